From an optimization exercise on the open Yosys and OpenROAD flow, aimed at small area, a short achievable clock period and few clock cycles; shortcuts taken in it are not production practice.
RTL that was checked went through simulation tests only; none was proved equivalent to the original.
The runs stand in the order in which they began. Some may have run side by side, so a run need not build on the results above it, and the first need not be the original design.
Not every run is shown, and edits may drop behaviour that the tests do not exercise.
The RTL of runs 2 to 7, 9, 10, 12 to 14, 21 and 22 was laid out without a check of its function.
Power and IR drop assume default switching activity.

[flow/design.v]
package cihp_pkg;
   typedef enum logic [1:0] {
      KIND_HEAD    = 2'd0,
      KIND_PAYLOAD = 2'd1,
      KIND_ERROR   = 2'd2
   } kind_type;
   typedef enum logic [1:0] {
      ERR_BAD_INFO   = 2'd0,
      ERR_HEAD_TRUNC = 2'd1,
      ERR_PAY_TRUNC  = 2'd2
   } err_type;
   typedef enum logic [1:0] {
      PH_IDLE    = 2'd0,
      PH_EXT     = 2'd1,
      PH_PAYLOAD = 2'd2,
      PH_DROP    = 2'd3
   } phase_type;
   localparam int VALUE_W = 64;
   localparam int BYTE_W  = 8;
   localparam int MAJOR_W = 3;
   localparam int INFO_W  = 5;
   localparam int EXT_W   = 4;
   localparam logic [INFO_W-1:0] INFO_MASK  = 5'h1F;
   localparam logic [INFO_W-1:0] INFO_EXT_1 = 5'd24;
   localparam logic [INFO_W-1:0] INFO_EXT_2 = 5'd25;
   localparam logic [INFO_W-1:0] INFO_EXT_4 = 5'd26;
   localparam logic [INFO_W-1:0] INFO_EXT_8 = 5'd27;
   localparam logic [MAJOR_W-1:0] MAJ_BYTES = 3'd2;
   localparam logic [MAJOR_W-1:0] MAJ_TEXT  = 3'd3;
   localparam int Q_DEPTH = 4;
   localparam int Q_AW    = $clog2(Q_DEPTH);
   localparam int Q_CW    = $clog2(Q_DEPTH + 1);
   typedef struct packed {
      kind_type                 kind;
      logic [MAJOR_W-1:0]       major;
      logic [VALUE_W-1:0]       value;
      logic [BYTE_W-1:0]        pbyte;
      err_type                  ecode;
      logic                     done;
      logic                     two;
   } rec_type;
   localparam int REC_W = 2 + MAJOR_W + VALUE_W + BYTE_W + 2 + 1 + 1;
endpackage
module cihp_front (
   input  logic                         clock,
   input  logic                         reset,
   input  logic                         accept,
   input  logic [cihp_pkg::BYTE_W-1:0]  byte_in,
   input  logic                         final_byte,
   output logic                         rec_push,
   output cihp_pkg::rec_type            rec
);
   cihp_pkg::phase_type            phase_ff;
   cihp_pkg::phase_type            phase_in;
   logic [cihp_pkg::MAJOR_W-1:0]   major_ff, major_in;
   logic [cihp_pkg::EXT_W-1:0]     ext_left_ff, ext_left_in;
   logic [cihp_pkg::VALUE_W-1:0]   accum_ff, accum_in;
   logic [cihp_pkg::VALUE_W-1:0]   pay_left_ff, pay_left_in;
   logic [cihp_pkg::INFO_W-1:0]    info;
   logic [cihp_pkg::MAJOR_W-1:0]   fin_major;
   logic [cihp_pkg::VALUE_W-1:0]   fin_value;
   logic                 need_pay;
   logic                 ext_last;
   logic                 pay_last;
   always_comb begin
      info      = byte_in[cihp_pkg::INFO_W-1:0] & cihp_pkg::INFO_MASK;
      fin_major = (phase_ff == cihp_pkg::PH_IDLE) ? byte_in[cihp_pkg::BYTE_W-1:cihp_pkg::INFO_W] : major_ff;
      fin_value = (phase_ff == cihp_pkg::PH_IDLE) ? {{(cihp_pkg::VALUE_W-cihp_pkg::INFO_W){1'b0}}, info}
                                        : {accum_ff[cihp_pkg::VALUE_W-cihp_pkg::BYTE_W-1:0], byte_in};
      need_pay  = ((fin_major == cihp_pkg::MAJ_BYTES) || (fin_major == cihp_pkg::MAJ_TEXT))
                  && (fin_value != '0);
      ext_last  = (ext_left_ff == cihp_pkg::EXT_W'(1));
      pay_last  = (pay_left_ff == cihp_pkg::VALUE_W'(1));
   end
   always_comb begin
      phase_in    = phase_ff;
      major_in    = major_ff;
      ext_left_in = ext_left_ff;
      accum_in    = accum_ff;
      pay_left_in = pay_left_ff;
      case (phase_ff)
         cihp_pkg::PH_IDLE: begin
            major_in = fin_major;
            if (info < cihp_pkg::INFO_EXT_1) begin
               pay_left_in = fin_value;
               phase_in    = (need_pay && !final_byte) ? cihp_pkg::PH_PAYLOAD : cihp_pkg::PH_IDLE;
            end else if ((info >= cihp_pkg::INFO_EXT_1) && (info <= cihp_pkg::INFO_EXT_8)) begin
               ext_left_in = cihp_pkg::EXT_W'(1) << info[1:0];
               accum_in    = '0;
               phase_in    = final_byte ? cihp_pkg::PH_IDLE : cihp_pkg::PH_EXT;
            end else begin
               phase_in = final_byte ? cihp_pkg::PH_IDLE : cihp_pkg::PH_DROP;
            end
         end
         cihp_pkg::PH_EXT: begin
            accum_in    = fin_value;
            ext_left_in = ext_left_ff - cihp_pkg::EXT_W'(1);
            if (ext_last) begin
               pay_left_in = fin_value;
               phase_in    = (need_pay && !final_byte) ? cihp_pkg::PH_PAYLOAD : cihp_pkg::PH_IDLE;
            end else if (final_byte) begin
               phase_in = cihp_pkg::PH_IDLE;
            end
         end
         cihp_pkg::PH_PAYLOAD: begin
            pay_left_in = pay_left_ff - cihp_pkg::VALUE_W'(1);
            if (pay_last || final_byte) begin
               phase_in = cihp_pkg::PH_IDLE;
            end
         end
         cihp_pkg::PH_DROP: begin
            if (final_byte) begin
               phase_in = cihp_pkg::PH_IDLE;
            end
         end
         default: begin
            phase_in = cihp_pkg::PH_IDLE;
         end
      endcase
   end
   always_comb begin
      rec_push  = 1'b0;
      rec.kind  = cihp_pkg::KIND_HEAD;
      rec.major = fin_major;
      rec.value = '0;
      rec.pbyte = '0;
      rec.ecode = cihp_pkg::ERR_BAD_INFO;
      rec.done  = 1'b0;
      rec.two   = 1'b0;
      case (phase_ff)
         cihp_pkg::PH_IDLE: begin
            if (info < cihp_pkg::INFO_EXT_1) begin
               rec_push  = accept;
               rec.value = fin_value;
               rec.done  = !need_pay;
               rec.two   = need_pay && final_byte;
            end else if ((info >= cihp_pkg::INFO_EXT_1) && (info <= cihp_pkg::INFO_EXT_8)) begin
               rec_push  = accept && final_byte;
               rec.kind  = cihp_pkg::KIND_ERROR;
               rec.ecode = cihp_pkg::ERR_HEAD_TRUNC;
            end else begin
               rec_push  = accept;
               rec.kind  = cihp_pkg::KIND_ERROR;
               rec.ecode = cihp_pkg::ERR_BAD_INFO;
            end
         end
         cihp_pkg::PH_EXT: begin
            if (ext_last) begin
               rec_push  = accept;
               rec.value = fin_value;
               rec.done  = !need_pay;
               rec.two   = need_pay && final_byte;
            end else begin
               rec_push  = accept && final_byte;
               rec.kind  = cihp_pkg::KIND_ERROR;
               rec.ecode = cihp_pkg::ERR_HEAD_TRUNC;
            end
         end
         cihp_pkg::PH_PAYLOAD: begin
            rec_push  = accept;
            rec.kind  = cihp_pkg::KIND_PAYLOAD;
            rec.pbyte = byte_in;
            rec.done  = pay_last;
            rec.two   = !pay_last && final_byte;
         end
         default: begin
            rec_push = 1'b0;
         end
      endcase
   end
   always_ff @(posedge clock) begin
      if (reset) begin
         phase_ff    <= cihp_pkg::PH_IDLE;
         major_ff    <= '0;
         ext_left_ff <= '0;
         accum_ff    <= '0;
         pay_left_ff <= '0;
      end else if (accept) begin
         phase_ff    <= phase_in;
         major_ff    <= major_in;
         ext_left_ff <= ext_left_in;
         accum_ff    <= accum_in;
         pay_left_ff <= pay_left_in;
      end
   end
endmodule
module cihp_queue (
   input  logic               clock,
   input  logic               reset,
   input  logic               push,
   input  cihp_pkg::rec_type  wr_rec,
   output logic               full,
   input  logic               pop,
   output cihp_pkg::rec_type  rd_rec,
   output logic               empty
);
   logic [cihp_pkg::REC_W-1:0] entry_ff [0:cihp_pkg::Q_DEPTH-1];
   logic [cihp_pkg::Q_AW-1:0]      wr_ptr_ff, wr_ptr_in;
   logic [cihp_pkg::Q_AW-1:0]      rd_ptr_ff, rd_ptr_in;
   logic [cihp_pkg::Q_CW-1:0]      count_ff, count_in;
   always_comb begin
      full      = (count_ff == cihp_pkg::Q_CW'(cihp_pkg::Q_DEPTH));
      empty     = (count_ff == '0);
      wr_ptr_in = wr_ptr_ff + cihp_pkg::Q_AW'(push);
      rd_ptr_in = rd_ptr_ff + cihp_pkg::Q_AW'(pop);
      count_in  = count_ff + cihp_pkg::Q_CW'(push) - cihp_pkg::Q_CW'(pop);
      rd_rec    = entry_ff[rd_ptr_ff];
   end
   always_ff @(posedge clock) begin
      if (reset) begin
         wr_ptr_ff <= '0;
         rd_ptr_ff <= '0;
         count_ff  <= '0;
      end else begin
         wr_ptr_ff <= wr_ptr_in;
         rd_ptr_ff <= rd_ptr_in;
         count_ff  <= count_in;
      end
   end
   always_ff @(posedge clock) begin
      if (push) begin
         entry_ff[wr_ptr_ff] <= wr_rec;
      end
   end
endmodule
module cihp_back (
   input  logic                           clock,
   input  logic                           reset,
   input  cihp_pkg::rec_type              q_rec,
   input  logic                           q_empty,
   output logic                           q_pop,
   output logic                           rsp_empty,
   input  logic                           rsp_pop,
   output logic [1:0]                     rsp_kind,
   output logic [cihp_pkg::MAJOR_W-1:0]   rsp_major_type,
   output logic [cihp_pkg::VALUE_W-1:0]   rsp_head_value,
   output logic [cihp_pkg::BYTE_W-1:0]    rsp_payload_byte,
   output logic [1:0]                     rsp_error_code,
   output logic                           rsp_item_done,
   output logic                           rsp_run_end
);
   logic                 valid_ff, valid_in;
   logic                 pend_ff, pend_in;
   cihp_pkg::kind_type             kind_ff;
   cihp_pkg::kind_type             kind_in;
   logic [cihp_pkg::MAJOR_W-1:0]   major_ff, major_in;
   logic [cihp_pkg::VALUE_W-1:0]   value_ff, value_in;
   logic [cihp_pkg::BYTE_W-1:0]    pbyte_ff, pbyte_in;
   cihp_pkg::err_type              ecode_ff;
   cihp_pkg::err_type              ecode_in;
   logic                 done_ff, done_in;
   logic                 run_end_ff, run_end_in;
   logic                 load;
   always_comb begin
      load       = !valid_ff || rsp_pop;
      q_pop      = load && !pend_ff && !q_empty;
      valid_in   = valid_ff;
      pend_in    = pend_ff;
      kind_in    = kind_ff;
      major_in   = major_ff;
      value_in   = value_ff;
      pbyte_in   = pbyte_ff;
      ecode_in   = ecode_ff;
      done_in    = done_ff;
      run_end_in = run_end_ff;
      if (load) begin
         if (pend_ff) begin
            valid_in   = 1'b1;
            pend_in    = 1'b0;
            kind_in    = cihp_pkg::KIND_ERROR;
            value_in   = '0;
            pbyte_in   = '0;
            ecode_in   = cihp_pkg::ERR_PAY_TRUNC;
            done_in    = 1'b0;
            run_end_in = 1'b1;
         end else if (!q_empty) begin
            valid_in   = 1'b1;
            pend_in    = q_rec.two;
            kind_in    = q_rec.kind;
            major_in   = q_rec.major;
            value_in   = q_rec.value;
            pbyte_in   = q_rec.pbyte;
            ecode_in   = q_rec.ecode;
            done_in    = q_rec.done;
            run_end_in = !q_rec.two;
         end else begin
            valid_in = 1'b0;
         end
      end
   end
   always_ff @(posedge clock) begin
      if (reset) begin
         valid_ff <= 1'b0;
         pend_ff  <= 1'b0;
      end else begin
         valid_ff <= valid_in;
         pend_ff  <= pend_in;
      end
   end
   always_ff @(posedge clock) begin
      kind_ff    <= kind_in;
      major_ff   <= major_in;
      value_ff   <= value_in;
      pbyte_ff   <= pbyte_in;
      ecode_ff   <= ecode_in;
      done_ff    <= done_in;
      run_end_ff <= run_end_in;
   end
   assign rsp_empty        = !valid_ff;
   assign rsp_kind         = kind_ff;
   assign rsp_major_type   = major_ff;
   assign rsp_head_value   = value_ff;
   assign rsp_payload_byte = pbyte_ff;
   assign rsp_error_code   = ecode_ff;
   assign rsp_item_done    = done_ff;
   assign rsp_run_end      = run_end_ff;
endmodule
module cbor_item_head_parser_top (
   input  logic                           clock,
   input  logic                           reset,
   input  logic                           req_push,
   output logic                           req_full,
   input  logic [cihp_pkg::BYTE_W-1:0]    req_byte_in,
   input  logic                           req_final_byte,
   output logic                           rsp_empty,
   input  logic                           rsp_pop,
   output logic [1:0]                     rsp_kind,
   output logic [cihp_pkg::MAJOR_W-1:0]   rsp_major_type,
   output logic [cihp_pkg::VALUE_W-1:0]   rsp_head_value,
   output logic [cihp_pkg::BYTE_W-1:0]    rsp_payload_byte,
   output logic [1:0]                     rsp_error_code,
   output logic                           rsp_item_done,
   output logic                           rsp_run_end
);
   logic      accept;
   logic      rec_push;
   cihp_pkg::rec_type   wr_rec;
   cihp_pkg::rec_type   rd_rec;
   logic      q_full;
   logic      q_empty;
   logic      q_pop;
   assign req_full = q_full;
   assign accept   = req_push && !q_full;
   cihp_front u_front (
      .clock      (clock),
      .reset      (reset),
      .accept     (accept),
      .byte_in    (req_byte_in),
      .final_byte (req_final_byte),
      .rec_push   (rec_push),
      .rec        (wr_rec)
   );
   cihp_queue u_queue (
      .clock  (clock),
      .reset  (reset),
      .push   (rec_push),
      .wr_rec (wr_rec),
      .full   (q_full),
      .pop    (q_pop),
      .rd_rec (rd_rec),
      .empty  (q_empty)
   );
   cihp_back u_back (
      .clock            (clock),
      .reset            (reset),
      .q_rec            (rd_rec),
      .q_empty          (q_empty),
      .q_pop            (q_pop),
      .rsp_empty        (rsp_empty),
      .rsp_pop          (rsp_pop),
      .rsp_kind         (rsp_kind),
      .rsp_major_type   (rsp_major_type),
      .rsp_head_value   (rsp_head_value),
      .rsp_payload_byte (rsp_payload_byte),
      .rsp_error_code   (rsp_error_code),
      .rsp_item_done    (rsp_item_done),
      .rsp_run_end      (rsp_run_end)
   );
endmodule
[flow/constraint.sdc]
create_clock -name core_clock -period 4.0 [get_ports {clock}]
set_input_delay 0.8000 -clock core_clock [delete_from_list [all_inputs] [get_ports {clock}]]
set_output_delay 0.8000 -clock core_clock [all_outputs]
set_load 0.01 [all_outputs]
[flow/config.mk]
export PLATFORM = sky130hd
export DESIGN_NAME = cbor_item_head_parser_top
export DESIGN_NICKNAME = cbor_item_head_parser_top
export VERILOG_FILES = /design/flow/design.v
export SDC_FILE = /design/flow/constraint.sdc
export NUM_CORES = 4
export LEC_CHECK = 0
export CAP_MARGIN = 20
export CORE_MARGIN = 2
export CORE_UTILIZATION = 40
export SLEW_MARGIN = 20
[flow/run.sh]
#!/bin/bash
# synth_recipe.tcl (not shown) runs the flow's synth.tcl, then flattens the netlist and writes it again
# the make line also repeats each setting of config.mk as NAME=value (left out here)
make -C /OpenROAD-flow-scripts/flow DESIGN_CONFIG=/design/flow/config.mk WORK_HOME=/design/flow/orfs CLKGATE_MAP_FILE= SYNTH_SCRIPT=/design/flow/synth_recipe.tcl finish
==> impl_metrics.json, run 1 <==
{
  "syn_to_final_growth_pct": 17.3,
  "max_freq_mhz": 319,
  "finalNetCount": 1778,
  "cts_tree": "done",
  "firstDrtPassIters": 5,
  "rows": 86,
  "maxSlewHeadroom": 0.353,
  "syn_inst": 1653,
  "drtIter0Drc": 1196,
  "portBuffers": 95,
  "drive_gt1_frac": 0.142,
  "synthDistinctLibCells": 66,
  "synth-warning-count": 3,
  "ys_dominant_reg_cell": "edfxtp_1",
  "clk-insertion-delay-late_ns": 0.62,
  "tightestPinTransition_ns": 0.962,
  "avgSynthCellArea_um2": 13.5,
  "synth_async_sr_flop_share": 0,
  "cp.arrival_ns": 3.67,
  "hold_viol_final": 0,
  "grt_pass1_vias": 14200,
  "finalCriticalPeriod_ns": 3.14,
  "required_ns": 4.54,
  "clock_sinks": 539,
  "cap_violations": 0,
  "layout_commonest_cell": "edfxtp_1",
  "dieArea_um2": 57600,
  "worstSetupEndpointType": "flop",
  "chipHeight_um": 240,
  "slew_violations": 0,
  "cp_max_fo": 9,
  "cts_buffers": 54,
  "diodes": 0,
  "antenna_found_initial": 0,
  "synthesis.area_um2": 22300,
  "grt_pass1_wl_mm": 84.6,
  "skew_ns": 0.0248,
  "p_leak_nw": 8.77,
  "final_cell_mix": "401 x edfxtp_1, 144 x nand2_1, 135 x dfxtp_1, 108 x a21oi_1, 94 x clkdlybuf4s50_1",
  "fill_cells": 4892,
  "cts_resized": 0,
  "hold_ws_ns": 0.474,
  "outcome": "finished clean",
  "setup-tns-final_ns": 0,
  "clock_path_buffers": 3,
  "power_density_nw_per_um2": 646,
  "gr-total-overflow": 0,
  "cts_root_buf": "clkbuf_16",
  "min_period_over_period": 0.784,
  "hold_path_class": "flop to flop",
  "gp_congestion": 0.877,
  "detailed_place_hpwl_mm": 34.9,
  "worstSetupPathType": "flop to flop",
  "clkTransAtPathRegs_ns": 0.07,
  "core_um2": 55100,
  "detail_route.wl_per_cell_um": 21.5,
  "die_w_um": 240,
  "ir_drop_uv": 362,
  "initial_core_util": 0.405,
  "wl_mm": 54.8,
  "setup-violations-final": 0,
  "cts_setup_buffers": 0,
  "htree_levels": 2,
  "synth_edf_count": 401,
  "postCtsHoldBufs": 0,
  "grt_max_degree": 77,
  "final_antenna_net_count": 0,
  "synth_seq_cells": 539,
  "ys_seq_area_frac": 0.664,
  "viasPerCell": 5.69,
  "rsz0062_at_grt": "false",
  "grt_use_total": 0.191,
  "drc": 0,
  "io_pins": 96,
  "synth.net_count": 1675,
  "power_mw": 16.9,
  "routed-via-count": 14500,
  "startpoint_type": "flop"
}
## through the flow
stage | setup slack, ns | util | cell area [um^2] | std cells
CTS | 0.882 | 0.474 | 26100 | 2549
global route | 0.655 | 0.474 | 26100 | 2549
global placement | 0.473 | 0.444 | 24400 | 2448
floorplan | 0.000895 | - | 22300 | 1653
finish | 0.864 | 0.474 | 26100 | 2549
detailed placement | 0.425 | 0.444 | 24400 | 2448
## critical path, cell delays in order (launching register included)
cell	delay, ns
dfxtp_1	0.38
nor4_1	0.85
nand2_1	0.51
nor2_1	0.37
nand4_1	0.35
or3_1	0.43
a31oi_1	0.18
## sequential cells by signal (all words and copies together) (netlist names)
name,cells
u_back.done_ff,1
u_back.ecode_ff,2
u_back.kind_ff,2
u_back.major_ff,3
u_back.pbyte_ff,8
u_back.pend_ff,1
u_back.run_end_ff,1
u_back.valid_ff,1
u_back.value_ff,64
u_front.accum_ff,56
u_front.ext_left_ff,4
u_front.major_ff,3
u_front.pay_left_ff,64
u_front.phase_ff,2
u_queue.count_ff,3
u_queue.entry_ff,320
u_queue.rd_ptr_ff,2
u_queue.wr_ptr_ff,2
## cell usage after synthesis, drive strengths merged, types with 6 or more instances
cell | n | share of area
a21oi | 109 | 0.024
mux2i | 7 | 0.0031
nand3 | 79 | 0.018
nor3 | 41 | 0.0092
a22oi | 16 | 0.0054
nor2 | 67 | 0.011
or4 | 21 | 0.0072
mux4 | 80 | 0.081
o31ai | 11 | 0.0037
a32o | 9 | 0.0040
and3 | 75 | 0.021
edfxtp | 401 | 0.54
o211ai | 11 | 0.0037
nor4 | 40 | 0.012
nand2 | 144 | 0.024
buf | 15 | 0.0027
o22ai | 6 | 0.0017
o21ai | 54 | 0.012
a31oi | 9 | 0.0025
dfxtp | 138 | 0.12
inv | 21 | 0.0035
or3 | 13 | 0.0036
nand4 | 13 | 0.0042
clkbuf | 97 | 0.016
ha | 8 | 0.0045
and2 | 79 | 0.022
## path summary, 6_finish.rpt
| check | start | endpoint | cells after the start | slack (ns) |
|---|---|---|---|---|
| setup / recovery | u_front.pay_left_ff[4]$_SDFFE_PP0P_ | u_front.pay_left_ff[49]$_SDFFE_PP0P_ | 6 | 0.86 |
| hold / removal | u_front.pay_left_ff[39]$_SDFFE_PP0P_ | u_front.pay_left_ff[39]$_SDFFE_PP0P_ | 2 | 0.47 |
| setup reg to reg | u_front.pay_left_ff[4]$_SDFFE_PP0P_ | u_front.pay_left_ff[49]$_SDFFE_PP0P_ | 6 | 0.86 |
| hold reg to reg | u_front.pay_left_ff[39]$_SDFFE_PP0P_ | u_front.pay_left_ff[39]$_SDFFE_PP0P_ | 2 | 0.47 |
## layout make-up
cell class              instances  area, um^2  share of cell area
inverters                      22        82.6             0.00316
clock buffers                  74        1470              0.0561
flip-flops and latches        539       14800               0.567
well taps                     748         936              0.0358
clock inverters                27         231             0.00886
repair buffers                159        1550              0.0595
multi-input cells             980        7050               0.270
## logic make-up after synthesis
logic type	after synthesis	synth area share
compound gates	273	0.0765
xor+xnor	6	0.00236
fa+ha+maj	9	0.00539
buf+inv	134	0.0228
flops	539	0.664
mux	90	0.0855
simple gates	602	0.143
## routing by layer
layer  up-vias  routed length [um]  global-route usage  share of wire
met3       109                3200              0.0319          0.059
met1      7297               23900               0.261           0.44
met4         0                1590              0.0649          0.029
met5         -                   0                   0              0
li1       6600                   -                   -              -
met2       506               26000               0.311           0.48
## power breakdown
group          switching [mW]  internal, mW
logic                    2.33          2.12
clock network            2.11          2.76
registers               0.399          7.16
Testbench counts, summed over its fixed seeds: cycles 24,017.
==> run 2, diff against run 1 <==
==> flow/design.v (replaced) <==
package cihp_pkg;
   localparam logic [1:0] KIND_HEAD    = 2'd0;
   localparam logic [1:0] KIND_PAYLOAD = 2'd1;
   localparam logic [1:0] KIND_ERROR   = 2'd2;
   localparam logic [1:0] ERR_BAD_INFO   = 2'd0;
   localparam logic [1:0] ERR_HEAD_TRUNC = 2'd1;
   localparam logic [1:0] ERR_PAY_TRUNC  = 2'd2;
   localparam logic [1:0] PH_IDLE    = 2'd0;
   localparam logic [1:0] PH_EXT     = 2'd1;
   localparam logic [1:0] PH_PAYLOAD = 2'd2;
   localparam logic [1:0] PH_DROP    = 2'd3;
   localparam int VALUE_W = 64;
   localparam int BYTE_W  = 8;
   localparam int MAJOR_W = 3;
   localparam int INFO_W  = 5;
   localparam logic [MAJOR_W-1:0] MAJ_BYTES = 3'd2;
   localparam logic [MAJOR_W-1:0] MAJ_TEXT  = 3'd3;
endpackage
module cihp_front (
   input  logic                         clock,
   input  logic                         reset,
   input  logic                         in_valid,
   input  logic [cihp_pkg::BYTE_W-1:0]  byte_in,
   input  logic                         final_byte,
   input  logic                         res_free,    
   input  logic                         res_pend,    
   output logic                         step,        
   output logic                         res_new,     
   output logic [1:0]                   res_kind,
   output logic [1:0]                   res_ecode,
   output logic                         res_done,
   output logic                         res_two,
   output logic [cihp_pkg::MAJOR_W-1:0] res_major,
   output logic [cihp_pkg::VALUE_W-1:0] value
);
   logic [1:0]                     phase_ff, phase_in;
   logic [cihp_pkg::MAJOR_W-1:0]   major_ff, major_in;
   logic [2:0]                     ext_left_ff, ext_left_in;
   logic [cihp_pkg::VALUE_W-1:0]   x_ff, x_in;
   logic [cihp_pkg::INFO_W-1:0]    info;
   logic                           info_imm, info_ext;
   logic [cihp_pkg::VALUE_W-1:0]   shifted;
   logic                           need_pay;
   logic                           ext_last;
   logic                           pay_last;
   logic                           str_major;
   assign value = x_ff;
   always_comb begin
      info      = byte_in[cihp_pkg::INFO_W-1:0];
      info_imm  = (info < 5'd24);
      info_ext  = !info_imm && (info <= 5'd27);
      shifted   = {x_ff[cihp_pkg::VALUE_W-cihp_pkg::BYTE_W-1:0], byte_in};
      ext_last  = (ext_left_ff == 3'd0);
      pay_last  = (x_ff == cihp_pkg::VALUE_W'(1));
      phase_in    = phase_ff;
      major_in    = major_ff;
      ext_left_in = ext_left_ff;
      x_in        = x_ff;
      res_new     = 1'b0;
      res_kind    = cihp_pkg::KIND_HEAD;
      res_ecode   = cihp_pkg::ERR_BAD_INFO;
      res_done    = 1'b0;
      res_two     = 1'b0;
      str_major   = (major_ff == cihp_pkg::MAJ_BYTES) || (major_ff == cihp_pkg::MAJ_TEXT);
      need_pay    = 1'b0;
      case (phase_ff)
         cihp_pkg::PH_IDLE: begin
            major_in    = byte_in[cihp_pkg::BYTE_W-1:cihp_pkg::INFO_W];
            str_major   = (major_in == cihp_pkg::MAJ_BYTES) || (major_in == cihp_pkg::MAJ_TEXT);
            x_in        = info_imm ? cihp_pkg::VALUE_W'(info) : '0;
            ext_left_in = {info[1] & info[0], info[1], info[1] | info[0]};
            if (info_imm) begin
               need_pay = str_major && (info != '0);
               res_new  = 1'b1;
               res_done = !need_pay;
               res_two  = need_pay && final_byte;
               phase_in = (need_pay && !final_byte) ? cihp_pkg::PH_PAYLOAD : cihp_pkg::PH_IDLE;
            end else if (info_ext) begin
               res_new   = final_byte;
               res_kind  = cihp_pkg::KIND_ERROR;
               res_ecode = cihp_pkg::ERR_HEAD_TRUNC;
               phase_in  = final_byte ? cihp_pkg::PH_IDLE : cihp_pkg::PH_EXT;
            end else begin
               res_new   = 1'b1;
               res_kind  = cihp_pkg::KIND_ERROR;
               res_ecode = cihp_pkg::ERR_BAD_INFO;
               phase_in  = final_byte ? cihp_pkg::PH_IDLE : cihp_pkg::PH_DROP;
            end
         end
         cihp_pkg::PH_EXT: begin
            x_in        = shifted;
            ext_left_in = ext_left_ff - 3'd1;
            if (ext_last) begin
               need_pay = str_major && (shifted != '0);
               res_new  = 1'b1;
               res_done = !need_pay;
               res_two  = need_pay && final_byte;
               phase_in = (need_pay && !final_byte) ? cihp_pkg::PH_PAYLOAD : cihp_pkg::PH_IDLE;
            end else begin
               res_new   = final_byte;
               res_kind  = cihp_pkg::KIND_ERROR;
               res_ecode = cihp_pkg::ERR_HEAD_TRUNC;
               phase_in  = final_byte ? cihp_pkg::PH_IDLE : cihp_pkg::PH_EXT;
            end
         end
         cihp_pkg::PH_PAYLOAD: begin
            x_in     = x_ff - cihp_pkg::VALUE_W'(1);
            res_new  = 1'b1;
            res_kind = cihp_pkg::KIND_PAYLOAD;
            res_done = pay_last;
            res_two  = !pay_last && final_byte;
            phase_in = (pay_last || final_byte) ? cihp_pkg::PH_IDLE : cihp_pkg::PH_PAYLOAD;
         end
         default: begin
            phase_in = final_byte ? cihp_pkg::PH_IDLE : cihp_pkg::PH_DROP;
         end
      endcase
      res_major = major_in;
      step = in_valid && res_free && (!res_pend || !res_new);
   end
   always_ff @(posedge clock) begin
      if (reset) begin
         phase_ff <= cihp_pkg::PH_IDLE;
      end else if (step) begin
         phase_ff <= phase_in;
      end
   end
   always_ff @(posedge clock) begin
      if (step) begin
         major_ff    <= major_in;
         ext_left_ff <= ext_left_in;
         x_ff        <= x_in;
      end
   end
endmodule
module cihp_queue (
   input  logic                         clock,
   input  logic                         reset,
   input  logic                         push,
   input  logic [cihp_pkg::BYTE_W-1:0]  byte_in,
   input  logic                         final_in,
   output logic                         full,
   input  logic                         pop,
   output logic                         valid,
   output logic [cihp_pkg::BYTE_W-1:0]  byte_out,
   output logic                         final_out
);
   logic                        m_valid_ff, s_valid_ff;
   logic [cihp_pkg::BYTE_W-1:0] m_byte_ff, s_byte_ff;
   logic                        m_fin_ff, s_fin_ff;
   logic                        accept;
   assign full      = s_valid_ff;
   assign accept    = push && !s_valid_ff;
   assign valid     = m_valid_ff;
   assign byte_out  = m_byte_ff;
   assign final_out = m_fin_ff;
   always_ff @(posedge clock) begin
      if (reset) begin
         m_valid_ff <= 1'b0;
         s_valid_ff <= 1'b0;
      end else begin
         if (s_valid_ff) begin
            if (pop) s_valid_ff <= 1'b0;
         end else if (accept) begin
            if (m_valid_ff && !pop) s_valid_ff <= 1'b1;
            else                    m_valid_ff <= 1'b1;
         end else if (pop) begin
            m_valid_ff <= 1'b0;
         end
      end
   end
   always_ff @(posedge clock) begin
      if (!m_valid_ff || pop) begin
         m_byte_ff <= s_valid_ff ? s_byte_ff : byte_in;
         m_fin_ff  <= s_valid_ff ? s_fin_ff  : final_in;
      end
      if (!s_valid_ff) begin
         s_byte_ff <= byte_in;
         s_fin_ff  <= final_in;
      end
   end
endmodule
module cihp_back (
   input  logic                           clock,
   input  logic                           reset,
   input  logic                           step,
   input  logic                           res_new,
   input  logic [1:0]                     res_kind,
   input  logic [1:0]                     res_ecode,
   input  logic                           res_done,
   input  logic                           res_two,
   input  logic [cihp_pkg::MAJOR_W-1:0]   res_major,
   input  logic [cihp_pkg::BYTE_W-1:0]    res_byte,
   input  logic [cihp_pkg::VALUE_W-1:0]   value,
   output logic                           res_free,
   output logic                           res_pend,
   output logic                           rsp_empty,
   input  logic                           rsp_pop,
   output logic [1:0]                     rsp_kind,
   output logic [cihp_pkg::MAJOR_W-1:0]   rsp_major_type,
   output logic [cihp_pkg::VALUE_W-1:0]   rsp_head_value,
   output logic [cihp_pkg::BYTE_W-1:0]    rsp_payload_byte,
   output logic [1:0]                     rsp_error_code,
   output logic                           rsp_item_done,
   output logic                           rsp_run_end
);
   logic                         valid_ff, pend_ff;
   logic [1:0]                   kind_ff, ecode_ff;
   logic                         done_ff;
   logic [cihp_pkg::MAJOR_W-1:0] major_ff;
   logic [cihp_pkg::BYTE_W-1:0]  pbyte_ff;
   assign res_free = !valid_ff || rsp_pop;
   assign res_pend = pend_ff;
   always_ff @(posedge clock) begin
      if (reset) begin
         valid_ff <= 1'b0;
         pend_ff  <= 1'b0;
      end else if (res_free) begin
         if (pend_ff) begin
            valid_ff <= 1'b1;
            pend_ff  <= 1'b0;
         end else begin
            valid_ff <= step && res_new;
            pend_ff  <= step && res_new && res_two;
         end
      end
   end
   always_ff @(posedge clock) begin
      if (res_free) begin
         if (pend_ff) begin
            kind_ff  <= cihp_pkg::KIND_ERROR;
            ecode_ff <= cihp_pkg::ERR_PAY_TRUNC;
            done_ff  <= 1'b0;
            pbyte_ff <= '0;
         end else begin
            kind_ff  <= res_kind;
            ecode_ff <= res_ecode;
            done_ff  <= res_done;
            major_ff <= res_major;
            pbyte_ff <= (res_kind == cihp_pkg::KIND_PAYLOAD) ? res_byte : '0;
         end
      end
   end
   assign rsp_empty        = !valid_ff;
   assign rsp_kind         = kind_ff;
   assign rsp_major_type   = major_ff;
   assign rsp_head_value   = (kind_ff == cihp_pkg::KIND_HEAD) ? value : '0;
   assign rsp_payload_byte = pbyte_ff;
   assign rsp_error_code   = ecode_ff;
   assign rsp_item_done    = done_ff;
   assign rsp_run_end      = !pend_ff;
endmodule
module cbor_item_head_parser_top (
   input  logic                           clock,
   input  logic                           reset,
   input  logic                           req_push,
   output logic                           req_full,
   input  logic [cihp_pkg::BYTE_W-1:0]    req_byte_in,
   input  logic                           req_final_byte,
   output logic                           rsp_empty,
   input  logic                           rsp_pop,
   output logic [1:0]                     rsp_kind,
   output logic [cihp_pkg::MAJOR_W-1:0]   rsp_major_type,
   output logic [cihp_pkg::VALUE_W-1:0]   rsp_head_value,
   output logic [cihp_pkg::BYTE_W-1:0]    rsp_payload_byte,
   output logic [1:0]                     rsp_error_code,
   output logic                           rsp_item_done,
   output logic                           rsp_run_end
);
   logic                         b_valid;
   logic [cihp_pkg::BYTE_W-1:0]  b_byte;
   logic                         b_final;
   logic                         step;
   logic                         res_free, res_pend, res_new, res_done, res_two;
   logic [1:0]                   res_kind, res_ecode;
   logic [cihp_pkg::MAJOR_W-1:0] res_major;
   logic [cihp_pkg::VALUE_W-1:0] value;
   cihp_queue u_queue (
      .clock     (clock),
      .reset     (reset),
      .push      (req_push),
      .byte_in   (req_byte_in),
      .final_in  (req_final_byte),
      .full      (req_full),
      .pop       (step),
      .valid     (b_valid),
      .byte_out  (b_byte),
      .final_out (b_final)
   );
   cihp_front u_front (
      .clock      (clock),
      .reset      (reset),
      .in_valid   (b_valid),
      .byte_in    (b_byte),
      .final_byte (b_final),
      .res_free   (res_free),
      .res_pend   (res_pend),
      .step       (step),
      .res_new    (res_new),
      .res_kind   (res_kind),
      .res_ecode  (res_ecode),
      .res_done   (res_done),
      .res_two    (res_two),
      .res_major  (res_major),
      .value      (value)
   );
   cihp_back u_back (
      .clock            (clock),
      .reset            (reset),
      .step             (step),
      .res_new          (res_new),
      .res_kind         (res_kind),
      .res_ecode        (res_ecode),
      .res_done         (res_done),
      .res_two          (res_two),
      .res_major        (res_major),
      .res_byte         (b_byte),
      .value            (value),
      .res_free         (res_free),
      .res_pend         (res_pend),
      .rsp_empty        (rsp_empty),
      .rsp_pop          (rsp_pop),
      .rsp_kind         (rsp_kind),
      .rsp_major_type   (rsp_major_type),
      .rsp_head_value   (rsp_head_value),
      .rsp_payload_byte (rsp_payload_byte),
      .rsp_error_code   (rsp_error_code),
      .rsp_item_done    (rsp_item_done),
      .rsp_run_end      (rsp_run_end)
   );
endmodule
==> impl_metrics.json, run 2 <==
{
  "slowest_delay_ns": 0.55,
  "ys_seq_area_frac": 0.491,
  "diodes": 0,
  "worstSetupEndpointType": "output port",
  "slew_violations": 0,
  "worstSetupPathType": "flop to output port",
  "synth-warning-count": 3,
  "tightestPinTransition_ns": 0.723,
  "cts_resized": 0,
  "setup-tns-final_ns": 0,
  "final_antenna_net_count": 0,
  "synth_area_leaders": "edfxtp_1 44%, and2_1 7.1%, xor2_1 5.2%, dfxtp_1 4.7%, nand2_1 4.6%",
  "clk-insertion-delay-late_ns": 0.37,
  "min_period_over_period": 0.750,
  "ys_dominant_reg_cell": "edfxtp_1",
  "chipHeight_um": 131,
  "hold_viol_final": 0,
  "gr-total-overflow": 0,
  "syn_to_final_growth_pct": 23.3,
  "die_w_um": 131,
  "r2r-end": "u_front.x_ff[50]$_DFFE_PP_",
  "synth_top_area_share": 0.444,
  "finalNetCount": 739,
  "detailed_place_hpwl_mm": 11.7,
  "startpoint_type": "flop",
  "clkTransAtPathRegs_ns": 0.08,
  "crit_buf_inv": 2,
  "instances_no_fill": 937,
  "hold_path_class": "flop to flop",
  "grt_pass1_wl_mm": 26.3,
  "required_ns": 3.20,
  "core_um2": 15800,
  "r2r-start": "u_front.x_ff[21]$_DFFE_PP_",
  "outcome": "finished clean",
  "synth.net_count": 655,
  "synth_async_sr_flop_share": 0,
  "grt_use_total": 0.199,
  "fill_cells": 1465,
  "cts_tree": "done",
  "finalCriticalPeriod_ns": 3.00,
  "cap_violations": 0,
  "dieArea_um2": 17100,
  "routed-via-count": 5047,
  "synth_edf_count": 95,
  "initial_core_util": 0.407,
  "ir_drop_uv": 228,
  "skew_ns": 0.0100,
  "setup-violations-final": 0,
  "path_delay_family": "buffers and inverters",
  "syn_inst": 632,
  "p_leak_nw": 2.61,
  "path_cells": "nor2_2, buf_4, and2_1, clkdlybuf4s50_1",
  "largest_register_ff_count": 64,
  "final_cell_mix": "95 x clkdlybuf4s50_1, 95 x edfxtp_1, 79 x nand2_1, 73 x and2_1, 51 x o21ai_0",
  "cpMaxStageDelayCell": "clkdlybuf4s50_1",
  "multi_input_area_um2": 3110,
  "drive_gt1_frac": 0.0777,
  "wl_mm": 16.4,
  "synth_common_cells": "95 x edfxtp_1, 79 x nand2_1, 73 x and2_1",
  "maxSlewHeadroom": 0.514,
  "reg2reg_depth": 6,
  "cp_max_fo": 61,
  "cp-endpoint": "rsp_head_value[6]",
  "gp_congestion": 0.855,
  "cp.arrival_ns": 2.20,
  "io_pins": 96,
  "antenna_found_initial": 0,
  "portBuffers": 95,
  "hp-start": "u_queue.s_byte_ff[3]$_DFF_P_",
  "clock_sinks": 110,
  "synthDistinctLibCells": 56,
  "register_area_um2": 3150,
  "clock_path_buffers": 2,
  "power_density_nw_per_um2": 370,
  "detail_route.wl_per_cell_um": 17.5,
  "rsz0062_at_grt": "false",
  "synth_largest_area_cell": "edfxtp_1",
  "largest_register": "u_front.x_ff",
  "drc": 0,
  "cts_buffers": 9,
  "rows": 46,
  "cts_root_buf": "clkbuf_16",
  "cts_setup_buffers": 0,
  "synthesis.area_um2": 6420,
  "cp_num_cells": 4,
  "r2r_slack_ns": 1.05,
  "yosysMostFrequentCell": "edfxtp_1",
  "viasPerCell": 5.39,
  "placed_cells": 921,
  "grt_max_degree": 62,
  "max_freq_mhz": 333,
  "htree_levels": 3,
  "avgSynthCellArea_um2": 10.2,
  "postCtsHoldBufs": 0,
  "firstDrtPassIters": 5,
  "grt_pass1_vias": 4898,
  "drtIter0Drc": 553,
  "synth_seq_cells": 110,
  "startpoint": "u_back.kind_ff[1]$_SDFFCE_PP1N_"
}
==> run 2: cell count changes in the layout (fill, tap and decap cells not counted), moves of 26 or more <==
cell	change
edfxtp_1	-306
dfxtp_1	-120
a21oi_1	-100
mux4_2	-80
and3_1	-74
nand3_1	-71
nand2_1	-65
buf_4	-50
clkbuf_16	-45
xor2_1	+37
nor2_1	-36
nor4_1	-26
==> run 2: cell type report <==
type,instances,area share
clock buffers,10,0.0302
repair buffers,102,0.130
multi-input cells,476,0.393
clock inverters,6,0.00695
well taps,216,0.0341
inverters,17,0.00806
flip-flops and latches,110,0.398
==> run 2: per-layer routing <==
| layer | vias up | track usage | share of wire |
|---|---|---|---|
| li1 | 2410 | - | - |
| met1 | 2478 | 0.277 | 0.46 |
| met2 | 141 | 0.323 | 0.48 |
| met3 | 18 | 0.0236 | 0.042 |
| met4 | 0 | 0.0745 | 0.016 |
| met5 | - | 0 | 0 |
==> run 2: metrics by stage <==
step	hold slack (ns)	area, um^2	worst slack, ns	total power [mW]	util
3_3_place_gp	0.456	7620	1.12	2.04	0.483
6_report	0.480	7920	0.999	2.93	0.502
3_5_place_dp	0.464	7620	0.988	2.06	0.483
2_1_floorplan	0.446	6430	0.373	1.73	-
5_1_grt	0.499	7920	0.766	3.05	0.502
4_1_cts	0.485	7910	0.960	2.95	0.502
==> run 2: logic make-up (layout without fill, tap and decap cells) <==
| logic type | Yosys count | count (layout) | synth area share |
|---|---|---|---|
| simple gates | 297 | 297 | 0.268 |
| flops | 110 | 110 | 0.491 |
| compound gates | 96 | 96 | 0.0892 |
| xor+xnor | 59 | 59 | 0.0804 |
| buf+inv | 46 | 135 | 0.0280 |
| mux | 14 | 14 | 0.0242 |
| fa+ha+maj | 10 | 10 | 0.0195 |
==> run 2: how the worst min path moves through the flow <==
stage | endpoint | slack, ns | cells after the start
finish | u_queue.s_byte_ff[3]$_DFF_P_ | 0.48 | 1
global route | u_queue.s_byte_ff[5]$_DFF_P_ | 0.50 | 1
CTS | u_queue.s_byte_ff[3]$_DFF_P_ | 0.48 | 1
detailed placement | u_queue.s_byte_ff[2]$_DFF_P_ | 0.46 | 1
global placement | u_queue.s_byte_ff[0]$_DFF_P_ | 0.46 | 1
floorplan | u_queue.s_fin_ff$_DFF_P_ | 0.45 | 1
==> run 2: worst reg2reg max path: stages (launching register included) <==
cell and delay, ns:
edfxtp_1 0.47, nor4_1 0.53, nand4_1 0.43, nor3_2 0.68, nor4b_2 0.35, xnor2_1 0.15, o21ai_1 0.07
==> run 2: report_power, final <==
group          internal (mW)  switching (mW)
sequential              1.35           0.106
combinational          0.308           0.268
clock                  0.453           0.451
==> run 3, diff against run 2 <==
--- a/flow/config.mk
+++ b/flow/config.mk
@@ -6,6 +6,8 @@
 export NUM_CORES = 4
 export LEC_CHECK = 0
+export ABC_CLOCK_PERIOD_IN_PS = 1500
 export CAP_MARGIN = 20
 export CORE_MARGIN = 2
 export CORE_UTILIZATION = 40
+export SETUP_SLACK_MARGIN = 2.2
 export SLEW_MARGIN = 20
==> impl_metrics.json, run 3 <==
{
  "synth-warning-count": 3,
  "drive_gt1_frac": 0.499,
  "p_leak_nw": 4.01,
  "path_delay_family": "simple AND/OR/NAND/NOR gates",
  "yosysMostFrequentCell": "edfxtp_1",
  "ys_seq_area_frac": 0.491,
  "setup-violations-final": 0,
  "maxSlewHeadroom": 0.396,
  "finalCriticalPeriod_ns": 2.60,
  "grt_max_degree": 46,
  "critical_path.most_common_cell": "buf_6",
  "r2r-start": "u_front.x_ff[0]$_DFFE_PP_",
  "gr-total-overflow": 0,
  "chipHeight_um": 131,
  "core_um2": 15800,
  "synth_area_leaders": "edfxtp_1 44%, and2_1 7.1%, xor2_1 5.2%, dfxtp_1 4.7%, nand2_1 4.6%",
  "cp.arrival_ns": 2.69,
  "fill_cells": 1146,
  "placed_cell_area_um2": 7920,
  "setup-tns-final_ns": 0,
  "synthDistinctLibCells": 56,
  "r2r-end": "u_front.x_ff[49]$_DFFE_PP_",
  "syn_to_final_growth_pct": 62.0,
  "synthesis.area_um2": 6420,
  "clkTransAtPathRegs_ns": 0.08,
  "worstSetupEndpointType": "flop",
  "diodes": 0,
  "synth_largest_area_cell": "edfxtp_1",
  "finalNetCount": 876,
  "skew_ns": 0.0104,
  "routed-via-count": 6078,
  "rsz0062_at_grt": "true",
  "synth.net_count": 655,
  "max_freq_mhz": 385,
  "final_cell_mix": "103 x buf_6, 95 x edfxtp_1, 74 x buf_4, 69 x nand2_1, 61 x and2_4",
  "cts_root_buf": "clkbuf_16",
  "final_cell_area_um2": 10400,
  "synth_common_cells": "95 x edfxtp_1, 79 x nand2_1, 73 x and2_1",
  "drc": 0,
  "portBuffers": 95,
  "grt_pass1_wl_mm": 33.0,
  "synth_async_sr_flop_share": 0,
  "antenna_found_initial": 0,
  "required_ns": 4.09,
  "grt_pass1_vias": 5783,
  "ys_dominant_reg_cell": "edfxtp_1",
  "cpMaxStageDelayCell": "or4_4",
  "path_cells": "buf_6, or4_4, nor4_4, buf_6, buf_12, nand4b_4, nor3_2, xnor2_1, o21ai_0",
  "syn_inst": 632,
  "detailed_place_hpwl_mm": 11.7,
  "final_antenna_net_count": 0,
  "clock_path_buffers": 2,
  "synth_seq_cells": 110,
  "initial_core_util": 0.407,
  "die_w_um": 131,
  "largest_register": "u_front.x_ff",
  "crit_buf_inv": 3,
  "clk-insertion-delay-late_ns": 0.37,
  "io_pins": 96,
  "drtIter0Drc": 737,
  "viasPerCell": 5.66,
  "cts_buffers": 9,
  "slew_violations": 0,
  "rows": 46,
  "dieArea_um2": 17100,
  "hold_path_class": "flop to flop",
  "wl_mm": 23.1,
  "hold_depth": 1,
  "cp_max_fo": 5,
  "firstDrtPassIters": 6,
  "hp-start": "u_queue.s_byte_ff[6]$_DFF_P_",
  "slowest_delay_ns": 0.57,
  "ir_drop_uv": 252,
  "avgSynthCellArea_um2": 10.2,
  "gp_congestion": 0.823,
  "largest_register_ff_count": 64,
  "outcome": "finished clean",
  "detail_route.wl_per_cell_um": 21.5,
  "startpoint_type": "flop",
  "postCtsHoldBufs": 0,
  "tightestPinTransition_ns": 0.901,
  "hold_viol_final": 0,
  "layout_commonest_cell": "buf_6",
  "reg2reg_depth": 9,
  "worstSetupPathType": "flop to flop",
  "cap_violations": 0,
  "worst_hold_path.endpoint": "u_queue.s_byte_ff[6]$_DFF_P_",
  "cts_tree": "done",
  "synth_edf_count": 95,
  "grt_use_total": 0.257,
  "clock_sinks": 110,
  "htree_levels": 3,
  "r2r_slack_ns": 1.40,
  "min_period_over_period": 0.650,
  "power_density_nw_per_um2": 336,
  "synth_top_area_share": 0.444
}
==> run 3: cell counts after synthesis <==
No cell type changed its count.
==> run 3: metal layers <==
metal  GRT usage  wire [um]  vias to the layer above
met5           0          0                        -
met4       0.111        976                        0
met3      0.0619       1720                       87
met2       0.418      11300                      325
met1       0.329       9100                     2970
li1            -          -                     2696
==> run 3: power breakdown <==
group / internal (mW) / total [mW] / switching, mW
Combinational: 0.632 / 1.10 / 0.472
Clock: 0.477 / 0.942 / 0.465
Sequential: 1.34 / 1.45 / 0.102
==> run 3: how the worst max path moves through the flow <==
stage	startpoint	to	slack (ns)	cells past startpoint
after detailed placement	rsp_pop	u_front.x_ff[43]$_DFFE_PP_	1.26	6
after global routing	u_front.x_ff[0]$_DFFE_PP_	u_front.x_ff[49]$_DFFE_PP_	1.42	9
after global placement	rsp_pop	u_front.x_ff[39]$_DFFE_PP_	1.26	6
after CTS	u_front.x_ff[42]$_DFFE_PP_	u_back.done_ff$_SDFFCE_PP0N_	1.52	6
after floorplan	u_front.ext_left_ff[0]$_DFFE_PP_	u_front.x_ff[0]$_DFFE_PP_	1.28	7
final	u_front.x_ff[0]$_DFFE_PP_	u_front.x_ff[49]$_DFFE_PP_	1.40	9
==> run 3: logic make-up after synthesis <==
family | synth area share
multiplexers | 0.0242
flip-flops | 0.491
XOR/XNOR | 0.0804
AO/OA/AOI/OAI | 0.0892
AND/OR/NAND/NOR | 0.268
adder cells (fa/ha/maj) | 0.0195
buffers and inverters | 0.0280
==> run 3: area by class of cell <==
type | instances | area (um^2) | area share
Clock inverter | 6 | 61.3 | 0.00589
Clock buffer | 10 | 250 | 0.0240
Tap cell | 216 | 270 | 0.0260
Inverter | 17 | 80.1 | 0.00769
Multi-Input combinational cell | 479 | 4010 | 0.386
Timing Repair Buffer | 236 | 2570 | 0.247
Sequential cell | 110 | 3160 | 0.304
==> run 3: what timing repair did <==
action                                  4_1_cts  5_1_grt
gates cloned                                 16        1
endpoints found under the setup margin      232      229
gates resized for setup                     495       86
setup buffers                                93       29
pin swaps                                    55       63
==> run 3: metrics by stage <==
| step | hold slack (ns) | cells | utilization | total power [mW] | worst slack [ns] |
|---|---|---|---|---|---|
| 6_report | 0.475 | 1074 | 0.660 | 3.49 | 1.40 |
| 5_1_grt | 0.493 | 1074 | 0.660 | 3.61 | 1.42 |
| 4_1_cts | 0.483 | 1044 | 0.626 | 3.43 | 1.52 |
| 3_5_place_dp | 0.464 | 919 | 0.502 | 2.14 | 1.26 |
| 3_3_place_gp | 0.455 | 919 | 0.502 | 2.13 | 1.26 |
| 2_1_floorplan | 0.446 | 632 | - | 1.85 | 1.28 |
==> run 4, diff against run 3 <==
--- a/flow/design.v
+++ b/flow/design.v
@@ -31,5 +31,5 @@
    output logic                         res_done,
    output logic                         res_two,
-   output logic [cihp_pkg::MAJOR_W-1:0] res_major,
+   output logic [cihp_pkg::MAJOR_W-1:0] major,       
    output logic [cihp_pkg::VALUE_W-1:0] value
 );
@@ -37,24 +37,25 @@
    logic [cihp_pkg::MAJOR_W-1:0]   major_ff, major_in;
    logic [2:0]                     ext_left_ff, ext_left_in;
-   logic [cihp_pkg::VALUE_W-1:0]   x_ff, x_in;
+   logic [cihp_pkg::VALUE_W-1:0]   xn_ff, xn_in;    
    logic [cihp_pkg::INFO_W-1:0]    info;
    logic                           info_imm, info_ext;
-   logic [cihp_pkg::VALUE_W-1:0]   shifted;
+   logic [cihp_pkg::VALUE_W-1:0]   shifted_n;
    logic                           need_pay;
    logic                           ext_last;
    logic                           pay_last;
    logic                           str_major;
-   assign value = x_ff;
+   assign value = ~xn_ff;
+   assign major = major_ff;
    always_comb begin
       info      = byte_in[cihp_pkg::INFO_W-1:0];
       info_imm  = (info < 5'd24);
       info_ext  = !info_imm && (info <= 5'd27);
-      shifted   = {x_ff[cihp_pkg::VALUE_W-cihp_pkg::BYTE_W-1:0], byte_in};
+      shifted_n = {xn_ff[cihp_pkg::VALUE_W-cihp_pkg::BYTE_W-1:0], ~byte_in};
       ext_last  = (ext_left_ff == 3'd0);
-      pay_last  = (x_ff == cihp_pkg::VALUE_W'(1));
+      pay_last  = (xn_ff == ~(cihp_pkg::VALUE_W'(1)));
       phase_in    = phase_ff;
       major_in    = major_ff;
       ext_left_in = ext_left_ff;
-      x_in        = x_ff;
+      xn_in       = xn_ff;
       res_new     = 1'b0;
       res_kind    = cihp_pkg::KIND_HEAD;
@@ -68,5 +69,5 @@
             major_in    = byte_in[cihp_pkg::BYTE_W-1:cihp_pkg::INFO_W];
             str_major   = (major_in == cihp_pkg::MAJ_BYTES) || (major_in == cihp_pkg::MAJ_TEXT);
-            x_in        = info_imm ? cihp_pkg::VALUE_W'(info) : '0;
+            xn_in       = info_imm ? ~(cihp_pkg::VALUE_W'(info)) : '1;
             ext_left_in = {info[1] & info[0], info[1], info[1] | info[0]};
             if (info_imm) begin
@@ -89,8 +90,8 @@
          end
          cihp_pkg::PH_EXT: begin
-            x_in        = shifted;
+            xn_in       = shifted_n;
             ext_left_in = ext_left_ff - 3'd1;
             if (ext_last) begin
-               need_pay = str_major && (shifted != '0);
+               need_pay = str_major && (shifted_n != '1);
                res_new  = 1'b1;
                res_done = !need_pay;
@@ -105,5 +106,5 @@
          end
          cihp_pkg::PH_PAYLOAD: begin
-            x_in     = x_ff - cihp_pkg::VALUE_W'(1);
+            xn_in    = xn_ff + cihp_pkg::VALUE_W'(1);
             res_new  = 1'b1;
             res_kind = cihp_pkg::KIND_PAYLOAD;
@@ -116,6 +117,5 @@
          end
       endcase
-      res_major = major_in;
-      step = in_valid && res_free && (!res_pend || !res_new);
+      step = in_valid && res_free && !res_pend;
    end
    always_ff @(posedge clock) begin
@@ -130,5 +130,5 @@
          major_ff    <= major_in;
          ext_left_ff <= ext_left_in;
-         x_ff        <= x_in;
+         xn_ff       <= xn_in;
       end
    end
@@ -146,36 +146,24 @@
    output logic                         final_out
 );
-   logic                        m_valid_ff, s_valid_ff;
-   logic [cihp_pkg::BYTE_W-1:0] m_byte_ff, s_byte_ff;
-   logic                        m_fin_ff, s_fin_ff;
+   logic                        valid_ff;
+   logic [cihp_pkg::BYTE_W-1:0] byte_ff;
+   logic                        fin_ff;
    logic                        accept;
-   assign full      = s_valid_ff;
-   assign accept    = push && !s_valid_ff;
-   assign valid     = m_valid_ff;
-   assign byte_out  = m_byte_ff;
-   assign final_out = m_fin_ff;
+   assign full      = valid_ff && !pop;
+   assign accept    = push && !full;
+   assign valid     = valid_ff;
+   assign byte_out  = byte_ff;
+   assign final_out = fin_ff;
    always_ff @(posedge clock) begin
       if (reset) begin
-         m_valid_ff <= 1'b0;
-         s_valid_ff <= 1'b0;
-      end else begin
-         if (s_valid_ff) begin
-            if (pop) s_valid_ff <= 1'b0;
-         end else if (accept) begin
-            if (m_valid_ff && !pop) s_valid_ff <= 1'b1;
-            else                    m_valid_ff <= 1'b1;
-         end else if (pop) begin
-            m_valid_ff <= 1'b0;
-         end
+         valid_ff <= 1'b0;
+      end else if (!full) begin
+         valid_ff <= push;
       end
    end
    always_ff @(posedge clock) begin
-      if (!m_valid_ff || pop) begin
-         m_byte_ff <= s_valid_ff ? s_byte_ff : byte_in;
-         m_fin_ff  <= s_valid_ff ? s_fin_ff  : final_in;
-      end
-      if (!s_valid_ff) begin
-         s_byte_ff <= byte_in;
-         s_fin_ff  <= final_in;
+      if (accept) begin
+         byte_ff <= byte_in;
+         fin_ff  <= final_in;
       end
    end
@@ -190,5 +178,5 @@
    input  logic                           res_done,
    input  logic                           res_two,
-   input  logic [cihp_pkg::MAJOR_W-1:0]   res_major,
+   input  logic [cihp_pkg::MAJOR_W-1:0]   major,
    input  logic [cihp_pkg::BYTE_W-1:0]    res_byte,
    input  logic [cihp_pkg::VALUE_W-1:0]   value,
@@ -208,5 +196,4 @@
    logic [1:0]                   kind_ff, ecode_ff;
    logic                         done_ff;
-   logic [cihp_pkg::MAJOR_W-1:0] major_ff;
    logic [cihp_pkg::BYTE_W-1:0]  pbyte_ff;
    assign res_free = !valid_ff || rsp_pop;
@@ -237,5 +224,4 @@
             ecode_ff <= res_ecode;
             done_ff  <= res_done;
-            major_ff <= res_major;
             pbyte_ff <= (res_kind == cihp_pkg::KIND_PAYLOAD) ? res_byte : '0;
          end
@@ -244,5 +230,5 @@
    assign rsp_empty        = !valid_ff;
    assign rsp_kind         = kind_ff;
-   assign rsp_major_type   = major_ff;
+   assign rsp_major_type   = major;
    assign rsp_head_value   = (kind_ff == cihp_pkg::KIND_HEAD) ? value : '0;
    assign rsp_payload_byte = pbyte_ff;
@@ -274,5 +260,5 @@
    logic                         res_free, res_pend, res_new, res_done, res_two;
    logic [1:0]                   res_kind, res_ecode;
-   logic [cihp_pkg::MAJOR_W-1:0] res_major;
+   logic [cihp_pkg::MAJOR_W-1:0] major;
    logic [cihp_pkg::VALUE_W-1:0] value;
    cihp_queue u_queue (
@@ -302,5 +288,5 @@
       .res_done   (res_done),
       .res_two    (res_two),
-      .res_major  (res_major),
+      .major      (major),
       .value      (value)
    );
@@ -314,5 +300,5 @@
       .res_done         (res_done),
       .res_two          (res_two),
-      .res_major        (res_major),
+      .major            (major),
       .res_byte         (b_byte),
       .value            (value),
==> flow/flow/run.sh (new file) <==
#!/bin/bash
# The standard layout, with plain buf_1 cells as the port buffers instead of
# the default delay cells. Each tool's output is kept in flow_standard.log.
set -euo pipefail
bash standard.sh BUFFER_PORTS_ARGS="-buffer_cell sky130_fd_sc_hd__buf_1" finish > flow_standard.log 2>&1
==> flow/standard.sh (new file) <==
#!/bin/bash
# synth_recipe.tcl (not shown) runs the flow's synth.tcl, then flattens the netlist and writes it again
# the make line also repeats each setting of config.mk as NAME=value (left out here)
make -C /OpenROAD-flow-scripts/flow DESIGN_CONFIG=/design/flow/config.mk WORK_HOME=/design/flow/orfs CLKGATE_MAP_FILE= SYNTH_SCRIPT=/design/flow/synth_recipe.tcl "${@:-finish}"
--- a/flow/config.mk
+++ b/flow/config.mk
@@ -6,8 +6,7 @@
 export NUM_CORES = 4
 export LEC_CHECK = 0
-export ABC_CLOCK_PERIOD_IN_PS = 1500
 export CAP_MARGIN = 20
 export CORE_MARGIN = 2
-export CORE_UTILIZATION = 40
-export SETUP_SLACK_MARGIN = 2.2
+export CORE_UTILIZATION = 60
+export CTS_BUF_LIST = sky130_fd_sc_hd__clkbuf_8
 export SLEW_MARGIN = 20
removed: flow/run.sh
==> impl_metrics.json, run 4 <==
{
  "skew_ns": 0.0131,
  "core_um2": 9330,
  "cts_resized": 0,
  "synth_async_sr_flop_share": 0,
  "setup-violations-final": 0,
  "hp-start": "u_back.pend_ff$_SDFFE_PP0N_",
  "avgSynthCellArea_um2": 10.2,
  "worstSetupPathType": "flop to flop",
  "final_cell_area_um2": 6460,
  "synth_edf_count": 92,
  "setup-tns-final_ns": 0,
  "synthDistinctLibCells": 53,
  "placed_cell_area_um2": 6240,
  "rsz0062_at_grt": "false",
  "hold_path_class": "flop to flop",
  "cts_setup_buffers": 0,
  "worstSetupEndpointType": "flop",
  "routed-via-count": 4933,
  "reg_top3": "u_front.xn_ff (64), u_back.pbyte_ff (8), u_queue.byte_ff (8)",
  "clkTransAtPathRegs_ns": 0.10,
  "chipHeight_um": 103,
  "maxSlewHeadroom": 0.289,
  "p_switching_uw": 616,
  "tightestPinTransition_ns": 1.07,
  "htree_levels": 3,
  "postCtsHoldBufs": 0,
  "synthesis.area_um2": 5820,
  "drtIter0Drc": 375,
  "wl_mm": 15.2,
  "startpoint_type": "flop",
  "r2r-start": "u_front.xn_ff[1]$_DFFE_PP_",
  "detail_route.wl_per_cell_um": 19.6,
  "largest_register": "u_front.xn_ff",
  "portBuffers": 95,
  "cts_root_buf": "clkbuf_8",
  "reg2reg_depth": 7,
  "finalCriticalPeriod_ns": 2.97,
  "combPwrFrac": 0.135,
  "worst_hold_path.endpoint": "u_back.ecode_ff[1]$_SDFFCE_PP1N_",
  "hold_depth": 0,
  "gp_congestion": 0.920,
  "largest_register_ff_count": 64,
  "initial_core_util": 0.624,
  "syn_inst": 572,
  "min_period_over_period": 0.742,
  "outcome": "finished clean",
  "cp_max_fo": 14,
  "syn_to_final_growth_pct": 10.9,
  "drive_gt1_frac": 0.0556,
  "final_antenna_net_count": 0,
  "pwr-share-clk": 0.322,
  "synth-warning-count": 3,
  "grt_use_total": 0.288,
  "final_cell_mix": "95 x buf_1, 92 x edfxtp_1, 89 x nor2_1, 45 x a221o_1, 32 x xnor2_1",
  "synth_seq_cells": 97,
  "detailed_place_hpwl_mm": 10.2,
  "diodes": 0,
  "synth_area_leaders": "edfxtp_1 47%, a221o_1 7.7%, nor2_1 5.8%, xnor2_1 4.8%, xor2_1 4.5%",
  "synth.net_count": 594,
  "ys_dominant_reg_cell": "edfxtp_1",
  "dieArea_um2": 10500,
  "synth_top_area_share": 0.474,
  "drc": 0,
  "ys_seq_area_frac": 0.492,
  "firstDrtPassIters": 6,
  "hold_viol_final": 0,
  "synth_common_cells": "92 x edfxtp_1, 90 x nor2_1, 45 x a221o_1",
  "grt_pass1_wl_mm": 23.5,
  "grt_max_degree": 65,
  "power_mw": 2.25,
  "fill_cells": 768,
  "rows": 35,
  "yosysMostFrequentCell": "edfxtp_1",
  "hold_ws_ns": 0.557,
  "clk-insertion-delay-late_ns": 0.37,
  "cts_buffers": 9,
  "die_w_um": 103,
  "cap_violations": 0,
  "layout_commonest_cell": "buf_1",
  "power_density_nw_per_um2": 348,
  "max_freq_mhz": 337,
  "io_pins": 96,
  "slew_violations": 0,
  "cts_tree": "done",
  "p_int_mw": 1.63,
  "viasPerCell": 6.36,
  "finalNetCount": 664,
  "required_ns": 4.12,
  "synth_largest_area_cell": "edfxtp_1",
  "antenna_found_initial": 0,
  "ir_drop_uv": 220,
  "r2r-end": "u_front.xn_ff[40]$_DFFE_PP_",
  "clock_path_buffers": 2,
  "grt_pass1_vias": 4538,
  "cp.arrival_ns": 3.09,
  "r2r_slack_ns": 1.03,
  "gr-total-overflow": 0,
  "clock_sinks": 97,
  "p_leak_nw": 2.13,
  "p_sw_frac": 0.275,
  "power_frac_seq": 0.543
}
run 4: cell families (layout without fill, tap and decap cells):
family,after synthesis,after routing,share of synthesized area
and+or+nand+nor,246,246,0.217
DFF,97,97,0.492
xor gates and xnor gates,62,62,0.0932
adders and majority gates,9,9,0.0193
buffers and inverters,67,142,0.0451
AOI/OAI and AO/OA,91,91,0.134
run 4: cell type report:
cell class | count | area (um^2) | area share
inverters | 23 | 86.3 | 0.0134
multi-input cells | 408 | 2710 | 0.420
repair buffers | 103 | 417 | 0.0645
clock buffers | 9 | 124 | 0.0192
well taps | 129 | 161 | 0.0250
flip-flops and latches | 97 | 2860 | 0.443
clock inverters | 7 | 98.8 | 0.0153
run 4: layer usage:
metal,GRT usage,part of all wire
met1,0.409,0.44
met2,0.456,0.47
met3,0.0563,0.082
met4,0.0800,0.015
met5,0,0
run 4: power by group through the flow:
stage	registers (mW)	logic [mW]	clock network [mW]
after CTS	1.22	0.303	0.731
after global placement	1.24	0.293	0
final	1.22	0.302	0.723
after global routing	1.23	0.335	0.763
after detailed placement	1.24	0.300	0
after floorplan	1.23	0.215	0
run 4: worst max-delay path by stage:
| stage | startpoint | to | slack (ns) | cells after the start |
|---|---|---|---|---|
| global placement | u_front.phase_ff[0]$_SDFFE_PP0P_ | u_front.xn_ff[50]$_DFFE_PP_ | 1.15 | 5 |
| CTS | u_front.phase_ff[0]$_SDFFE_PP0P_ | u_front.xn_ff[2]$_DFFE_PP_ | 1.03 | 6 |
| global route | u_front.phase_ff[0]$_SDFFE_PP0P_ | u_back.pend_ff$_SDFFE_PP0N_ | 0.87 | 5 |
| finish | u_front.xn_ff[1]$_DFFE_PP_ | u_front.xn_ff[40]$_DFFE_PP_ | 1.03 | 7 |
| detailed placement | u_front.phase_ff[0]$_SDFFE_PP0P_ | u_front.xn_ff[2]$_DFFE_PP_ | 1.06 | 6 |
| floorplan | rsp_pop | u_front.phase_ff[1]$_SDFFE_PP0P_ | 0.09 | 6 |
run 4: stage by stage:
| stage | setup slack (ns) | instances | util |
|---|---|---|---|
| floorplan | 0.0854 | 572 | - |
| global placement | 1.15 | 760 | 0.669 |
| detailed placement | 1.06 | 760 | 0.669 |
| CTS | 1.03 | 776 | 0.692 |
| global route | 0.873 | 776 | 0.693 |
| finish | 1.03 | 776 | 0.693 |
run 4: critical path: stages (launching register included):
cell and delay (ns):
edfxtp_1 0.46, ha_1 0.22, nand3_1 0.17, or2_0 0.62, nor4_4 0.63, nand4_1 0.17, xnor2_1 0.15, a221o_1 0.30
==> run 5, diff against run 4 <==
==> flow/run.sh (new file) <==
#!/bin/bash
# synth_recipe.tcl (not shown) runs the flow's synth.tcl, then flattens the netlist and writes it again
# the make line also repeats each setting of config.mk as NAME=value (left out here)
make -C /OpenROAD-flow-scripts/flow DESIGN_CONFIG=/design/flow/config.mk WORK_HOME=/design/flow/orfs CLKGATE_MAP_FILE= SYNTH_SCRIPT=/design/flow/synth_recipe.tcl finish
removed: flow/flow/run.sh
removed: flow/standard.sh
==> impl_metrics.json, run 5 <==
{
  "core_um2": 9330,
  "firstDrtPassIters": 5,
  "portBuffers": 95,
  "synth_top_area_share": 0.474,
  "clkTransAtPathRegs_ns": 0.10,
  "p_leak_nw": 2.36,
  "hold_path_class": "flop to flop",
  "dieArea_um2": 10500,
  "reg2reg_depth": 7,
  "cts_root_buf": "clkbuf_8",
  "drive_gt1_frac": 0.0556,
  "final_cell_mix": "95 x clkdlybuf4s50_1, 92 x edfxtp_1, 89 x nor2_1, 45 x a221o_1, 32 x xnor2_1",
  "hold_viol_final": 0,
  "syn_to_final_growth_pct": 20.9,
  "synth_common_cells": "92 x edfxtp_1, 90 x nor2_1, 45 x a221o_1",
  "rows": 35,
  "grt_max_degree": 65,
  "drtIter0Drc": 392,
  "setup-violations-final": 0,
  "synth_comb_area_leader": "simple AND/OR/NAND/NOR gates",
  "diodes": 0,
  "skew_ns": 0.0112,
  "hold_ws_ns": 0.531,
  "r2r_slack_ns": 1.03,
  "worst_hold_path.endpoint": "u_back.ecode_ff[1]$_SDFFCE_PP1N_",
  "combPwrFrac": 0.164,
  "avgSynthCellArea_um2": 10.2,
  "layout_commonest_cell": "clkdlybuf4s50_1",
  "synth_edf_count": 92,
  "cp.arrival_ns": 2.36,
  "clk-insertion-delay-late_ns": 0.37,
  "synthesis.area_um2": 5820,
  "yosysMostFrequentCell": "edfxtp_1",
  "reg_top3": "u_front.xn_ff (64), u_back.pbyte_ff (8), u_queue.byte_ff (8)",
  "synth-warning-count": 3,
  "max_freq_mhz": 317,
  "synth_area_leaders": "edfxtp_1 47%, a221o_1 7.7%, nor2_1 5.8%, xnor2_1 4.8%, xor2_1 4.5%",
  "postCtsHoldBufs": 0,
  "io_pins": 96,
  "min_period_over_period": 0.789,
  "hold_depth": 0,
  "ys_dominant_reg_cell": "edfxtp_1",
  "synthDistinctLibCells": 53,
  "power_frac_seq": 0.543,
  "drc": 0,
  "clock_path_buffers": 2,
  "yosys-mux-area-fraction": 0,
  "final_core_util": 0.755,
  "largest_register": "u_front.xn_ff",
  "viasPerCell": 6.41,
  "pwr-share-clk": 0.292,
  "cts_tree": "done",
  "worstSetupEndpointType": "output port",
  "startpoint_type": "input pin",
  "wl_mm": 15.1,
  "synthXorXnorAreaFrac": 0.0932,
  "r2r-end": "u_front.xn_ff[40]$_DFFE_PP_",
  "setup-tns-final_ns": 0,
  "p_switching_uw": 617,
  "synth.net_count": 594,
  "grt_use_total": 0.297,
  "final_antenna_net_count": 0,
  "fill_cells": 692,
  "required_ns": 3.20,
  "largest_register_ff_count": 64,
  "initial_core_util": 0.624,
  "synth_compound_area_frac": 0.134,
  "power_mw": 2.24,
  "cap_violations": 0,
  "htree_levels": 3,
  "finalCriticalPeriod_ns": 3.16,
  "p_sw_frac": 0.275,
  "outcome": "finished clean",
  "chipHeight_um": 103,
  "ir_drop_uv": 248,
  "synth_seq_cells": 97,
  "instances_no_fill": 776,
  "detail_route.wl_per_cell_um": 19.5,
  "finalNetCount": 664,
  "gr-total-overflow": 0,
  "rsz0062_at_grt": "false",
  "gp_congestion": 0.950,
  "die_w_um": 103,
  "synth_largest_area_cell": "edfxtp_1",
  "placed_cells": 760,
  "r2r-start": "u_front.xn_ff[1]$_DFFE_PP_",
  "ys_seq_area_frac": 0.492,
  "maxSlewHeadroom": 0.330,
  "synth_async_sr_flop_share": 0,
  "slew_violations": 0,
  "synthSimpleGateAreaFrac": 0.217,
  "cts_setup_buffers": 0,
  "tightestPinTransition_ns": 1.01,
  "power_density_nw_per_um2": 319,
  "cp_max_fo": 16,
  "clock_sinks": 97,
  "antenna_found_initial": 0,
  "cts_resized": 0,
  "grt_pass1_wl_mm": 24.2,
  "cts_buffers": 9,
  "grt_pass1_vias": 4621,
  "worstSetupPathType": "input pin to output port",
  "p_int_mw": 1.63,
  "syn_inst": 572,
  "synth_adder_area_share": 0.0193,
  "routed-via-count": 4976,
  "hp-start": "u_back.pend_ff$_SDFFE_PP0N_",
  "detailed_place_hpwl_mm": 10.1
}
## run 5: cells by family (layout without fill, tap and decap cells)
logic type | count (synthesis) | after routing
buf+inv | 67 | 142
fa+ha+maj | 9 | 9
simple gates | 246 | 246
flops | 97 | 97
xor+xnor | 62 | 62
compound gates | 91 | 91
## run 5: worst max-delay path by stage
stage | startpoint | to | slack [ns] | cells past startpoint
after floorplan | rsp_pop | u_front.phase_ff[1]$_SDFFE_PP0P_ | 0.09 | 6
after global routing | rsp_pop | req_full | 0.75 | 6
after CTS | u_back.kind_ff[1]$_SDFFCE_PP1N_ | rsp_head_value[42] | 0.81 | 3
final | rsp_pop | req_full | 0.84 | 6
after detailed placement | rsp_pop | req_full | 0.85 | 6
after global placement | rsp_pop | req_full | 0.88 | 6
## run 5: cell type report
cell class | instances | area (um^2) | share of cell area
Clock buffer | 9 | 124 | 0.0176
Clock inverter | 7 | 72.6 | 0.0103
Inverter | 23 | 86.3 | 0.0123
Multi-Input combinational cell | 408 | 2710 | 0.385
Sequential cell | 97 | 2860 | 0.407
Tap cell | 129 | 161 | 0.0229
Timing Repair Buffer | 103 | 1020 | 0.145
## run 5: through the flow
step | instance area [um^2] | setup WS [ns]
finish | 7040 | 0.843
global route | 7040 | 0.749
CTS | 7040 | 0.807
detailed placement | 6840 | 0.850
global placement | 6840 | 0.885
floorplan | 5830 | 0.0854
## run 5: power groups by stage
stage | registers (mW) | logic [mW] | clock network, mW
3_3_place_gp | 1.24 | 0.356 | 0
3_5_place_dp | 1.24 | 0.365 | 0
4_1_cts | 1.22 | 0.368 | 0.660
2_1_floorplan | 1.23 | 0.215 | 0
5_1_grt | 1.23 | 0.402 | 0.691
6_report | 1.22 | 0.368 | 0.656
## run 5: worst max-delay path: stages
cell             delay [ns]
clkdlybuf4s50_1        0.39
nand2b_1               0.13
buf_4                  0.20
nand2_1                0.10
and2_1                 0.18
clkdlybuf4s50_1        0.56
## run 5: metal layers
metal | up-vias | wire length (um) | track usage
li1 | 2281 | - | -
met1 | 2401 | 6540 | 0.445
met2 | 273 | 7130 | 0.460
met3 | 21 | 1250 | 0.0468
met4 | 0 | 194 | 0.0708
met5 | - | 0 | 0
==> run 6, diff against run 5 <==
--- a/flow/design.v
+++ b/flow/design.v
@@ -134,39 +134,4 @@
    end
 endmodule
-module cihp_queue (
-   input  logic                         clock,
-   input  logic                         reset,
-   input  logic                         push,
-   input  logic [cihp_pkg::BYTE_W-1:0]  byte_in,
-   input  logic                         final_in,
-   output logic                         full,
-   input  logic                         pop,
-   output logic                         valid,
-   output logic [cihp_pkg::BYTE_W-1:0]  byte_out,
-   output logic                         final_out
-);
-   logic                        valid_ff;
-   logic [cihp_pkg::BYTE_W-1:0] byte_ff;
-   logic                        fin_ff;
-   logic                        accept;
-   assign full      = valid_ff && !pop;
-   assign accept    = push && !full;
-   assign valid     = valid_ff;
-   assign byte_out  = byte_ff;
-   assign final_out = fin_ff;
-   always_ff @(posedge clock) begin
-      if (reset) begin
-         valid_ff <= 1'b0;
-      end else if (!full) begin
-         valid_ff <= push;
-      end
-   end
-   always_ff @(posedge clock) begin
-      if (accept) begin
-         byte_ff <= byte_in;
-         fin_ff  <= final_in;
-      end
-   end
-endmodule
 module cihp_back (
    input  logic                           clock,
@@ -254,7 +219,4 @@
    output logic                           rsp_run_end
 );
-   logic                         b_valid;
-   logic [cihp_pkg::BYTE_W-1:0]  b_byte;
-   logic                         b_final;
    logic                         step;
    logic                         res_free, res_pend, res_new, res_done, res_two;
@@ -262,22 +224,11 @@
    logic [cihp_pkg::MAJOR_W-1:0] major;
    logic [cihp_pkg::VALUE_W-1:0] value;
-   cihp_queue u_queue (
-      .clock     (clock),
-      .reset     (reset),
-      .push      (req_push),
-      .byte_in   (req_byte_in),
-      .final_in  (req_final_byte),
-      .full      (req_full),
-      .pop       (step),
-      .valid     (b_valid),
-      .byte_out  (b_byte),
-      .final_out (b_final)
-   );
+   assign req_full = res_pend || !res_free;
    cihp_front u_front (
       .clock      (clock),
       .reset      (reset),
-      .in_valid   (b_valid),
-      .byte_in    (b_byte),
-      .final_byte (b_final),
+      .in_valid   (req_push),
+      .byte_in    (req_byte_in),
+      .final_byte (req_final_byte),
       .res_free   (res_free),
       .res_pend   (res_pend),
@@ -301,5 +252,5 @@
       .res_two          (res_two),
       .major            (major),
-      .res_byte         (b_byte),
+      .res_byte         (req_byte_in),
       .value            (value),
       .res_free         (res_free),
==> flow/flow/run.sh (new file) <==
#!/bin/bash
# The standard layout, with plain buf_1 cells as the port buffers instead of
# the default delay cells. Each tool's output is kept in flow_standard.log.
set -euo pipefail
bash standard.sh BUFFER_PORTS_ARGS="-buffer_cell sky130_fd_sc_hd__buf_1" finish > flow_standard.log 2>&1
==> flow/standard.sh (new file) <==
#!/bin/bash
# synth_recipe.tcl (not shown) runs the flow's synth.tcl, then flattens the netlist and writes it again
# the make line also repeats each setting of config.mk as NAME=value (left out here)
make -C /OpenROAD-flow-scripts/flow DESIGN_CONFIG=/design/flow/config.mk WORK_HOME=/design/flow/orfs CLKGATE_MAP_FILE= SYNTH_SCRIPT=/design/flow/synth_recipe.tcl "${@:-finish}"
--- a/flow/config.mk
+++ b/flow/config.mk
@@ -8,5 +8,6 @@
 export CAP_MARGIN = 20
 export CORE_MARGIN = 2
-export CORE_UTILIZATION = 60
+export CORE_UTILIZATION = 65
 export CTS_BUF_LIST = sky130_fd_sc_hd__clkbuf_8
+export SETUP_SLACK_MARGIN = 1.3
 export SLEW_MARGIN = 20
removed: flow/run.sh
==> impl_metrics.json, run 6 <==
{
  "outcome": "finished clean",
  "drtIter0Drc": 557,
  "routed-via-count": 5650,
  "combPwrFrac": 0.227,
  "hold_depth": 2,
  "grt_pass1_wl_mm": 26.1,
  "ys_dominant_reg_cell": "edfxtp_1",
  "tightestPinTransition_ns": 0.940,
  "synth_comb_area_leader": "simple AND/OR/NAND/NOR gates",
  "power_frac_seq": 0.505,
  "chipHeight_um": 98.7,
  "diodes": 0,
  "synth_seq_cells": 87,
  "synth_top_area_share": 0.427,
  "yosys-mux-area-fraction": 0.00172,
  "cts_buffers": 9,
  "gr-total-overflow": 0,
  "p_int_mw": 1.52,
  "synthSimpleGateAreaFrac": 0.299,
  "cap_violations": 0,
  "worstSetupPathType": "flop to flop",
  "detailed_place_hpwl_mm": 10.5,
  "cp_num_cells": 6,
  "skew_ns": 0.0174,
  "synthesis.area_um2": 5830,
  "setup-tns-final_ns": 0,
  "final_cell_area_um2": 6560,
  "setup-violations-final": 0,
  "clock_sinks": 87,
  "ys_seq_area_frac": 0.441,
  "power_density_nw_per_um2": 351,
  "layout_commonest_cell": "buf_1",
  "detail_route.wl_per_cell_um": 19.7,
  "maxSlewHeadroom": 0.373,
  "wl_mm": 16.4,
  "drive_gt1_frac": 0.0902,
  "path_delay_family": "simple AND/OR/NAND/NOR gates",
  "antenna_found_initial": 0,
  "finalNetCount": 738,
  "io_pins": 96,
  "grt_use_total": 0.330,
  "synthXorXnorAreaFrac": 0.0480,
  "cpMaxStageDelayCell": "or4_2",
  "synth_async_sr_flop_share": 0,
  "synth_compound_area_frac": 0.140,
  "largest_register": "u_front.xn_ff",
  "syn_to_final_growth_pct": 12.5,
  "reg2reg_depth": 6,
  "reg_top3": "u_front.xn_ff (64), u_back.pbyte_ff (8)",
  "initial_core_util": 0.669,
  "htree_levels": 3,
  "grt_pass1_vias": 5156,
  "drc": 0,
  "min_period_over_period": 0.669,
  "rows": 34,
  "synth-warning-count": 2,
  "finalCriticalPeriod_ns": 2.68,
  "p_sw_frac": 0.342,
  "viasPerCell": 6.82,
  "cp.arrival_ns": 2.81,
  "dieArea_um2": 9750,
  "hold_viol_final": 0,
  "cts_root_buf": "clkbuf_8",
  "die_w_um": 98.7,
  "clock_path_buffers": 2,
  "firstDrtPassIters": 5,
  "required_ns": 4.13,
  "cp_max_fo": 7,
  "synth_largest_area_cell": "edfxtp_1",
  "grt_max_degree": 74,
  "clk-insertion-delay-late_ns": 0.38,
  "max_freq_mhz": 374,
  "final_cell_mix": "95 x buf_1, 89 x nor2_1, 83 x edfxtp_1, 70 x nand2_1, 33 x nand4_1",
  "clkTransAtPathRegs_ns": 0.11,
  "rsz0062_at_grt": "true",
  "portBuffers": 95,
  "crit_buf_inv": 1,
  "core_um2": 8720,
  "synth_edf_count": 83,
  "synth_common_cells": "90 x nor2_1, 83 x edfxtp_1, 70 x nand2_1",
  "power_mw": 2.30,
  "p_switching_uw": 789,
  "synth.net_count": 660,
  "p_leak_nw": 2.12,
  "pwr-share-clk": 0.268,
  "worstSetupEndpointType": "flop",
  "postCtsHoldBufs": 0,
  "startpoint_type": "flop",
  "synth_area_leaders": "edfxtp_1 43%, nor2_1 5.8%, nand2_1 4.5%, a221o_1 4.1%, nand4_1 3.5%",
  "gp_congestion": 0.927,
  "largest_register_ff_count": 64,
  "yosysMostFrequentCell": "nor2_1",
  "ir_drop_uv": 228,
  "slew_violations": 0,
  "synth_adder_area_share": 0.0193,
  "placed_cell_area_um2": 6180,
  "slowest_delay_ns": 0.83,
  "synthDistinctLibCells": 57,
  "syn_inst": 638,
  "cts_tree": "done",
  "avgSynthCellArea_um2": 9.14,
  "final_antenna_net_count": 0,
  "path_cells": "nand4_4, or4_2, buf_4, nor4_1, xor2_1, a221o_1",
  "hold_path_class": "flop to flop"
}
-- run 6: changes by cell type in the layout (fill, tap and decap cells not counted), sizes merged, moves of 14 or more --
cell	change
clkdlybuf4s50	-95
xor2	-16
nand2	+40
a21oi	+14
a221o	-22
buf	+111
nand4b	+19
xnor2	-14
-- run 6: metal layers --
layer	vias to the layer above	GRT usage	wire, um
li1	2580	-	-
met1	2659	0.479	6870
met2	384	0.514	7640
met3	27	0.0518	1610
met4	0	0.107	243
met5	-	0	0
-- run 6: repair_timing --
action / CTS / global route
pin swaps: 0 / 2
setup endpoints to repair: 28 / 23
endpoints found under the hold margin: 0 / 0
gates cloned: 0 / 1
gates resized for setup: 4 / 8
setup buffers: 2 / 15
-- run 6: worst paths after layout --
path                                                        from                          endpoint  slack, ns
worst max-delay path                 u_front.xn_ff[12]$_DFFE_PP_       u_front.xn_ff[29]$_DFFE_PP_       1.32
worst min-delay path            u_front.phase_ff[0]$_SDFFE_PP0P_  u_front.phase_ff[0]$_SDFFE_PP0P_       0.57
worst max register to register       u_front.xn_ff[12]$_DFFE_PP_       u_front.xn_ff[29]$_DFFE_PP_       1.32
worst min register to register  u_front.phase_ff[0]$_SDFFE_PP0P_  u_front.phase_ff[0]$_SDFFE_PP0P_       0.57
-- run 6: area by class of cell --
type / count / area [um^2]
clock buffers: 10 / 138
clock inverters: 6 / 50.0
fillers: 647 / 2160
inverters: 23 / 86.3
multi-input cells: 476 / 3040
flip-flops and latches: 87 / 2570
well taps: 108 / 135
repair buffers: 119 / 541
-- run 6: power by group through the flow --
stage                     logic (mW)  registers (mW)  clock network, mW
after floorplan                0.354            1.16                  0
final                          0.524            1.16              0.617
after global placement         0.471            1.18                  0
after CTS                      0.494            1.16              0.611
after detailed placement       0.482            1.18                  0
after global routing           0.573            1.17              0.641
-- run 6: through the flow --
stage / instances / util / setup slack [ns] / hold slack [ns]
2_1_floorplan: 638 / - / 1.33 / 0.510
3_3_place_gp: 795 / 0.709 / 1.14 / 0.547
3_5_place_dp: 795 / 0.709 / 0.978 / 0.553
4_1_cts: 813 / 0.734 / 1.31 / 0.575
5_1_grt: 829 / 0.752 / 1.25 / 0.590
6_report: 829 / 0.752 / 1.32 / 0.573
-- run 6: worst min-delay path: stages, from the launching register on --
cell and delay [ns]:
dfxtp_1 0.36, a21oi_1 0.13, nor2_1 0.05
-- run 6: cell families after synthesis --
kind of cell | count (synthesis)
adder cells (fa/ha/maj) | 9
XOR/XNOR | 32
buffers and inverters | 76
flip-flops | 87
multiplexers | 1
AND/OR/NAND/NOR | 329
AO/OA/AOI/OAI | 104
==> run 7, diff against run 6 <==
--- a/flow/config.mk
+++ b/flow/config.mk
@@ -10,4 +10,3 @@
 export CORE_UTILIZATION = 65
 export CTS_BUF_LIST = sky130_fd_sc_hd__clkbuf_8
-export SETUP_SLACK_MARGIN = 1.3
 export SLEW_MARGIN = 20
==> impl_metrics.json, run 7 <==
{
  "outcome": "finished clean",
  "detail_route.wl_per_cell_um": 20.1,
  "portBuffers": 95,
  "startpoint_type": "flop",
  "reg_top3": "u_front.xn_ff (64), u_back.pbyte_ff (8)",
  "grt_max_degree": 74,
  "core_um2": 8720,
  "maxSlewHeadroom": 0.343,
  "cts_setup_buffers": 0,
  "rows": 34,
  "path_delay_family": "simple AND/OR/NAND/NOR gates",
  "synth_largest_area_cell": "edfxtp_1",
  "grt_pass1_vias": 5200,
  "finalCriticalPeriod_ns": 3.05,
  "synth_seq_cells": 87,
  "worstSetupEndpointType": "flop",
  "synth_async_sr_flop_share": 0,
  "final_cell_mix": "95 x buf_1, 89 x nor2_1, 83 x edfxtp_1, 70 x nand2_1, 33 x nand4_1",
  "drtIter0Drc": 502,
  "final_cell_area_um2": 6360,
  "largest_register": "u_front.xn_ff",
  "layout_commonest_cell": "buf_1",
  "dieArea_um2": 9750,
  "clock_path_buffers": 2,
  "skew_ns": 0.0235,
  "grt_use_total": 0.328,
  "syn_inst": 638,
  "hold_viol_final": 0,
  "cp_max_fo": 16,
  "cts_buffers": 9,
  "timing.final.ws_setup_ns": 0.950,
  "ys_seq_area_frac": 0.441,
  "cts_tree": "done",
  "synthDistinctLibCells": 57,
  "clock_sinks": 87,
  "worstSetupPathType": "flop to flop",
  "cap_violations": 0,
  "synth_common_cells": "90 x nor2_1, 83 x edfxtp_1, 70 x nand2_1",
  "clk-insertion-delay-late_ns": 0.37,
  "synth_area_leaders": "edfxtp_1 43%, nor2_1 5.8%, nand2_1 4.5%, a221o_1 4.1%, nand4_1 3.5%",
  "synth.net_count": 660,
  "chipHeight_um": 98.7,
  "final_core_util": 0.729,
  "synth_edf_count": 83,
  "drive_gt1_frac": 0.0513,
  "cts_root_buf": "clkbuf_8",
  "cp.arrival_ns": 3.15,
  "gp_congestion": 0.905,
  "p_leak_nw": 2.02,
  "path_cells": "nand4_2, or4_1, or3_1, o311ai_0, nand4_1",
  "antenna_found_initial": 0,
  "io_pins": 96,
  "viasPerCell": 6.81,
  "placed_cell_area_um2": 6180,
  "synth_top_area_share": 0.427,
  "firstDrtPassIters": 5,
  "detailed_place_hpwl_mm": 10.6,
  "drc": 0,
  "initial_core_util": 0.669,
  "rsz0062_at_grt": "false",
  "slowest_delay_ns": 0.85,
  "synthesis.area_um2": 5830,
  "power_density_nw_per_um2": 352,
  "finalNetCount": 719,
  "htree_levels": 3,
  "routed-via-count": 5514,
  "grt_pass1_wl_mm": 26.2,
  "crit_buf_inv": 0,
  "clkTransAtPathRegs_ns": 0.11,
  "avgSynthCellArea_um2": 9.14,
  "setup-violations-final": 0,
  "die_w_um": 98.7,
  "tightestPinTransition_ns": 0.984,
  "max_freq_mhz": 328,
  "hold_path_class": "flop to flop",
  "yosysMostFrequentCell": "nor2_1",
  "final_antenna_net_count": 0,
  "required_ns": 4.10,
  "hold_ws_ns": 0.574,
  "gr-total-overflow": 0,
  "slew_violations": 0,
  "wl_mm": 16.3,
  "cpMaxStageDelayCell": "or4_1",
  "synth-warning-count": 2,
  "ir_drop_uv": 217,
  "pre_cts_slack_ns": 0.999,
  "cts_resized": 0,
  "postCtsHoldBufs": 0,
  "syn_to_final_growth_pct": 9.01,
  "largest_register_ff_count": 64,
  "diodes": 0,
  "min_period_over_period": 0.763,
  "setup-tns-final_ns": 0,
  "fill_cells": 692,
  "ys_dominant_reg_cell": "edfxtp_1"
}
[run 7: cells by family after synthesis]
| kind of cell | after synthesis | share of synthesized area |
|---|---|---|
| DFF | 87 | 0.441 |
| muxes | 1 | 0.00172 |
| buffers and inverters | 76 | 0.0511 |
| adders and majority gates | 9 | 0.0193 |
| and+or+nand+nor | 329 | 0.299 |
| xor gates and xnor gates | 32 | 0.0480 |
| AOI/OAI and AO/OA | 104 | 0.140 |
[run 7: final cells by class]
cell class | count | area [um^2] | share of cell area
clock inverter | 7 | 48.8 | 0.00767
sequential | 87 | 2570 | 0.405
multi-input combinational | 475 | 2980 | 0.468
timing repair buffer | 101 | 414 | 0.0651
tap | 108 | 135 | 0.0213
clock buffer | 9 | 124 | 0.0195
inverter | 23 | 86.3 | 0.0136
[run 7: path summary, 6_finish.rpt]
| path | startpoint | end | slack (ns) | cells after the start |
|---|---|---|---|---|
| worst max-delay path | u_front.xn_ff[12]$_DFFE_PP_ | u_front.xn_ff[40]$_DFFE_PP_ | 0.95 | 5 |
| worst min-delay path | u_back.pend_ff$_SDFFE_PP0N_ | u_back.ecode_ff[1]$_SDFFCE_PP1N_ | 0.57 | 0 |
| worst max register to register | u_front.xn_ff[12]$_DFFE_PP_ | u_front.xn_ff[40]$_DFFE_PP_ | 0.95 | 5 |
| worst min register to register | u_back.pend_ff$_SDFFE_PP0N_ | u_back.ecode_ff[1]$_SDFFCE_PP1N_ | 0.57 | 0 |
[run 7: where the power goes]
group	total, mW	internal, mW	switching (mW)
sequential	1.17	1.08	0.0812
clock	0.578	0.227	0.351
combinational	0.493	0.162	0.330
[run 7: stage by stage]
| stage | std cells | power, mW |
|---|---|---|
| floorplan | 638 | 1.51 |
| global placement | 794 | 1.65 |
| detailed placement | 794 | 1.67 |
| CTS | 810 | 2.22 |
| global route | 810 | 2.32 |
| finish | 810 | 2.24 |
[run 7: layer usage]
metal	vias up	global-route usage	routed length, um
li1	2538	-	-
met1	2589	0.471	6760
met2	362	0.535	7770
met3	25	0.0362	1510
met4	0	0.0906	214
met5	-	0	0
==> run 8, diff against run 7 <==
--- a/flow/design.v
+++ b/flow/design.v
@@ -36,14 +36,16 @@
    logic [1:0]                     phase_ff, phase_in;
    logic [cihp_pkg::MAJOR_W-1:0]   major_ff, major_in;
-   logic [2:0]                     ext_left_ff, ext_left_in;
-   logic [cihp_pkg::VALUE_W-1:0]   xn_ff, xn_in;    
+   logic [cihp_pkg::VALUE_W-1:0]   xn_ff;
+   logic [cihp_pkg::VALUE_W-1:0]   x, x_in;
    logic [cihp_pkg::INFO_W-1:0]    info;
    logic                           info_imm, info_ext;
-   logic [cihp_pkg::VALUE_W-1:0]   shifted_n;
+   logic [cihp_pkg::VALUE_W-1:0]   shifted;
+   logic [cihp_pkg::VALUE_W-1:0]   marker;
    logic                           need_pay;
    logic                           ext_last;
    logic                           pay_last;
    logic                           str_major;
-   assign value = ~xn_ff;
+   assign x     = ~xn_ff;
+   assign value = x;
    assign major = major_ff;
    always_comb begin
@@ -51,11 +53,15 @@
       info_imm  = (info < 5'd24);
       info_ext  = !info_imm && (info <= 5'd27);
-      shifted_n = {xn_ff[cihp_pkg::VALUE_W-cihp_pkg::BYTE_W-1:0], ~byte_in};
-      ext_last  = (ext_left_ff == 3'd0);
-      pay_last  = (xn_ff == ~(cihp_pkg::VALUE_W'(1)));
+      shifted   = {x[cihp_pkg::VALUE_W-cihp_pkg::BYTE_W-1:0], byte_in};
+      marker     = '0;
+      marker[56] = (info[1:0] == 2'd0);
+      marker[48] = (info[1:0] == 2'd1);
+      marker[32] = (info[1:0] == 2'd2);
+      marker[0]  = (info[1:0] == 2'd3);
+      ext_last  = x[cihp_pkg::VALUE_W-cihp_pkg::BYTE_W];
+      pay_last  = (x == cihp_pkg::VALUE_W'(1));
       phase_in    = phase_ff;
       major_in    = major_ff;
-      ext_left_in = ext_left_ff;
-      xn_in       = xn_ff;
+      x_in        = x;
       res_new     = 1'b0;
       res_kind    = cihp_pkg::KIND_HEAD;
@@ -69,6 +75,5 @@
             major_in    = byte_in[cihp_pkg::BYTE_W-1:cihp_pkg::INFO_W];
             str_major   = (major_in == cihp_pkg::MAJ_BYTES) || (major_in == cihp_pkg::MAJ_TEXT);
-            xn_in       = info_imm ? ~(cihp_pkg::VALUE_W'(info)) : '1;
-            ext_left_in = {info[1] & info[0], info[1], info[1] | info[0]};
+            x_in        = info_imm ? cihp_pkg::VALUE_W'(info) : marker;
             if (info_imm) begin
                need_pay = str_major && (info != '0);
@@ -90,8 +95,7 @@
          end
          cihp_pkg::PH_EXT: begin
-            xn_in       = shifted_n;
-            ext_left_in = ext_left_ff - 3'd1;
+            x_in = shifted;
             if (ext_last) begin
-               need_pay = str_major && (shifted_n != '1);
+               need_pay = str_major && (shifted != '0);
                res_new  = 1'b1;
                res_done = !need_pay;
@@ -106,5 +110,5 @@
          end
          cihp_pkg::PH_PAYLOAD: begin
-            xn_in    = xn_ff + cihp_pkg::VALUE_W'(1);
+            x_in     = x - cihp_pkg::VALUE_W'(1);
             res_new  = 1'b1;
             res_kind = cihp_pkg::KIND_PAYLOAD;
@@ -128,7 +132,6 @@
    always_ff @(posedge clock) begin
       if (step) begin
-         major_ff    <= major_in;
-         ext_left_ff <= ext_left_in;
-         xn_ff       <= xn_in;
+         major_ff <= major_in;
+         xn_ff    <= ~x_in;
       end
    end
--- a/flow/config.mk
+++ b/flow/config.mk
@@ -10,3 +10,4 @@
 export CORE_UTILIZATION = 65
 export CTS_BUF_LIST = sky130_fd_sc_hd__clkbuf_8
+export SETUP_SLACK_MARGIN = 1.8
 export SLEW_MARGIN = 20
==> impl_metrics.json, run 8 <==
{
  "wl_mm": 19.0,
  "hold_viol_final": 0,
  "cp_max_fo": 16,
  "worstSetupEndpointType": "output port",
  "gr-total-overflow": 0,
  "antenna_found_initial": 1,
  "p_int_mw": 1.43,
  "p_leak_nw": 2.48,
  "path_delay_family": "simple AND/OR/NAND/NOR gates",
  "crit_buf_inv": 1,
  "max_freq_mhz": 401,
  "ys_seq_area_frac": 0.469,
  "r2r_slack_ns": 1.68,
  "synth_compound_area_frac": 0.102,
  "synthXorXnorAreaFrac": 0.101,
  "core_um2": 7810,
  "cts_root_buf": "clkbuf_8",
  "cts_buffers": 9,
  "rsz0062_at_grt": "true",
  "rows": 32,
  "p_sw_frac": 0.317,
  "viasPerCell": 6.74,
  "synthesis.area_um2": 5290,
  "worstSetupPathType": "flop to output port",
  "postCtsHoldBufs": 0,
  "hold_path_class": "flop to flop",
  "finalNetCount": 754,
  "outcome": "finished clean",
  "skew_ns": 0.00986,
  "setup-tns-final_ns": 0,
  "combPwrFrac": 0.196,
  "maxSlewHeadroom": 0.431,
  "synth_adder_area_share": 0.00473,
  "drive_gt1_frac": 0.250,
  "synth_area_leaders": "edfxtp_1 45%, nor2_1 9.4%, xnor2_1 6.8%, a21oi_1 5.4%, xor2_1 3.3%",
  "layout_commonest_cell": "nor2_1",
  "hold_ws_ns": 0.529,
  "cpMaxStageDelayCell": "edfxtp_1",
  "ir_drop_uv": 234,
  "routed-via-count": 5706,
  "final_cell_mix": "120 x nor2_1, 80 x edfxtp_1, 79 x buf_1, 72 x buf_4, 56 x a21oi_1",
  "required_ns": 3.20,
  "initial_core_util": 0.677,
  "drtIter0Drc": 910,
  "synth-warning-count": 2,
  "startpoint_type": "flop",
  "fill_cells": 392,
  "pwr-share-clk": 0.313,
  "cp_num_cells": 3,
  "synth.net_count": 597,
  "clock_path_buffers": 2,
  "path_cells": "or2_4, nor2_1, buf_1",
  "cp.arrival_ns": 1.69,
  "dieArea_um2": 8870,
  "synth_largest_area_cell": "edfxtp_1",
  "synthSimpleGateAreaFrac": 0.279,
  "die_w_um": 94.2,
  "grt_use_total": 0.343,
  "finalCriticalPeriod_ns": 2.49,
  "cap_violations": 0,
  "synth_common_cells": "133 x nor2_1, 80 x edfxtp_1, 57 x a21oi_1",
  "final_antenna_net_count": 0,
  "synth_comb_area_leader": "simple AND/OR/NAND/NOR gates",
  "reg2reg_depth": 8,
  "cp-endpoint": "rsp_head_value[31]",
  "detailed_place_hpwl_mm": 8.81,
  "cts_tree": "done",
  "syn_to_final_growth_pct": 31.0,
  "grt_pass1_vias": 4530,
  "slew_violations": 0,
  "synthDistinctLibCells": 51,
  "firstDrtPassIters": 6,
  "clk-insertion-delay-late_ns": 0.37,
  "io_pins": 96,
  "tightestPinTransition_ns": 0.849,
  "yosysMostFrequentCell": "nor2_1",
  "syn_inst": 582,
  "slowest_delay_ns": 0.53,
  "clkTransAtPathRegs_ns": 0.10,
  "portBuffers": 95,
  "final_core_util": 0.888,
  "avgSynthCellArea_um2": 9.09,
  "gp_congestion": 0.875,
  "yosys-mux-area-fraction": 0,
  "synth_seq_cells": 84,
  "synth_async_sr_flop_share": 0,
  "drc": 0,
  "clock_sinks": 84,
  "grt_pass1_wl_mm": 23.3,
  "p_switching_uw": 664,
  "setup-violations-final": 0,
  "startpoint": "u_back.kind_ff[0]$_SDFFCE_PP0N_",
  "synth_top_area_share": 0.454,
  "synth_edf_count": 80,
  "grt_max_degree": 45,
  "ys_dominant_reg_cell": "edfxtp_1",
  "min_period_over_period": 0.624,
  "detail_route.wl_per_cell_um": 22.4,
  "chipHeight_um": 94.2,
  "diodes": 0,
  "power_frac_seq": 0.491,
  "power_density_nw_per_um2": 302,
  "htree_levels": 3
}
-- run 8: area by class of cell --
cell class,count,area [um^2],area share
clock inverter,7,80.1,0.0116
tap,102,128,0.0184
multi-input combinational,452,3010,0.434
clock buffer,9,124,0.0179
timing repair buffer,174,1030,0.148
inverter,18,71.3,0.0103
sequential,84,2490,0.359
-- run 8: routing by layer --
layer / GRT usage / wire (um)
met1: 0.481 / 6520
met2: 0.545 / 8610
met3: 0.0433 / 2680
met4: 0.135 / 1160
met5: 0 / 0
-- run 8: timing repair --
item | 4_1_cts | 5_1_grt
gates resized for setup | 43 | 45
gates cloned | 5 | 5
setup endpoints to repair | 161 | 160
setup buffers | 15 | 61
pin swaps | 7 | 18
-- run 8: power by group through the flow --
| stage | Clock [mW] | Sequential (mW) | Combinational (mW) |
|---|---|---|---|
| after global routing | 0.673 | 1.03 | 0.427 |
| after detailed placement | 0 | 1.04 | 0.275 |
| after floorplan | 0 | 1.04 | 0.205 |
| after global placement | 0 | 1.04 | 0.268 |
| after CTS | 0.637 | 1.03 | 0.326 |
| final | 0.657 | 1.03 | 0.410 |
-- run 8: cells by family after synthesis --
logic type,after synthesis
AOI/OAI and AO/OA,90
buffers and inverters,56
xor gates and xnor gates,61
and+or+nand+nor,289
adders and majority gates,2
DFF,84
-- run 8: stage by stage --
step / power (mW) / instances / instance area (um^2) / worst slack [ns]
finish: 2.10 / 846 / 6930 / 1.51
global route: 2.13 / 846 / 6930 / 1.51
CTS: 1.99 / 780 / 6180 / 1.61
detailed placement: 1.31 / 744 / 5700 / 1.23
global placement: 1.31 / 744 / 5700 / 1.37
floorplan: 1.24 / 582 / 5320 / 1.14
-- run 8: worst min-delay path by stage --
stage                                 from                          endpoint  depth (start not counted)
6_report       u_back.pend_ff$_SDFFE_PP0N_  u_back.ecode_ff[1]$_SDFFCE_PP1N_                          0
5_1_grt        u_back.pend_ff$_SDFFE_PP0N_  u_back.ecode_ff[1]$_SDFFCE_PP1N_                          0
4_1_cts        u_back.pend_ff$_SDFFE_PP0N_  u_back.ecode_ff[1]$_SDFFCE_PP1N_                          0
3_5_place_dp   u_back.pend_ff$_SDFFE_PP0N_  u_back.ecode_ff[1]$_SDFFCE_PP1N_                          0
3_3_place_gp   u_back.pend_ff$_SDFFE_PP0N_  u_back.ecode_ff[1]$_SDFFCE_PP1N_                          0
2_1_floorplan  u_back.pend_ff$_SDFFE_PP0N_  u_back.ecode_ff[1]$_SDFFCE_PP1N_                          0
Testbench counts for the RTL of run 8, summed over its fixed seeds: cycles 24,277.
==> run 9, diff against run 8 <==
--- a/flow/design.v
+++ b/flow/design.v
@@ -61,7 +61,10 @@
       ext_last  = x[cihp_pkg::VALUE_W-cihp_pkg::BYTE_W];
       pay_last  = (x == cihp_pkg::VALUE_W'(1));
+      x_in = ({cihp_pkg::VALUE_W{phase_ff[0]}} & shifted)
+           | ({cihp_pkg::VALUE_W{phase_ff[1]}} & (x - cihp_pkg::VALUE_W'(1)))
+           | ({cihp_pkg::VALUE_W{phase_ff == cihp_pkg::PH_IDLE}}
+              & (info_imm ? cihp_pkg::VALUE_W'(info) : marker));
       phase_in    = phase_ff;
       major_in    = major_ff;
-      x_in        = x;
       res_new     = 1'b0;
       res_kind    = cihp_pkg::KIND_HEAD;
@@ -75,5 +78,4 @@
             major_in    = byte_in[cihp_pkg::BYTE_W-1:cihp_pkg::INFO_W];
             str_major   = (major_in == cihp_pkg::MAJ_BYTES) || (major_in == cihp_pkg::MAJ_TEXT);
-            x_in        = info_imm ? cihp_pkg::VALUE_W'(info) : marker;
             if (info_imm) begin
                need_pay = str_major && (info != '0);
@@ -95,5 +97,4 @@
          end
          cihp_pkg::PH_EXT: begin
-            x_in = shifted;
             if (ext_last) begin
                need_pay = str_major && (shifted != '0);
@@ -110,5 +111,4 @@
          end
          cihp_pkg::PH_PAYLOAD: begin
-            x_in     = x - cihp_pkg::VALUE_W'(1);
             res_new  = 1'b1;
             res_kind = cihp_pkg::KIND_PAYLOAD;
@@ -162,5 +162,6 @@
 );
    logic                         valid_ff, pend_ff;
-   logic [1:0]                   kind_ff, ecode_ff;
+   logic                         nhead_ff, err_ff;    
+   logic [1:0]                   ecode_ff;
    logic                         done_ff;
    logic [cihp_pkg::BYTE_W-1:0]  pbyte_ff;
@@ -184,10 +185,12 @@
       if (res_free) begin
          if (pend_ff) begin
-            kind_ff  <= cihp_pkg::KIND_ERROR;
+            nhead_ff <= 1'b1;
+            err_ff   <= 1'b1;
             ecode_ff <= cihp_pkg::ERR_PAY_TRUNC;
             done_ff  <= 1'b0;
             pbyte_ff <= '0;
          end else begin
-            kind_ff  <= res_kind;
+            nhead_ff <= (res_kind != cihp_pkg::KIND_HEAD);
+            err_ff   <= (res_kind == cihp_pkg::KIND_ERROR);
             ecode_ff <= res_ecode;
             done_ff  <= res_done;
@@ -197,7 +200,7 @@
    end
    assign rsp_empty        = !valid_ff;
-   assign rsp_kind         = kind_ff;
+   assign rsp_kind         = {err_ff, nhead_ff && !err_ff};
    assign rsp_major_type   = major;
-   assign rsp_head_value   = (kind_ff == cihp_pkg::KIND_HEAD) ? value : '0;
+   assign rsp_head_value   = nhead_ff ? '0 : value;
    assign rsp_payload_byte = pbyte_ff;
    assign rsp_error_code   = ecode_ff;
==> impl_metrics.json, run 9 <==
{
  "outcome": "finished clean",
  "firstDrtPassIters": 6,
  "gr-total-overflow": 0,
  "core_um2": 8300,
  "rows": 33,
  "drc": 0,
  "synthesis.area_um2": 5630,
  "synth_area_leaders": "edfxtp_1 43%, nor2_1 6.1%, nand4_1 3.6%, a2bb2oi_1 2.6%, inv_1 2.6%",
  "synthDistinctLibCells": 59,
  "synth_common_cells": "91 x nor2_1, 80 x edfxtp_1, 39 x inv_1",
  "synth-warning-count": 2,
  "cts_tree": "done",
  "p_int_mw": 1.36,
  "reg_top3": "u_front.xn_ff (64), u_back.pbyte_ff (8), u_front.major_ff (3)",
  "gp_congestion": 0.901,
  "hold_path_class": "flop to flop",
  "p_leak_nw": 2.63,
  "htree_levels": 3,
  "ys_seq_area_frac": 0.441,
  "combPwrFrac": 0.147,
  "synth_async_sr_flop_share": 0,
  "p_switching_uw": 554,
  "antenna_found_initial": 0,
  "pwr-share-clk": 0.328,
  "synth_edf_count": 80,
  "ir_drop_uv": 237,
  "fill_cells": 430,
  "slowest_delay_ns": 0.49,
  "syn_to_final_growth_pct": 23.6,
  "min_period_over_period": 0.629,
  "placed_cell_area_um2": 6040,
  "syn_inst": 607,
  "clock_path_buffers": 2,
  "grt_pass1_vias": 5217,
  "clkTransAtPathRegs_ns": 0.09,
  "startpoint_type": "flop",
  "detailed_place_hpwl_mm": 11.3,
  "hp-start": "u_back.pend_ff$_SDFFE_PP0N_",
  "maxSlewHeadroom": 0.537,
  "r2r-end": "u_front.xn_ff[35]$_DFFE_PP_",
  "grt_use_total": 0.361,
  "grt_max_degree": 66,
  "power_mw": 1.92,
  "reg2reg_depth": 8,
  "register_area_um2": 2490,
  "largest_register_ff_count": 64,
  "max_freq_mhz": 397,
  "setup-violations-final": 0,
  "cp.arrival_ns": 2.70,
  "placed_cells": 775,
  "portBuffers": 95,
  "dr_wl_met2_mm": 9.01,
  "required_ns": 4.19,
  "final_cell_mix": "93 x buf_1, 84 x nor2_1, 80 x edfxtp_1, 76 x buf_4, 37 x inv_1",
  "finalNetCount": 770,
  "viasPerCell": 7.34,
  "cap_violations": 0,
  "worstSetupPathType": "flop to flop",
  "yosysMostFrequentCell": "nor2_1",
  "grt_pass1_wl_mm": 27.5,
  "cpMaxStageDelayCell": "edfxtp_1",
  "finalCriticalPeriod_ns": 2.52,
  "chipHeight_um": 97.0,
  "dr_wl_met3_mm": 2.82,
  "path_cells": "nand4_1, buf_4, nor4_4, nand4_1, buf_6, buf_6, or4_1, a32oi_1",
  "layout_commonest_cell": "buf_1",
  "worstSetupEndpointType": "flop",
  "wl_mm": 20.2,
  "power_frac_seq": 0.526,
  "top_layer_used": "met4",
  "routed-via-count": 6343,
  "met1_length_mm": 6.95,
  "die_w_um": 97.0,
  "worst_hold_path.endpoint": "u_back.ecode_ff[1]$_SDFFCE_PP1N_",
  "instances_no_fill": 864,
  "p_sw_frac": 0.289,
  "largest_register": "u_front.xn_ff",
  "initial_core_util": 0.678,
  "cp_max_fo": 6,
  "final_antenna_net_count": 0,
  "synth_largest_area_cell": "edfxtp_1",
  "hold_depth": 0,
  "ys_dominant_reg_cell": "edfxtp_1",
  "synth_seq_cells": 84,
  "avgSynthCellArea_um2": 9.27,
  "skew_ns": 0.00960,
  "clock_sinks": 84,
  "drtIter0Drc": 1091,
  "r2r_slack_ns": 1.48,
  "final_cell_area_um2": 6960,
  "tightestPinTransition_ns": 0.689,
  "synth_top_area_share": 0.427,
  "diodes": 0,
  "multi_input_area_um2": 2980,
  "cts_buffers": 9,
  "io_pins": 96,
  "slew_violations": 0,
  "rsz0062_at_grt": "true",
  "final_core_util": 0.838,
  "setup-tns-final_ns": 0,
  "hold_viol_final": 0,
  "power_density_nw_per_um2": 276,
  "synth.net_count": 623,
  "dieArea_um2": 9420,
  "drive_gt1_frac": 0.182,
  "clk-insertion-delay-late_ns": 0.37,
  "r2r-start": "u_front.xn_ff[24]$_DFFE_PP_",
  "cts_root_buf": "clkbuf_8",
  "detail_route.wl_per_cell_um": 23.3
}
-- run 9: changes by cell type after synthesis, moves of 11 or more --
| cell | previous run | this run |
|---|---|---|
| nand4_1 | 16 | 32 |
| o21ai_0 | 2 | 20 |
| xnor2_1 | 41 | 15 |
| a32oi_1 | 1 | 15 |
| nor3_1 | 30 | 12 |
| nor4_1 | 6 | 18 |
| or3_1 | 0 | 11 |
| inv_1 | 18 | 39 |
| nor2_1 | 133 | 91 |
| a21oi_1 | 57 | 11 |
| a2bb2oi_1 | 1 | 17 |
-- run 9: logic make-up (layout without fill, tap and decap cells) --
kind of cell    after synthesis  in the layout  synth area share
mux                           1              1           0.00178
xor+xnor                     27             27            0.0420
compound gates              130            130             0.177
buf+inv                      80            232            0.0567
fa+ha+maj                     3              3           0.00667
simple gates                282            282             0.275
flops                        84             84             0.441
-- run 9: how the worst max path moves through the flow --
stage,startpoint,endpoint,slack (ns),cells past startpoint
after floorplan,rsp_pop,u_back.pend_ff$_SDFFE_PP0N_,1.44,6
after global placement,rsp_pop,u_back.pend_ff$_SDFFE_PP0N_,1.39,8
after detailed placement,u_front.xn_ff[13]$_DFFE_PP_,u_front.xn_ff[41]$_DFFE_PP_,1.28,5
after CTS,u_front.xn_ff[13]$_DFFE_PP_,u_back.done_ff$_SDFFCE_PP0N_,1.65,5
after global routing,u_front.xn_ff[24]$_DFFE_PP_,u_front.xn_ff[35]$_DFFE_PP_,1.50,8
final,u_front.xn_ff[24]$_DFFE_PP_,u_front.xn_ff[35]$_DFFE_PP_,1.48,8
-- run 9: critical path, delay by kind of cell (launching register included) --
family | cells | cell delay [ns]
and+or+nand+nor | 4 | 1.09
DFF | 1 | 0.49
buffers and inverters | 3 | 0.49
AOI/OAI and AO/OA | 1 | 0.26
-- run 9: routing by layer --
| layer | up-vias | GRT usage |
|---|---|---|
| met5 | - | 0 |
| met4 | 0 | 0.126 |
| met3 | 164 | 0.0643 |
| met2 | 690 | 0.572 |
| met1 | 2854 | 0.504 |
| li1 | 2635 | - |
-- run 9: timing repair --
action	in CTS	in global routing
setup endpoints to repair	109	52
resized for setup	17	27
setup buffers	16	55
hold buffers	0	0
pin swaps	4	18
gates cloned	2	0
-- run 9: layout make-up --
| cell class | instances | share of cell area |
|---|---|---|
| multi-input combinational | 443 | 0.429 |
| timing repair buffer | 175 | 0.143 |
| timing repair inverter | 2 | 0.00180 |
| tap | 105 | 0.0189 |
| clock inverter | 7 | 0.00989 |
| clock buffer | 9 | 0.0178 |
| sequential | 84 | 0.358 |
| inverter | 39 | 0.0225 |
-- run 9: through the flow --
stage | hold slack (ns) | setup slack (ns)
final | 0.579 | 1.48
after global routing | 0.589 | 1.50
after CTS | 0.640 | 1.65
after detailed placement | 0.617 | 1.28
after global placement | 0.627 | 1.39
after floorplan | 0.406 | 1.44
-- run 9: power groups by stage --
stage / clock, mW / combinational, mW / sequential, mW
5_1_grt: 0.654 / 0.297 / 1.01
2_1_floorplan: 0 / 0.157 / 1.02
6_report: 0.629 / 0.282 / 1.01
4_1_cts: 0.609 / 0.247 / 1.01
3_5_place_dp: 0 / 0.227 / 1.03
3_3_place_gp: 0 / 0.223 / 1.03
==> run 10, diff against run 9 <==
--- a/flow/config.mk
+++ b/flow/config.mk
@@ -10,4 +10,4 @@
 export CORE_UTILIZATION = 65
 export CTS_BUF_LIST = sky130_fd_sc_hd__clkbuf_8
-export SETUP_SLACK_MARGIN = 1.8
+export SETUP_SLACK_MARGIN = 1.4
 export SLEW_MARGIN = 20
==> impl_metrics.json, run 10 <==
{
  "outcome": "finished clean",
  "hold_ws_ns": 0.639,
  "initial_core_util": 0.678,
  "r2r-start": "u_front.xn_ff[23]$_DFFE_PP_",
  "slew_violations": 0,
  "placed_cells": 773,
  "io_pins": 96,
  "portBuffers": 95,
  "syn_inst": 607,
  "synth_seq_cells": 84,
  "power_mw": 1.96,
  "grt_pass1_vias": 5124,
  "detailed_place_hpwl_mm": 11.0,
  "core_um2": 8300,
  "rows": 33,
  "rsz0062_at_grt": "true",
  "ys_seq_area_frac": 0.441,
  "detail_route.wl_per_cell_um": 20.4,
  "multi_input_area_um2": 2850,
  "gr-total-overflow": 0,
  "power_frac_seq": 0.512,
  "synthesis.area_um2": 5630,
  "reg_top3": "u_front.xn_ff (64), u_back.pbyte_ff (8), u_front.major_ff (3)",
  "viasPerCell": 6.88,
  "startpoint_type": "flop",
  "setup-violations-final": 0,
  "antenna_found_initial": 0,
  "p_int_mw": 1.42,
  "synth-warning-count": 2,
  "synth_area_leaders": "edfxtp_1 43%, nor2_1 6.1%, nand4_1 3.6%, a2bb2oi_1 2.6%, inv_1 2.6%",
  "combPwrFrac": 0.120,
  "hold_depth": 3,
  "firstDrtPassIters": 6,
  "p_switching_uw": 546,
  "synth_edf_count": 80,
  "synth_top_area_share": 0.427,
  "skew_ns": 0.0133,
  "worstSetupEndpointType": "flop",
  "dieArea_um2": 9420,
  "ys_dominant_reg_cell": "edfxtp_1",
  "synth_async_sr_flop_share": 0,
  "final_core_util": 0.762,
  "hold_viol_final": 0,
  "register_area_um2": 2480,
  "grt_pass1_wl_mm": 26.1,
  "pwr-share-clk": 0.368,
  "htree_levels": 3,
  "maxSlewHeadroom": 0.406,
  "postCtsHoldBufs": 0,
  "required_ns": 4.15,
  "worst_hold_path.endpoint": "u_front.phase_ff[0]$_SDFFE_PP0P_",
  "chipHeight_um": 97.0,
  "timing.final.ws_setup_ns": 1.50,
  "reg2reg_depth": 5,
  "clock_path_buffers": 2,
  "finalCriticalPeriod_ns": 2.50,
  "hp-start": "u_front.phase_ff[1]$_SDFFE_PP0P_",
  "avgSynthCellArea_um2": 9.27,
  "setup-tns-final_ns": 0,
  "layout_commonest_cell": "buf_1",
  "cts_buffers": 9,
  "final_cell_mix": "95 x buf_1, 90 x nor2_1, 80 x edfxtp_1, 37 x inv_1, 36 x nand2_1",
  "power_density_nw_per_um2": 311,
  "hold_path_class": "flop to flop",
  "grt_use_total": 0.342,
  "drive_gt1_frac": 0.0737,
  "p_sw_frac": 0.278,
  "synth_common_cells": "91 x nor2_1, 80 x edfxtp_1, 39 x inv_1",
  "cap_violations": 0,
  "largest_register": "u_front.xn_ff",
  "synthDistinctLibCells": 59,
  "finalNetCount": 703,
  "final_antenna_net_count": 0,
  "cts_root_buf": "clkbuf_8",
  "synth.net_count": 623,
  "fill_cells": 611,
  "clock_sinks": 84,
  "largest_register_ff_count": 64,
  "cts_tree": "done",
  "min_period_over_period": 0.624,
  "instances_no_fill": 797,
  "grt_max_degree": 83,
  "die_w_um": 97.0,
  "syn_to_final_growth_pct": 12.4,
  "final_cell_area_um2": 6320,
  "clkTransAtPathRegs_ns": 0.10,
  "yosysMostFrequentCell": "nor2_1",
  "r2r-end": "u_front.xn_ff[52]$_DFFE_PP_",
  "placed_cell_area_um2": 6030,
  "ir_drop_uv": 197,
  "drc": 0,
  "worstSetupPathType": "flop to flop",
  "synth_largest_area_cell": "edfxtp_1",
  "drtIter0Drc": 567,
  "cp.arrival_ns": 2.64,
  "diodes": 0,
  "p_leak_nw": 2.31,
  "pre_cts_slack_ns": 1.09,
  "wl_mm": 16.2,
  "routed-via-count": 5483,
  "r2r_slack_ns": 1.50,
  "clk-insertion-delay-late_ns": 0.38,
  "cp_max_fo": 5,
  "max_freq_mhz": 401,
  "gp_congestion": 0.951,
  "tightestPinTransition_ns": 0.889
}
-- run 10: changes by cell type in the layout (fill, tap and decap cells not counted), sizes merged --
cell      before  now
buf          173  109
bufinv         1    2
clkbuf        11    9
clkinv         4    0
clkinvlp       5    3
inv           38   42
-- run 10: metal layers --
| metal | vias up | share of wire | GRT usage |
|---|---|---|---|
| li1 | 2502 | - | - |
| met1 | 2590 | 0.40 | 0.467 |
| met2 | 356 | 0.47 | 0.538 |
| met3 | 35 | 0.097 | 0.0636 |
| met4 | 0 | 0.024 | 0.143 |
| met5 | - | 0 | 0 |
-- run 10: layout make-up --
| type | instances | area share |
|---|---|---|
| Timing Repair Buffer | 109 | 0.0750 |
| Multi-Input combinational cell | 443 | 0.450 |
| Clock inverter | 7 | 0.0166 |
| Tap cell | 105 | 0.0208 |
| Timing Repair inverter | 1 | 0.000791 |
| Inverter | 39 | 0.0241 |
| Sequential cell | 84 | 0.393 |
| Clock buffer | 9 | 0.0196 |
-- run 10: timing repair --
action,in CTS,in global routing
setup buffers,5,2
setup endpoints to repair,11,4
pin swaps,2,1
resized for setup,1,2
gates cloned,0,1
-- run 10: cell families after synthesis --
family / Yosys count / share of synthesized area
AOI/OAI and AO/OA: 130 / 0.177
muxes: 1 / 0.00178
and+or+nand+nor: 282 / 0.275
adders and majority gates: 3 / 0.00667
buffers and inverters: 80 / 0.0567
DFF: 84 / 0.441
xor gates and xnor gates: 27 / 0.0420
-- run 10: critical path, stage by stage (launching register included) --
cell	delay (ns)
edfxtp_1	0.45
nand4_1	0.29
nor4_1	0.56
nand2_1	0.32
or4_1	0.52
o211a_1	0.12
-- run 10: worst max-delay path by stage --
stage                                startpoint                          endpoint  slack [ns]  cells past startpoint
floorplan                               rsp_pop       u_back.pend_ff$_SDFFE_PP0N_        1.42                      6
global placement                        rsp_pop  u_front.phase_ff[1]$_SDFFE_PP0P_        1.18                      9
detailed placement                      rsp_pop  u_front.phase_ff[1]$_SDFFE_PP0P_        1.09                      9
CTS                  u_front.xn_ff[9]$_DFFE_PP_       u_front.xn_ff[52]$_DFFE_PP_        1.45                      5
global route        u_front.xn_ff[23]$_DFFE_PP_       u_front.xn_ff[52]$_DFFE_PP_        1.38                      5
finish              u_front.xn_ff[23]$_DFFE_PP_       u_front.xn_ff[52]$_DFFE_PP_        1.50                      5
-- run 10: power by group through the flow --
stage,clock (mW),combinational [mW],sequential [mW]
floorplan,0,0.157,1.02
global placement,0,0.223,1.02
detailed placement,0,0.225,1.03
CTS,0.714,0.230,1.01
global route,0.751,0.255,1.01
finish,0.723,0.235,1.01
==> run 11, diff against run 10 <==
==> flow/design.v: back to that of run 8 <==
--- a/flow/config.mk
+++ b/flow/config.mk
@@ -10,4 +10,4 @@
 export CORE_UTILIZATION = 65
 export CTS_BUF_LIST = sky130_fd_sc_hd__clkbuf_8
-export SETUP_SLACK_MARGIN = 1.4
+export SETUP_SLACK_MARGIN = 1.3
 export SLEW_MARGIN = 20
==> impl_metrics.json, run 11 <==
{
  "outcome": "finished clean",
  "max_freq_mhz": 398,
  "synth_common_cells": "133 x nor2_1, 80 x edfxtp_1, 57 x a21oi_1",
  "io_pins": 96,
  "die_w_um": 94.2,
  "synth.net_count": 597,
  "slowest_delay_ns": 0.84,
  "synth_largest_area_cell": "edfxtp_1",
  "hold_ws_ns": 0.585,
  "hold_path_class": "flop to flop",
  "syn_inst": 582,
  "rsz0062_at_grt": "false",
  "detail_route.wl_per_cell_um": 17.2,
  "cts_setup_buffers": 0,
  "synth_seq_cells": 84,
  "cap_violations": 0,
  "power_mw": 1.94,
  "synthDistinctLibCells": 51,
  "syn_to_final_growth_pct": 12.1,
  "required_ns": 4.21,
  "finalNetCount": 668,
  "diodes": 0,
  "final_cell_mix": "133 x nor2_1, 95 x buf_1, 80 x edfxtp_1, 56 x a21oi_1, 41 x xnor2_1",
  "synth_edf_count": 80,
  "p_leak_nw": 1.98,
  "gp_congestion": 0.875,
  "rows": 32,
  "crit_buf_inv": 1,
  "synthesis.area_um2": 5290,
  "worstSetupEndpointType": "flop",
  "cp_max_fo": 25,
  "routed-via-count": 4663,
  "slew_violations": 0,
  "skew_ns": 0.0155,
  "initial_core_util": 0.677,
  "portBuffers": 95,
  "clkTransAtPathRegs_ns": 0.10,
  "synth_top_area_share": 0.454,
  "worstSetupPathType": "flop to flop",
  "htree_levels": 3,
  "cts_buffers": 9,
  "gr-total-overflow": 0,
  "grt_use_total": 0.305,
  "maxSlewHeadroom": 0.350,
  "cpMaxStageDelayCell": "dfxtp_1",
  "cts_root_buf": "clkbuf_8",
  "viasPerCell": 6.14,
  "timing.final.ws_setup_ns": 1.49,
  "path_delay_family": "simple AND/OR/NAND/NOR gates",
  "yosysMostFrequentCell": "nor2_1",
  "power_density_nw_per_um2": 328,
  "clock_sinks": 84,
  "detailed_place_hpwl_mm": 8.81,
  "layout_commonest_cell": "nor2_1",
  "drc": 0,
  "dieArea_um2": 8870,
  "grt_pass1_wl_mm": 21.2,
  "ir_drop_uv": 225,
  "setup-violations-final": 0,
  "final_antenna_net_count": 0,
  "wl_mm": 13.1,
  "drive_gt1_frac": 0.0669,
  "finalCriticalPeriod_ns": 2.51,
  "ys_seq_area_frac": 0.469,
  "startpoint_type": "flop",
  "grt_pass1_vias": 4263,
  "firstDrtPassIters": 5,
  "drtIter0Drc": 369,
  "core_um2": 7810,
  "hold_viol_final": 0,
  "clk-insertion-delay-late_ns": 0.37,
  "fill_cells": 610,
  "antenna_found_initial": 0,
  "cts_tree": "done",
  "clock_path_buffers": 2,
  "min_period_over_period": 0.628,
  "tightestPinTransition_ns": 0.974,
  "grt_max_degree": 65,
  "cp.arrival_ns": 2.72,
  "path_cells": "nand2b_1, buf_4, nor2_1, a21oi_1",
  "setup-tns-final_ns": 0,
  "synth_area_leaders": "edfxtp_1 45%, nor2_1 9.4%, xnor2_1 6.8%, a21oi_1 5.4%, xor2_1 3.3%",
  "chipHeight_um": 94.2,
  "avgSynthCellArea_um2": 9.09,
  "synth_async_sr_flop_share": 0,
  "synth-warning-count": 2,
  "pre_cts_slack_ns": 1.23,
  "ys_dominant_reg_cell": "edfxtp_1"
}
## run 11: cell types whose count changed after synthesis, sizes merged, moves of 18 or more
cell / before / now
nand4: 38 / 20
nor3: 13 / 31
nor2: 92 / 134
inv: 39 / 18
o21ai: 20 / 2
xnor2: 15 / 41
a21oi: 11 / 57
## run 11: cell type report
type,instances,area [um^2],share of cell area
clock buffer,9,124,0.0209
clock inverter,7,80.1,0.0135
inverter,18,67.6,0.0114
multi-input combinational,442,2640,0.446
sequential,84,2480,0.419
tap,102,128,0.0215
timing repair buffer,98,404,0.0682
## run 11: cell families after synthesis
family          Yosys count  share of synthesized area
flops                    84                      0.469
fa+ha+maj                 2                    0.00473
buf+inv                  56                     0.0440
simple gates            289                      0.279
xor+xnor                 61                      0.101
compound gates           90                      0.102
## run 11: layer usage
metal  vias to the layer above  track usage  wire length, um
met5                         -            0                0
met4                         0       0.0954              143
met3                        13       0.0369              929
met2                       218        0.497             6350
met1                      2227        0.428             5670
li1                       2205            -                -
## run 11: metrics by stage
step                 util  area (um^2)  cells
global placement    0.730         5700    744
global route        0.759         5930    760
floorplan               -         5320    582
finish              0.759         5930    760
detailed placement  0.730         5700    744
CTS                 0.757         5910    760
## run 11: power breakdown
part	switching [mW]	total [mW]	internal, mW
clock network	0.346	0.642	0.296
logic	0.194	0.280	0.0864
registers	0.0260	1.02	0.995
## run 11: final timing paths
| check | from | end | slack (ns) | cells past startpoint |
|---|---|---|---|---|
| min | u_back.pend_ff$_SDFFE_PP0N_ | u_back.ecode_ff[1]$_SDFFCE_PP1N_ | 0.59 | 0 |
| min reg2reg | u_back.pend_ff$_SDFFE_PP0N_ | u_back.ecode_ff[1]$_SDFFCE_PP1N_ | 0.59 | 0 |
| max | u_front.phase_ff[1]$_SDFFE_PP0P_ | flop | 1.49 | 4 |
| max reg2reg | u_front.phase_ff[1]$_SDFFE_PP0P_ | flop | 1.49 | 4 |
## run 11: what timing repair did
action                                 CTS  global route
setup endpoints to repair                6             4
gates resized for setup                  2             3
hold buffers                             0             0
endpoints found under the hold margin    0             0
## run 11: worst register-to-register path, stage by stage (launching register included)
cell	delay, ns
dfxtp_1	0.84
nand2b_1	0.85
buf_4	0.44
nor2_1	0.07
a21oi_1	0.15
Testbench counts for the RTL of run 11, summed over its fixed seeds: cycles 24,277.
==> run 12, diff against run 11 <==
--- a/flow/design.v
+++ b/flow/design.v
@@ -162,5 +162,6 @@
 );
    logic                         valid_ff, pend_ff;
-   logic [1:0]                   kind_ff, ecode_ff;
+   logic                         nhead_ff, err_ff;    
+   logic [1:0]                   ecode_ff;
    logic                         done_ff;
    logic [cihp_pkg::BYTE_W-1:0]  pbyte_ff;
@@ -184,10 +185,12 @@
       if (res_free) begin
          if (pend_ff) begin
-            kind_ff  <= cihp_pkg::KIND_ERROR;
+            nhead_ff <= 1'b1;
+            err_ff   <= 1'b1;
             ecode_ff <= cihp_pkg::ERR_PAY_TRUNC;
             done_ff  <= 1'b0;
             pbyte_ff <= '0;
          end else begin
-            kind_ff  <= res_kind;
+            nhead_ff <= (res_kind != cihp_pkg::KIND_HEAD);
+            err_ff   <= (res_kind == cihp_pkg::KIND_ERROR);
             ecode_ff <= res_ecode;
             done_ff  <= res_done;
@@ -197,7 +200,7 @@
    end
    assign rsp_empty        = !valid_ff;
-   assign rsp_kind         = kind_ff;
+   assign rsp_kind         = {err_ff, nhead_ff && !err_ff};
    assign rsp_major_type   = major;
-   assign rsp_head_value   = (kind_ff == cihp_pkg::KIND_HEAD) ? value : '0;
+   assign rsp_head_value   = nhead_ff ? '0 : value;
    assign rsp_payload_byte = pbyte_ff;
    assign rsp_error_code   = ecode_ff;
--- a/flow/config.mk
+++ b/flow/config.mk
@@ -10,4 +10,4 @@
 export CORE_UTILIZATION = 65
 export CTS_BUF_LIST = sky130_fd_sc_hd__clkbuf_8
-export SETUP_SLACK_MARGIN = 1.3
+export SETUP_SLACK_MARGIN = 1.5
 export SLEW_MARGIN = 20
==> impl_metrics.json, run 12 <==
{
  "outcome": "finished clean",
  "placed_cells": 754,
  "gp_congestion": 0.928,
  "synth_common_cells": "140 x nor2_1, 80 x edfxtp_1, 59 x a21oi_1",
  "p_int_mw": 1.31,
  "cts_buffers": 9,
  "power_density_nw_per_um2": 298,
  "io_pins": 96,
  "worst_hold_path.endpoint": "u_back.ecode_ff[1]$_SDFFCE_PP1N_",
  "final_cell_mix": "139 x nor2_1, 95 x buf_1, 80 x edfxtp_1, 58 x a21oi_1, 37 x xnor2_1",
  "combPwrFrac": 0.136,
  "synth_async_sr_flop_share": 0,
  "clkTransAtPathRegs_ns": 0.09,
  "grt_use_total": 0.317,
  "grt_pass1_vias": 4383,
  "ys_dominant_reg_cell": "edfxtp_1",
  "setup-violations-final": 0,
  "firstDrtPassIters": 5,
  "finalCriticalPeriod_ns": 2.46,
  "yosysMostFrequentCell": "nor2_1",
  "gr-total-overflow": 0,
  "ys_seq_area_frac": 0.466,
  "rows": 33,
  "fill_cells": 614,
  "synth_edf_count": 80,
  "instances_no_fill": 799,
  "tightestPinTransition_ns": 0.875,
  "synth_seq_cells": 84,
  "dieArea_um2": 8940,
  "min_period_over_period": 0.616,
  "drive_gt1_frac": 0.114,
  "hold_viol_final": 0,
  "synth_top_area_share": 0.451,
  "cap_violations": 0,
  "cts_root_buf": "clkbuf_8",
  "setup-tns-final_ns": 0,
  "synthDistinctLibCells": 54,
  "hold_depth": 0,
  "p_sw_frac": 0.290,
  "htree_levels": 3,
  "skew_ns": 0.0142,
  "grt_pass1_wl_mm": 22.0,
  "chipHeight_um": 94.5,
  "core_um2": 8090,
  "avgSynthCellArea_um2": 9.05,
  "power_mw": 1.84,
  "grt_max_degree": 66,
  "drc": 0,
  "cts_tree": "done",
  "rsz0062_at_grt": "true",
  "portBuffers": 95,
  "synth-warning-count": 2,
  "cp.arrival_ns": 2.58,
  "p_leak_nw": 2.09,
  "reg2reg_depth": 6,
  "die_w_um": 94.5,
  "ir_drop_uv": 198,
  "required_ns": 4.12,
  "syn_inst": 589,
  "worstSetupPathType": "flop to flop",
  "hold_path_class": "flop to flop",
  "synthesis.area_um2": 5330,
  "clk-insertion-delay-late_ns": 0.37,
  "clock_sinks": 84,
  "clock_path_buffers": 2,
  "antenna_found_initial": 0,
  "synth_largest_area_cell": "edfxtp_1",
  "synth_area_leaders": "edfxtp_1 45%, nor2_1 9.9%, xnor2_1 6.1%, a21oi_1 5.5%, xor2_1 3.6%",
  "diodes": 0,
  "pwr-share-clk": 0.314,
  "synth.net_count": 604,
  "final_antenna_net_count": 0,
  "max_freq_mhz": 406,
  "r2r_slack_ns": 1.54,
  "initial_core_util": 0.658,
  "slew_violations": 0,
  "startpoint_type": "flop",
  "syn_to_final_growth_pct": 15.8,
  "power_frac_seq": 0.550,
  "worstSetupEndpointType": "flop",
  "maxSlewHeadroom": 0.417,
  "cp_max_fo": 5,
  "drtIter0Drc": 467,
  "detail_route.wl_per_cell_um": 17.9,
  "layout_commonest_cell": "nor2_1",
  "p_switching_uw": 534,
  "finalNetCount": 704,
  "detailed_place_hpwl_mm": 9.41,
  "hp-start": "u_back.pend_ff$_SDFFE_PP0N_",
  "routed-via-count": 4962,
  "viasPerCell": 6.21,
  "wl_mm": 14.3,
  "hold_ws_ns": 0.546
}
==> run 12: routing by layer <==
layer  wire, um  part of all wire  global-route usage  up-vias
li1           -                 -                   -     2310
met1       6060              0.42               0.455     2330
met2       6700              0.47               0.501      294
met3       1230             0.086              0.0375       28
met4        276             0.019               0.111        0
met5          0                 0                   0        -
==> run 12: cell families (layout without fill, tap and decap cells) <==
group | after synthesis | in the layout | share of synthesized area
AND/OR/NAND/NOR | 304 | 304 | 0.296
AO/OA/AOI/OAI | 88 | 88 | 0.0954
flip-flops | 84 | 84 | 0.466
XOR/XNOR | 59 | 59 | 0.0970
buffers and inverters | 51 | 156 | 0.0388
adder cells (fa/ha/maj) | 2 | 2 | 0.00470
multiplexers | 1 | 1 | 0.00188
==> run 12: critical path, stage by stage, from the launching register on <==
cell and delay, ns:
edfxtp_1 0.45, nand4_1 0.18, or4_4 0.63, nor3_4 0.33
nand4_1 0.16, and2_0 0.19, o32a_1 0.29
==> run 12: per-stage QoR <==
stage / instance area, um^2 / worst slack, ns / util
after floorplan: 5360 / 1.36 / -
after global placement: 5730 / 1.28 / 0.708
after detailed placement: 5730 / 1.13 / 0.708
after CTS: 5980 / 1.50 / 0.739
after global routing: 6170 / 1.46 / 0.762
final: 6170 / 1.54 / 0.762
==> run 12: how the worst max path moves through the flow <==
stage | start | end | slack (ns) | cells after the start
after CTS | flop | flop | 1.50 | 6
final | flop | flop | 1.54 | 6
after global routing | flop | flop | 1.46 | 6
after detailed placement | flop | flop | 1.13 | 6
after global placement | flop | flop | 1.28 | 6
after floorplan | rsp_pop | flop | 1.36 | 3
==> run 12: cell type report <==
type                       instances  area (um^2)  area share
multi-input combinational        454         2720       0.441
clock buffer                       9          124      0.0201
tap                              105          131      0.0213
inverter                          11         41.3     0.00669
clock inverter                     7         58.8     0.00953
sequential                        84         2480       0.402
timing repair buffer             129          612      0.0992
==> run 12: repair_timing <==
| item | 4_1_cts | 5_1_grt |
|---|---|---|
| endpoints found under the setup margin | 39 | 25 |
| pin swaps | 3 | 5 |
| setup buffers | 8 | 21 |
| hold buffers | 0 | 0 |
| resized for setup | 2 | 6 |
==> run 12: power by group through the flow <==
stage	sequential, mW	combinational, mW	clock [mW]
global placement	1.03	0.227	0
floorplan	1.03	0.168	0
detailed placement	1.03	0.231	0
CTS	1.01	0.238	0.579
finish	1.01	0.251	0.577
global route	1.01	0.273	0.613
==> run 13, diff against run 12 <==
--- a/flow/design.v
+++ b/flow/design.v
@@ -46,4 +46,10 @@
    logic                           pay_last;
    logic                           str_major;
+   localparam int GRP_W = 16;
+   localparam int N_GRP = cihp_pkg::VALUE_W / GRP_W;
+   logic [N_GRP-2:0]               gz_ff, gz_in;    
+   logic [N_GRP-1:0]               borrow;          
+   logic [cihp_pkg::VALUE_W-1:0]   dec;             
+   logic                           low_zero;
    assign x     = ~xn_ff;
    assign value = x;
@@ -60,5 +66,39 @@
       marker[0]  = (info[1:0] == 2'd3);
       ext_last  = x[cihp_pkg::VALUE_W-cihp_pkg::BYTE_W];
-      pay_last  = (x == cihp_pkg::VALUE_W'(1));
+      pay_last  = (x[GRP_W-1:0] == GRP_W'(1)) && (&gz_ff[N_GRP-2:1])
+                  && (x[cihp_pkg::VALUE_W-1:cihp_pkg::VALUE_W-GRP_W] == '0);
+      borrow[0] = 1'b1;
+      for (int k = 1; k < N_GRP; k++) begin
+         borrow[k] = borrow[k-1] && gz_ff[k-1];
+      end
+      for (int i = 0; i < cihp_pkg::VALUE_W; i++) begin
+         low_zero = borrow[i / GRP_W];
+         for (int j = (i / GRP_W) * GRP_W; j < i; j++) begin
+            low_zero = low_zero && !x[j];
+         end
+         dec[i] = x[i] ^ low_zero;
+      end
+      gz_in = gz_ff;
+      case (phase_ff)
+         cihp_pkg::PH_IDLE: begin
+            gz_in[0] = info_imm ? (info == '0) : (info[1:0] != 2'd3);
+            gz_in[1] = 1'b1;
+            gz_in[2] = info_imm || (info[1:0] != 2'd2);
+         end
+         cihp_pkg::PH_EXT: begin
+            gz_in[0] = (x[7:0] == '0) && (byte_in == '0);
+            for (int k = 1; k < N_GRP - 1; k++) begin
+               gz_in[k] = (x[k*GRP_W-cihp_pkg::BYTE_W +: GRP_W] == '0);
+            end
+         end
+         cihp_pkg::PH_PAYLOAD: begin
+            for (int k = 0; k < N_GRP - 1; k++) begin
+               gz_in[k] = borrow[k] ? (x[k*GRP_W +: GRP_W] == GRP_W'(1)) : gz_ff[k];
+            end
+         end
+         default: begin
+            gz_in = gz_ff;
+         end
+      endcase
       phase_in    = phase_ff;
       major_in    = major_ff;
@@ -110,5 +150,5 @@
          end
          cihp_pkg::PH_PAYLOAD: begin
-            x_in     = x - cihp_pkg::VALUE_W'(1);
+            x_in     = dec;
             res_new  = 1'b1;
             res_kind = cihp_pkg::KIND_PAYLOAD;
@@ -134,4 +174,5 @@
          major_ff <= major_in;
          xn_ff    <= ~x_in;
+         gz_ff    <= gz_in;
       end
    end
==> impl_metrics.json, run 13 <==
{
  "detailed_place_hpwl_mm": 9.42,
  "max_freq_mhz": 291,
  "antenna_found_initial": 0,
  "chipHeight_um": 92.1,
  "clock_path_buffers": 2,
  "critical_path.most_common_cell": "ha_4",
  "ys_seq_area_frac": 0.510,
  "core_um2": 7610,
  "cts_buffers": 9,
  "die_w_um": 92.1,
  "postCtsHoldBufs": 0,
  "dieArea_um2": 8480,
  "slew_violations": 0,
  "min_period_over_period": 0.859,
  "startpoint_type": "flop",
  "path_delay_family": "adder cells",
  "portBuffers": 95,
  "tightestPinTransition_ns": 0.674,
  "synth_largest_area_cell": "edfxtp_1",
  "viasPerCell": 6.53,
  "synth-warning-count": 2,
  "yosys-mux-area-fraction": 0,
  "synthSimpleGateAreaFrac": 0.142,
  "worstSetupEndpointType": "flop",
  "crit_buf_inv": 0,
  "path_cells": "and3_4, ha_4, ha_4, ha_4, ha_4, ha_4, ha_4, ha_4, ha_4, ha_4, ha_4, ha_4, ha_4, ha_4, ha_4, ha_4, xnor2_2, a2bb2oi_2",
  "synth_comb_area_leader": "adder cells",
  "drive_gt1_frac": 0.193,
  "synthesis.area_um2": 5040,
  "cap_violations": 0,
  "clk-insertion-delay-late_ns": 0.36,
  "final_cell_mix": "95 x buf_1, 83 x edfxtp_1, 79 x nor2_1, 58 x ha_4, 47 x o22a_1",
  "gp_congestion": 0.901,
  "worstSetupPathType": "flop to flop",
  "synth_async_sr_flop_share": 0,
  "multi_input_area_um2": 3110,
  "maxSlewHeadroom": 0.549,
  "routed-via-count": 4182,
  "synth_adder_area_share": 0.161,
  "layout_commonest_cell": "buf_1",
  "ys_dominant_reg_cell": "edfxtp_1",
  "required_ns": 4.10,
  "cp_max_fo": 3,
  "gr-total-overflow": 0,
  "clkTransAtPathRegs_ns": 0.09,
  "synthDistinctLibCells": 44,
  "drtIter0Drc": 311,
  "cts_tree": "done",
  "ir_drop_uv": 234,
  "detail_route.wl_per_cell_um": 20.9,
  "register_area_um2": 2570,
  "hold_viol_final": 0,
  "final_antenna_net_count": 0,
  "finalNetCount": 611,
  "clock_sinks": 87,
  "outcome": "finished clean",
  "synth_seq_cells": 87,
  "skew_ns": 0.00898,
  "diodes": 0,
  "drc": 0,
  "grt_pass1_vias": 4126,
  "synth_compound_area_frac": 0.150,
  "io_pins": 96,
  "rsz0062_at_grt": "true",
  "power_density_nw_per_um2": 318,
  "avgSynthCellArea_um2": 11.5,
  "synthXorXnorAreaFrac": 0.00695,
  "p_leak_nw": 2.09,
  "hold_path_class": "flop to flop",
  "setup-violations-final": 0,
  "power_mw": 2.08,
  "synth_edf_count": 83,
  "grt_use_total": 0.323,
  "htree_levels": 3,
  "syn_to_final_growth_pct": 29.6,
  "rows": 32,
  "grt_use_met1": 0.440,
  "synth_top_area_share": 0.494,
  "busiest_layer": "met2",
  "synth_common_cells": "83 x edfxtp_1, 79 x nor2_1, 65 x ha_1",
  "synth_area_leaders": "edfxtp_1 49%, ha_1 16%, o22a_1 8.2%, nor2_1 5.9%, nand4_1 2.1%",
  "slowest_delay_ns": 0.42,
  "synth.net_count": 515,
  "grt_max_degree": 37,
  "wl_mm": 13.4,
  "cp.arrival_ns": 3.54,
  "initial_core_util": 0.663,
  "cts_root_buf": "clkbuf_8",
  "firstDrtPassIters": 6,
  "fill_cells": 389,
  "setup-tns-final_ns": 0,
  "syn_inst": 437,
  "grt_pass1_wl_mm": 21.3,
  "met3_usage": 0.0468,
  "finalCriticalPeriod_ns": 3.43,
  "grt_use_met2": 0.531,
  "yosysMostFrequentCell": "edfxtp_1",
  "cpMaxStageDelayCell": "edfxtp_1"
}
run 13: cell count changes after synthesis, moves of 12 or more:
cell | previous run | this run
clkbuf_1 | 33 | 20
o22a_1 | 2 | 47
xnor2_1 | 37 | 4
and3_1 | 16 | 2
nand2_1 | 29 | 7
nor2_1 | 140 | 79
a21oi_1 | 59 | 7
xor2_1 | 22 | 0
a2bb2oi_1 | 0 | 12
ha_1 | 2 | 65
nand3_1 | 20 | 7
run 13: cell type report:
cell class / instances / share of cell area
multi-input combinational: 311 / 0.476
sequential: 87 / 0.394
timing repair buffer: 108 / 0.0695
tap: 102 / 0.0195
clock buffer: 9 / 0.0190
clock inverter: 7 / 0.0121
inverter: 16 / 0.00977
run 13: power by group:
part,internal [mW],switching (mW),leakage [nW]
combinational,0.169,0.206,1.31
clock,0.296,0.350,0.0929
sequential,1.03,0.0258,0.684
total,1.50,0.582,2.09
run 13: cell families (layout without fill, tap and decap cells):
kind of cell    count (synthesis)  after routing
xor+xnor                        4              4
flops                          87             87
buf+inv                        39            140
simple gates                  148            148
fa+ha+maj                      65             65
compound gates                 94             94
run 13: routing by layer:
metal / vias up / part of all wire
met4: 0 / 0.015
met3: 22 / 0.067
met1: 2056 / 0.42
met2: 217 / 0.50
met5: - / 0
li1: 1887 / -
run 13: repair_timing:
item / in CTS / in global routing
setup buffers: 4 / 2
pin swaps: 4 / 3
setup endpoints to repair: 29 / 30
resized for setup: 7 / 2
run 13: worst paths after layout:
path                                                        from                               end  slack, ns  depth (start not counted)
worst max-delay path                  u_front.gz_ff[1]$_DFFE_PP_                              flop       0.57                         18
worst min-delay path            u_front.phase_ff[0]$_SDFFE_PP0P_  u_front.phase_ff[0]$_SDFFE_PP0P_       0.57                          2
worst max register to register        u_front.gz_ff[1]$_DFFE_PP_                              flop       0.57                         18
worst min register to register  u_front.phase_ff[0]$_SDFFE_PP0P_  u_front.phase_ff[0]$_SDFFE_PP0P_       0.57                          2
run 13: worst min-delay path: cells and delay by family, from the launching register on:
| family | cells | cell delay, ns |
|---|---|---|
| AO/OA/AOI/OAI | 1 | 0.13 |
| AND/OR/NAND/NOR | 1 | 0.05 |
| flip-flops | 1 | 0.36 |
run 13: stage by stage:
stage	utilization	worst slack [ns]	hold slack (ns)	instances	area, um^2
after floorplan	-	0.693	0.406	437	5780
after global placement	0.818	0.628	0.547	618	6220
after detailed placement	0.818	0.524	0.561	618	6220
after CTS	0.855	0.592	0.571	638	6500
after global routing	0.859	0.507	0.609	640	6530
final	0.859	0.566	0.570	640	6530
==> run 14, diff against run 13 <==
--- a/flow/config.mk
+++ b/flow/config.mk
@@ -10,4 +10,4 @@
 export CORE_UTILIZATION = 65
 export CTS_BUF_LIST = sky130_fd_sc_hd__clkbuf_8
-export SETUP_SLACK_MARGIN = 1.5
+export SETUP_SLACK_MARGIN = 1.9
 export SLEW_MARGIN = 20
==> impl_metrics.json, run 14 <==
{
  "worst-ep-kind": "sequential cell input",
  "htree_levels": 3,
  "gp_congestion": 0.900,
  "synthSimpleGateAreaFrac": 0.142,
  "cts_root_buf": "clkbuf_8",
  "ys_dominant_reg_cell": "edfxtp_1",
  "die_w_um": 92.1,
  "synthDistinctLibCells": 44,
  "cts_buffers": 9,
  "portBuffers": 95,
  "avgSynthCellArea_um2": 11.5,
  "synth_async_sr_flop_share": 0,
  "postCtsHoldBufs": 0,
  "pre_cts_slack_ns": 0.523,
  "ys_seq_area_frac": 0.510,
  "chipHeight_um": 92.1,
  "synth_compound_area_frac": 0.150,
  "clock_sinks": 87,
  "firstError": "[ERROR DPL-0038] Utilization greater than 100%, impossible to legalize",
  "placed_cell_area_um2": 6240,
  "synth_common_cells": "83 x edfxtp_1, 79 x nor2_1, 65 x ha_1",
  "synth.net_count": 515,
  "clock_path_buffers": 2,
  "synthesis.area_um2": 5040,
  "grt_max_degree": 41,
  "syn_inst": 437,
  "yosys-mux-area-fraction": 0,
  "grt_worst_setup_endpoint": "_746_/D",
  "synth_comb_area_leader": "adder cells",
  "synth_top_area_share": 0.494,
  "synth_area_leaders": "edfxtp_1 49%, ha_1 16%, o22a_1 8.2%, nor2_1 5.9%, nand4_1 2.1%",
  "haltStage": "5_1_grt",
  "synth_edf_count": 83,
  "initial_core_util": 0.663,
  "outcome": "did not finish",
  "synth_largest_area_cell": "edfxtp_1",
  "detailed_place_hpwl_mm": 9.11,
  "synth-warning-count": 2,
  "yosysMostFrequentCell": "edfxtp_1",
  "synthXorXnorAreaFrac": 0.00695,
  "rows": 32,
  "synth_adder_area_share": 0.161,
  "io_pins": 96,
  "synth_seq_cells": 87
}
## run 14: cell counts after synthesis
Identical to the previous run, type by type.
## run 14: worst max-delay path by stage
stage          slack, ns    to
2_1_floorplan       0.69  flop
3_3_place_gp        0.63  flop
3_5_place_dp        0.52  flop
4_1_cts             0.58  flop
## run 14: power by group through the flow
stage               clock (mW)  sequential, mW  combinational, mW
CTS                      0.702            1.06              0.564
detailed placement           0            1.08              0.354
global placement             0            1.08              0.335
floorplan                    0            1.08              0.249
## run 14: metrics by stage
step	total power, mW	utilization	instances	hold slack, ns
after floorplan	1.33	-	437	0.406
after global placement	1.41	0.820	617	0.556
after detailed placement	1.43	0.820	617	0.590
after CTS	2.32	0.985	659	0.540
## run 14: cell families after synthesis
| kind of cell | count (synthesis) |
|---|---|
| XOR/XNOR | 4 |
| AND/OR/NAND/NOR | 148 |
| AO/OA/AOI/OAI | 94 |
| buffers and inverters | 39 |
| flip-flops | 87 |
| adder cells (fa/ha/maj) | 65 |
## run 14: timing repair
item                       CTS
pin swaps                   47
setup buffers               15
gates cloned                11
setup endpoints to repair  146
resized for setup          177
==> run 15, diff against run 14 <==
--- a/flow/design.v
+++ b/flow/design.v
@@ -73,8 +73,6 @@
       end
       for (int i = 0; i < cihp_pkg::VALUE_W; i++) begin
-         low_zero = borrow[i / GRP_W];
-         for (int j = (i / GRP_W) * GRP_W; j < i; j++) begin
-            low_zero = low_zero && !x[j];
-         end
+         low_zero = borrow[i / GRP_W]
+                    && !(|(x[(i / GRP_W) * GRP_W +: GRP_W] & GRP_W'((1 << (i % GRP_W)) - 1)));
          dec[i] = x[i] ^ low_zero;
       end
@@ -137,5 +135,5 @@
             x_in = shifted;
             if (ext_last) begin
-               need_pay = str_major && (shifted != '0);
+               need_pay = str_major && !((&gz_ff) && (x[55:48] == '0) && (byte_in == '0));
                res_new  = 1'b1;
                res_done = !need_pay;
--- a/flow/config.mk
+++ b/flow/config.mk
@@ -10,4 +10,4 @@
 export CORE_UTILIZATION = 65
 export CTS_BUF_LIST = sky130_fd_sc_hd__clkbuf_8
-export SETUP_SLACK_MARGIN = 1.9
+export SETUP_SLACK_MARGIN = 1.5
 export SLEW_MARGIN = 20
==> impl_metrics.json, run 15 <==
{
  "r2r-start": "u_front.phase_ff[0]$_SDFFE_PP0P_",
  "detailed_place_hpwl_mm": 8.38,
  "cp.arrival_ns": 2.39,
  "rows": 32,
  "hold_viol_final": 0,
  "avgSynthCellArea_um2": 10.4,
  "clk-insertion-delay-late_ns": 0.36,
  "wl_mm": 12.5,
  "diodes": 0,
  "clock_path_buffers": 2,
  "r2r_slack_ns": 1.83,
  "placed_cells": 669,
  "p_sw_frac": 0.268,
  "detail_route.wl_per_cell_um": 18.1,
  "outcome": "finished clean",
  "reg2reg_depth": 6,
  "setup-tns-final_ns": 0,
  "instances_no_fill": 689,
  "maxSlewHeadroom": 0.506,
  "p_int_mw": 1.52,
  "required_ns": 4.04,
  "startpoint_type": "input pin",
  "synth-warning-count": 2,
  "power_density_nw_per_um2": 356,
  "max_freq_mhz": 425,
  "viasPerCell": 6.25,
  "clkTransAtPathRegs_ns": 0.09,
  "ir_drop_uv": 232,
  "worst_hold_path.endpoint": "u_front.phase_ff[0]$_SDFFE_PP0P_",
  "grt_pass1_wl_mm": 20.4,
  "syn_to_final_growth_pct": 13.8,
  "synthDistinctLibCells": 50,
  "grt_use_met1": 0.413,
  "slowest_delay_ns": 0.62,
  "synth_async_sr_flop_share": 0,
  "postCtsHoldBufs": 0,
  "rsz0062_at_grt": "false",
  "grt_use_total": 0.304,
  "cts_buffers": 9,
  "hold_depth": 2,
  "ys_dominant_reg_cell": "edfxtp_1",
  "worstSetupPathType": "input pin to flop",
  "portBuffers": 95,
  "p_switching_uw": 557,
  "setup-violations-final": 0,
  "antenna_found_initial": 0,
  "core_um2": 7690,
  "htree_levels": 3,
  "path_cells": "buf_1, nand2b_4, nand3_4, nor2_4, buf_4",
  "cap_violations": 0,
  "synth.net_count": 520,
  "skew_ns": 0.00983,
  "gp_congestion": 0.859,
  "busiest_layer": "met2",
  "hold_ws_ns": 0.549,
  "met3_usage": 0.0504,
  "syn_inst": 494,
  "power_mw": 2.08,
  "routed-via-count": 4306,
  "cpMaxStageDelayCell": "nor2_4",
  "grt_use_met2": 0.508,
  "grt_pass1_vias": 4015,
  "synth_top_area_share": 0.486,
  "synth_edf_count": 83,
  "synth_seq_cells": 87,
  "power_frac_seq": 0.515,
  "io_pins": 96,
  "cts_tree": "done",
  "ys_seq_area_frac": 0.501,
  "synth_largest_area_cell": "edfxtp_1",
  "synthesis.area_um2": 5130,
  "slew_violations": 0,
  "final_antenna_net_count": 0,
  "finalNetCount": 608,
  "chipHeight_um": 92.9,
  "firstDrtPassIters": 6,
  "tightestPinTransition_ns": 0.739,
  "drc": 0,
  "final_core_util": 0.759,
  "die_w_um": 92.9,
  "clock_sinks": 87,
  "p_leak_nw": 1.97,
  "drive_gt1_frac": 0.0664,
  "cp_max_fo": 24,
  "cts_root_buf": "clkbuf_8",
  "finalCriticalPeriod_ns": 2.35,
  "initial_core_util": 0.667,
  "hp-start": "u_front.phase_ff[0]$_SDFFE_PP0P_",
  "dieArea_um2": 8620,
  "gr-total-overflow": 0,
  "synth_area_leaders": "edfxtp_1 49%, a2bb2oi_1 8.2%, nor2_1 5.9%, xor2_1 4.3%, xnor2_1 4.1%",
  "hold_path_class": "flop to flop",
  "pwr-share-clk": 0.325,
  "drtIter0Drc": 274,
  "combPwrFrac": 0.159,
  "final_cell_mix": "95 x buf_1, 83 x edfxtp_1, 80 x nor2_1, 48 x a2bb2oi_1, 31 x nand2_1",
  "worstSetupEndpointType": "flop",
  "layout_commonest_cell": "buf_1",
  "yosysMostFrequentCell": "edfxtp_1",
  "grt_max_degree": 56,
  "min_period_over_period": 0.588,
  "synth_common_cells": "83 x edfxtp_1, 81 x nor2_1, 48 x a2bb2oi_1",
  "r2r-end": "u_back.done_ff$_SDFFCE_PP0N_"
}
-- run 15: cell count changes after synthesis, moves of 5 or more --
cell       before  now
a2bb2oi_1      12   48
xor2_1          0   25
a22oi_1         2    7
ha_1           65   13
o21ai_0         4    9
nand3_1         7   21
o22a_1         47    1
xnor2_1         4   24
nand2_1         7   31
a21oi_1         7   12
-- run 15: power groups by stage --
stage	clock [mW]	combinational, mW	sequential [mW]
after floorplan	0	0.229	1.08
after global placement	0	0.296	1.10
after detailed placement	0	0.304	1.10
after CTS	0.675	0.329	1.07
after global routing	0.713	0.364	1.07
final	0.676	0.331	1.07
-- run 15: what timing repair did --
item,in CTS,in global routing
gates cloned,0,0
gates resized for setup,0,4
setup buffers,4,0
endpoints found under the hold margin,0,0
endpoints found under the setup margin,64,17
-- run 15: worst max-delay path, delay by kind of cell --
family	cells	cell delay, ns
AND/OR/NAND/NOR	3	1.05
buffers and inverters	2	0.52
-- run 15: how the worst max path moves through the flow --
stage | startpoint | endpoint | depth (start not counted)
global placement | rsp_pop | flop | 5
floorplan | rsp_pop | u_back.pend_ff$_SDFFE_PP0N_ | 5
CTS | u_front.phase_ff[1]$_SDFFE_PP0P_ | flop | 5
finish | rsp_pop | flop | 5
global route | rsp_pop | flop | 5
detailed placement | rsp_pop | flop | 5
-- run 15: metrics by stage --
step | cell area (um^2) | worst slack, ns
final | 5840 | 1.65
after CTS | 5830 | 1.56
after floorplan | 5160 | 1.24
after global placement | 5580 | 1.35
after global routing | 5840 | 1.54
after detailed placement | 5580 | 1.26
-- run 15: area by class of cell --
cell class | instances | area (um^2)
clock buffer | 10 | 138
inverter | 20 | 81.3
multi-input combinational | 360 | 2410
timing repair buffer | 104 | 428
fill | 581 | 1850
sequential | 87 | 2570
tap | 102 | 128
clock inverter | 6 | 78.8
-- run 15: logic make-up after synthesis --
| logic type | Yosys count | synth area share |
|---|---|---|
| and+or+nand+nor | 190 | 0.184 |
| xor gates and xnor gates | 49 | 0.0836 |
| adders and majority gates | 13 | 0.0317 |
| DFF | 87 | 0.501 |
| buffers and inverters | 47 | 0.0358 |
| AOI/OAI and AO/OA | 108 | 0.164 |
-- run 15: layer usage --
| layer | vias to the layer above | share of wire | wire length (um) |
|---|---|---|---|
| met5 | - | 0 | 0 |
| li1 | 2007 | - | - |
| met2 | 183 | 0.49 | 6150 |
| met4 | 0 | 0.017 | 216 |
| met3 | 29 | 0.060 | 743 |
| met1 | 2087 | 0.43 | 5370 |
Testbench counts for the RTL of run 15, summed over its fixed seeds: cycles 24,277.
==> run 16, diff against run 15 <==
--- a/flow/config.mk
+++ b/flow/config.mk
@@ -8,6 +8,6 @@
 export CAP_MARGIN = 20
 export CORE_MARGIN = 2
-export CORE_UTILIZATION = 65
+export CORE_UTILIZATION = 60
 export CTS_BUF_LIST = sky130_fd_sc_hd__clkbuf_8
-export SETUP_SLACK_MARGIN = 1.5
+export SETUP_SLACK_MARGIN = 2.0
 export SLEW_MARGIN = 20
==> impl_metrics.json, run 16 <==
{
  "cts_buffers": 9,
  "synth-warning-count": 2,
  "clkTransAtPathRegs_ns": 0.09,
  "power_mw": 2.13,
  "synth_adder_area_share": 0.0317,
  "synth_async_sr_flop_share": 0,
  "reg2reg_depth": 5,
  "slew_violations": 0,
  "cp_max_fo": 24,
  "clock_path_buffers": 2,
  "hold_path_class": "flop to flop",
  "hold_viol_final": 0,
  "ys_dominant_reg_cell": "edfxtp_1",
  "max_freq_mhz": 460,
  "avgSynthCellArea_um2": 10.4,
  "yosys-mux-area-fraction": 0,
  "dieArea_um2": 9310,
  "synth_common_cells": "83 x edfxtp_1, 81 x nor2_1, 48 x a2bb2oi_1",
  "rows": 33,
  "worstSetupPathType": "flop to output port",
  "htree_levels": 3,
  "firstDrtPassIters": 5,
  "setup-tns-final_ns": 0,
  "drtIter0Drc": 261,
  "grt_pass1_vias": 4010,
  "outcome": "finished clean",
  "chipHeight_um": 96.5,
  "diodes": 0,
  "r2r_slack_ns": 2.09,
  "viasPerCell": 6.18,
  "clk-insertion-delay-late_ns": 0.36,
  "gr-total-overflow": 0,
  "synth_area_leaders": "edfxtp_1 49%, a2bb2oi_1 8.2%, nor2_1 5.9%, xor2_1 4.3%, xnor2_1 4.1%",
  "tightestPinTransition_ns": 0.429,
  "initial_core_util": 0.621,
  "hp-start": "u_back.pend_ff$_SDFFE_PP0N_",
  "min_period_over_period": 0.544,
  "detail_route.wl_per_cell_um": 19.0,
  "pre_cts_slack_ns": 1.42,
  "p_leak_nw": 2.38,
  "ys_seq_area_frac": 0.501,
  "synthDistinctLibCells": 50,
  "wl_mm": 13.5,
  "drc": 0,
  "startpoint_type": "flop",
  "die_w_um": 96.5,
  "grt_max_degree": 57,
  "synthSimpleGateAreaFrac": 0.184,
  "yosysMostFrequentCell": "edfxtp_1",
  "hold_depth": 0,
  "grt_pass1_wl_mm": 20.1,
  "synth_top_area_share": 0.486,
  "drive_gt1_frac": 0.294,
  "synthesis.area_um2": 5130,
  "syn_inst": 494,
  "detailed_place_hpwl_mm": 8.26,
  "finalNetCount": 627,
  "cts_root_buf": "clkbuf_8",
  "skew_ns": 0.0133,
  "required_ns": 3.20,
  "maxSlewHeadroom": 0.712,
  "final_antenna_net_count": 0,
  "worstSetupEndpointType": "output port",
  "rsz0062_at_grt": "true",
  "synth_comb_area_leader": "simple AND/OR/NAND/NOR gates",
  "synth_compound_area_frac": 0.164,
  "antenna_found_initial": 0,
  "synth_largest_area_cell": "edfxtp_1",
  "final_cell_mix": "83 x edfxtp_1, 49 x buf_2, 48 x a2bb2oi_1, 40 x nor2_1, 30 x nand2_1",
  "cp.arrival_ns": 1.37,
  "cap_violations": 0,
  "syn_to_final_growth_pct": 27.3,
  "synthXorXnorAreaFrac": 0.0836,
  "placed_cell_area_um2": 5590,
  "cts_tree": "done",
  "io_pins": 96,
  "finalCriticalPeriod_ns": 2.17,
  "synth_edf_count": 83,
  "r2r-end": "u_back.pend_ff$_SDFFE_PP0N_",
  "grt_use_total": 0.280,
  "routed-via-count": 4393,
  "power_density_nw_per_um2": 326,
  "clock_sinks": 87,
  "portBuffers": 95,
  "gp_congestion": 0.870,
  "final_cell_area_um2": 6530,
  "layout_commonest_cell": "edfxtp_1",
  "timing.final.ws_setup_ns": 1.83,
  "worst_hold_path.endpoint": "u_back.ecode_ff[1]$_SDFFCE_PP1N_",
  "setup-violations-final": 0,
  "synth_seq_cells": 87,
  "synth.net_count": 520,
  "ir_drop_uv": 241,
  "hold_ws_ns": 0.541,
  "core_um2": 8260
}
-- run 16: cell count changes in the layout (fill, tap and decap cells not counted), sizes merged --
| cell | previous run | this run |
|---|---|---|
| inv | 22 | 21 |
| buf | 104 | 119 |
| clkinv | 0 | 4 |
| clkbuf | 10 | 13 |
| clkinvlp | 2 | 1 |
| bufinv | 2 | 1 |
-- run 16: power by group --
part / leakage [nW] / internal (mW) / switching, mW
clock network: 0.0953 / 0.291 / 0.340
logic: 1.60 / 0.175 / 0.252
registers: 0.687 / 1.04 / 0.0311
total: 2.38 / 1.50 / 0.623
-- run 16: area by class of cell --
type / count / area (um^2)
Multi-Input combinational cell: 360 / 2670
Sequential cell: 87 / 2570
Clock inverter: 7 / 71.3
Inverter: 20 / 81.3
Tap cell: 105 / 131
Fill cell: 551 / 1730
Clock buffer: 9 / 124
Timing Repair Buffer: 123 / 881
-- run 16: cell families after synthesis --
kind of cell / Yosys count
AND/OR/NAND/NOR: 190
AO/OA/AOI/OAI: 108
flip-flops: 87
XOR/XNOR: 49
buffers and inverters: 47
adder cells (fa/ha/maj): 13
-- run 16: critical path: stages (launching register included) --
cell      delay, ns
edfxtp_1       0.41
buf_4          0.16
buf_12         0.16
nor2_2         0.14
buf_2          0.14
-- run 16: metrics by stage --
stage,instances,utilization
final,711,0.791
after global placement,670,0.677
after floorplan,494,-
after detailed placement,670,0.677
after CTS,694,0.734
after global routing,711,0.791
-- run 16: worst max path at each step --
stage	startpoint	end	slack, ns	cells past startpoint
CTS	u_back.nhead_ff$_SDFFCE_PP1N_	rsp_head_value[17]	1.85	4
global route	u_back.nhead_ff$_SDFFCE_PP1N_	rsp_head_value[41]	1.77	4
detailed placement	rsp_pop	u_back.pend_ff$_SDFFE_PP0N_	1.42	7
floorplan	rsp_pop	u_back.pend_ff$_SDFFE_PP0N_	1.24	5
finish	u_back.nhead_ff$_SDFFCE_PP1N_	rsp_head_value[41]	1.83	4
global placement	rsp_pop	u_back.pend_ff$_SDFFE_PP0N_	1.47	7
-- run 16: per-layer routing --
layer	global-route usage	up-vias	share of wire
met5	0	-	0
met4	0.0869	0	0.018
met1	0.393	2123	0.42
li1	-	2047	-
met3	0.0388	20	0.066
met2	0.454	203	0.50
-- run 16: timing repair --
action	4_1_cts	5_1_grt
hold buffers	0	0
cloned	1	3
pin swaps	2	20
resized for setup	97	76
setup endpoints to repair	168	94
setup buffers	7	14
==> run 17, diff against run 16 <==
--- a/flow/config.mk
+++ b/flow/config.mk
@@ -8,6 +8,6 @@
 export CAP_MARGIN = 20
 export CORE_MARGIN = 2
-export CORE_UTILIZATION = 60
+export CORE_UTILIZATION = 55
 export CTS_BUF_LIST = sky130_fd_sc_hd__clkbuf_8
-export SETUP_SLACK_MARGIN = 2.0
+export SETUP_SLACK_MARGIN = 2.25
 export SLEW_MARGIN = 20
==> impl_metrics.json, run 17 <==
{
  "power_frac_seq": 0.499,
  "viasPerCell": 5.96,
  "pre_cts_slack_ns": 1.52,
  "setup-tns-final_ns": 0,
  "outcome": "finished clean",
  "skew_ns": 0.0140,
  "synth_top_area_share": 0.486,
  "io_pins": 96,
  "r2r_slack_ns": 2.05,
  "core_um2": 9150,
  "synthesis.area_um2": 5130,
  "syn_to_final_growth_pct": 36.4,
  "synth_async_sr_flop_share": 0,
  "required_ns": 3.20,
  "ys_dominant_reg_cell": "edfxtp_1",
  "startpoint_type": "flop",
  "synthDistinctLibCells": 50,
  "antenna_found_initial": 0,
  "layout_commonest_cell": "edfxtp_1",
  "clock_path_buffers": 2,
  "synth_largest_area_cell": "edfxtp_1",
  "initial_core_util": 0.561,
  "synth-warning-count": 2,
  "combPwrFrac": 0.216,
  "gr-total-overflow": 0,
  "synth_edf_count": 83,
  "slew_violations": 0,
  "p_int_mw": 1.48,
  "rsz0062_at_grt": "true",
  "avgSynthCellArea_um2": 10.4,
  "timing.final.ws_setup_ns": 1.85,
  "synth_seq_cells": 87,
  "yosysMostFrequentCell": "edfxtp_1",
  "hold_ws_ns": 0.548,
  "wl_mm": 15.0,
  "path_cells": "buf_12, nor2_1, clkbuf_2",
  "hold_viol_final": 0,
  "clk-insertion-delay-late_ns": 0.37,
  "p_sw_frac": 0.307,
  "slowest_delay_ns": 0.44,
  "htree_levels": 3,
  "worstSetupEndpointType": "output port",
  "cts_tree": "done",
  "max_freq_mhz": 465,
  "grt_use_total": 0.272,
  "maxSlewHeadroom": 0.680,
  "worstSetupPathType": "flop to output port",
  "finalNetCount": 686,
  "diodes": 0,
  "setup-violations-final": 0,
  "tightestPinTransition_ns": 0.475,
  "instances_no_fill": 776,
  "p_leak_nw": 2.66,
  "reg2reg_depth": 5,
  "drive_gt1_frac": 0.340,
  "postCtsHoldBufs": 0,
  "cp.arrival_ns": 1.35,
  "routed-via-count": 4622,
  "detailed_place_hpwl_mm": 8.59,
  "grt_pass1_wl_mm": 21.3,
  "fill_cells": 644,
  "chipHeight_um": 101,
  "syn_inst": 494,
  "detail_route.wl_per_cell_um": 19.3,
  "drtIter0Drc": 252,
  "hold_path_class": "flop to flop",
  "placed_cells": 677,
  "clkTransAtPathRegs_ns": 0.10,
  "cp_max_fo": 52,
  "p_switching_uw": 657,
  "finalCriticalPeriod_ns": 2.15,
  "die_w_um": 101,
  "pwr-share-clk": 0.285,
  "grt_pass1_vias": 4127,
  "dieArea_um2": 10100,
  "final_cell_mix": "83 x edfxtp_1, 75 x nor2_1, 66 x buf_4, 47 x clkbuf_2, 46 x a2bb2oi_1",
  "cts_buffers": 9,
  "startpoint": "u_back.nhead_ff$_SDFFCE_PP1N_",
  "grt_max_degree": 56,
  "power_density_nw_per_um2": 306,
  "firstDrtPassIters": 4,
  "gp_congestion": 0.889,
  "cpMaxStageDelayCell": "edfxtp_1",
  "clock_sinks": 87,
  "synth_area_leaders": "edfxtp_1 49%, a2bb2oi_1 8.2%, nor2_1 5.9%, xor2_1 4.3%, xnor2_1 4.1%",
  "rows": 35,
  "ir_drop_uv": 206,
  "synth_common_cells": "83 x edfxtp_1, 81 x nor2_1, 48 x a2bb2oi_1",
  "cts_root_buf": "clkbuf_8",
  "portBuffers": 95,
  "cp-endpoint": "rsp_head_value[25]",
  "synth.net_count": 520,
  "r2r-end": "u_front.phase_ff[1]$_SDFFE_PP0P_",
  "min_period_over_period": 0.538,
  "ys_seq_area_frac": 0.501,
  "drc": 0,
  "cap_violations": 0,
  "final_antenna_net_count": 0
}
-- run 17: kinds of logic after synthesis --
group,after synthesis,synth area share
xor gates and xnor gates,49,0.0836
adders and majority gates,13,0.0317
AOI/OAI and AO/OA,108,0.164
and+or+nand+nor,190,0.184
DFF,87,0.501
buffers and inverters,47,0.0358
-- run 17: what timing repair did --
action | in CTS | in global routing
pin swaps | 16 | 27
setup buffers | 36 | 45
endpoints found under the setup margin | 214 | 174
resized for setup | 61 | 101
gates cloned | 1 | 1
-- run 17: area by class of cell --
type | count | area, um^2 | share of cell area
clock inverters | 7 | 61.3 | 0.00876
inverters | 20 | 93.8 | 0.0134
well taps | 111 | 139 | 0.0198
multi-input cells | 360 | 2720 | 0.388
flip-flops and latches | 87 | 2580 | 0.369
clock buffers | 9 | 124 | 0.0177
repair buffers | 182 | 1280 | 0.183
-- run 17: power groups by stage --
stage / Sequential (mW) / Clock [mW] / Combinational (mW)
2_1_floorplan: 1.08 / 0 / 0.231
3_3_place_gp: 1.09 / 0 / 0.305
3_5_place_dp: 1.09 / 0 / 0.311
4_1_cts: 1.06 / 0.614 / 0.384
5_1_grt: 1.07 / 0.645 / 0.498
6_report: 1.07 / 0.610 / 0.463
-- run 17: worst max-delay path: cells and delay by family (launching register included) --
| family | cells | cell delay [ns] |
|---|---|---|
| simple gates | 1 | 0.14 |
| buf+inv | 2 | 0.35 |
| flops | 1 | 0.44 |
-- run 17: layer usage --
metal / share of wire / GRT usage / wire length (um)
met3: 0.049 / 0.0423 / 740
met1: 0.43 / 0.368 / 6430
met4: 0.014 / 0.0959 / 215
met5: 0 / 0 / 0
met2: 0.51 / 0.445 / 7590
-- run 17: how the worst min path moves through the flow --
stage / end / start / cells after the start / slack, ns
2_1_floorplan: u_front.phase_ff[0]$_SDFFE_PP0P_ / u_front.phase_ff[0]$_SDFFE_PP0P_ / 2 / 0.46
3_3_place_gp: u_front.phase_ff[0]$_SDFFE_PP0P_ / u_front.phase_ff[0]$_SDFFE_PP0P_ / 2 / 0.48
3_5_place_dp: u_front.phase_ff[0]$_SDFFE_PP0P_ / u_front.phase_ff[0]$_SDFFE_PP0P_ / 2 / 0.49
4_1_cts: u_front.phase_ff[0]$_SDFFE_PP0P_ / u_front.phase_ff[0]$_SDFFE_PP0P_ / 2 / 0.55
5_1_grt: u_front.phase_ff[0]$_SDFFE_PP0P_ / u_front.phase_ff[0]$_SDFFE_PP0P_ / 2 / 0.57
6_report: u_front.phase_ff[0]$_SDFFE_PP0P_ / u_front.phase_ff[0]$_SDFFE_PP0P_ / 2 / 0.55
-- run 17: stage by stage --
step / power [mW] / cell area (um^2) / utilization
global placement: 1.40 / 5580 / 0.610
floorplan: 1.31 / 5170 / -
global route: 2.21 / 7000 / 0.764
detailed placement: 1.40 / 5580 / 0.610
finish: 2.14 / 7000 / 0.764
CTS: 2.06 / 6320 / 0.691
==> run 18, diff against run 17 <==
--- a/flow/config.mk
+++ b/flow/config.mk
@@ -8,6 +8,6 @@
 export CAP_MARGIN = 20
 export CORE_MARGIN = 2
-export CORE_UTILIZATION = 55
+export CORE_UTILIZATION = 60
 export CTS_BUF_LIST = sky130_fd_sc_hd__clkbuf_8
-export SETUP_SLACK_MARGIN = 2.25
+export SETUP_SLACK_MARGIN = 1.75
 export SLEW_MARGIN = 20
==> impl_metrics.json, run 18 <==
{
  "clkTransAtPathRegs_ns": 0.08,
  "setup-tns-final_ns": 0,
  "grt_use_met1": 0.409,
  "tightestPinTransition_ns": 0.616,
  "slowest_delay_ns": 0.38,
  "firstDrtPassIters": 5,
  "power_density_nw_per_um2": 363,
  "reg2reg_depth": 5,
  "cp.arrival_ns": 1.41,
  "hold_viol_final": 0,
  "setup-violations-final": 0,
  "portBuffers": 95,
  "synth_largest_area_cell": "edfxtp_1",
  "path_cells": "buf_4, buf_12, nor2_1, buf_1",
  "hold_path_class": "flop to flop",
  "worstSetupPathType": "flop to output port",
  "final_cell_area_um2": 5950,
  "drtIter0Drc": 226,
  "slew_violations": 0,
  "required_ns": 3.20,
  "yosysMostFrequentCell": "edfxtp_1",
  "busiest_layer": "met2",
  "syn_inst": 494,
  "antenna_found_initial": 0,
  "clock_path_buffers": 2,
  "grt_pass1_wl_mm": 19.8,
  "cap_violations": 0,
  "rsz0062_at_grt": "true",
  "synth_async_sr_flop_share": 0,
  "die_w_um": 96.5,
  "synth_area_leaders": "edfxtp_1 49%, a2bb2oi_1 8.2%, nor2_1 5.9%, xor2_1 4.3%, xnor2_1 4.1%",
  "htree_levels": 3,
  "cts_buffers": 9,
  "r2r-start": "u_front.gz_ff[0]$_DFFE_PP_",
  "dieArea_um2": 9310,
  "grt_pass1_vias": 3817,
  "syn_to_final_growth_pct": 16.0,
  "placed_cell_area_um2": 5580,
  "min_period_over_period": 0.551,
  "synthesis.area_um2": 5130,
  "detailed_place_hpwl_mm": 8.34,
  "cts_tree": "done",
  "initial_core_util": 0.621,
  "maxSlewHeadroom": 0.586,
  "synth_top_area_share": 0.486,
  "p_leak_nw": 2.02,
  "instances_no_fill": 692,
  "placed_cells": 670,
  "drive_gt1_frac": 0.0835,
  "diodes": 0,
  "synth_common_cells": "83 x edfxtp_1, 81 x nor2_1, 48 x a2bb2oi_1",
  "cts_root_buf": "clkbuf_8",
  "crit_buf_inv": 3,
  "routed-via-count": 4260,
  "synth_seq_cells": 87,
  "grt_use_total": 0.280,
  "grt_use_met2": 0.433,
  "chipHeight_um": 96.5,
  "ys_dominant_reg_cell": "edfxtp_1",
  "worst_hold_path.endpoint": "u_front.phase_ff[0]$_SDFFE_PP0P_",
  "final_core_util": 0.721,
  "synth_edf_count": 83,
  "gr-total-overflow": 0,
  "worstSetupEndpointType": "output port",
  "clock_sinks": 87,
  "r2r_slack_ns": 1.95,
  "cp_max_fo": 16,
  "cpMaxStageDelayCell": "edfxtp_1",
  "gp_congestion": 0.888,
  "ys_seq_area_frac": 0.501,
  "synth-warning-count": 2,
  "detail_route.wl_per_cell_um": 18.8,
  "max_freq_mhz": 453,
  "finalNetCount": 608,
  "core_um2": 8260,
  "final_antenna_net_count": 0,
  "postCtsHoldBufs": 0,
  "hp-start": "u_front.phase_ff[0]$_SDFFE_PP0P_",
  "grt_max_degree": 56,
  "synthDistinctLibCells": 50,
  "layout_commonest_cell": "buf_1",
  "outcome": "finished clean",
  "ir_drop_uv": 246,
  "io_pins": 96,
  "drc": 0,
  "fill_cells": 651,
  "finalCriticalPeriod_ns": 2.21,
  "rows": 33,
  "startpoint_type": "flop",
  "wl_mm": 13.0,
  "final_cell_mix": "89 x buf_1, 83 x edfxtp_1, 79 x nor2_1, 48 x a2bb2oi_1, 31 x nand2_1",
  "hold_depth": 2,
  "avgSynthCellArea_um2": 10.4,
  "skew_ns": 0.0173,
  "met3_usage": 0.0481,
  "synth.net_count": 520,
  "viasPerCell": 6.16,
  "clk-insertion-delay-late_ns": 0.37,
  "path_delay_family": "buffers and inverters"
}
run 18: power breakdown:
group | total, mW | internal [mW] | switching [mW]
logic | 0.358 | 0.136 | 0.223
registers | 1.06 | 1.04 | 0.0281
clock network | 0.734 | 0.404 | 0.329
total | 2.16 | 1.58 | 0.580
run 18: timing repair:
| action | 4_1_cts | 5_1_grt |
|---|---|---|
| setup buffers | 1 | 2 |
| endpoints found under the setup margin | 90 | 74 |
| resized for setup | 6 | 9 |
| cloned | 2 | 1 |
| pin swaps | 1 | 0 |
run 18: kinds of logic (layout without fill, tap and decap cells):
logic type,Yosys count,in the layout,synth area share
fa+ha+maj,13,13,0.0317
compound gates,108,108,0.164
simple gates,190,191,0.184
xor+xnor,49,49,0.0836
buf+inv,47,139,0.0358
flops,87,87,0.501
run 18: worst max path at each step:
stage | from | endpoint | cells after the start
after floorplan | rsp_pop | u_back.pend_ff$_SDFFE_PP0N_ | 5
after global placement | rsp_pop | u_front.gz_ff[1]$_DFFE_PP_ | 6
after detailed placement | rsp_pop | u_front.gz_ff[1]$_DFFE_PP_ | 6
after CTS | u_back.nhead_ff$_SDFFCE_PP1N_ | rsp_head_value[32] | 3
after global routing | u_back.nhead_ff$_SDFFCE_PP1N_ | rsp_head_value[21] | 4
final | u_back.nhead_ff$_SDFFCE_PP1N_ | rsp_head_value[47] | 4
run 18: metal layers:
| layer | share of wire | vias to the layer above |
|---|---|---|
| met4 | 0.014 | 0 |
| li1 | - | 2007 |
| met2 | 0.48 | 161 |
| met5 | 0 | - |
| met1 | 0.45 | 2075 |
| met3 | 0.058 | 17 |
run 18: layout make-up:
cell class / count / area [um^2] / share of cell area
tap: 105 / 131 / 0.0221
sequential: 87 / 2570 / 0.432
clock inverter: 4 / 76.3 / 0.0128
timing repair buffer: 103 / 494 / 0.0831
inverter: 20 / 81.3 / 0.0137
clock buffer: 12 / 165 / 0.0278
multi-input combinational: 361 / 2430 / 0.408
run 18: tightest hold or removal path: stages, from the launching register on:
cell     delay (ns)
dfxtp_1        0.35
nand2_1        0.07
a21oi_1        0.06
run 18: through the flow:
stage | power (mW) | hold WS (ns) | setup WS [ns]
floorplan | 1.31 | 0.460 | 1.24
global placement | 1.39 | 0.481 | 1.35
detailed placement | 1.40 | 0.502 | 1.32
CTS | 2.14 | 0.519 | 1.70
global route | 2.23 | 0.555 | 1.74
finish | 2.16 | 0.520 | 1.79
==> run 19, diff against run 18 <==
--- a/flow/config.mk
+++ b/flow/config.mk
@@ -10,4 +10,4 @@
 export CORE_UTILIZATION = 60
 export CTS_BUF_LIST = sky130_fd_sc_hd__clkbuf_8
-export SETUP_SLACK_MARGIN = 1.75
+export SETUP_SLACK_MARGIN = 1.85
 export SLEW_MARGIN = 20
==> impl_metrics.json, run 19 <==
{
  "setup-violations-final": 0,
  "required_ns": 3.20,
  "synth_top_area_share": 0.486,
  "cpMaxStageDelayCell": "edfxtp_1",
  "cp.arrival_ns": 1.47,
  "clkTransAtPathRegs_ns": 0.08,
  "synthDistinctLibCells": 50,
  "syn_inst": 494,
  "gr-total-overflow": 0,
  "synth_largest_area_cell": "edfxtp_1",
  "path_cells": "buf_4, buf_12, nor2_1, buf_2",
  "ys_seq_area_frac": 0.501,
  "setup-tns-final_ns": 0,
  "synthesis.area_um2": 5130,
  "htree_levels": 3,
  "grt_max_degree": 56,
  "worstSetupEndpointType": "output port",
  "gp_congestion": 0.888,
  "startpoint_type": "flop",
  "drc": 0,
  "routed-via-count": 4444,
  "cts_tree": "done",
  "core_um2": 8260,
  "drive_gt1_frac": 0.252,
  "firstDrtPassIters": 4,
  "tightestPinTransition_ns": 0.584,
  "cp_max_fo": 8,
  "finalNetCount": 621,
  "yosysMostFrequentCell": "edfxtp_1",
  "final_cell_mix": "83 x edfxtp_1, 53 x nor2_1, 48 x a2bb2oi_1, 44 x buf_2, 31 x nand2_1",
  "clk-insertion-delay-late_ns": 0.36,
  "synth_seq_cells": 87,
  "grt_use_total": 0.297,
  "grt_pass1_vias": 3953,
  "slew_violations": 0,
  "wl_mm": 14.1,
  "clock_path_buffers": 2,
  "cts_root_buf": "clkbuf_8",
  "timing.final.ws_setup_ns": 1.73,
  "path_delay_family": "flip-flops",
  "grt_pass1_wl_mm": 20.8,
  "min_period_over_period": 0.566,
  "ys_dominant_reg_cell": "edfxtp_1",
  "hold_viol_final": 0,
  "drtIter0Drc": 329,
  "synth-warning-count": 2,
  "postCtsHoldBufs": 0,
  "synth_area_leaders": "edfxtp_1 49%, a2bb2oi_1 8.2%, nor2_1 5.9%, xor2_1 4.3%, xnor2_1 4.1%",
  "portBuffers": 95,
  "synth.net_count": 520,
  "diodes": 0,
  "chipHeight_um": 96.5,
  "worstSetupPathType": "flop to output port",
  "synth_common_cells": "83 x edfxtp_1, 81 x nor2_1, 48 x a2bb2oi_1",
  "die_w_um": 96.5,
  "crit_buf_inv": 3,
  "finalCriticalPeriod_ns": 2.27,
  "cap_violations": 0,
  "io_pins": 96,
  "viasPerCell": 6.30,
  "detailed_place_hpwl_mm": 8.34,
  "final_antenna_net_count": 0,
  "rows": 33,
  "synth_edf_count": 83,
  "layout_commonest_cell": "edfxtp_1",
  "synth_async_sr_flop_share": 0,
  "detail_route.wl_per_cell_um": 19.9,
  "maxSlewHeadroom": 0.611,
  "clock_sinks": 87,
  "pre_cts_slack_ns": 1.32,
  "max_freq_mhz": 441,
  "outcome": "finished clean",
  "dieArea_um2": 9310,
  "fill_cells": 555,
  "rsz0062_at_grt": "true",
  "p_leak_nw": 2.37,
  "skew_ns": 0.0115,
  "ir_drop_uv": 248,
  "power_density_nw_per_um2": 348,
  "cts_buffers": 9,
  "initial_core_util": 0.621,
  "avgSynthCellArea_um2": 10.4,
  "slowest_delay_ns": 0.49,
  "hold_path_class": "flop to flop",
  "syn_to_final_growth_pct": 26.3,
  "antenna_found_initial": 0
}
[run 19: cell counts after synthesis]
No cell type changed its count.
[run 19: repair_timing]
| action | 4_1_cts | 5_1_grt |
|---|---|---|
| endpoints found under the setup margin | 179 | 78 |
| pin swaps | 6 | 14 |
| gates cloned | 6 | 1 |
| gates resized for setup | 78 | 65 |
| endpoints found under the hold margin | 0 | 0 |
| setup buffers | 6 | 6 |
[run 19: through the flow]
stage	util	std cells	hold WS (ns)	area [um^2]	total power [mW]
floorplan	-	494	0.460	5160	1.31
global placement	0.676	670	0.481	5580	1.39
detailed placement	0.676	670	0.502	5580	1.40
CTS	0.744	698	0.521	6140	2.20
global route	0.785	705	0.555	6480	2.33
finish	0.785	705	0.518	6480	2.25
[run 19: final cells by class]
type                    instances  area [um^2]  area share
multi-input cells             361         2600       0.401
flip-flops and latches         87         2570       0.397
inverters                      20         78.8      0.0122
clock inverters                 4         76.3      0.0118
clock buffers                  12          165      0.0255
well taps                     105          131      0.0203
repair buffers                116          856       0.132
[run 19: worst paths after layout]
| path | start | to | slack, ns | cells after the start |
|---|---|---|---|---|
| worst max-delay path | u_back.nhead_ff$_SDFFCE_PP1N_ | rsp_head_value[33] | 1.73 | 4 |
| worst min-delay path | u_front.phase_ff[0]$_SDFFE_PP0P_ | u_front.phase_ff[0]$_SDFFE_PP0P_ | 0.52 | 2 |
| worst max register to register | flop | flop | 2.00 | 5 |
| worst min register to register | u_front.phase_ff[0]$_SDFFE_PP0P_ | u_front.phase_ff[0]$_SDFFE_PP0P_ | 0.52 | 2 |
[run 19: cells by family after synthesis]
family / Yosys count / share of synthesized area
XOR/XNOR: 49 / 0.0836
AO/OA/AOI/OAI: 108 / 0.164
flip-flops: 87 / 0.501
adder cells (fa/ha/maj): 13 / 0.0317
buffers and inverters: 47 / 0.0358
AND/OR/NAND/NOR: 190 / 0.184
[run 19: power breakdown]
part           leakage [nW]  internal (mW)  switching [mW]
Clock                 0.119          0.405           0.327
Sequential            0.686           1.04          0.0319
Combinational          1.56          0.190           0.263
Total                  2.37           1.63           0.622
[run 19: worst min-delay path, delay by kind of cell, from the launching register on]
kind | cells | cell delay [ns]
AND/OR/NAND/NOR | 1 | 0.07
flip-flops | 1 | 0.35
AO/OA/AOI/OAI | 1 | 0.05
[run 19: per-layer routing]
layer,GRT usage,vias to the layer above,wire length [um]
met5,0,-,0
met4,0.0998,0,243
met3,0.0396,22,1000
met2,0.466,214,6940
met1,0.429,2170,5880
li1,-,2038,-
==> run 20, diff against run 19 <==
--- a/flow/config.mk
+++ b/flow/config.mk
@@ -10,4 +10,5 @@
 export CORE_UTILIZATION = 60
 export CTS_BUF_LIST = sky130_fd_sc_hd__clkbuf_8
-export SETUP_SLACK_MARGIN = 1.85
+export PLACE_DENSITY = 0.75
+export SETUP_SLACK_MARGIN = 1.75
 export SLEW_MARGIN = 20
==> impl_metrics.json, run 20 <==
{
  "avgSynthCellArea_um2": 10.4,
  "grt_pass1_vias": 3804,
  "drive_gt1_frac": 0.0951,
  "chipHeight_um": 96.5,
  "layout_commonest_cell": "edfxtp_1",
  "wl_mm": 12.7,
  "grt_pass1_wl_mm": 19.7,
  "portBuffers": 95,
  "hold_path_class": "flop to flop",
  "detail_route.wl_per_cell_um": 18.3,
  "grt_max_degree": 62,
  "power_density_nw_per_um2": 335,
  "pre_cts_slack_ns": 1.28,
  "finalCriticalPeriod_ns": 2.20,
  "synth_largest_area_cell": "edfxtp_1",
  "antenna_found_initial": 0,
  "cp.arrival_ns": 1.40,
  "cts_tree": "done",
  "drtIter0Drc": 301,
  "placed_cells": 672,
  "cap_violations": 0,
  "p_leak_nw": 2.01,
  "synth_common_cells": "83 x edfxtp_1, 81 x nor2_1, 48 x a2bb2oi_1",
  "register_area_um2": 2570,
  "r2r_slack_ns": 1.91,
  "startpoint_type": "flop",
  "firstDrtPassIters": 6,
  "gp_congestion": 0.859,
  "initial_core_util": 0.621,
  "ys_dominant_reg_cell": "edfxtp_1",
  "skew_ns": 0.0111,
  "placed_cell_area_um2": 5590,
  "detailed_place_hpwl_mm": 8.45,
  "final_cell_area_um2": 5830,
  "clock_path_buffers": 2,
  "synth_async_sr_flop_share": 0,
  "grt_use_total": 0.281,
  "finalNetCount": 610,
  "crit_buf_inv": 2,
  "path_delay_family": "flip-flops",
  "instances_no_fill": 694,
  "clk-insertion-delay-late_ns": 0.38,
  "slew_violations": 0,
  "drc": 0,
  "dieArea_um2": 9310,
  "timing.final.ws_setup_ns": 1.80,
  "ir_drop_uv": 225,
  "yosysMostFrequentCell": "edfxtp_1",
  "gr-total-overflow": 0,
  "postCtsHoldBufs": 0,
  "core_um2": 8260,
  "fill_cells": 671,
  "synthesis.area_um2": 5130,
  "outcome": "finished clean",
  "setup-tns-final_ns": 0,
  "clock_sinks": 87,
  "rsz0062_at_grt": "true",
  "worstSetupPathType": "flop to output port",
  "synth_top_area_share": 0.486,
  "ys_seq_area_frac": 0.501,
  "routed-via-count": 4265,
  "rows": 33,
  "diodes": 0,
  "synth-warning-count": 2,
  "cp_max_fo": 11,
  "setup-violations-final": 0,
  "io_pins": 96,
  "synth_edf_count": 83,
  "power_mw": 1.96,
  "synthDistinctLibCells": 50,
  "final_core_util": 0.707,
  "worstSetupEndpointType": "output port",
  "clkTransAtPathRegs_ns": 0.09,
  "viasPerCell": 6.15,
  "required_ns": 3.20,
  "synth_area_leaders": "edfxtp_1 49%, a2bb2oi_1 8.2%, nor2_1 5.9%, xor2_1 4.3%, xnor2_1 4.1%",
  "tightestPinTransition_ns": 0.783,
  "maxSlewHeadroom": 0.478,
  "min_period_over_period": 0.549,
  "cts_root_buf": "clkbuf_8",
  "slowest_delay_ns": 0.48,
  "synth_seq_cells": 87,
  "hold_viol_final": 0,
  "cpMaxStageDelayCell": "edfxtp_1",
  "cts_buffers": 9,
  "synth.net_count": 520,
  "final_antenna_net_count": 0,
  "final_cell_mix": "83 x edfxtp_1, 81 x buf_1, 80 x nor2_1, 48 x a2bb2oi_1, 31 x nand2_1",
  "multi_input_area_um2": 2430,
  "max_freq_mhz": 455,
  "hold_ws_ns": 0.511,
  "syn_to_final_growth_pct": 13.7,
  "syn_inst": 494,
  "htree_levels": 3,
  "path_cells": "buf_4, nor2_1, buf_1",
  "die_w_um": 96.5
}
-- run 20: final cells by class --
class / instances / share of cell area
clock inverter: 7 / 0.00729
inverter: 20 / 0.0131
sequential: 87 / 0.441
timing repair buffer: 105 / 0.0791
tap: 105 / 0.0225
multi-input combinational: 361 / 0.416
clock buffer: 9 / 0.0212
-- run 20: worst paths after layout --
path / from / endpoint / cells after the start
worst min-delay path: u_front.phase_ff[0]$_SDFFE_PP0P_ / u_front.phase_ff[0]$_SDFFE_PP0P_ / 2
worst max register to register: u_front.phase_ff[1]$_SDFFE_PP0P_ / flop / 5
worst min register to register: u_front.phase_ff[0]$_SDFFE_PP0P_ / u_front.phase_ff[0]$_SDFFE_PP0P_ / 2
worst max-delay path: u_back.nhead_ff$_SDFFCE_PP1N_ / rsp_head_value[9] / 3
-- run 20: report_power, final --
group / internal, mW / leakage, nW / switching (mW) / total (mW)
registers: 1.04 / 0.686 / 0.0298 / 1.07
clock network: 0.221 / 0.0916 / 0.335 / 0.556
logic: 0.121 / 1.23 / 0.213 / 0.333
total: 1.38 / 2.01 / 0.577 / 1.96
-- run 20: worst register-to-register path: stages (launching register included) --
cell	delay [ns]
dfxtp_1	0.38
inv_1	0.11
ha_1	0.19
clkinv_2	0.62
o22ai_1	0.45
a21oi_1	0.08
-- run 20: what timing repair did --
item / in CTS / in global routing
gates resized for setup: 0 / 17
endpoints found under the setup margin: 108 / 31
gates cloned: 1 / 0
setup buffers: 2 / 3
pin swaps: 1 / 0
-- run 20: cell families (layout without fill, tap and decap cells) --
family | count (synthesis) | count (layout) | share of synthesized area
AND/OR/NAND/NOR | 190 | 191 | 0.184
XOR/XNOR | 49 | 49 | 0.0836
buffers and inverters | 47 | 141 | 0.0358
adder cells (fa/ha/maj) | 13 | 13 | 0.0317
flip-flops | 87 | 87 | 0.501
AO/OA/AOI/OAI | 108 | 108 | 0.164
-- run 20: metal layers --
| layer | global-route usage | vias up | part of all wire | routed length [um] |
|---|---|---|---|---|
| met5 | 0 | - | 0 | 0 |
| met4 | 0.0751 | 0 | 0.017 | 212 |
| met3 | 0.0729 | 24 | 0.073 | 928 |
| met2 | 0.433 | 183 | 0.47 | 5970 |
| met1 | 0.396 | 2044 | 0.44 | 5570 |
| li1 | - | 2014 | - | - |
==> run 21, diff against run 20 <==
--- a/flow/design.v
+++ b/flow/design.v
@@ -84,10 +84,4 @@
             gz_in[2] = info_imm || (info[1:0] != 2'd2);
          end
-         cihp_pkg::PH_EXT: begin
-            gz_in[0] = (x[7:0] == '0) && (byte_in == '0);
-            for (int k = 1; k < N_GRP - 1; k++) begin
-               gz_in[k] = (x[k*GRP_W-cihp_pkg::BYTE_W +: GRP_W] == '0);
-            end
-         end
          cihp_pkg::PH_PAYLOAD: begin
             for (int k = 0; k < N_GRP - 1; k++) begin
@@ -96,10 +90,13 @@
          end
          default: begin
-            gz_in = gz_ff;
+            gz_in[0] = (x[7:0] == '0) && (byte_in == '0);
+            for (int k = 1; k < N_GRP - 1; k++) begin
+               gz_in[k] = (x[k*GRP_W-cihp_pkg::BYTE_W +: GRP_W] == '0);
+            end
          end
       endcase
       phase_in    = phase_ff;
       major_in    = major_ff;
-      x_in        = x;
+      x_in        = shifted;    
       res_new     = 1'b0;
       res_kind    = cihp_pkg::KIND_HEAD;
@@ -133,5 +130,4 @@
          end
          cihp_pkg::PH_EXT: begin
-            x_in = shifted;
             if (ext_last) begin
                need_pay = str_major && !((&gz_ff) && (x[55:48] == '0) && (byte_in == '0));
--- a/flow/config.mk
+++ b/flow/config.mk
@@ -10,5 +10,4 @@
 export CORE_UTILIZATION = 60
 export CTS_BUF_LIST = sky130_fd_sc_hd__clkbuf_8
-export PLACE_DENSITY = 0.75
 export SETUP_SLACK_MARGIN = 1.75
 export SLEW_MARGIN = 20
==> impl_metrics.json, run 21 <==
{
  "max_freq_mhz": 466,
  "routed-via-count": 4308,
  "finalCriticalPeriod_ns": 2.15,
  "io_pins": 96,
  "cp.arrival_ns": 1.35,
  "synth_largest_area_cell": "edfxtp_1",
  "antenna_found_initial": 0,
  "avgSynthCellArea_um2": 10.2,
  "synth_edf_count": 83,
  "ys_seq_area_frac": 0.494,
  "cts_buffers": 9,
  "gr-total-overflow": 0,
  "grt_pass1_wl_mm": 20.1,
  "setup-violations-final": 0,
  "hold_viol_final": 0,
  "synth_seq_cells": 87,
  "ys_dominant_reg_cell": "edfxtp_1",
  "final_cell_mix": "95 x buf_1, 87 x nor2_1, 83 x edfxtp_1, 40 x a2bb2oi_1, 29 x nand2_1",
  "syn_inst": 510,
  "grt_max_degree": 66,
  "final_core_util": 0.701,
  "maxSlewHeadroom": 0.505,
  "slew_violations": 0,
  "drive_gt1_frac": 0.0690,
  "cap_violations": 0,
  "synth_common_cells": "88 x nor2_1, 83 x edfxtp_1, 40 x a2bb2oi_1",
  "fill_cells": 677,
  "detail_route.wl_per_cell_um": 17.7,
  "layout_commonest_cell": "buf_1",
  "grt_use_total": 0.262,
  "reg_top3": "u_front.xn_ff (64), u_back.pbyte_ff (8)",
  "largest_register": "u_front.xn_ff",
  "initial_core_util": 0.627,
  "synthesis.area_um2": 5210,
  "clkTransAtPathRegs_ns": 0.10,
  "dr_wl_met2_mm": 6.15,
  "clock_sinks": 87,
  "syn_to_final_growth_pct": 11.8,
  "detailed_place_hpwl_mm": 8.27,
  "final_antenna_net_count": 0,
  "rsz0062_at_grt": "false",
  "required_ns": 3.20,
  "yosysMostFrequentCell": "nor2_1",
  "portBuffers": 95,
  "placed_cells": 682,
  "synth_area_leaders": "edfxtp_1 48%, a2bb2oi_1 6.7%, nor2_1 6.3%, xor2_1 4.4%, xnor2_1 3.4%",
  "startpoint_type": "input pin",
  "instances_no_fill": 699,
  "hold_path_class": "flop to flop",
  "drc": 0,
  "cts_tree": "done",
  "postCtsHoldBufs": 0,
  "die_w_um": 97.2,
  "dr_wl_met3_um": 707,
  "diodes": 0,
  "synth.net_count": 531,
  "synth-warning-count": 2,
  "firstDrtPassIters": 4,
  "worstSetupPathType": "input pin to output port",
  "outcome": "finished clean",
  "gp_congestion": 0.867,
  "cts_root_buf": "clkbuf_8",
  "rows": 33,
  "grt_pass1_vias": 3989,
  "dieArea_um2": 9440,
  "viasPerCell": 6.16,
  "p_leak_nw": 1.93,
  "top_layer_used": "met4",
  "ir_drop_uv": 198,
  "synth_async_sr_flop_share": 0,
  "chipHeight_um": 97.2,
  "htree_levels": 3,
  "power_density_nw_per_um2": 334,
  "tightestPinTransition_ns": 0.741,
  "clock_path_buffers": 2,
  "skew_ns": 0.0109,
  "drtIter0Drc": 284,
  "met1_length_mm": 5.44,
  "setup-tns-final_ns": 0,
  "finalNetCount": 610,
  "min_period_over_period": 0.537,
  "cp_max_fo": 3,
  "worstSetupEndpointType": "output port",
  "core_um2": 8300,
  "clk-insertion-delay-late_ns": 0.36,
  "wl_mm": 12.4,
  "synth_top_area_share": 0.479,
  "cts_setup_buffers": 0,
  "largest_register_ff_count": 64,
  "synthDistinctLibCells": 56
}
## run 21: cell count changes in the layout (fill, tap and decap cells not counted), sizes merged, moves of 6 or more
cell	delta
and3	+7
buf	+9
o21ai	+6
inv	-6
nor2b	+7
clkbuf	-13
a2bb2oi	-8
and2	-6
## run 21: report_power, final
part	internal (mW)	switching, mW
Combinational	0.107	0.195
Clock	0.245	0.325
Sequential	1.04	0.0340
Total	1.39	0.554
## run 21: cell type report
cell class	instances	area, um^2	area share
timing repair buffer	100	423	0.0727
inverter	15	60.1	0.0103
tap	105	131	0.0226
multi-input combinational	376	2450	0.421
clock inverter	6	46.3	0.00796
sequential	87	2570	0.442
clock buffer	10	138	0.0237
## run 21: cells by family after synthesis
family,synth area share
and+or+nand+nor,0.209
muxes,0.00216
xor gates and xnor gates,0.0774
adders and majority gates,0.0192
buffers and inverters,0.0430
DFF,0.494
AOI/OAI and AO/OA,0.155
## run 21: repair_timing
action | in CTS | in global routing
resized for setup | 1 | 4
cloned | 1 | 0
setup endpoints to repair | 68 | 54
## run 21: critical path, stage by stage
cell     delay (ns)
buf_1          0.10
nor2b_4        0.17
nor2_4         0.06
inv_1          0.06
buf_1          0.15
## run 21: per-stage QoR
stage / instance area [um^2] / power [mW] / hold WS (ns) / setup WS (ns)
after floorplan: 5230 / 1.31 / 0.556 / 1.48
after global placement: 5610 / 1.38 / 0.605 / 1.45
after detailed placement: 5610 / 1.39 / 0.596 / 1.42
after CTS: 5810 / 1.95 / 0.622 / 1.75
after global routing: 5820 / 2.03 / 0.649 / 1.77
final: 5820 / 1.94 / 0.624 / 1.85
## run 21: per-layer routing
layer / vias to the layer above / global-route usage
li1: 2045 / -
met1: 2107 / 0.363
met2: 147 / 0.433
met3: 9 / 0.0460
met4: 0 / 0.0607
met5: - / 0
## run 21: path summary, 6_finish.rpt
path                            slack (ns)                             start  cells past startpoint                          endpoint
worst max-delay path                  1.85                           rsp_pop                      5                          req_full
worst min-delay path                  0.62       u_back.pend_ff$_SDFFE_PP0N_                      0  u_back.ecode_ff[1]$_SDFFCE_PP1N_
worst max register to register        1.88  u_front.phase_ff[1]$_SDFFE_PP0P_                      4       u_front.xn_ff[35]$_DFFE_PP_
worst min register to register        0.62       u_back.pend_ff$_SDFFE_PP0N_                      0  u_back.ecode_ff[1]$_SDFFCE_PP1N_
==> run 22, diff against run 21 <==
--- a/flow/config.mk
+++ b/flow/config.mk
@@ -10,4 +10,5 @@
 export CORE_UTILIZATION = 60
 export CTS_BUF_LIST = sky130_fd_sc_hd__clkbuf_8
+export PLACE_DENSITY = 0.75
 export SETUP_SLACK_MARGIN = 1.75
 export SLEW_MARGIN = 20
==> impl_metrics.json, run 22 <==
{
  "outcome": "finished clean",
  "dieArea_um2": 9440,
  "cts_tree": "done",
  "firstDrtPassIters": 6,
  "synth_adder_area_share": 0.0192,
  "clock_sinks": 87,
  "cap_violations": 0,
  "drive_gt1_frac": 0.0690,
  "grt_pass1_vias": 4080,
  "largest_register_ff_count": 64,
  "drtIter0Drc": 322,
  "ys_dominant_reg_cell": "edfxtp_1",
  "clk-insertion-delay-late_ns": 0.36,
  "synth_top_area_share": 0.479,
  "clock_path_buffers": 2,
  "detail_route.wl_per_cell_um": 18.0,
  "wl_mm": 12.6,
  "largest_register": "u_front.xn_ff",
  "finalNetCount": 610,
  "p_switching_uw": 576,
  "drc": 0,
  "cp_max_fo": 65,
  "min_period_over_period": 0.543,
  "met3_usage": 0.0324,
  "path_cells": "buf_8, nor2_1, buf_1",
  "clkTransAtPathRegs_ns": 0.10,
  "final_antenna_net_count": 0,
  "max_freq_mhz": 461,
  "ir_drop_uv": 161,
  "rows": 33,
  "synth-warning-count": 2,
  "final_cell_mix": "95 x buf_1, 87 x nor2_1, 83 x edfxtp_1, 40 x a2bb2oi_1, 29 x nand2_1",
  "grt_max_degree": 68,
  "hold_viol_final": 0,
  "setup-violations-final": 0,
  "cts_buffers": 9,
  "p_int_mw": 1.50,
  "avgSynthCellArea_um2": 10.2,
  "slowest_delay_ns": 0.40,
  "syn_inst": 510,
  "grt_use_total": 0.269,
  "detailed_place_hpwl_mm": 8.38,
  "yosys-mux-area-fraction": 0.00216,
  "yosysMostFrequentCell": "nor2_1",
  "gp_congestion": 0.882,
  "postCtsHoldBufs": 0,
  "synthesis.area_um2": 5210,
  "busiest_layer": "met2",
  "htree_levels": 3,
  "p_sw_frac": 0.278,
  "synth_compound_area_frac": 0.155,
  "grt_pass1_wl_mm": 20.7,
  "synth_common_cells": "88 x nor2_1, 83 x edfxtp_1, 40 x a2bb2oi_1",
  "p_leak_nw": 1.95,
  "routed-via-count": 4363,
  "cpMaxStageDelayCell": "edfxtp_1",
  "worstSetupEndpointType": "output port",
  "initial_core_util": 0.627,
  "diodes": 0,
  "hold_path_class": "flop to flop",
  "syn_to_final_growth_pct": 12.3,
  "tightestPinTransition_ns": 0.777,
  "maxSlewHeadroom": 0.481,
  "io_pins": 96,
  "synth_comb_area_leader": "simple AND/OR/NAND/NOR gates",
  "skew_ns": 0.00933,
  "rsz0062_at_grt": "false",
  "instances_no_fill": 699,
  "slew_violations": 0,
  "gr-total-overflow": 0,
  "synth_async_sr_flop_share": 0,
  "antenna_found_initial": 0,
  "setup-tns-final_ns": 0,
  "finalCriticalPeriod_ns": 2.17,
  "fill_cells": 649,
  "synthXorXnorAreaFrac": 0.0774,
  "required_ns": 3.20,
  "cts_resized": 1,
  "synth_seq_cells": 87,
  "power_frac_seq": 0.517,
  "cts_setup_buffers": 0,
  "placed_cells": 683,
  "synth_area_leaders": "edfxtp_1 48%, a2bb2oi_1 6.7%, nor2_1 6.3%, xor2_1 4.4%, xnor2_1 3.4%",
  "chipHeight_um": 97.2,
  "synthDistinctLibCells": 56,
  "synth_edf_count": 83,
  "die_w_um": 97.2,
  "synth.net_count": 531,
  "cts_root_buf": "clkbuf_8",
  "worstSetupPathType": "flop to output port",
  "grt_use_met1": 0.385,
  "reg_top3": "u_front.xn_ff (64), u_back.pbyte_ff (8)",
  "synthSimpleGateAreaFrac": 0.209,
  "layout_commonest_cell": "buf_1",
  "core_um2": 8300,
  "startpoint_type": "flop",
  "power_mw": 2.07,
  "cp.arrival_ns": 1.37,
  "power_density_nw_per_um2": 355,
  "combPwrFrac": 0.146,
  "synth_largest_area_cell": "edfxtp_1",
  "portBuffers": 95,
  "ys_seq_area_frac": 0.494,
  "pwr-share-clk": 0.336,
  "viasPerCell": 6.24,
  "grt_use_met2": 0.424
}
-- run 22: cell counts after synthesis --
Identical to the previous run, type by type.
-- run 22: final timing paths --
path	end	depth (start not counted)	slack [ns]	startpoint
setup / recovery	rsp_head_value[34]	3	1.83	u_back.nhead_ff$_SDFFCE_PP1N_
hold / removal	u_back.ecode_ff[1]$_SDFFCE_PP1N_	0	0.63	u_back.pend_ff$_SDFFE_PP0N_
setup reg to reg	u_front.gz_ff[2]$_DFFE_PP_	6	1.92	u_front.phase_ff[0]$_SDFFE_PP0P_
hold reg to reg	u_back.ecode_ff[1]$_SDFFCE_PP1N_	0	0.63	u_back.pend_ff$_SDFFE_PP0N_
-- run 22: cell type report --
type	instances	area (um^2)	area share
clock buffers	9	124	0.0212
inverters	15	60.1	0.0103
well taps	105	131	0.0225
clock inverters	7	95.1	0.0163
multi-input cells	375	2440	0.417
flip-flops and latches	87	2570	0.440
repair buffers	101	422	0.0721
-- run 22: worst max-delay path, delay by kind of cell, from the launching register on --
kind	cells	cell delay (ns)
buffers and inverters	2	0.39
flip-flops	1	0.40
AND/OR/NAND/NOR	1	0.17
-- run 22: logic make-up (layout without fill, tap and decap cells) --
kind of cell	Yosys count	after routing
simple gates	212	212
compound gates	108	108
flops	87	87
buf+inv	48	132
xor+xnor	46	46
fa+ha+maj	8	8
mux	1	1
-- run 22: routing by layer --
layer,routed length (um),part of all wire,vias to the layer above
met5,0,0,-
met4,313,0.025,0
met3,754,0.060,29
met2,6090,0.48,187
met1,5450,0.43,2116
li1,-,-,2031
-- run 22: power groups by stage --
stage,clock network [mW],registers (mW),logic (mW)
after floorplan,0,1.09,0.222
after global placement,0,1.09,0.292
after detailed placement,0,1.09,0.300
after CTS,0.700,1.07,0.303
after global routing,0.734,1.08,0.335
final,0.697,1.07,0.304
-- run 22: metrics by stage --
stage,utilization,hold slack [ns],cell area (um^2),worst slack (ns)
2_1_floorplan,-,0.556,5230,1.48
3_3_place_gp,0.677,0.595,5620,1.75
3_5_place_dp,0.677,0.607,5620,1.72
4_1_cts,0.704,0.623,5840,1.75
5_1_grt,0.704,0.651,5840,1.75
6_report,0.704,0.628,5840,1.83
==> run 23, diff against run 22 <==
--- a/flow/design.v
+++ b/flow/design.v
@@ -197,5 +197,6 @@
 );
    logic                         valid_ff, pend_ff;
-   logic                         nhead_ff, err_ff;    
+   logic                         nhead_ff;            
+   logic [1:0]                   kind_ff;
    logic [1:0]                   ecode_ff;
    logic                         done_ff;
@@ -221,5 +222,5 @@
          if (pend_ff) begin
             nhead_ff <= 1'b1;
-            err_ff   <= 1'b1;
+            kind_ff  <= cihp_pkg::KIND_ERROR;
             ecode_ff <= cihp_pkg::ERR_PAY_TRUNC;
             done_ff  <= 1'b0;
@@ -227,5 +228,5 @@
          end else begin
             nhead_ff <= (res_kind != cihp_pkg::KIND_HEAD);
-            err_ff   <= (res_kind == cihp_pkg::KIND_ERROR);
+            kind_ff  <= res_kind;
             ecode_ff <= res_ecode;
             done_ff  <= res_done;
@@ -235,5 +236,5 @@
    end
    assign rsp_empty        = !valid_ff;
-   assign rsp_kind         = {err_ff, nhead_ff && !err_ff};
+   assign rsp_kind         = kind_ff;
    assign rsp_major_type   = major;
    assign rsp_head_value   = nhead_ff ? '0 : value;
--- a/flow/config.mk
+++ b/flow/config.mk
@@ -9,5 +9,6 @@
 export CORE_MARGIN = 2
 export CORE_UTILIZATION = 60
-export CTS_BUF_LIST = sky130_fd_sc_hd__clkbuf_8
+export CTS_BUF_LIST = sky130_fd_sc_hd__clkbuf_16
+export CTS_CLUSTER_SIZE = 30
 export PLACE_DENSITY = 0.75
 export SETUP_SLACK_MARGIN = 1.75
==> impl_metrics.json, run 23 <==
{
  "outcome": "finished clean",
  "clock_sinks": 88,
  "startpoint_type": "flop",
  "rows": 33,
  "path_cells": "buf_8, nor2_2, buf_1",
  "required_ns": 3.20,
  "hold_viol_final": 0,
  "ys_seq_area_frac": 0.502,
  "wl_mm": 12.7,
  "routed-via-count": 4358,
  "rsz0062_at_grt": "false",
  "synth_top_area_share": 0.486,
  "hold_path_class": "flop to flop",
  "detailed_place_hpwl_mm": 8.49,
  "fill_cells": 648,
  "yosysMostFrequentCell": "nor2_1",
  "clk-insertion-delay-late_ns": 0.34,
  "register_area_um2": 2600,
  "setup-violations-final": 0,
  "grt_max_degree": 65,
  "portBuffers": 95,
  "synth.net_count": 542,
  "finalCriticalPeriod_ns": 2.17,
  "synth_edf_count": 84,
  "viasPerCell": 6.15,
  "power_density_nw_per_um2": 361,
  "worstSetupEndpointType": "output port",
  "maxSlewHeadroom": 0.479,
  "slew_violations": 0,
  "synthDistinctLibCells": 48,
  "clkTransAtPathRegs_ns": 0.06,
  "placed_cells": 692,
  "reg_top3": "u_front.xn_ff (64), u_back.pbyte_ff (8)",
  "synth_largest_area_cell": "edfxtp_1",
  "cts_setup_buffers": 0,
  "largest_register": "u_front.xn_ff",
  "slowest_delay_ns": 0.39,
  "max_freq_mhz": 460,
  "cts_tree": "done",
  "gr-total-overflow": 0,
  "io_pins": 96,
  "synth-warning-count": 2,
  "hold_ws_ns": 0.614,
  "power_mw": 2.13,
  "syn_inst": 521,
  "synthesis.area_um2": 5180,
  "cp_max_fo": 64,
  "skew_ns": 0.00533,
  "finalNetCount": 620,
  "detail_route.wl_per_cell_um": 17.9,
  "instances_no_fill": 709,
  "p_leak_nw": 2.02,
  "final_antenna_net_count": 0,
  "cts_root_buf": "clkbuf_16",
  "multi_input_area_um2": 2400,
  "worstSetupPathType": "flop to output port",
  "gp_congestion": 0.842,
  "grt_pass1_wl_mm": 20.7,
  "diodes": 0,
  "drc": 0,
  "postCtsHoldBufs": 0,
  "layout_commonest_cell": "buf_1",
  "die_w_um": 97.0,
  "synth_seq_cells": 88,
  "core_um2": 8300,
  "setup-tns-final_ns": 0,
  "min_period_over_period": 0.544,
  "tightestPinTransition_ns": 0.778,
  "largest_register_ff_count": 64,
  "htree_levels": 3,
  "ys_dominant_reg_cell": "edfxtp_1",
  "syn_to_final_growth_pct": 13.6,
  "initial_core_util": 0.625,
  "grt_use_total": 0.269,
  "cts_buffers": 9,
  "antenna_found_initial": 0,
  "dieArea_um2": 9400,
  "final_cell_mix": "95 x buf_1, 93 x nor2_1, 84 x edfxtp_1, 45 x a2bb2oi_1",
  "grt_pass1_vias": 4038,
  "cap_violations": 0,
  "drtIter0Drc": 347,
  "synth_area_leaders": "edfxtp_1 49%, a2bb2oi_1 7.6%, nor2_1 6.9%, xor2_1 4.4%, xnor2_1 3.9%",
  "cpMaxStageDelayCell": "edfxtp_1",
  "firstDrtPassIters": 5,
  "ir_drop_uv": 202,
  "synth_async_sr_flop_share": 0,
  "avgSynthCellArea_um2": 9.95,
  "clock_path_buffers": 2,
  "final_core_util": 0.710,
  "cp.arrival_ns": 1.37,
  "chipHeight_um": 97.0,
  "synth_common_cells": "95 x nor2_1, 84 x edfxtp_1, 45 x a2bb2oi_1",
  "drive_gt1_frac": 0.0728
}
run 23: cell count changes in the layout (fill, tap and decap cells not counted), sizes merged, moves of 3 or more:
cell,previous run,this run
a2bb2oi,40,45
nand2,31,28
or4,0,3
a31oi,4,0
nor2,88,99
clkinv,2,6
nor3,9,12
nor2b,7,3
xnor2,20,23
o21a,9,6
nor4,8,2
a21oi,15,22
run 23: power breakdown:
part	switching (mW)	leakage, nW	total [mW]	internal (mW)
clock network	0.344	0.130	0.758	0.414
registers	0.0297	0.701	1.08	1.05
logic	0.190	1.19	0.290	0.0996
total	0.564	2.02	2.13	1.56
run 23: through the flow:
stage / setup WS, ns / instance area [um^2]
2_1_floorplan: 1.48 / 5210
3_3_place_gp: 1.34 / 5600
4_1_cts: 1.80 / 5880
3_5_place_dp: 1.32 / 5600
6_report: 1.83 / 5890
5_1_grt: 1.76 / 5890
run 23: final timing paths:
check | cells after the start | slack (ns) | to | start
worst max-delay path | 3 | 1.83 | rsp_head_value[37] | u_back.nhead_ff$_SDFFCE_PP1N_
worst min register to register | 0 | 0.61 | u_back.ecode_ff[1]$_SDFFCE_PP1N_ | u_back.pend_ff$_SDFFE_PP0N_
worst min-delay path | 0 | 0.61 | u_back.ecode_ff[1]$_SDFFCE_PP1N_ | u_back.pend_ff$_SDFFE_PP0N_
worst max register to register | 6 | 2.00 | u_front.gz_ff[2]$_DFFE_PP_ | u_front.phase_ff[1]$_SDFFE_PP0P_
run 23: worst max-delay path: cells and delay by family, from the launching register on:
kind	cells	cell delay [ns]
flip-flops	1	0.39
AND/OR/NAND/NOR	1	0.19
buffers and inverters	2	0.40
run 23: layout make-up:
type / instances / share of cell area
flip-flops and latches: 88 / 0.442
clock buffers: 9 / 0.0382
well taps: 105 / 0.0223
repair buffers: 101 / 0.0695
repair inverters: 1 / 0.000850
inverters: 18 / 0.0121
multi-input cells: 380 / 0.408
clock inverters: 7 / 0.00659
run 23: cells by family (layout without fill, tap and decap cells):
group / after synthesis / count (layout) / synth area share
adder cells (fa/ha/maj): 8 / 8 / 0.0193
AO/OA/AOI/OAI: 109 / 109 / 0.154
flip-flops: 88 / 88 / 0.502
XOR/XNOR: 49 / 49 / 0.0828
AND/OR/NAND/NOR: 214 / 214 / 0.200
buffers and inverters: 53 / 136 / 0.0417
run 23: metal layers:
metal  track usage  vias to the layer above  share of wire
met3        0.0368                       21          0.061
met2         0.430                      174           0.48
li1              -                     2059              -
met1         0.381                     2104           0.44
met5             0                        -              0
met4        0.0888                        0          0.017
run 23: repair_timing:
action / CTS / global route
endpoints found under the setup margin: 50 / 3
gates resized for setup: 2 / 4
cloned: 1 / 0
Testbench counts for the RTL of run 23, summed over its fixed seeds: cycles 24,277.
==> run 24, diff against run 23 <==
--- a/flow/config.mk
+++ b/flow/config.mk
@@ -9,7 +9,6 @@
 export CORE_MARGIN = 2
 export CORE_UTILIZATION = 60
-export CTS_BUF_LIST = sky130_fd_sc_hd__clkbuf_16
-export CTS_CLUSTER_SIZE = 30
-export PLACE_DENSITY = 0.75
+export CTS_BUF_LIST = sky130_fd_sc_hd__clkbuf_8
+export PLACE_DENSITY = 0.85
 export SETUP_SLACK_MARGIN = 1.75
 export SLEW_MARGIN = 20
==> impl_metrics.json, run 24 <==
{
  "hold_path_class": "flop to flop",
  "power_density_nw_per_um2": 337,
  "core_um2": 8300,
  "finalNetCount": 623,
  "cts_buffers": 9,
  "ys_seq_area_frac": 0.502,
  "routed-via-count": 4347,
  "min_period_over_period": 0.554,
  "hold_depth": 0,
  "final_cell_mix": "95 x buf_1, 94 x nor2_1, 84 x edfxtp_1, 45 x a2bb2oi_1",
  "syn_to_final_growth_pct": 12.2,
  "wl_mm": 12.7,
  "synth_largest_area_cell": "edfxtp_1",
  "htree_levels": 3,
  "clock_path_buffers": 2,
  "r2r-start": "u_front.xn_ff[11]$_DFFE_PP_",
  "fill_cells": 629,
  "path_cells": "buf_12, nor2_1, buf_1",
  "synth_edf_count": 84,
  "power_mw": 1.96,
  "finalCriticalPeriod_ns": 2.22,
  "required_ns": 3.20,
  "dieArea_um2": 9400,
  "startpoint_type": "flop",
  "path_delay_family": "flip-flops",
  "detail_route.wl_per_cell_um": 17.8,
  "reg2reg_depth": 5,
  "syn_inst": 521,
  "r2r_slack_ns": 1.96,
  "timing.final.ws_setup_ns": 1.78,
  "final_antenna_net_count": 0,
  "cap_violations": 0,
  "viasPerCell": 6.12,
  "hold_viol_final": 0,
  "grt_max_degree": 54,
  "cts_tree": "done",
  "synthDistinctLibCells": 48,
  "clkTransAtPathRegs_ns": 0.09,
  "largest_register_ff_count": 64,
  "worst_hold_path.endpoint": "u_back.ecode_ff[1]$_SDFFCE_PP1N_",
  "crit_buf_inv": 2,
  "cts_root_buf": "clkbuf_8",
  "reg_top3": "u_front.xn_ff (64), u_back.pbyte_ff (8)",
  "drtIter0Drc": 365,
  "detailed_place_hpwl_mm": 8.48,
  "synth_async_sr_flop_share": 0,
  "pre_cts_slack_ns": 1.63,
  "diodes": 0,
  "avgSynthCellArea_um2": 9.95,
  "slowest_delay_ns": 0.49,
  "synth-warning-count": 2,
  "clk-insertion-delay-late_ns": 0.35,
  "grt_pass1_wl_mm": 21.4,
  "placed_cells": 693,
  "synth_area_leaders": "edfxtp_1 49%, a2bb2oi_1 7.6%, nor2_1 6.9%, xor2_1 4.4%, xnor2_1 3.9%",
  "slew_violations": 0,
  "instances_no_fill": 710,
  "r2r-end": "u_back.pend_ff$_SDFFE_PP0N_",
  "grt_use_total": 0.277,
  "tightestPinTransition_ns": 0.790,
  "skew_ns": 0.0128,
  "max_freq_mhz": 451,
  "outcome": "finished clean",
  "firstDrtPassIters": 5,
  "ys_dominant_reg_cell": "edfxtp_1",
  "ir_drop_uv": 167,
  "worstSetupEndpointType": "output port",
  "yosysMostFrequentCell": "nor2_1",
  "cpMaxStageDelayCell": "edfxtp_1",
  "register_area_um2": 2600,
  "synth.net_count": 542,
  "grt_pass1_vias": 4207,
  "gp_congestion": 0.884,
  "die_w_um": 97.0,
  "portBuffers": 95,
  "antenna_found_initial": 0,
  "gr-total-overflow": 0,
  "cp_max_fo": 44,
  "io_pins": 96,
  "chipHeight_um": 97.0,
  "clock_sinks": 88,
  "largest_register": "u_front.xn_ff",
  "synthesis.area_um2": 5180,
  "initial_core_util": 0.625,
  "maxSlewHeadroom": 0.472,
  "hp-start": "u_back.pend_ff$_SDFFE_PP0N_",
  "drive_gt1_frac": 0.0711,
  "synth_seq_cells": 88,
  "cp.arrival_ns": 1.42,
  "rows": 33,
  "synth_top_area_share": 0.486,
  "layout_commonest_cell": "buf_1",
  "p_leak_nw": 2.00,
  "multi_input_area_um2": 2400,
  "drc": 0,
  "setup-violations-final": 0,
  "rsz0062_at_grt": "false",
  "worstSetupPathType": "flop to output port",
  "synth_common_cells": "95 x nor2_1, 84 x edfxtp_1, 45 x a2bb2oi_1",
  "setup-tns-final_ns": 0
}
[run 24: report_power, final]
group | internal, mW | total [mW] | leakage [nW] | switching [mW]
clock network | 0.278 | 0.582 | 0.0921 | 0.304
logic | 0.106 | 0.301 | 1.21 | 0.195
registers | 1.05 | 1.08 | 0.701 | 0.0283
[run 24: what timing repair did]
item / 4_1_cts / 5_1_grt
hold buffers: 0 / 0
setup endpoints to repair: 45 / 2
resized for setup: 1 / 3
setup buffers: 3 / 0
[run 24: through the flow]
step / hold slack [ns] / cell area, um^2 / utilization
floorplan: 0.559 / 5210 / -
global placement: 0.596 / 5610 / 0.676
detailed placement: 0.591 / 5610 / 0.676
CTS: 0.590 / 5810 / 0.700
global route: 0.616 / 5820 / 0.701
finish: 0.590 / 5820 / 0.701
[run 24: cell type report]
type	count	share of cell area
Inverter	18	0.0123
Tap cell	105	0.0226
Sequential cell	88	0.447
Timing Repair Buffer	105	0.0759
Clock inverter	5	0.00882
Multi-Input combinational cell	380	0.412
Clock buffer	9	0.0213
[run 24: worst max path at each step]
stage | cells after the start | endpoint | slack (ns) | startpoint
after floorplan | 6 | u_front.phase_ff[1]$_SDFFE_PP0P_ | 1.48 | rsp_pop
final | 3 | rsp_head_value[37] | 1.78 | u_back.nhead_ff$_SDFFCE_PP1N_
after global placement | 6 | u_front.xn_ff[52]$_DFFE_PP_ | 1.67 | rsp_pop
after detailed placement | 6 | u_back.pend_ff$_SDFFE_PP0N_ | 1.63 | req_byte_in[3]
after CTS | 3 | rsp_head_value[37] | 1.82 | u_back.nhead_ff$_SDFFCE_PP1N_
after global routing | 3 | rsp_head_value[37] | 1.73 | u_back.nhead_ff$_SDFFCE_PP1N_
[run 24: kinds of logic (layout without fill, tap and decap cells)]
family / after synthesis / in the layout / synth area share
simple gates: 214 / 214 / 0.200
compound gates: 109 / 109 / 0.154
flops: 88 / 88 / 0.502
buf+inv: 53 / 137 / 0.0417
xor+xnor: 49 / 49 / 0.0828
fa+ha+maj: 8 / 8 / 0.0193
[run 24: per-layer routing]
layer	global-route usage	vias to the layer above	share of wire
li1	-	2054	-
met1	0.385	2102	0.42
met2	0.451	177	0.50
met3	0.0441	14	0.067
met4	0.0823	0	0.012
met5	0	-	0
==> run 25, diff against run 24 <==
--- a/flow/config.mk
+++ b/flow/config.mk
@@ -10,5 +10,5 @@
 export CORE_UTILIZATION = 60
 export CTS_BUF_LIST = sky130_fd_sc_hd__clkbuf_8
-export PLACE_DENSITY = 0.85
+export PLACE_DENSITY = 0.75
 export SETUP_SLACK_MARGIN = 1.75
 export SLEW_MARGIN = 20
==> impl_metrics.json, run 25 <==
{
  "dr_wl_met3_um": 748,
  "r2r-start": "u_front.phase_ff[1]$_SDFFE_PP0P_",
  "pre_cts_slack_ns": 1.32,
  "top_layer_used": "met4",
  "yosys-mux-area-fraction": 0,
  "synth.net_count": 542,
  "largest_register": "u_front.xn_ff",
  "fill_cells": 674,
  "startpoint_type": "flop",
  "cp_max_fo": 64,
  "largest_register_ff_count": 64,
  "synth_area_leaders": "edfxtp_1 49%, a2bb2oi_1 7.6%, nor2_1 6.9%, xor2_1 4.4%, xnor2_1 3.9%",
  "cap_violations": 0,
  "avgSynthCellArea_um2": 9.95,
  "finalCriticalPeriod_ns": 2.18,
  "core_um2": 8300,
  "hp-start": "u_back.pend_ff$_SDFFE_PP0N_",
  "r2r_slack_ns": 1.98,
  "max_freq_mhz": 458,
  "ys_dominant_reg_cell": "edfxtp_1",
  "cts_buffers": 9,
  "synth_adder_area_share": 0.0193,
  "synth-warning-count": 2,
  "wl_mm": 12.5,
  "layout_commonest_cell": "buf_1",
  "synth_comb_area_leader": "simple AND/OR/NAND/NOR gates",
  "p_leak_nw": 1.98,
  "final_core_util": 0.698,
  "viasPerCell": 6.06,
  "clock_path_buffers": 2,
  "io_pins": 96,
  "drc": 0,
  "htree_levels": 3,
  "dr_wl_met2_mm": 6.00,
  "hold_path_class": "flop to flop",
  "gp_congestion": 0.842,
  "cts_setup_buffers": 0,
  "die_w_um": 97.0,
  "grt_use_total": 0.267,
  "final_cell_mix": "95 x buf_1, 93 x nor2_1, 84 x edfxtp_1, 45 x a2bb2oi_1",
  "setup-tns-final_ns": 0,
  "reg_top3": "u_front.xn_ff (64), u_back.pbyte_ff (8)",
  "min_period_over_period": 0.546,
  "clock_sinks": 88,
  "slew_violations": 0,
  "worstSetupPathType": "flop to output port",
  "firstDrtPassIters": 4,
  "rsz0062_at_grt": "false",
  "power_density_nw_per_um2": 329,
  "yosysMostFrequentCell": "nor2_1",
  "diodes": 0,
  "synthXorXnorAreaFrac": 0.0828,
  "syn_inst": 521,
  "routed-via-count": 4300,
  "required_ns": 3.20,
  "syn_to_final_growth_pct": 11.7,
  "grt_pass1_wl_mm": 20.5,
  "clk-insertion-delay-late_ns": 0.36,
  "synthDistinctLibCells": 48,
  "maxSlewHeadroom": 0.489,
  "worst_hold_path.endpoint": "u_back.ecode_ff[1]$_SDFFCE_PP1N_",
  "synth_top_area_share": 0.486,
  "synth_async_sr_flop_share": 0,
  "hold_depth": 0,
  "cts_tree": "done",
  "detailed_place_hpwl_mm": 8.49,
  "tightestPinTransition_ns": 0.762,
  "drtIter0Drc": 304,
  "skew_ns": 0.00708,
  "portBuffers": 95,
  "reg2reg_depth": 6,
  "worstSetupEndpointType": "output port",
  "clkTransAtPathRegs_ns": 0.09,
  "ir_drop_uv": 212,
  "synth_compound_area_frac": 0.154,
  "final_antenna_net_count": 0,
  "setup-violations-final": 0,
  "synth_common_cells": "95 x nor2_1, 84 x edfxtp_1, 45 x a2bb2oi_1",
  "synthesis.area_um2": 5180,
  "timing.final.ws_setup_ns": 1.82,
  "synthSimpleGateAreaFrac": 0.200,
  "r2r-end": "u_front.gz_ff[2]$_DFFE_PP_",
  "rows": 33,
  "finalNetCount": 620,
  "initial_core_util": 0.625,
  "hold_viol_final": 0,
  "detail_route.wl_per_cell_um": 17.7,
  "antenna_found_initial": 0,
  "synth_edf_count": 84,
  "synth_seq_cells": 88,
  "met1_length_mm": 5.58,
  "hold_ws_ns": 0.616,
  "gr-total-overflow": 0,
  "outcome": "finished clean",
  "cts_root_buf": "clkbuf_8",
  "dieArea_um2": 9400,
  "grt_pass1_vias": 3988,
  "grt_max_degree": 65,
  "cp.arrival_ns": 1.38,
  "chipHeight_um": 97.0,
  "synth_largest_area_cell": "edfxtp_1",
  "ys_seq_area_frac": 0.502,
  "drive_gt1_frac": 0.0728
}
run 25: cell counts after synthesis:
No cell type changed its count.
run 25: critical path, cell delays in order, from the launching register on:
cell and delay (ns):
edfxtp_1 0.42, buf_12 0.21, nor2_2 0.18, buf_1 0.18
run 25: area by class of cell:
type	count	area [um^2]	area share
inverter	18	71.3	0.0123
timing repair buffer	101	414	0.0715
clock buffer	9	124	0.0214
tap	105	131	0.0227
multi-input combinational	380	2400	0.415
clock inverter	7	38.8	0.00670
timing repair inverter	1	5.00	0.000864
sequential	88	2600	0.449
run 25: where the power goes:
group / switching, mW / internal, mW / leakage (nW)
clock network: 0.321 / 0.219 / 0.0838
logic: 0.189 / 0.101 / 1.19
registers: 0.0300 / 1.05 / 0.701
run 25: cells by family (layout without fill, tap and decap cells):
logic type,count (synthesis),after routing
buffers and inverters,53,136
flip-flops,88,88
AO/OA/AOI/OAI,109,109
adder cells (fa/ha/maj),8,8
XOR/XNOR,49,49
AND/OR/NAND/NOR,214,214
run 25: repair_timing:
action	CTS	global route
gates resized for setup	2	5
hold buffers	0	0
gates cloned	1	0
endpoints found under the setup margin	99	16
run 25: layer usage:
layer  vias up  global-route usage
met5         -                   0
met4         0              0.0813
met3        20              0.0354
met2       159               0.421
met1      2062               0.386
li1       2059                   -
run 25: worst max-delay path by stage:
stage                                  startpoint                          endpoint  slack [ns]  depth (start not counted)
finish              u_back.nhead_ff$_SDFFCE_PP1N_                rsp_head_value[37]        1.82                          3
global route        u_back.nhead_ff$_SDFFCE_PP1N_                rsp_head_value[37]        1.76                          3
CTS                 u_back.nhead_ff$_SDFFCE_PP1N_                rsp_head_value[37]        1.76                          3
detailed placement                        rsp_pop       u_front.xn_ff[37]$_DFFE_PP_        1.32                          6
global placement                          rsp_pop       u_front.xn_ff[54]$_DFFE_PP_        1.34                          6
floorplan                                 rsp_pop  u_front.phase_ff[1]$_SDFFE_PP0P_        1.48                          6
run 25: stage by stage:
step | power, mW | cells | area (um^2)
finish | 1.91 | 709 | 5790
global route | 1.98 | 709 | 5790
CTS | 1.90 | 709 | 5780
detailed placement | 1.38 | 692 | 5600
global placement | 1.37 | 692 | 5600
floorplan | 1.30 | 521 | 5210
==> run 26, diff against run 25 <==
--- a/flow/config.mk
+++ b/flow/config.mk
@@ -10,4 +10,5 @@
 export CORE_UTILIZATION = 60
 export CTS_BUF_LIST = sky130_fd_sc_hd__clkbuf_8
+export CTS_CLUSTER_SIZE = 25
 export PLACE_DENSITY = 0.75
 export SETUP_SLACK_MARGIN = 1.75
==> impl_metrics.json, run 26 <==
{
  "setup-violations-final": 0,
  "required_ns": 3.20,
  "synth.net_count": 542,
  "io_pins": 96,
  "hold_path_class": "flop to flop",
  "viasPerCell": 6.06,
  "maxSlewHeadroom": 0.489,
  "clock_sinks": 88,
  "fill_cells": 674,
  "rows": 33,
  "yosysMostFrequentCell": "nor2_1",
  "startpoint_type": "flop",
  "slowest_delay_ns": 0.42,
  "portBuffers": 95,
  "cts_tree": "done",
  "path_delay_family": "flip-flops",
  "cts_setup_buffers": 0,
  "clock_path_buffers": 2,
  "cts_root_buf": "clkbuf_8",
  "outcome": "finished clean",
  "grt_pass1_wl_mm": 20.5,
  "routed-via-count": 4300,
  "min_period_over_period": 0.546,
  "worstSetupPathType": "flop to output port",
  "avgSynthCellArea_um2": 9.95,
  "cp_max_fo": 64,
  "detail_route.wl_per_cell_um": 17.7,
  "synth_common_cells": "95 x nor2_1, 84 x edfxtp_1, 45 x a2bb2oi_1",
  "drtIter0Drc": 304,
  "dieArea_um2": 9400,
  "final_cell_area_um2": 5790,
  "synth-warning-count": 2,
  "final_antenna_net_count": 0,
  "finalCriticalPeriod_ns": 2.18,
  "die_w_um": 97.0,
  "synth_edf_count": 84,
  "grt_max_degree": 65,
  "crit_buf_inv": 2,
  "detailed_place_hpwl_mm": 8.49,
  "firstDrtPassIters": 4,
  "cpMaxStageDelayCell": "edfxtp_1",
  "tightestPinTransition_ns": 0.762,
  "postCtsHoldBufs": 0,
  "placed_cell_area_um2": 5600,
  "finalNetCount": 620,
  "reg_top3": "u_front.xn_ff (64), u_back.pbyte_ff (8)",
  "largest_register_ff_count": 64,
  "ys_seq_area_frac": 0.502,
  "hold_viol_final": 0,
  "grt_pass1_vias": 3988,
  "synth_area_leaders": "edfxtp_1 49%, a2bb2oi_1 7.6%, nor2_1 6.9%, xor2_1 4.4%, xnor2_1 3.9%",
  "path_cells": "buf_12, nor2_2, buf_1",
  "cts_buffers": 9,
  "grt_use_met2": 0.421,
  "power_density_nw_per_um2": 329,
  "setup-tns-final_ns": 0,
  "cap_violations": 0,
  "rsz0062_at_grt": "false",
  "layout_commonest_cell": "buf_1",
  "max_freq_mhz": 458,
  "met3_usage": 0.0354,
  "htree_levels": 3,
  "wl_mm": 12.5,
  "synth_top_area_share": 0.486,
  "gp_congestion": 0.842,
  "ys_dominant_reg_cell": "edfxtp_1",
  "initial_core_util": 0.625,
  "cp.arrival_ns": 1.38,
  "slew_violations": 0,
  "busiest_layer": "met2",
  "core_um2": 8300,
  "drc": 0,
  "syn_inst": 521,
  "antenna_found_initial": 0,
  "grt_use_total": 0.267,
  "synthesis.area_um2": 5180,
  "clk-insertion-delay-late_ns": 0.36,
  "p_leak_nw": 1.98,
  "synth_async_sr_flop_share": 0,
  "synthDistinctLibCells": 48,
  "syn_to_final_growth_pct": 11.7,
  "skew_ns": 0.00708,
  "ir_drop_uv": 212,
  "gr-total-overflow": 0,
  "grt_use_met1": 0.386,
  "largest_register": "u_front.xn_ff",
  "synth_largest_area_cell": "edfxtp_1",
  "worstSetupEndpointType": "output port",
  "synth_seq_cells": 88,
  "diodes": 0,
  "final_cell_mix": "95 x buf_1, 93 x nor2_1, 84 x edfxtp_1, 45 x a2bb2oi_1",
  "chipHeight_um": 97.0,
  "clkTransAtPathRegs_ns": 0.09,
  "drive_gt1_frac": 0.0728
}
-- run 26: cell counts after synthesis --
No cell type changed its count.
-- run 26: through the flow --
step                instances  power, mW  setup WS [ns]  utilization  hold WS, ns
floorplan                 521       1.30           1.48            -        0.559
global placement          692       1.37           1.34        0.675        0.595
detailed placement        692       1.38           1.32        0.675        0.597
CTS                       709       1.90           1.76        0.696        0.611
global route              709       1.98           1.76        0.698        0.626
finish                    709       1.91           1.82        0.698        0.616
-- run 26: cell families after synthesis --
kind of cell | count (synthesis) | share of synthesized area
buf+inv | 53 | 0.0417
simple gates | 214 | 0.200
fa+ha+maj | 8 | 0.0193
xor+xnor | 49 | 0.0828
flops | 88 | 0.502
compound gates | 109 | 0.154
-- run 26: power breakdown --
group	total, mW	leakage, nW	internal, mW	switching, mW
combinational	0.290	1.19	0.101	0.189
sequential	1.08	0.701	1.05	0.0300
clock	0.540	0.0838	0.219	0.321
total	1.91	1.98	1.37	0.540
-- run 26: layer usage --
metal / vias to the layer above / part of all wire
met3: 20 / 0.060
met1: 2062 / 0.45
met4: 0 / 0.016
met2: 159 / 0.48
met5: - / 0
li1: 2059 / -
-- run 26: area by class of cell --
cell class / instances / area (um^2) / area share
Sequential cell: 88 / 2600 / 0.449
Multi-Input combinational cell: 380 / 2400 / 0.415
Timing Repair Buffer: 101 / 414 / 0.0715
Tap cell: 105 / 131 / 0.0227
Clock buffer: 9 / 124 / 0.0214
Inverter: 18 / 71.3 / 0.0123
Clock inverter: 7 / 38.8 / 0.00670
Timing Repair inverter: 1 / 5.00 / 0.000864
-- run 26: final timing paths --
| path | from | to | slack [ns] | depth (start not counted) |
|---|---|---|---|---|
| worst max-delay path | u_back.nhead_ff$_SDFFCE_PP1N_ | rsp_head_value[37] | 1.82 | 3 |
| worst min-delay path | u_back.pend_ff$_SDFFE_PP0N_ | u_back.ecode_ff[1]$_SDFFCE_PP1N_ | 0.62 | 0 |
| worst max register to register | u_front.phase_ff[1]$_SDFFE_PP0P_ | u_front.gz_ff[2]$_DFFE_PP_ | 1.98 | 6 |
| worst min register to register | u_back.pend_ff$_SDFFE_PP0N_ | u_back.ecode_ff[1]$_SDFFCE_PP1N_ | 0.62 | 0 |
-- run 26: repair_timing --
item / in CTS / in global routing
gates resized for setup: 2 / 5
endpoints found under the setup margin: 99 / 16
cloned: 1 / 0
==> run 27, diff against run 26 <==
--- a/flow/config.mk
+++ b/flow/config.mk
@@ -10,5 +10,5 @@
 export CORE_UTILIZATION = 60
 export CTS_BUF_LIST = sky130_fd_sc_hd__clkbuf_8
-export CTS_CLUSTER_SIZE = 25
+export CTS_CLUSTER_SIZE = 45
 export PLACE_DENSITY = 0.75
 export SETUP_SLACK_MARGIN = 1.75
==> impl_metrics.json, run 27 <==
{
  "outcome": "finished clean",
  "synth-warning-count": 2,
  "synthDistinctLibCells": 48,
  "ys_dominant_reg_cell": "edfxtp_1",
  "synth_top_area_share": 0.486,
  "syn_to_final_growth_pct": 11.7,
  "synth_common_cells": "95 x nor2_1, 84 x edfxtp_1, 45 x a2bb2oi_1",
  "combPwrFrac": 0.152,
  "clkTransAtPathRegs_ns": 0.09,
  "drtIter0Drc": 304,
  "gp_congestion": 0.842,
  "diodes": 0,
  "tightestPinTransition_ns": 0.762,
  "drive_gt1_frac": 0.0728,
  "instances_no_fill": 709,
  "p_leak_nw": 1.98,
  "slew_violations": 0,
  "pwr-share-clk": 0.283,
  "max_freq_mhz": 458,
  "final_antenna_net_count": 0,
  "grt_use_total": 0.267,
  "htree_levels": 3,
  "synth_edf_count": 84,
  "met3_usage": 0.0354,
  "min_period_over_period": 0.546,
  "reg_top3": "u_front.xn_ff (64), u_back.pbyte_ff (8)",
  "initial_core_util": 0.625,
  "p_switching_uw": 540,
  "syn_inst": 521,
  "power_density_nw_per_um2": 329,
  "gr-total-overflow": 0,
  "core_um2": 8300,
  "placed_cells": 692,
  "finalNetCount": 620,
  "detailed_place_hpwl_mm": 8.49,
  "largest_register": "u_front.xn_ff",
  "power_frac_seq": 0.565,
  "chipHeight_um": 97.0,
  "ir_drop_uv": 212,
  "die_w_um": 97.0,
  "routed-via-count": 4300,
  "wl_mm": 12.5,
  "p_int_mw": 1.37,
  "grt_use_met2": 0.421,
  "cts_tree": "done",
  "drc": 0,
  "busiest_layer": "met2",
  "clock_sinks": 88,
  "p_sw_frac": 0.283,
  "cts_buffers": 9,
  "synth_area_leaders": "edfxtp_1 49%, a2bb2oi_1 7.6%, nor2_1 6.9%, xor2_1 4.4%, xnor2_1 3.9%",
  "portBuffers": 95,
  "placed_cell_area_um2": 5600,
  "cts_root_buf": "clkbuf_8",
  "yosysMostFrequentCell": "nor2_1",
  "cap_violations": 0,
  "grt_pass1_vias": 3988,
  "synth.net_count": 542,
  "synthesis.area_um2": 5180,
  "cp.arrival_ns": 1.38,
  "worstSetupPathType": "flop to output port",
  "io_pins": 96,
  "final_core_util": 0.698,
  "avgSynthCellArea_um2": 9.95,
  "clock_path_buffers": 2,
  "dieArea_um2": 9400,
  "largest_register_ff_count": 64,
  "cts_setup_buffers": 0,
  "layout_commonest_cell": "buf_1",
  "postCtsHoldBufs": 0,
  "maxSlewHeadroom": 0.489,
  "firstDrtPassIters": 4,
  "cp_max_fo": 64,
  "viasPerCell": 6.06,
  "synth_seq_cells": 88,
  "rsz0062_at_grt": "false",
  "synth_largest_area_cell": "edfxtp_1",
  "skew_ns": 0.00708,
  "synth_async_sr_flop_share": 0,
  "final_cell_mix": "95 x buf_1, 93 x nor2_1, 84 x edfxtp_1, 45 x a2bb2oi_1",
  "hold_viol_final": 0,
  "hold_path_class": "flop to flop",
  "ys_seq_area_frac": 0.502,
  "worstSetupEndpointType": "output port",
  "setup-violations-final": 0,
  "setup-tns-final_ns": 0,
  "grt_pass1_wl_mm": 20.5,
  "grt_max_degree": 65,
  "clk-insertion-delay-late_ns": 0.36,
  "required_ns": 3.20,
  "detail_route.wl_per_cell_um": 17.7,
  "grt_use_met1": 0.386,
  "rows": 33,
  "startpoint_type": "flop",
  "finalCriticalPeriod_ns": 2.18,
  "antenna_found_initial": 0,
  "final_cell_area_um2": 5790
}
run 27: cell counts after synthesis:
Identical to the previous run, type by type.
run 27: cells by family after synthesis:
| group | after synthesis | synth area share |
|---|---|---|
| xor+xnor | 49 | 0.0828 |
| fa+ha+maj | 8 | 0.0193 |
| compound gates | 109 | 0.154 |
| simple gates | 214 | 0.200 |
| flops | 88 | 0.502 |
| buf+inv | 53 | 0.0417 |
run 27: what timing repair did:
action                                  in CTS  in global routing
endpoints found under the setup margin      99                 16
hold endpoints to repair                     0                  0
gates resized for setup                      2                  5
cloned                                       1                  0
run 27: worst max-delay path, stage by stage, from the launching register on:
cell,delay (ns)
edfxtp_1,0.42
buf_12,0.21
nor2_2,0.18
buf_1,0.18
run 27: path summary, 6_finish.rpt:
check / start / end / slack, ns / cells past startpoint
min reg2reg: u_back.pend_ff$_SDFFE_PP0N_ / u_back.ecode_ff[1]$_SDFFCE_PP1N_ / 0.62 / 0
max: u_back.nhead_ff$_SDFFCE_PP1N_ / rsp_head_value[37] / 1.82 / 3
min: u_back.pend_ff$_SDFFE_PP0N_ / u_back.ecode_ff[1]$_SDFFCE_PP1N_ / 0.62 / 0
max reg2reg: u_front.phase_ff[1]$_SDFFE_PP0P_ / u_front.gz_ff[2]$_DFFE_PP_ / 1.98 / 6
run 27: layout make-up:
class,count,area [um^2]
Sequential cell,88,2600
Clock inverter,7,38.8
Timing Repair inverter,1,5.00
Timing Repair Buffer,101,414
Tap cell,105,131
Fill cell,674,2510
Multi-Input combinational cell,380,2400
Clock buffer,9,124
Inverter,18,71.3
run 27: power groups by stage:
stage                     combinational (mW)  clock (mW)  sequential [mW]
final                                  0.290       0.540             1.08
after global routing                   0.320       0.579             1.08
after CTS                              0.288       0.540             1.08
after detailed placement               0.284           0             1.10
after global placement                 0.278           0             1.10
after floorplan                        0.207           0             1.09
run 27: stage by stage:
| step | total power, mW | worst slack (ns) | hold WS [ns] |
|---|---|---|---|
| finish | 1.91 | 1.82 | 0.616 |
| global route | 1.98 | 1.76 | 0.626 |
| CTS | 1.90 | 1.76 | 0.611 |
| detailed placement | 1.38 | 1.32 | 0.597 |
| global placement | 1.37 | 1.34 | 0.595 |
| floorplan | 1.30 | 1.48 | 0.559 |
run 27: per-layer routing:
metal	vias to the layer above	wire length (um)
met4	0	202
met3	20	748
li1	2059	-
met1	2062	5580
met5	-	0
met2	159	6000
==> run 28, diff against run 27 <==
--- a/flow/config.mk
+++ b/flow/config.mk
@@ -10,6 +10,5 @@
 export CORE_UTILIZATION = 60
 export CTS_BUF_LIST = sky130_fd_sc_hd__clkbuf_8
-export CTS_CLUSTER_SIZE = 45
 export PLACE_DENSITY = 0.75
-export SETUP_SLACK_MARGIN = 1.75
+export SETUP_SLACK_MARGIN = 1.65
 export SLEW_MARGIN = 20
==> impl_metrics.json, run 28 <==
{
  "outcome": "finished clean",
  "core_um2": 8300,
  "synthXorXnorAreaFrac": 0.0828,
  "r2r-start": "u_front.xn_ff[0]$_DFFE_PP_",
  "placed_cell_area_um2": 5600,
  "startpoint": "u_back.nhead_ff$_SDFFCE_PP1N_",
  "wl_mm": 12.6,
  "ir_drop_uv": 212,
  "clkTransAtPathRegs_ns": 0.09,
  "skew_ns": 0.00613,
  "final_core_util": 0.696,
  "initial_core_util": 0.625,
  "gp_congestion": 0.842,
  "rows": 33,
  "synth_largest_area_cell": "edfxtp_1",
  "final_cell_mix": "95 x buf_1, 94 x nor2_1, 84 x edfxtp_1, 45 x a2bb2oi_1",
  "diodes": 0,
  "gr-total-overflow": 0,
  "cp.arrival_ns": 1.43,
  "synth_edf_count": 84,
  "hold_viol_final": 0,
  "layout_commonest_cell": "buf_1",
  "finalCriticalPeriod_ns": 2.23,
  "firstDrtPassIters": 5,
  "max_freq_mhz": 448,
  "drtIter0Drc": 316,
  "hold_path_class": "flop to flop",
  "yosys-mux-area-fraction": 0,
  "cts_tree": "done",
  "cts_setup_buffers": 0,
  "final_antenna_net_count": 0,
  "synth_async_sr_flop_share": 0,
  "slew_violations": 0,
  "synth_adder_area_share": 0.0193,
  "syn_to_final_growth_pct": 11.4,
  "detail_route.wl_per_cell_um": 17.8,
  "detailed_place_hpwl_mm": 8.49,
  "synth_top_area_share": 0.486,
  "reg_top3": "u_front.xn_ff (64), u_back.pbyte_ff (8)",
  "avgSynthCellArea_um2": 9.95,
  "clock_path_buffers": 2,
  "synth_compound_area_frac": 0.154,
  "multi_input_area_um2": 2400,
  "drc": 0,
  "portBuffers": 95,
  "grt_pass1_vias": 3995,
  "synth_common_cells": "95 x nor2_1, 84 x edfxtp_1, 45 x a2bb2oi_1",
  "largest_register_ff_count": 64,
  "worstSetupPathType": "flop to output port",
  "synth_area_leaders": "edfxtp_1 49%, a2bb2oi_1 7.6%, nor2_1 6.9%, xor2_1 4.4%, xnor2_1 3.9%",
  "viasPerCell": 6.17,
  "worstSetupEndpointType": "output port",
  "fill_cells": 677,
  "htree_levels": 3,
  "tightestPinTransition_ns": 0.894,
  "syn_inst": 521,
  "synth_comb_area_leader": "simple AND/OR/NAND/NOR gates",
  "grt_use_total": 0.265,
  "register_area_um2": 2600,
  "postCtsHoldBufs": 0,
  "grt_max_degree": 65,
  "routed-via-count": 4372,
  "cts_root_buf": "clkbuf_8",
  "min_period_over_period": 0.558,
  "ys_dominant_reg_cell": "edfxtp_1",
  "maxSlewHeadroom": 0.401,
  "dieArea_um2": 9400,
  "hp-start": "u_back.pend_ff$_SDFFE_PP0N_",
  "power_density_nw_per_um2": 330,
  "setup-violations-final": 0,
  "ys_seq_area_frac": 0.502,
  "p_leak_nw": 1.97,
  "cap_violations": 0,
  "cp_max_fo": 64,
  "rsz0062_at_grt": "false",
  "chipHeight_um": 97.0,
  "finalNetCount": 620,
  "synthSimpleGateAreaFrac": 0.200,
  "cts_buffers": 9,
  "synthDistinctLibCells": 48,
  "synth-warning-count": 2,
  "clock_sinks": 88,
  "synth_seq_cells": 88,
  "required_ns": 3.20,
  "final_cell_area_um2": 5780,
  "setup-tns-final_ns": 0,
  "antenna_found_initial": 0,
  "synth.net_count": 542,
  "grt_pass1_wl_mm": 20.4,
  "largest_register": "u_front.xn_ff",
  "startpoint_type": "flop",
  "yosysMostFrequentCell": "nor2_1",
  "io_pins": 96,
  "synthesis.area_um2": 5180,
  "clk-insertion-delay-late_ns": 0.36,
  "die_w_um": 97.0,
  "drive_gt1_frac": 0.0695
}
-- run 28: changes by cell type in the layout (fill, tap and decap cells not counted) --
cell,delta
buf_12,-1
buf_6,+1
nor2_1,+1
nor2_2,-1
nor4_1,+1
nor4_2,-1
-- run 28: logic make-up after synthesis --
logic type	after synthesis
simple gates	214
flops	88
buf+inv	53
fa+ha+maj	8
compound gates	109
xor+xnor	49
-- run 28: what timing repair did --
action                                  in CTS  in global routing
cloned                                       0                  1
resized for setup                            1                  1
endpoints found under the setup margin       1                 36
-- run 28: final timing paths --
kind,endpoint,slack (ns),depth (start not counted)
worst max-delay path,rsp_head_value[37],1.77,3
worst min-delay path,u_back.ecode_ff[1]$_SDFFCE_PP1N_,0.62,0
worst max register to register,u_back.pend_ff$_SDFFE_PP0N_,1.83,7
worst min register to register,u_back.ecode_ff[1]$_SDFFCE_PP1N_,0.62,0
-- run 28: report_power, final --
group | internal (mW) | switching [mW]
clock | 0.219 | 0.320
combinational | 0.0983 | 0.189
sequential | 1.05 | 0.0294
total | 1.37 | 0.538
-- run 28: cell type report --
| class | instances | share of cell area |
|---|---|---|
| Sequential cell | 88 | 0.451 |
| Multi-Input combinational cell | 380 | 0.415 |
| Timing Repair Buffer | 101 | 0.0702 |
| Tap cell | 105 | 0.0227 |
| Clock buffer | 9 | 0.0214 |
| Inverter | 18 | 0.0123 |
| Clock inverter | 7 | 0.00672 |
| Timing Repair inverter | 1 | 0.000867 |
-- run 28: through the flow --
| step | cells | hold slack (ns) | setup slack [ns] | power (mW) |
|---|---|---|---|---|
| detailed placement | 692 | 0.597 | 1.32 | 1.38 |
| global placement | 692 | 0.595 | 1.34 | 1.37 |
| floorplan | 521 | 0.559 | 1.48 | 1.30 |
| global route | 709 | 0.626 | 1.68 | 1.98 |
| finish | 709 | 0.620 | 1.77 | 1.90 |
| CTS | 708 | 0.611 | 1.68 | 1.90 |
-- run 28: routing by layer --
layer | part of all wire | GRT usage | vias to the layer above
li1 | - | - | 2063
met5 | 0 | 0 | -
met1 | 0.44 | 0.382 | 2107
met3 | 0.064 | 0.0354 | 18
met4 | 0.016 | 0.0834 | 0
met2 | 0.48 | 0.421 | 184
-- run 28: worst max-delay path, cell delays in order, from the launching register on --
cell and delay, ns:
edfxtp_1 0.38, buf_6 0.24, nor2_1 0.23, buf_1 0.19
==> run 29, diff against run 28 <==
--- a/flow/config.mk
+++ b/flow/config.mk
@@ -11,4 +11,4 @@
 export CTS_BUF_LIST = sky130_fd_sc_hd__clkbuf_8
 export PLACE_DENSITY = 0.75
-export SETUP_SLACK_MARGIN = 1.65
+export SETUP_SLACK_MARGIN = 1.82
 export SLEW_MARGIN = 20
==> impl_metrics.json, run 29 <==
{
  "viasPerCell": 6.22,
  "r2r-start": "u_front.phase_ff[1]$_SDFFE_PP0P_",
  "cts_buffers": 9,
  "largest_register_ff_count": 64,
  "cap_violations": 0,
  "initial_core_util": 0.625,
  "chipHeight_um": 97.0,
  "fill_cells": 664,
  "detailed_place_hpwl_mm": 8.49,
  "combPwrFrac": 0.169,
  "syn_to_final_growth_pct": 14.6,
  "synth_largest_area_cell": "edfxtp_1",
  "wl_mm": 13.5,
  "ir_drop_uv": 212,
  "final_antenna_net_count": 0,
  "gr-total-overflow": 0,
  "detail_route.wl_per_cell_um": 18.9,
  "drtIter0Drc": 335,
  "p_switching_uw": 555,
  "reg2reg_depth": 6,
  "htree_levels": 3,
  "path_cells": "buf_6, buf_12, nor2_1, clkbuf_2",
  "hold_path_class": "flop to flop",
  "synth_top_area_share": 0.486,
  "setup-tns-final_ns": 0,
  "ys_seq_area_frac": 0.502,
  "gp_congestion": 0.842,
  "grt_max_degree": 65,
  "yosysMostFrequentCell": "nor2_1",
  "final_cell_mix": "90 x nor2_1, 84 x edfxtp_1, 46 x buf_1, 45 x a2bb2oi_1, 32 x buf_2",
  "portBuffers": 95,
  "worstSetupEndpointType": "output port",
  "drc": 0,
  "maxSlewHeadroom": 0.478,
  "synth.net_count": 542,
  "startpoint": "u_back.nhead_ff$_SDFFCE_PP1N_",
  "power_frac_seq": 0.554,
  "slew_violations": 0,
  "r2r-end": "u_front.gz_ff[2]$_DFFE_PP_",
  "p_int_mw": 1.39,
  "io_pins": 96,
  "avgSynthCellArea_um2": 9.95,
  "routed-via-count": 4434,
  "cts_tree": "done",
  "startpoint_type": "flop",
  "cpMaxStageDelayCell": "edfxtp_1",
  "synth_async_sr_flop_share": 0,
  "cp_max_fo": 16,
  "drive_gt1_frac": 0.164,
  "diodes": 0,
  "rows": 33,
  "power_density_nw_per_um2": 327,
  "synth_common_cells": "95 x nor2_1, 84 x edfxtp_1, 45 x a2bb2oi_1",
  "largest_register": "u_front.xn_ff",
  "syn_inst": 521,
  "die_w_um": 97.0,
  "clk-insertion-delay-late_ns": 0.36,
  "setup-violations-final": 0,
  "finalNetCount": 624,
  "synth_seq_cells": 88,
  "slowest_delay_ns": 0.38,
  "ys_dominant_reg_cell": "edfxtp_1",
  "clock_path_buffers": 2,
  "dieArea_um2": 9400,
  "antenna_found_initial": 0,
  "grt_pass1_wl_mm": 20.5,
  "hp-start": "u_back.pend_ff$_SDFFE_PP0N_",
  "timing.final.ws_setup_ns": 1.82,
  "cts_root_buf": "clkbuf_8",
  "skew_ns": 0.00660,
  "clock_sinks": 88,
  "tightestPinTransition_ns": 0.779,
  "clkTransAtPathRegs_ns": 0.09,
  "p_leak_nw": 2.21,
  "worstSetupPathType": "flop to output port",
  "outcome": "finished clean",
  "required_ns": 3.20,
  "power_mw": 1.94,
  "max_freq_mhz": 458,
  "grt_pass1_vias": 3988,
  "hold_ws_ns": 0.616,
  "synth_edf_count": 84,
  "r2r_slack_ns": 1.97,
  "worst_hold_path.endpoint": "u_back.ecode_ff[1]$_SDFFCE_PP1N_",
  "synthesis.area_um2": 5180,
  "rsz0062_at_grt": "true",
  "firstDrtPassIters": 7,
  "pre_cts_slack_ns": 1.32,
  "layout_commonest_cell": "nor2_1",
  "cp.arrival_ns": 1.38,
  "hold_depth": 0,
  "grt_use_total": 0.267,
  "reg_top3": "u_front.xn_ff (64), u_back.pbyte_ff (8)",
  "pwr-share-clk": 0.277,
  "p_sw_frac": 0.285,
  "hold_viol_final": 0,
  "synth-warning-count": 2,
  "synthDistinctLibCells": 48,
  "finalCriticalPeriod_ns": 2.18,
  "core_um2": 8300,
  "min_period_over_period": 0.546,
  "synth_area_leaders": "edfxtp_1 49%, a2bb2oi_1 7.6%, nor2_1 6.9%, xor2_1 4.4%, xnor2_1 3.9%"
}
## run 29: cell type report
type / count / area (um^2) / share of cell area
Clock buffer: 9 / 124 / 0.0209
Clock inverter: 7 / 38.8 / 0.00653
Inverter: 18 / 71.3 / 0.0120
Multi-Input combinational cell: 380 / 2420 / 0.407
Sequential cell: 88 / 2600 / 0.438
Tap cell: 105 / 131 / 0.0221
Timing Repair Buffer: 105 / 548 / 0.0922
Timing Repair inverter: 1 / 5.00 / 0.000842
## run 29: repair_timing
action	CTS	global route
pin swaps	0	0
setup buffers	0	1
gates cloned	1	3
hold buffers	0	0
setup endpoints to repair	100	57
resized for setup	3	89
## run 29: worst max-delay path by stage
stage	slack (ns)	cells past startpoint	end
2_1_floorplan	1.48	6	u_front.phase_ff[1]$_SDFFE_PP0P_
3_5_place_dp	1.32	6	u_front.xn_ff[37]$_DFFE_PP_
4_1_cts	1.77	3	rsp_head_value[37]
5_1_grt	1.77	4	rsp_head_value[43]
6_report	1.82	4	rsp_head_value[17]
3_3_place_gp	1.34	6	u_front.xn_ff[54]$_DFFE_PP_
## run 29: kinds of logic after synthesis
| group | share of synthesized area |
|---|---|
| adder cells (fa/ha/maj) | 0.0193 |
| flip-flops | 0.502 |
| buffers and inverters | 0.0417 |
| XOR/XNOR | 0.0828 |
| AO/OA/AOI/OAI | 0.154 |
| AND/OR/NAND/NOR | 0.200 |
## run 29: metal layers
metal / GRT usage / vias to the layer above / share of wire
li1: - / 2063 / -
met1: 0.387 / 2133 / 0.42
met2: 0.421 / 222 / 0.49
met3: 0.0354 / 16 / 0.076
met4: 0.0813 / 0 / 0.013
met5: 0 / - / 0
## run 29: worst max-delay path: cells and delay by family (launching register included)
| family | cells | cell delay [ns] |
|---|---|---|
| buffers and inverters | 3 | 0.47 |
| DFF | 1 | 0.38 |
| and+or+nand+nor | 1 | 0.16 |
## run 29: power groups by stage
stage                     Clock (mW)  Combinational [mW]  Sequential, mW
after floorplan                    0               0.207            1.09
after global placement             0               0.278            1.10
after detailed placement           0               0.284            1.10
after CTS                      0.540               0.289            1.08
after global routing           0.579               0.359            1.08
final                          0.538               0.328            1.08
## run 29: stage by stage
step,cells,utilization,instance area [um^2]
2_1_floorplan,521,-,5210
3_3_place_gp,692,0.675,5600
3_5_place_dp,692,0.675,5600
4_1_cts,709,0.696,5780
5_1_grt,713,0.716,5940
6_report,713,0.716,5940

re-timing with driven ports:
How much do the figures lean on ideal ports? The routed layouts below were timed once more, with nothing changed but the port constraints. Step 1, drivers: a clkbuf_16 drives clock and a buf_2 each remaining input, both assumed. Step 2 also shifts input and output timing later by t, the mid clock arrival at the registers, as if the neighbouring blocks saw the same clock. a / b / c = ideal / step 1 / step 2; a / b = the first two.
run	shift t [ns]	slack for setup (ns)	pins driven straight from the clock port
run 1	0.659	0.864 / 0.864 / 0.426	1
run 2	0.403	0.999 / 0.956 / 1.048	1
run 3	0.407	1.401 / 1.401 / 1.301	1
run 4	0.394	1.032 / 1.032 / 1.032	1
run 5	0.398	0.843 / 0.820 / 0.820	1
run 6	0.401	1.324 / 1.324 / 1.285	1
run 7	0.390	0.950 / 0.950 / 0.950	1
run 8	0.403	1.506 / 1.471 / 1.570	1
run 9	0.402	1.482 / 1.482 / 1.482	1
run 10	0.413	1.504 / 1.504 / 1.349	1
run 11	0.398	1.487 / 1.483 / 1.291	1
run 12	0.397	1.535 / 1.535 / 1.252	1
run 13	0.384	0.566 / 0.566 / 0.566	1
run 15	0.396	1.649 / 1.652 / 1.262	1
run 16	0.386	1.826 / 1.793 / 1.639	1
run 17	0.398	1.848 / 1.816 / 1.679	1
run 18	0.392	1.794 / 1.762 / 1.523	1
run 19	0.384	1.734 / 1.701 / 1.612	1
run 20	0.405	1.803 / 1.772 / 1.544	1
run 21	0.386	1.854 / 1.823 / 1.563	1
run 22	0.391	1.829 / 1.796 / 1.674	1
run 23	0.374	1.826 / 1.787 / 1.570	1
run 24	0.384	1.784 / 1.746 / 1.593	1
run 25	0.386	1.816 / 1.783 / 1.581	1
run 26	0.386	1.816 / 1.783 / 1.581	1
run 27	0.386	1.816 / 1.783 / 1.581	1
run 28	0.386	1.767 / 1.734 / 1.466	1
run 29	0.390	1.815 / 1.781 / 1.588	1
After both steps setup and hold are still met in every run listed. For run 1, which loses most, drivers alone change the setup slack by 0.000 ns; drivers and shift together by -0.438 ns.
